What follows belongs to an exercise in optimizing a design on an open flow for small area; a production flow would make more cautious choices. RTL that was checked went through simulation tests only; none was proved equivalent to the original. Runs are listed by start time; runs that overlapped did not see each other's results, and the first one shown may already differ from the original design. Some runs may be left out. An edit can pass the tests and still lose a function that they never use. Only the layout flow was run in runs 3 and 4; the RTL was not checked for function there.

File: design/flow/config.mk
export PLATFORM = sky130hd
export DESIGN_NAME = conv_pe_top
export DESIGN_NICKNAME = conv_pe_top
export VERILOG_FILES = /design/flow/design.v
export SDC_FILE = /design/flow/constraint.sdc
export NUM_CORES = 4
export LEC_CHECK = 0
export CAP_MARGIN = 20
export CORE_MARGIN = 5
export CORE_UTILIZATION = 40
export SLEW_MARGIN = 20
File: design/flow/constraint.sdc
create_clock -name core_clock -period 13.0 [get_ports {clk}]
set_input_delay 2.6000 -clock core_clock [delete_from_list [all_inputs] [get_ports {clk}]]
set_output_delay 2.6000 -clock core_clock [all_outputs]
set_load 0.01 [all_outputs]
File: design/flow/design.v
package conv_geom_pkg;
	localparam int DEF_KERNEL_W = 3;	 
	localparam int DEF_KERNEL_H = 3;	 
	localparam int DEF_OUT_W    = 4;	 
	localparam int DEF_OUT_H    = 2;	 
	typedef logic [5:0] col_t;
	typedef logic [5:0] row_t;
	typedef logic [3:0] win_row_t;
	typedef logic [5:0] chnl_t;	 
	typedef logic [3:0] tap_t;	 
endpackage
package conv_data_pkg;
	typedef logic signed [15:0] sample_t;
	typedef logic signed [31:0] acc_t;
	localparam int FIN_PAR = 3;
	localparam int FOUT_PAR = 2;
endpackage
`timescale 1ns/100ps
module mac_array
#(
	parameter int KERNEL_W = 3
)
(
	input  logic    clk,
	input  logic    rst_n,
	input  logic    tap_vld,
	input  conv_data_pkg::sample_t fin_ch0,
	input  conv_data_pkg::sample_t fin_ch1,
	input  conv_data_pkg::sample_t fin_ch2,
	input  conv_data_pkg::sample_t wgt_f0_c0,
	input  conv_data_pkg::sample_t wgt_f0_c1,
	input  conv_data_pkg::sample_t wgt_f0_c2,
	input  conv_data_pkg::sample_t wgt_f1_c0,
	input  conv_data_pkg::sample_t wgt_f1_c1,
	input  conv_data_pkg::sample_t wgt_f1_c2,
	output logic    mac_done,
	output conv_data_pkg::acc_t    mac_f0_c0,
	output conv_data_pkg::acc_t    mac_f0_c1,
	output conv_data_pkg::acc_t    mac_f0_c2,
	output conv_data_pkg::acc_t    mac_f1_c0,
	output conv_data_pkg::acc_t    mac_f1_c1,
	output conv_data_pkg::acc_t    mac_f1_c2
);
	conv_data_pkg::sample_t fin [conv_data_pkg::FIN_PAR];
	conv_data_pkg::sample_t wgt [conv_data_pkg::FOUT_PAR][conv_data_pkg::FIN_PAR];
	conv_data_pkg::acc_t    prod [conv_data_pkg::FOUT_PAR][conv_data_pkg::FIN_PAR];
	conv_data_pkg::acc_t    acc [conv_data_pkg::FOUT_PAR][conv_data_pkg::FIN_PAR];
	conv_geom_pkg::tap_t    tap_cnt;
	logic    tap_last;
	assign fin[0] = fin_ch0;
	assign fin[1] = fin_ch1;
	assign fin[2] = fin_ch2;
	assign wgt[0][0] = wgt_f0_c0;
	assign wgt[0][1] = wgt_f0_c1;
	assign wgt[0][2] = wgt_f0_c2;
	assign wgt[1][0] = wgt_f1_c0;
	assign wgt[1][1] = wgt_f1_c1;
	assign wgt[1][2] = wgt_f1_c2;
	assign tap_last = (tap_cnt == conv_geom_pkg::tap_t'(KERNEL_W - 1));
	always_ff @(posedge clk or negedge rst_n)
	begin
		if (!rst_n)
		begin
			tap_cnt  <= '0;
			mac_done <= 1'b0;
		end
		else
		begin
			mac_done <= tap_vld && tap_last;	 
			if (tap_vld)
				tap_cnt <= tap_last ? '0 : tap_cnt + 1'b1;
		end
	end
	always_comb
	begin
		for (int o = 0; o < conv_data_pkg::FOUT_PAR; o++)
		begin
			for (int i = 0; i < conv_data_pkg::FIN_PAR; i++)
				prod[o][i] = conv_data_pkg::acc_t'(fin[i]) * conv_data_pkg::acc_t'(wgt[o][i]);
		end
	end
	always_ff @(posedge clk)
	begin
		if (tap_vld)
		begin
			for (int o = 0; o < conv_data_pkg::FOUT_PAR; o++)
			begin
				for (int i = 0; i < conv_data_pkg::FIN_PAR; i++)
				begin
					if (tap_cnt == '0)
						acc[o][i] <= prod[o][i];	 
					else
						acc[o][i] <= acc[o][i] + prod[o][i];
				end
			end
		end
	end
	assign mac_f0_c0 = acc[0][0];
	assign mac_f0_c1 = acc[0][1];
	assign mac_f0_c2 = acc[0][2];
	assign mac_f1_c0 = acc[1][0];
	assign mac_f1_c1 = acc[1][1];
	assign mac_f1_c2 = acc[1][2];
endmodule
`timescale 1ns/100ps
module channel_sum
(
	input  logic clk,
	input  logic rst_n,
	input  logic mac_done,
	input  conv_data_pkg::acc_t mac_f0_c0,
	input  conv_data_pkg::acc_t mac_f0_c1,
	input  conv_data_pkg::acc_t mac_f0_c2,
	input  conv_data_pkg::acc_t mac_f1_c0,
	input  conv_data_pkg::acc_t mac_f1_c1,
	input  conv_data_pkg::acc_t mac_f1_c2,
	input  conv_data_pkg::acc_t bias_0,
	input  conv_data_pkg::acc_t bias_1,
	input  conv_data_pkg::acc_t psum_0,
	input  conv_data_pkg::acc_t psum_1,
	input  logic first_win_row,
	input  logic win_row_last,
	output logic psum_pop,
	output logic psum_push,
	output conv_data_pkg::acc_t sum_0,
	output conv_data_pkg::acc_t sum_1,
	output logic sum_vld,
	output logic fout_vld,
	output conv_data_pkg::acc_t fout_ch0,
	output conv_data_pkg::acc_t fout_ch1
);
	conv_data_pkg::acc_t chan_0;
	conv_data_pkg::acc_t chan_1;
	conv_data_pkg::acc_t base_0;
	conv_data_pkg::acc_t base_1;
	function automatic logic signed [31:0] relu(input logic signed [31:0] val);
		relu = val[31] ? '0 : val;
	endfunction
	assign chan_0 = mac_f0_c0 + mac_f0_c1 + mac_f0_c2;
	assign chan_1 = mac_f1_c0 + mac_f1_c1 + mac_f1_c2;
	assign base_0 = first_win_row ? bias_0 : psum_0;
	assign base_1 = first_win_row ? bias_1 : psum_1;
	assign psum_pop  = mac_done && !first_win_row;	 
	assign psum_push = sum_vld && !win_row_last;
	always_ff @(posedge clk or negedge rst_n)
	begin
		if (!rst_n)
		begin
			sum_vld  <= 1'b0;
			fout_vld <= 1'b0;
		end
		else
		begin
			sum_vld  <= mac_done;
			fout_vld <= sum_vld && win_row_last;
		end
	end
	always_ff @(posedge clk)
	begin
		if (mac_done)
		begin
			sum_0 <= base_0 + chan_0;
			sum_1 <= base_1 + chan_1;
		end
		if (sum_vld && win_row_last)
		begin
			fout_ch0 <= relu(sum_0);
			fout_ch1 <= relu(sum_1);
		end
	end
endmodule
`timescale 1ns/100ps
module psum_fifo
#(
	parameter int DEPTH = 4
)
(
	input  logic clk,
	input  logic rst_n,
	input  logic push,
	input  logic pop,
	input  conv_data_pkg::acc_t din,
	output conv_data_pkg::acc_t dout
);
	localparam int AW = (DEPTH > 1) ? $clog2(DEPTH) : 1;
	conv_data_pkg::acc_t           mem [DEPTH];
	logic [AW-1:0]  wr_ptr;
	logic [AW-1:0]  rd_ptr;
	always_ff @(posedge clk or negedge rst_n)
	begin
		if (!rst_n)
		begin
			wr_ptr <= '0;
			rd_ptr <= '0;
		end
		else
		begin
			if (push)
				wr_ptr <= (wr_ptr == AW'(DEPTH - 1)) ? '0 : wr_ptr + 1'b1;
			if (pop)
				rd_ptr <= (rd_ptr == AW'(DEPTH - 1)) ? '0 : rd_ptr + 1'b1;
		end
	end
	always_ff @(posedge clk)
	begin
		if (push)
			mem[wr_ptr] <= din;
	end
	assign dout = mem[rd_ptr];	 
endmodule
`timescale 1ns/100ps
module window_counter
#(
	parameter int OUT_W    = 4,
	parameter int KERNEL_H = 3,
	parameter int OUT_H    = 2
)
(
	input  logic     clk,
	input  logic     rst_n,
	input  logic     sum_vld,
	output conv_geom_pkg::col_t     proc_col,
	output conv_geom_pkg::win_row_t proc_win_row,
	output conv_geom_pkg::row_t     proc_row,
	output conv_geom_pkg::chnl_t    proc_chnl,
	output logic     col_last,
	output logic     win_row_last,
	output logic     row_last,
	output logic     first_win_row
);
	assign col_last      = (proc_col == conv_geom_pkg::col_t'(OUT_W - 1));
	assign win_row_last  = (proc_win_row == conv_geom_pkg::win_row_t'(KERNEL_H - 1));
	assign row_last      = (proc_row == conv_geom_pkg::row_t'(OUT_H - 1));
	assign first_win_row = (proc_win_row == '0);
	always_ff @(posedge clk or negedge rst_n)
	begin
		if (!rst_n)
		begin
			proc_col     <= '0;
			proc_win_row <= '0;
			proc_row     <= '0;
			proc_chnl    <= '0;
		end
		else if (sum_vld)
		begin
			if (!col_last)
				proc_col <= proc_col + 1'b1;
			else
			begin
				proc_col <= '0;
				if (!win_row_last)
					proc_win_row <= proc_win_row + 1'b1;
				else
				begin
					proc_win_row <= '0;
					if (!row_last)
						proc_row <= proc_row + 1'b1;
					else
					begin
						proc_row  <= '0;
						proc_chnl <= proc_chnl + 1'b1;	 
					end
				end
			end
		end
	end
endmodule
`timescale 1ns/100ps
module conv_pe_top
#(
	parameter int KERNEL_W = conv_geom_pkg::DEF_KERNEL_W,
	parameter int KERNEL_H = conv_geom_pkg::DEF_KERNEL_H,
	parameter int OUT_W    = conv_geom_pkg::DEF_OUT_W,
	parameter int OUT_H    = conv_geom_pkg::DEF_OUT_H
)
(
	input  logic     clk,
	input  logic     rst_n,
	input  logic     tap_vld,
	input  conv_data_pkg::sample_t  fin_ch0,
	input  conv_data_pkg::sample_t  fin_ch1,
	input  conv_data_pkg::sample_t  fin_ch2,
	input  conv_data_pkg::sample_t  wgt_f0_c0,
	input  conv_data_pkg::sample_t  wgt_f0_c1,
	input  conv_data_pkg::sample_t  wgt_f0_c2,
	input  conv_data_pkg::sample_t  wgt_f1_c0,
	input  conv_data_pkg::sample_t  wgt_f1_c1,
	input  conv_data_pkg::sample_t  wgt_f1_c2,
	input  conv_data_pkg::acc_t     bias_0,
	input  conv_data_pkg::acc_t     bias_1,
	output logic     fout_vld,
	output conv_data_pkg::acc_t     fout_ch0,
	output conv_data_pkg::acc_t     fout_ch1,
	output conv_geom_pkg::chnl_t    proc_chnl,
	output conv_geom_pkg::row_t     proc_row,
	output conv_geom_pkg::col_t     proc_col,
	output conv_geom_pkg::win_row_t proc_win_row,
	output logic     col_last,
	output logic     win_row_last,
	output logic     row_last
);
	logic mac_done;
	conv_data_pkg::acc_t mac_f0_c0, mac_f0_c1, mac_f0_c2;
	conv_data_pkg::acc_t mac_f1_c0, mac_f1_c1, mac_f1_c2;
	logic psum_pop;
	logic psum_push;
	conv_data_pkg::acc_t psum_0, psum_1;
	conv_data_pkg::acc_t sum_0, sum_1;	 
	logic sum_vld;
	logic first_win_row;
	mac_array #(.KERNEL_W(KERNEL_W)) mac_array_inst (
		.clk(clk), .rst_n(rst_n), .tap_vld(tap_vld),
		.fin_ch0(fin_ch0), .fin_ch1(fin_ch1), .fin_ch2(fin_ch2),
		.wgt_f0_c0(wgt_f0_c0), .wgt_f0_c1(wgt_f0_c1), .wgt_f0_c2(wgt_f0_c2),
		.wgt_f1_c0(wgt_f1_c0), .wgt_f1_c1(wgt_f1_c1), .wgt_f1_c2(wgt_f1_c2),
		.mac_done(mac_done),
		.mac_f0_c0(mac_f0_c0), .mac_f0_c1(mac_f0_c1), .mac_f0_c2(mac_f0_c2),
		.mac_f1_c0(mac_f1_c0), .mac_f1_c1(mac_f1_c1), .mac_f1_c2(mac_f1_c2)
	);
	channel_sum channel_sum_inst (
		.clk(clk), .rst_n(rst_n), .mac_done(mac_done),
		.mac_f0_c0(mac_f0_c0), .mac_f0_c1(mac_f0_c1), .mac_f0_c2(mac_f0_c2),
		.mac_f1_c0(mac_f1_c0), .mac_f1_c1(mac_f1_c1), .mac_f1_c2(mac_f1_c2),
		.bias_0(bias_0), .bias_1(bias_1), .psum_0(psum_0), .psum_1(psum_1),
		.first_win_row(first_win_row), .win_row_last(win_row_last),
		.psum_pop(psum_pop), .psum_push(psum_push),
		.sum_0(sum_0), .sum_1(sum_1), .sum_vld(sum_vld),
		.fout_vld(fout_vld), .fout_ch0(fout_ch0), .fout_ch1(fout_ch1)
	);
	psum_fifo #(.DEPTH(OUT_W)) psum_fifo_0 (
		.clk(clk), .rst_n(rst_n), .push(psum_push), .pop(psum_pop),
		.din(sum_0), .dout(psum_0)
	);
	psum_fifo #(.DEPTH(OUT_W)) psum_fifo_1 (
		.clk(clk), .rst_n(rst_n), .push(psum_push), .pop(psum_pop),
		.din(sum_1), .dout(psum_1)
	);
	window_counter #(.OUT_W(OUT_W), .KERNEL_H(KERNEL_H), .OUT_H(OUT_H)) window_counter_inst (
		.clk(clk), .rst_n(rst_n), .sum_vld(sum_vld),
		.proc_col(proc_col), .proc_win_row(proc_win_row),
		.proc_row(proc_row), .proc_chnl(proc_chnl),
		.col_last(col_last), .win_row_last(win_row_last),
		.row_last(row_last), .first_win_row(first_win_row)
	);
endmodule
File: design/flow/run.sh
#!/bin/bash
# synth_recipe.tcl (not shown) runs the flow's synth.tcl, then flattens the netlist and writes it again
# the make line also repeats each setting of config.mk as NAME=value (left out here)
make -C /OpenROAD-flow-scripts/flow DESIGN_CONFIG=/design/flow/config.mk WORK_HOME=/design/flow/orfs CLKGATE_MAP_FILE= SYNTH_SCRIPT=/design/flow/synth_recipe.tcl finish
==> run summary, run 1 <==
- Cell type with the largest total area after synthesis: fa_1
- Fill cells: 22600
- Clock Latency Late Sink: 630 ps
- Largest family of logic cells by synthesized area: adder cells
- Maximum buffer depth of the clock tree: 3
- Number of H-tree levels: 3
- Fmax: 87.5 MHz
- Seq/Total Area, Yosys: 19.0%
- CTS sink count: 611
- Vias in the first global route: 70800
- Warnings from Yosys: 8
- Reg area: 18200 um^2
- Hold crit path type: reg -> reg
- GRT Overall Usage: 20.6%
- CTS root buffer: clkbuf_16
- Adder-Cell Fraction of Synth Area: 45.7%
- Post-CTS setup repair buffer count: 0
- Gpl congestion: 0.883
- Tmin final: 11430 ps
- Mux cell area share after synthesis: 2.44%
- Remaining global-route overflow: 0
- Routed len/inst: 19.8 um
- Post-synth EDFFs: 574
- Area Growth Syn to Fin: 9.31%
- Status: finished clean
- HPWL after DPL: 209 mm
- Post-Syn Area: 95600 um^2
- Hold Fails Final Rpt: 0
- Syn_area_per_cell: 10.1 um^2
- Crit path launch type: input pin
- Post-synthesis simple-gate area fraction: 12.6%
- Area contributors post-synth: fa_1 (36%), edfxtp_1 (18%), ha_1 (10%), inv_1 (7.4%), and2_1 (4.9%)
- Library cells used by synthesis: 89
- # setup viols final: 0
- Top-count cell post-synth: inv_1
- Initial Util: 40.2%
- Synth Register Bits: 611
- Worst hold slack: 471 ps
- Residual DRC count: 0
- Synth cell count leaders: inv_1 (1879), fa_1 (1702), nand2_1 (967)
- Setup TNS: 0 ps
- Die Footprint: 249000 um^2
- Crit-path most repeated cell: fa_1
- CTS hold repair buffers: 0
- FP Rows: 179
- Critical Path RT: 13340 ps
- I/O pins: 301
- Slew Viols, Final: 0
- Prevailing post-synth register cell: edfxtp_1
- CTS Buf Count: 71
- Xor-xnor portion of the synthesized cell area: 4.12%
- CTS clk-pin slew, worst paths: 60 ps
- Final Cycle Share: 87.9%
- Worst setup path category: in -> reg
- Share of cells above drive strength 1: 4.24%
- WL final: 255 mm
- Max-cap viol count: 0
- Die span in x: 499 um
- Core ar.: 238000 um^2
- Synth top area share: 35.6%
- Worst Setup End Kind: flip-flop
- Multi-input gate area: 69200 um^2
- Placed Instances: 12700
- Max-slew headroom: 24.7%
- Crit-path slowest cell: clkdlybuf4s50_1
- CTS tree: built
- Max incr delay on CP: 1210 ps
- Nets: 12300
- Via count: 66400
- Compound-Gate Fraction of Synth Area: 7.55%
- Die Height: 499 um
- Clock Skew: 27.0 ps
- DRT antenna net count: 0
- Global-route wire length before repair: 405 mm
- Iter 0 DRT Violations: 4607
- Drt first pass iters: 5
- Syn Inst Count: 9467
- Worst slew pin tran: 1130 ps
- Initial antenna violation count: 22
- Largest net degree at the start of global routing: 80
- Worst Path Max Fanout: 12
- Post-CTS sizing: 0
- Non-Filler Instances: 12900
- RSZ-0062 raised after global routing: no
- Vias per cell: 5.16
- Port bufs: 298
- Ys async rst share: 6.06%
- Worst Path Arrival: 11770 ps
worst max-delay path: cells and delay by family:
family	cells	cell delay, ps
XOR/XNOR	3	730
buffers and inverters	5	1620
AO/OA/AOI/OAI	9	2270
AND/OR/NAND/NOR	8	780
adder cells (fa/ha/maj)	8	3760
flip-flops by register name (all words and copies together) (netlist names):
signal / flops
channel_sum_inst.fout_ch0: 31
channel_sum_inst.fout_ch1: 31
channel_sum_inst.fout_vld: 1
channel_sum_inst.sum_0: 32
channel_sum_inst.sum_1: 32
channel_sum_inst.sum_vld: 1
mac_array_inst.acc: 192
mac_array_inst.mac_done: 1
mac_array_inst.tap_cnt: 4
psum_fifo_0.mem: 128
psum_fifo_0.rd_ptr: 2
psum_fifo_0.wr_ptr: 2
psum_fifo_1.mem: 128
psum_fifo_1.rd_ptr: 2
psum_fifo_1.wr_ptr: 2
window_counter_inst.proc_chnl: 6
window_counter_inst.proc_col: 6
window_counter_inst.proc_row: 6
window_counter_inst.proc_win_row: 4
logic make-up (layout without fill, tap and decap cells):
kind of cell	after synthesis	after routing
xor+xnor	450	450
buf+inv	2198	2415
flops	611	611
other cells	1	10
simple gates	2448	2448
mux	144	144
compound gates	1147	1147
fa+ha+maj	2468	2468
area by class of cell:
type                       count  share of cell area (%)
clock buffer                  93                    1.83
tap                         3167                    3.79
antenna                        8                  0.0192
sequential                   611                    17.4
multi-input combinational   6659                    66.2
timing repair buffer         405                    3.58
clock inverter                38                   0.424
inverter                    1879                    6.75
cell usage in the layout (no fill, tap or decap), types with 9 or more instances in the layout:
cell | synthesis | layout
a211o_1 | 9 | 9
a211oi_1 | 30 | 30
a21o_1 | 171 | 171
a21oi_1 | 387 | 387
a31oi_1 | 33 | 33
and2_1 | 755 | 755
and3_1 | 36 | 35
buf_2 | 1 | 10
buf_4 | 2 | 107
clkbuf_1 | 300 | 18
clkbuf_16 | 0 | 72
clkdlybuf4s50_1 | 0 | 287
clkinv_2 | 0 | 12
dfrtp_1 | 37 | 34
edfxtp_1 | 574 | 574
fa_1 | 1702 | 1702
ha_1 | 766 | 766
inv_1 | 1879 | 1879
mux2_2 | 75 | 75
mux4_2 | 64 | 64
nand2_1 | 967 | 966
nand2b_1 | 85 | 85
nand3_1 | 53 | 53
nand4_1 | 30 | 30
nor2_1 | 317 | 317
nor2b_1 | 99 | 99
nor3_1 | 42 | 42
nor4_1 | 11 | 9
o211ai_1 | 15 | 15
o21a_1 | 49 | 49
o21ai_0 | 236 | 236
o21ai_1 | 14 | 14
o21bai_1 | 55 | 55
o31ai_1 | 25 | 25
or3_1 | 18 | 18
xnor2_1 | 315 | 315
xor2_1 | 135 | 135
per-layer routing:
metal / global-route usage [%] / vias up / wire length [um]
met1: 30.1 / 34100 / 117000
met3: 2.67 / 290 / 15400
met2: 33.3 / 1931 / 117000
met5: 0 / - / 106
met4: 4.07 / 14 / 5350
li1: - / 30100 / -
worst paths after layout:
path	start	to	slack (ps)	cells past startpoint
worst max-delay path	fin_ch2[10]	mac_array_inst.acc[5][31]	1570	33
worst min-delay path	window_counter_inst.proc_chnl[5]	window_counter_inst.proc_chnl[5]	470	1
worst max register to register	psum_fifo_1.rd_ptr[0]	channel_sum_inst.sum_1[31]	6830	17
worst min register to register	window_counter_inst.proc_chnl[5]	window_counter_inst.proc_chnl[5]	470	1
max in group asynchronous	rst_n	mac_array_inst.mac_done	10180	1
min in group asynchronous	rst_n	window_counter_inst.proc_chnl[2]	2120	1
metrics by stage:
stage          cell area (um^2)  utilization, %  setup slack (ps)
3_3_place_gp             102000            42.9               916
5_1_grt                  104000            43.9              1170
2_1_floorplan             95600               -              2760
6_report                 105000            43.9              1570
4_1_cts                  104000            43.9              1490
3_5_place_dp             102000            42.9               906
Power of run 1 is not shown: default switching activity piles up to over one toggle a cycle in this logic, so the estimate is an artifact.
==> inputs of run 2 (changes only) <==
==> design/flow/design.v (replaced) <==
package conv_geom_pkg;
	localparam int DEF_KERNEL_W = 3;	 
	localparam int DEF_KERNEL_H = 3;	 
	localparam int DEF_OUT_W    = 4;	 
	localparam int DEF_OUT_H    = 2;	 
	typedef logic [5:0] col_t;
	typedef logic [5:0] row_t;
	typedef logic [3:0] win_row_t;
	typedef logic [5:0] chnl_t;	 
	typedef logic [3:0] tap_t;	 
endpackage
package conv_data_pkg;
	typedef logic signed [15:0] sample_t;
	typedef logic signed [31:0] acc_t;
	localparam int FIN_PAR = 3;
	localparam int FOUT_PAR = 2;
endpackage
`timescale 1ns/100ps
module mac3 (
	input  logic [15:0] a0, a1, a2,
	input  logic [15:0] b0, b1, b2,
	input  logic [31:0] addend,
	output logic [31:0] sum
);
	logic one1;
	logic two2;
	logic neg3;
	logic pp4;
	logic pp5;
	logic pp6;
	logic pp7;
	logic pp8;
	logic pp9;
	logic pp10;
	logic pp11;
	logic pp12;
	logic pp13;
	logic pp14;
	logic pp15;
	logic pp16;
	logic pp17;
	logic pp18;
	logic pp19;
	logic pp20;
	logic one21;
	logic two22;
	logic neg23;
	logic pp24;
	logic pp25;
	logic pp26;
	logic pp27;
	logic pp28;
	logic pp29;
	logic pp30;
	logic pp31;
	logic pp32;
	logic pp33;
	logic pp34;
	logic pp35;
	logic pp36;
	logic pp37;
	logic pp38;
	logic pp39;
	logic pp40;
	logic one41;
	logic two42;
	logic neg43;
	logic pp44;
	logic pp45;
	logic pp46;
	logic pp47;
	logic pp48;
	logic pp49;
	logic pp50;
	logic pp51;
	logic pp52;
	logic pp53;
	logic pp54;
	logic pp55;
	logic pp56;
	logic pp57;
	logic pp58;
	logic pp59;
	logic pp60;
	logic one61;
	logic two62;
	logic neg63;
	logic pp64;
	logic pp65;
	logic pp66;
	logic pp67;
	logic pp68;
	logic pp69;
	logic pp70;
	logic pp71;
	logic pp72;
	logic pp73;
	logic pp74;
	logic pp75;
	logic pp76;
	logic pp77;
	logic pp78;
	logic pp79;
	logic pp80;
	logic one81;
	logic two82;
	logic neg83;
	logic pp84;
	logic pp85;
	logic pp86;
	logic pp87;
	logic pp88;
	logic pp89;
	logic pp90;
	logic pp91;
	logic pp92;
	logic pp93;
	logic pp94;
	logic pp95;
	logic pp96;
	logic pp97;
	logic pp98;
	logic pp99;
	logic pp100;
	logic one101;
	logic two102;
	logic neg103;
	logic pp104;
	logic pp105;
	logic pp106;
	logic pp107;
	logic pp108;
	logic pp109;
	logic pp110;
	logic pp111;
	logic pp112;
	logic pp113;
	logic pp114;
	logic pp115;
	logic pp116;
	logic pp117;
	logic pp118;
	logic pp119;
	logic pp120;
	logic one121;
	logic two122;
	logic neg123;
	logic pp124;
	logic pp125;
	logic pp126;
	logic pp127;
	logic pp128;
	logic pp129;
	logic pp130;
	logic pp131;
	logic pp132;
	logic pp133;
	logic pp134;
	logic pp135;
	logic pp136;
	logic pp137;
	logic pp138;
	logic pp139;
	logic pp140;
	logic one141;
	logic two142;
	logic neg143;
	logic pp144;
	logic pp145;
	logic pp146;
	logic pp147;
	logic pp148;
	logic pp149;
	logic pp150;
	logic pp151;
	logic pp152;
	logic pp153;
	logic pp154;
	logic pp155;
	logic pp156;
	logic pp157;
	logic pp158;
	logic pp159;
	logic pp160;
	logic one161;
	logic two162;
	logic neg163;
	logic pp164;
	logic pp165;
	logic pp166;
	logic pp167;
	logic pp168;
	logic pp169;
	logic pp170;
	logic pp171;
	logic pp172;
	logic pp173;
	logic pp174;
	logic pp175;
	logic pp176;
	logic pp177;
	logic pp178;
	logic pp179;
	logic pp180;
	logic one181;
	logic two182;
	logic neg183;
	logic pp184;
	logic pp185;
	logic pp186;
	logic pp187;
	logic pp188;
	logic pp189;
	logic pp190;
	logic pp191;
	logic pp192;
	logic pp193;
	logic pp194;
	logic pp195;
	logic pp196;
	logic pp197;
	logic pp198;
	logic pp199;
	logic pp200;
	logic one201;
	logic two202;
	logic neg203;
	logic pp204;
	logic pp205;
	logic pp206;
	logic pp207;
	logic pp208;
	logic pp209;
	logic pp210;
	logic pp211;
	logic pp212;
	logic pp213;
	logic pp214;
	logic pp215;
	logic pp216;
	logic pp217;
	logic pp218;
	logic pp219;
	logic pp220;
	logic one221;
	logic two222;
	logic neg223;
	logic pp224;
	logic pp225;
	logic pp226;
	logic pp227;
	logic pp228;
	logic pp229;
	logic pp230;
	logic pp231;
	logic pp232;
	logic pp233;
	logic pp234;
	logic pp235;
	logic pp236;
	logic pp237;
	logic pp238;
	logic pp239;
	logic pp240;
	logic one241;
	logic two242;
	logic neg243;
	logic pp244;
	logic pp245;
	logic pp246;
	logic pp247;
	logic pp248;
	logic pp249;
	logic pp250;
	logic pp251;
	logic pp252;
	logic pp253;
	logic pp254;
	logic pp255;
	logic pp256;
	logic pp257;
	logic pp258;
	logic pp259;
	logic pp260;
	logic one261;
	logic two262;
	logic neg263;
	logic pp264;
	logic pp265;
	logic pp266;
	logic pp267;
	logic pp268;
	logic pp269;
	logic pp270;
	logic pp271;
	logic pp272;
	logic pp273;
	logic pp274;
	logic pp275;
	logic pp276;
	logic pp277;
	logic pp278;
	logic pp279;
	logic pp280;
	logic one281;
	logic two282;
	logic neg283;
	logic pp284;
	logic pp285;
	logic pp286;
	logic pp287;
	logic pp288;
	logic pp289;
	logic pp290;
	logic pp291;
	logic pp292;
	logic pp293;
	logic pp294;
	logic pp295;
	logic pp296;
	logic pp297;
	logic pp298;
	logic pp299;
	logic pp300;
	logic one301;
	logic two302;
	logic neg303;
	logic pp304;
	logic pp305;
	logic pp306;
	logic pp307;
	logic pp308;
	logic pp309;
	logic pp310;
	logic pp311;
	logic pp312;
	logic pp313;
	logic pp314;
	logic pp315;
	logic pp316;
	logic pp317;
	logic pp318;
	logic pp319;
	logic pp320;
	logic one321;
	logic two322;
	logic neg323;
	logic pp324;
	logic pp325;
	logic pp326;
	logic pp327;
	logic pp328;
	logic pp329;
	logic pp330;
	logic pp331;
	logic pp332;
	logic pp333;
	logic pp334;
	logic pp335;
	logic pp336;
	logic pp337;
	logic pp338;
	logic pp339;
	logic pp340;
	logic one341;
	logic two342;
	logic neg343;
	logic pp344;
	logic pp345;
	logic pp346;
	logic pp347;
	logic pp348;
	logic pp349;
	logic pp350;
	logic pp351;
	logic pp352;
	logic pp353;
	logic pp354;
	logic pp355;
	logic pp356;
	logic pp357;
	logic pp358;
	logic pp359;
	logic pp360;
	logic one361;
	logic two362;
	logic neg363;
	logic pp364;
	logic pp365;
	logic pp366;
	logic pp367;
	logic pp368;
	logic pp369;
	logic pp370;
	logic pp371;
	logic pp372;
	logic pp373;
	logic pp374;
	logic pp375;
	logic pp376;
	logic pp377;
	logic pp378;
	logic pp379;
	logic pp380;
	logic one381;
	logic two382;
	logic neg383;
	logic pp384;
	logic pp385;
	logic pp386;
	logic pp387;
	logic pp388;
	logic pp389;
	logic pp390;
	logic pp391;
	logic pp392;
	logic pp393;
	logic pp394;
	logic pp395;
	logic pp396;
	logic pp397;
	logic pp398;
	logic pp399;
	logic pp400;
	logic one401;
	logic two402;
	logic neg403;
	logic pp404;
	logic pp405;
	logic pp406;
	logic pp407;
	logic pp408;
	logic pp409;
	logic pp410;
	logic pp411;
	logic pp412;
	logic pp413;
	logic pp414;
	logic pp415;
	logic pp416;
	logic pp417;
	logic pp418;
	logic pp419;
	logic pp420;
	logic one421;
	logic two422;
	logic neg423;
	logic pp424;
	logic pp425;
	logic pp426;
	logic pp427;
	logic pp428;
	logic pp429;
	logic pp430;
	logic pp431;
	logic pp432;
	logic pp433;
	logic pp434;
	logic pp435;
	logic pp436;
	logic pp437;
	logic pp438;
	logic pp439;
	logic pp440;
	logic one441;
	logic two442;
	logic neg443;
	logic pp444;
	logic pp445;
	logic pp446;
	logic pp447;
	logic pp448;
	logic pp449;
	logic pp450;
	logic pp451;
	logic pp452;
	logic pp453;
	logic pp454;
	logic pp455;
	logic pp456;
	logic pp457;
	logic pp458;
	logic pp459;
	logic pp460;
	logic one461;
	logic two462;
	logic neg463;
	logic pp464;
	logic pp465;
	logic pp466;
	logic pp467;
	logic pp468;
	logic pp469;
	logic pp470;
	logic pp471;
	logic pp472;
	logic pp473;
	logic pp474;
	logic pp475;
	logic pp476;
	logic pp477;
	logic pp478;
	logic pp479;
	logic pp480;
	logic nx481;
	logic s482;
	logic c483;
	logic s484;
	logic c485;
	logic s486;
	logic c487;
	logic s488;
	logic c489;
	logic s490;
	logic c491;
	logic s492;
	logic c493;
	logic s494;
	logic c495;
	logic s496;
	logic c497;
	logic s498;
	logic c499;
	logic s500;
	logic c501;
	logic s502;
	logic c503;
	logic s504;
	logic c505;
	logic s506;
	logic c507;
	logic s508;
	logic c509;
	logic s510;
	logic c511;
	logic s512;
	logic c513;
	logic s514;
	logic c515;
	logic s516;
	logic c517;
	logic s518;
	logic c519;
	logic s520;
	logic c521;
	logic s522;
	logic c523;
	logic s524;
	logic c525;
	logic s526;
	logic c527;
	logic s528;
	logic c529;
	logic s530;
	logic c531;
	logic s532;
	logic c533;
	logic s534;
	logic c535;
	logic s536;
	logic c537;
	logic s538;
	logic c539;
	logic s540;
	logic c541;
	logic s542;
	logic c543;
	logic s544;
	logic c545;
	logic s546;
	logic c547;
	logic s548;
	logic c549;
	logic s550;
	logic c551;
	logic s552;
	logic c553;
	logic s554;
	logic c555;
	logic s556;
	logic c557;
	logic s558;
	logic c559;
	logic s560;
	logic c561;
	logic s562;
	logic c563;
	logic s564;
	logic c565;
	logic s566;
	logic c567;
	logic s568;
	logic c569;
	logic s570;
	logic c571;
	logic s572;
	logic c573;
	logic s574;
	logic c575;
	logic s576;
	logic c577;
	logic s578;
	logic c579;
	logic s580;
	logic c581;
	logic s582;
	logic c583;
	logic s584;
	logic c585;
	logic s586;
	logic c587;
	logic s588;
	logic c589;
	logic s590;
	logic c591;
	logic s592;
	logic c593;
	logic s594;
	logic c595;
	logic s596;
	logic c597;
	logic s598;
	logic c599;
	logic s600;
	logic c601;
	logic s602;
	logic c603;
	logic s604;
	logic c605;
	logic s606;
	logic c607;
	logic s608;
	logic c609;
	logic s610;
	logic c611;
	logic s612;
	logic c613;
	logic s614;
	logic c615;
	logic s616;
	logic c617;
	logic s618;
	logic c619;
	logic s620;
	logic c621;
	logic s622;
	logic c623;
	logic s624;
	logic c625;
	logic s626;
	logic c627;
	logic s628;
	logic c629;
	logic s630;
	logic c631;
	logic s632;
	logic c633;
	logic s634;
	logic c635;
	logic s636;
	logic c637;
	logic s638;
	logic c639;
	logic s640;
	logic c641;
	logic s642;
	logic c643;
	logic s644;
	logic c645;
	logic s646;
	logic c647;
	logic s648;
	logic c649;
	logic s650;
	logic c651;
	logic s652;
	logic c653;
	logic s654;
	logic c655;
	logic s656;
	logic c657;
	logic s658;
	logic c659;
	logic s660;
	logic c661;
	logic s662;
	logic c663;
	logic s664;
	logic c665;
	logic s666;
	logic c667;
	logic s668;
	logic c669;
	logic s670;
	logic c671;
	logic s672;
	logic c673;
	logic s674;
	logic c675;
	logic s676;
	logic c677;
	logic s678;
	logic c679;
	logic s680;
	logic c681;
	logic s682;
	logic c683;
	logic s684;
	logic c685;
	logic s686;
	logic c687;
	logic s688;
	logic c689;
	logic s690;
	logic c691;
	logic s692;
	logic c693;
	logic s694;
	logic c695;
	logic s696;
	logic c697;
	logic s698;
	logic c699;
	logic s700;
	logic c701;
	logic s702;
	logic c703;
	logic s704;
	logic c705;
	logic s706;
	logic c707;
	logic s708;
	logic c709;
	logic s710;
	logic c711;
	logic s712;
	logic c713;
	logic s714;
	logic c715;
	logic s716;
	logic c717;
	logic s718;
	logic c719;
	logic s720;
	logic c721;
	logic s722;
	logic c723;
	logic s724;
	logic c725;
	logic s726;
	logic c727;
	logic s728;
	logic c729;
	logic s730;
	logic c731;
	logic s732;
	logic c733;
	logic s734;
	logic c735;
	logic s736;
	logic c737;
	logic s738;
	logic c739;
	logic s740;
	logic c741;
	logic s742;
	logic c743;
	logic s744;
	logic c745;
	logic s746;
	logic c747;
	logic s748;
	logic c749;
	logic s750;
	logic c751;
	logic s752;
	logic c753;
	logic s754;
	logic c755;
	logic s756;
	logic c757;
	logic s758;
	logic c759;
	logic s760;
	logic c761;
	logic s762;
	logic c763;
	logic s764;
	logic c765;
	logic s766;
	logic c767;
	logic s768;
	logic c769;
	logic s770;
	logic c771;
	logic s772;
	logic c773;
	logic s774;
	logic c775;
	logic s776;
	logic c777;
	logic s778;
	logic c779;
	logic s780;
	logic c781;
	logic s782;
	logic c783;
	logic s784;
	logic c785;
	logic s786;
	logic c787;
	logic s788;
	logic c789;
	logic s790;
	logic c791;
	logic s792;
	logic c793;
	logic s794;
	logic c795;
	logic s796;
	logic c797;
	logic s798;
	logic c799;
	logic s800;
	logic c801;
	logic s802;
	logic c803;
	logic s804;
	logic c805;
	logic s806;
	logic c807;
	logic s808;
	logic c809;
	logic s810;
	logic c811;
	logic s812;
	logic c813;
	logic s814;
	logic c815;
	logic s816;
	logic c817;
	logic s818;
	logic c819;
	logic s820;
	logic c821;
	logic s822;
	logic c823;
	logic s824;
	logic c825;
	logic s826;
	logic c827;
	logic s828;
	logic c829;
	logic s830;
	logic c831;
	logic s832;
	logic c833;
	logic s834;
	logic c835;
	logic s836;
	logic c837;
	logic s838;
	logic c839;
	logic s840;
	logic c841;
	logic s842;
	logic c843;
	logic s844;
	logic c845;
	logic s846;
	logic c847;
	logic s848;
	logic c849;
	logic s850;
	logic c851;
	logic s852;
	logic c853;
	logic s854;
	logic c855;
	logic s856;
	logic c857;
	logic s858;
	logic c859;
	logic s860;
	logic c861;
	logic s862;
	logic c863;
	logic s864;
	logic c865;
	logic s866;
	logic c867;
	logic s868;
	logic c869;
	logic s870;
	logic c871;
	logic s872;
	logic c873;
	logic s874;
	logic c875;
	logic s876;
	logic c877;
	logic s878;
	logic c879;
	logic s880;
	logic c881;
	logic s882;
	logic c883;
	logic s884;
	logic c885;
	logic s886;
	logic c887;
	logic s888;
	logic c889;
	logic s890;
	logic c891;
	logic s892;
	logic c893;
	logic s894;
	logic c895;
	logic s896;
	logic c897;
	logic s898;
	logic c899;
	logic s900;
	logic c901;
	logic s902;
	logic c903;
	logic s904;
	logic c905;
	logic s906;
	logic c907;
	logic s908;
	logic c909;
	logic s910;
	logic c911;
	logic s912;
	logic c913;
	logic s914;
	logic c915;
	logic s916;
	logic c917;
	logic s918;
	logic c919;
	logic s920;
	logic c921;
	logic s922;
	logic c923;
	logic s924;
	logic c925;
	logic s926;
	logic c927;
	logic s928;
	logic c929;
	logic s930;
	logic c931;
	logic s932;
	logic c933;
	logic s934;
	logic c935;
	logic s936;
	logic c937;
	logic s938;
	logic c939;
	logic s940;
	logic c941;
	logic s942;
	logic c943;
	logic s944;
	logic c945;
	logic s946;
	logic c947;
	logic s948;
	logic c949;
	logic s950;
	logic c951;
	logic s952;
	logic c953;
	logic s954;
	logic c955;
	logic s956;
	logic c957;
	logic s958;
	logic c959;
	logic s960;
	logic c961;
	logic s962;
	logic c963;
	logic s964;
	logic c965;
	logic s966;
	logic c967;
	logic s968;
	logic c969;
	logic s970;
	logic c971;
	logic s972;
	logic c973;
	logic s974;
	logic c975;
	logic s976;
	logic c977;
	logic s978;
	logic c979;
	logic s980;
	logic c981;
	logic s982;
	logic c983;
	logic s984;
	logic c985;
	logic s986;
	logic c987;
	logic s988;
	logic c989;
	logic s990;
	logic c991;
	logic s992;
	logic c993;
	logic s994;
	logic c995;
	logic s996;
	logic c997;
	logic s998;
	logic c999;
	logic s1000;
	logic c1001;
	logic s1002;
	logic c1003;
	logic s1004;
	logic c1005;
	logic s1006;
	logic c1007;
	logic s1008;
	logic c1009;
	logic s1010;
	logic c1011;
	logic s1012;
	logic c1013;
	logic s1014;
	logic c1015;
	logic s1016;
	logic c1017;
	logic s1018;
	logic c1019;
	logic s1020;
	logic c1021;
	logic s1022;
	logic c1023;
	logic s1024;
	logic c1025;
	logic s1026;
	logic c1027;
	logic s1028;
	logic c1029;
	logic s1030;
	logic c1031;
	logic s1032;
	logic c1033;
	logic s1034;
	logic c1035;
	logic s1036;
	logic c1037;
	logic s1038;
	logic c1039;
	logic s1040;
	logic c1041;
	logic s1042;
	logic c1043;
	logic s1044;
	logic c1045;
	logic s1046;
	logic c1047;
	logic s1048;
	logic c1049;
	logic s1050;
	logic c1051;
	logic s1052;
	logic c1053;
	logic s1054;
	logic c1055;
	logic s1056;
	logic c1057;
	logic s1058;
	logic c1059;
	logic s1060;
	logic c1061;
	logic s1062;
	logic c1063;
	logic s1064;
	logic c1065;
	logic s1066;
	logic c1067;
	logic s1068;
	logic c1069;
	logic s1070;
	logic c1071;
	logic s1072;
	logic c1073;
	logic s1074;
	logic c1075;
	logic s1076;
	logic c1077;
	logic s1078;
	logic c1079;
	logic s1080;
	logic c1081;
	logic s1082;
	logic c1083;
	logic s1084;
	logic c1085;
	logic s1086;
	logic c1087;
	logic s1088;
	logic c1089;
	logic s1090;
	logic c1091;
	logic s1092;
	logic c1093;
	logic s1094;
	logic c1095;
	logic s1096;
	logic c1097;
	logic s1098;
	logic c1099;
	logic s1100;
	logic c1101;
	logic s1102;
	logic c1103;
	logic s1104;
	logic c1105;
	logic s1106;
	logic c1107;
	logic s1108;
	logic c1109;
	logic s1110;
	logic c1111;
	logic s1112;
	logic c1113;
	logic s1114;
	logic c1115;
	logic s1116;
	logic c1117;
	logic s1118;
	logic c1119;
	logic s1120;
	logic c1121;
	logic s1122;
	logic c1123;
	logic s1124;
	logic c1125;
	logic s1126;
	logic c1127;
	logic s1128;
	logic c1129;
	logic s1130;
	logic c1131;
	logic s1132;
	logic c1133;
	logic s1134;
	logic c1135;
	logic s1136;
	logic c1137;
	logic s1138;
	logic c1139;
	logic s1140;
	logic c1141;
	logic s1142;
	logic c1143;
	logic s1144;
	logic c1145;
	logic s1146;
	logic c1147;
	logic s1148;
	logic c1149;
	logic s1150;
	logic c1151;
	logic s1152;
	logic c1153;
	logic s1154;
	logic c1155;
	logic s1156;
	logic c1157;
	logic s1158;
	logic c1159;
	logic s1160;
	logic c1161;
	logic s1162;
	logic c1163;
	logic s1164;
	logic c1165;
	logic s1166;
	logic c1167;
	logic s1168;
	logic c1169;
	logic s1170;
	logic c1171;
	logic s1172;
	logic c1173;
	logic s1174;
	logic c1175;
	logic s1176;
	logic c1177;
	logic s1178;
	logic c1179;
	logic s1180;
	logic c1181;
	logic s1182;
	logic c1183;
	logic s1184;
	logic c1185;
	logic s1186;
	logic c1187;
	logic s1188;
	logic c1189;
	logic s1190;
	logic c1191;
	logic s1192;
	logic c1193;
	logic s1194;
	logic c1195;
	logic s1196;
	logic c1197;
	logic s1198;
	logic c1199;
	logic s1200;
	logic c1201;
	logic s1202;
	logic c1203;
	logic s1204;
	logic c1205;
	logic s1206;
	logic c1207;
	logic s1208;
	logic c1209;
	logic s1210;
	logic c1211;
	logic s1212;
	logic c1213;
	logic s1214;
	logic c1215;
	logic s1216;
	logic c1217;
	logic s1218;
	logic c1219;
	logic s1220;
	logic c1221;
	logic s1222;
	logic c1223;
	logic s1224;
	logic c1225;
	logic s1226;
	logic c1227;
	logic s1228;
	logic c1229;
	logic s1230;
	logic c1231;
	logic s1232;
	logic c1233;
	logic s1234;
	logic c1235;
	logic s1236;
	logic c1237;
	logic s1238;
	logic c1239;
	logic s1240;
	logic c1241;
	logic s1242;
	logic c1243;
	logic s1244;
	logic c1245;
	logic s1246;
	logic c1247;
	logic s1248;
	logic c1249;
	logic s1250;
	logic c1251;
	logic s1252;
	logic c1253;
	logic s1254;
	logic c1255;
	logic s1256;
	logic c1257;
	logic s1258;
	logic c1259;
	logic s1260;
	logic c1261;
	logic s1262;
	logic c1263;
	logic s1264;
	logic c1265;
	logic s1266;
	logic c1267;
	logic s1268;
	logic c1269;
	logic s1270;
	logic c1271;
	logic s1272;
	logic c1273;
	logic s1274;
	logic c1275;
	logic s1276;
	logic c1277;
	logic s1278;
	logic c1279;
	logic s1280;
	logic c1281;
	logic s1282;
	logic c1283;
	logic s1284;
	logic c1285;
	logic s1286;
	logic c1287;
	logic s1288;
	logic c1289;
	logic s1290;
	logic c1291;
	logic s1292;
	logic c1293;
	logic s1294;
	logic c1295;
	logic s1296;
	logic c1297;
	logic s1298;
	logic c1299;
	logic s1300;
	logic c1301;
	logic s1302;
	logic c1303;
	logic s1304;
	logic c1305;
	logic s1306;
	logic c1307;
	logic s1308;
	logic c1309;
	logic s1310;
	logic c1311;
	logic s1312;
	logic c1313;
	logic s1314;
	logic c1315;
	logic s1316;
	logic c1317;
	logic s1318;
	logic c1319;
	logic s1320;
	logic c1321;
	logic s1322;
	logic c1323;
	logic s1324;
	logic c1325;
	logic s1326;
	logic c1327;
	logic s1328;
	logic c1329;
	logic s1330;
	logic c1331;
	logic s1332;
	logic c1333;
	logic s1334;
	logic c1335;
	logic s1336;
	logic c1337;
	logic s1338;
	logic c1339;
	logic x1340;
	logic x1341;
	logic x1342;
	logic x1343;
	logic s1344;
	logic c1345;
	logic s1346;
	logic c1347;
	logic s1348;
	logic c1349;
	logic s1350;
	logic c1351;
	logic s1352;
	logic c1353;
	logic s1354;
	logic c1355;
	logic s1356;
	logic c1357;
	logic s1358;
	logic c1359;
	logic s1360;
	logic c1361;
	logic s1362;
	logic c1363;
	logic s1364;
	logic c1365;
	logic s1366;
	logic c1367;
	logic s1368;
	logic c1369;
	logic s1370;
	logic c1371;
	logic s1372;
	logic c1373;
	logic x1374;
	logic s1375;
	logic c1376;
	logic x1377;
	logic s1378;
	logic c1379;
	logic x1380;
	logic s1381;
	logic c1382;
	logic s1383;
	logic c1384;
	logic x1385;
	logic s1386;
	logic c1387;
	logic s1388;
	logic c1389;
	logic x1390;
	logic s1391;
	logic c1392;
	logic s1393;
	logic c1394;
	logic x1395;
	logic x1396;
	logic g1397;
	logic x1398;
	logic g1399;
	logic g1400;
	logic x1401;
	logic g1402;
	logic g1403;
	logic x1404;
	logic g1405;
	logic g1406;
	logic x1407;
	logic g1408;
	logic g1409;
	logic x1410;
	logic g1411;
	logic g1412;
	logic x1413;
	logic g1414;
	logic g1415;
	logic x1416;
	logic g1417;
	logic g1418;
	logic x1419;
	assign one1 = b0[0] ^ 1'b0;
	assign two2 = (b0[1] & ~b0[0] & ~1'b0) | (~b0[1] & b0[0] & 1'b0);
	assign neg3 = b0[1];
	assign pp4 = (a0[0] & one1) ^ neg3;
	assign pp5 = ((a0[1] & one1) | (a0[0] & two2)) ^ neg3;
	assign pp6 = ((a0[2] & one1) | (a0[1] & two2)) ^ neg3;
	assign pp7 = ((a0[3] & one1) | (a0[2] & two2)) ^ neg3;
	assign pp8 = ((a0[4] & one1) | (a0[3] & two2)) ^ neg3;
	assign pp9 = ((a0[5] & one1) | (a0[4] & two2)) ^ neg3;
	assign pp10 = ((a0[6] & one1) | (a0[5] & two2)) ^ neg3;
	assign pp11 = ((a0[7] & one1) | (a0[6] & two2)) ^ neg3;
	assign pp12 = ((a0[8] & one1) | (a0[7] & two2)) ^ neg3;
	assign pp13 = ((a0[9] & one1) | (a0[8] & two2)) ^ neg3;
	assign pp14 = ((a0[10] & one1) | (a0[9] & two2)) ^ neg3;
	assign pp15 = ((a0[11] & one1) | (a0[10] & two2)) ^ neg3;
	assign pp16 = ((a0[12] & one1) | (a0[11] & two2)) ^ neg3;
	assign pp17 = ((a0[13] & one1) | (a0[12] & two2)) ^ neg3;
	assign pp18 = ((a0[14] & one1) | (a0[13] & two2)) ^ neg3;
	assign pp19 = ((a0[15] & one1) | (a0[14] & two2)) ^ neg3;
	assign pp20 = ~(((a0[15] & one1) | (a0[15] & two2)) ^ neg3);
	assign one21 = b0[2] ^ b0[1];
	assign two22 = (b0[3] & ~b0[2] & ~b0[1]) | (~b0[3] & b0[2] & b0[1]);
	assign neg23 = b0[3];
	assign pp24 = (a0[0] & one21) ^ neg23;
	assign pp25 = ((a0[1] & one21) | (a0[0] & two22)) ^ neg23;
	assign pp26 = ((a0[2] & one21) | (a0[1] & two22)) ^ neg23;
	assign pp27 = ((a0[3] & one21) | (a0[2] & two22)) ^ neg23;
	assign pp28 = ((a0[4] & one21) | (a0[3] & two22)) ^ neg23;
	assign pp29 = ((a0[5] & one21) | (a0[4] & two22)) ^ neg23;
	assign pp30 = ((a0[6] & one21) | (a0[5] & two22)) ^ neg23;
	assign pp31 = ((a0[7] & one21) | (a0[6] & two22)) ^ neg23;
	assign pp32 = ((a0[8] & one21) | (a0[7] & two22)) ^ neg23;
	assign pp33 = ((a0[9] & one21) | (a0[8] & two22)) ^ neg23;
	assign pp34 = ((a0[10] & one21) | (a0[9] & two22)) ^ neg23;
	assign pp35 = ((a0[11] & one21) | (a0[10] & two22)) ^ neg23;
	assign pp36 = ((a0[12] & one21) | (a0[11] & two22)) ^ neg23;
	assign pp37 = ((a0[13] & one21) | (a0[12] & two22)) ^ neg23;
	assign pp38 = ((a0[14] & one21) | (a0[13] & two22)) ^ neg23;
	assign pp39 = ((a0[15] & one21) | (a0[14] & two22)) ^ neg23;
	assign pp40 = ~(((a0[15] & one21) | (a0[15] & two22)) ^ neg23);
	assign one41 = b0[4] ^ b0[3];
	assign two42 = (b0[5] & ~b0[4] & ~b0[3]) | (~b0[5] & b0[4] & b0[3]);
	assign neg43 = b0[5];
	assign pp44 = (a0[0] & one41) ^ neg43;
	assign pp45 = ((a0[1] & one41) | (a0[0] & two42)) ^ neg43;
	assign pp46 = ((a0[2] & one41) | (a0[1] & two42)) ^ neg43;
	assign pp47 = ((a0[3] & one41) | (a0[2] & two42)) ^ neg43;
	assign pp48 = ((a0[4] & one41) | (a0[3] & two42)) ^ neg43;
	assign pp49 = ((a0[5] & one41) | (a0[4] & two42)) ^ neg43;
	assign pp50 = ((a0[6] & one41) | (a0[5] & two42)) ^ neg43;
	assign pp51 = ((a0[7] & one41) | (a0[6] & two42)) ^ neg43;
	assign pp52 = ((a0[8] & one41) | (a0[7] & two42)) ^ neg43;
	assign pp53 = ((a0[9] & one41) | (a0[8] & two42)) ^ neg43;
	assign pp54 = ((a0[10] & one41) | (a0[9] & two42)) ^ neg43;
	assign pp55 = ((a0[11] & one41) | (a0[10] & two42)) ^ neg43;
	assign pp56 = ((a0[12] & one41) | (a0[11] & two42)) ^ neg43;
	assign pp57 = ((a0[13] & one41) | (a0[12] & two42)) ^ neg43;
	assign pp58 = ((a0[14] & one41) | (a0[13] & two42)) ^ neg43;
	assign pp59 = ((a0[15] & one41) | (a0[14] & two42)) ^ neg43;
	assign pp60 = ~(((a0[15] & one41) | (a0[15] & two42)) ^ neg43);
	assign one61 = b0[6] ^ b0[5];
	assign two62 = (b0[7] & ~b0[6] & ~b0[5]) | (~b0[7] & b0[6] & b0[5]);
	assign neg63 = b0[7];
	assign pp64 = (a0[0] & one61) ^ neg63;
	assign pp65 = ((a0[1] & one61) | (a0[0] & two62)) ^ neg63;
	assign pp66 = ((a0[2] & one61) | (a0[1] & two62)) ^ neg63;
	assign pp67 = ((a0[3] & one61) | (a0[2] & two62)) ^ neg63;
	assign pp68 = ((a0[4] & one61) | (a0[3] & two62)) ^ neg63;
	assign pp69 = ((a0[5] & one61) | (a0[4] & two62)) ^ neg63;
	assign pp70 = ((a0[6] & one61) | (a0[5] & two62)) ^ neg63;
	assign pp71 = ((a0[7] & one61) | (a0[6] & two62)) ^ neg63;
	assign pp72 = ((a0[8] & one61) | (a0[7] & two62)) ^ neg63;
	assign pp73 = ((a0[9] & one61) | (a0[8] & two62)) ^ neg63;
	assign pp74 = ((a0[10] & one61) | (a0[9] & two62)) ^ neg63;
	assign pp75 = ((a0[11] & one61) | (a0[10] & two62)) ^ neg63;
	assign pp76 = ((a0[12] & one61) | (a0[11] & two62)) ^ neg63;
	assign pp77 = ((a0[13] & one61) | (a0[12] & two62)) ^ neg63;
	assign pp78 = ((a0[14] & one61) | (a0[13] & two62)) ^ neg63;
	assign pp79 = ((a0[15] & one61) | (a0[14] & two62)) ^ neg63;
	assign pp80 = ~(((a0[15] & one61) | (a0[15] & two62)) ^ neg63);
	assign one81 = b0[8] ^ b0[7];
	assign two82 = (b0[9] & ~b0[8] & ~b0[7]) | (~b0[9] & b0[8] & b0[7]);
	assign neg83 = b0[9];
	assign pp84 = (a0[0] & one81) ^ neg83;
	assign pp85 = ((a0[1] & one81) | (a0[0] & two82)) ^ neg83;
	assign pp86 = ((a0[2] & one81) | (a0[1] & two82)) ^ neg83;
	assign pp87 = ((a0[3] & one81) | (a0[2] & two82)) ^ neg83;
	assign pp88 = ((a0[4] & one81) | (a0[3] & two82)) ^ neg83;
	assign pp89 = ((a0[5] & one81) | (a0[4] & two82)) ^ neg83;
	assign pp90 = ((a0[6] & one81) | (a0[5] & two82)) ^ neg83;
	assign pp91 = ((a0[7] & one81) | (a0[6] & two82)) ^ neg83;
	assign pp92 = ((a0[8] & one81) | (a0[7] & two82)) ^ neg83;
	assign pp93 = ((a0[9] & one81) | (a0[8] & two82)) ^ neg83;
	assign pp94 = ((a0[10] & one81) | (a0[9] & two82)) ^ neg83;
	assign pp95 = ((a0[11] & one81) | (a0[10] & two82)) ^ neg83;
	assign pp96 = ((a0[12] & one81) | (a0[11] & two82)) ^ neg83;
	assign pp97 = ((a0[13] & one81) | (a0[12] & two82)) ^ neg83;
	assign pp98 = ((a0[14] & one81) | (a0[13] & two82)) ^ neg83;
	assign pp99 = ((a0[15] & one81) | (a0[14] & two82)) ^ neg83;
	assign pp100 = ~(((a0[15] & one81) | (a0[15] & two82)) ^ neg83);
	assign one101 = b0[10] ^ b0[9];
	assign two102 = (b0[11] & ~b0[10] & ~b0[9]) | (~b0[11] & b0[10] & b0[9]);
	assign neg103 = b0[11];
	assign pp104 = (a0[0] & one101) ^ neg103;
	assign pp105 = ((a0[1] & one101) | (a0[0] & two102)) ^ neg103;
	assign pp106 = ((a0[2] & one101) | (a0[1] & two102)) ^ neg103;
	assign pp107 = ((a0[3] & one101) | (a0[2] & two102)) ^ neg103;
	assign pp108 = ((a0[4] & one101) | (a0[3] & two102)) ^ neg103;
	assign pp109 = ((a0[5] & one101) | (a0[4] & two102)) ^ neg103;
	assign pp110 = ((a0[6] & one101) | (a0[5] & two102)) ^ neg103;
	assign pp111 = ((a0[7] & one101) | (a0[6] & two102)) ^ neg103;
	assign pp112 = ((a0[8] & one101) | (a0[7] & two102)) ^ neg103;
	assign pp113 = ((a0[9] & one101) | (a0[8] & two102)) ^ neg103;
	assign pp114 = ((a0[10] & one101) | (a0[9] & two102)) ^ neg103;
	assign pp115 = ((a0[11] & one101) | (a0[10] & two102)) ^ neg103;
	assign pp116 = ((a0[12] & one101) | (a0[11] & two102)) ^ neg103;
	assign pp117 = ((a0[13] & one101) | (a0[12] & two102)) ^ neg103;
	assign pp118 = ((a0[14] & one101) | (a0[13] & two102)) ^ neg103;
	assign pp119 = ((a0[15] & one101) | (a0[14] & two102)) ^ neg103;
	assign pp120 = ~(((a0[15] & one101) | (a0[15] & two102)) ^ neg103);
	assign one121 = b0[12] ^ b0[11];
	assign two122 = (b0[13] & ~b0[12] & ~b0[11]) | (~b0[13] & b0[12] & b0[11]);
	assign neg123 = b0[13];
	assign pp124 = (a0[0] & one121) ^ neg123;
	assign pp125 = ((a0[1] & one121) | (a0[0] & two122)) ^ neg123;
	assign pp126 = ((a0[2] & one121) | (a0[1] & two122)) ^ neg123;
	assign pp127 = ((a0[3] & one121) | (a0[2] & two122)) ^ neg123;
	assign pp128 = ((a0[4] & one121) | (a0[3] & two122)) ^ neg123;
	assign pp129 = ((a0[5] & one121) | (a0[4] & two122)) ^ neg123;
	assign pp130 = ((a0[6] & one121) | (a0[5] & two122)) ^ neg123;
	assign pp131 = ((a0[7] & one121) | (a0[6] & two122)) ^ neg123;
	assign pp132 = ((a0[8] & one121) | (a0[7] & two122)) ^ neg123;
	assign pp133 = ((a0[9] & one121) | (a0[8] & two122)) ^ neg123;
	assign pp134 = ((a0[10] & one121) | (a0[9] & two122)) ^ neg123;
	assign pp135 = ((a0[11] & one121) | (a0[10] & two122)) ^ neg123;
	assign pp136 = ((a0[12] & one121) | (a0[11] & two122)) ^ neg123;
	assign pp137 = ((a0[13] & one121) | (a0[12] & two122)) ^ neg123;
	assign pp138 = ((a0[14] & one121) | (a0[13] & two122)) ^ neg123;
	assign pp139 = ((a0[15] & one121) | (a0[14] & two122)) ^ neg123;
	assign pp140 = ~(((a0[15] & one121) | (a0[15] & two122)) ^ neg123);
	assign one141 = b0[14] ^ b0[13];
	assign two142 = (b0[15] & ~b0[14] & ~b0[13]) | (~b0[15] & b0[14] & b0[13]);
	assign neg143 = b0[15];
	assign pp144 = (a0[0] & one141) ^ neg143;
	assign pp145 = ((a0[1] & one141) | (a0[0] & two142)) ^ neg143;
	assign pp146 = ((a0[2] & one141) | (a0[1] & two142)) ^ neg143;
	assign pp147 = ((a0[3] & one141) | (a0[2] & two142)) ^ neg143;
	assign pp148 = ((a0[4] & one141) | (a0[3] & two142)) ^ neg143;
	assign pp149 = ((a0[5] & one141) | (a0[4] & two142)) ^ neg143;
	assign pp150 = ((a0[6] & one141) | (a0[5] & two142)) ^ neg143;
	assign pp151 = ((a0[7] & one141) | (a0[6] & two142)) ^ neg143;
	assign pp152 = ((a0[8] & one141) | (a0[7] & two142)) ^ neg143;
	assign pp153 = ((a0[9] & one141) | (a0[8] & two142)) ^ neg143;
	assign pp154 = ((a0[10] & one141) | (a0[9] & two142)) ^ neg143;
	assign pp155 = ((a0[11] & one141) | (a0[10] & two142)) ^ neg143;
	assign pp156 = ((a0[12] & one141) | (a0[11] & two142)) ^ neg143;
	assign pp157 = ((a0[13] & one141) | (a0[12] & two142)) ^ neg143;
	assign pp158 = ((a0[14] & one141) | (a0[13] & two142)) ^ neg143;
	assign pp159 = ((a0[15] & one141) | (a0[14] & two142)) ^ neg143;
	assign pp160 = ~(((a0[15] & one141) | (a0[15] & two142)) ^ neg143);
	assign one161 = b1[0] ^ 1'b0;
	assign two162 = (b1[1] & ~b1[0] & ~1'b0) | (~b1[1] & b1[0] & 1'b0);
	assign neg163 = b1[1];
	assign pp164 = (a1[0] & one161) ^ neg163;
	assign pp165 = ((a1[1] & one161) | (a1[0] & two162)) ^ neg163;
	assign pp166 = ((a1[2] & one161) | (a1[1] & two162)) ^ neg163;
	assign pp167 = ((a1[3] & one161) | (a1[2] & two162)) ^ neg163;
	assign pp168 = ((a1[4] & one161) | (a1[3] & two162)) ^ neg163;
	assign pp169 = ((a1[5] & one161) | (a1[4] & two162)) ^ neg163;
	assign pp170 = ((a1[6] & one161) | (a1[5] & two162)) ^ neg163;
	assign pp171 = ((a1[7] & one161) | (a1[6] & two162)) ^ neg163;
	assign pp172 = ((a1[8] & one161) | (a1[7] & two162)) ^ neg163;
	assign pp173 = ((a1[9] & one161) | (a1[8] & two162)) ^ neg163;
	assign pp174 = ((a1[10] & one161) | (a1[9] & two162)) ^ neg163;
	assign pp175 = ((a1[11] & one161) | (a1[10] & two162)) ^ neg163;
	assign pp176 = ((a1[12] & one161) | (a1[11] & two162)) ^ neg163;
	assign pp177 = ((a1[13] & one161) | (a1[12] & two162)) ^ neg163;
	assign pp178 = ((a1[14] & one161) | (a1[13] & two162)) ^ neg163;
	assign pp179 = ((a1[15] & one161) | (a1[14] & two162)) ^ neg163;
	assign pp180 = ~(((a1[15] & one161) | (a1[15] & two162)) ^ neg163);
	assign one181 = b1[2] ^ b1[1];
	assign two182 = (b1[3] & ~b1[2] & ~b1[1]) | (~b1[3] & b1[2] & b1[1]);
	assign neg183 = b1[3];
	assign pp184 = (a1[0] & one181) ^ neg183;
	assign pp185 = ((a1[1] & one181) | (a1[0] & two182)) ^ neg183;
	assign pp186 = ((a1[2] & one181) | (a1[1] & two182)) ^ neg183;
	assign pp187 = ((a1[3] & one181) | (a1[2] & two182)) ^ neg183;
	assign pp188 = ((a1[4] & one181) | (a1[3] & two182)) ^ neg183;
	assign pp189 = ((a1[5] & one181) | (a1[4] & two182)) ^ neg183;
	assign pp190 = ((a1[6] & one181) | (a1[5] & two182)) ^ neg183;
	assign pp191 = ((a1[7] & one181) | (a1[6] & two182)) ^ neg183;
	assign pp192 = ((a1[8] & one181) | (a1[7] & two182)) ^ neg183;
	assign pp193 = ((a1[9] & one181) | (a1[8] & two182)) ^ neg183;
	assign pp194 = ((a1[10] & one181) | (a1[9] & two182)) ^ neg183;
	assign pp195 = ((a1[11] & one181) | (a1[10] & two182)) ^ neg183;
	assign pp196 = ((a1[12] & one181) | (a1[11] & two182)) ^ neg183;
	assign pp197 = ((a1[13] & one181) | (a1[12] & two182)) ^ neg183;
	assign pp198 = ((a1[14] & one181) | (a1[13] & two182)) ^ neg183;
	assign pp199 = ((a1[15] & one181) | (a1[14] & two182)) ^ neg183;
	assign pp200 = ~(((a1[15] & one181) | (a1[15] & two182)) ^ neg183);
	assign one201 = b1[4] ^ b1[3];
	assign two202 = (b1[5] & ~b1[4] & ~b1[3]) | (~b1[5] & b1[4] & b1[3]);
	assign neg203 = b1[5];
	assign pp204 = (a1[0] & one201) ^ neg203;
	assign pp205 = ((a1[1] & one201) | (a1[0] & two202)) ^ neg203;
	assign pp206 = ((a1[2] & one201) | (a1[1] & two202)) ^ neg203;
	assign pp207 = ((a1[3] & one201) | (a1[2] & two202)) ^ neg203;
	assign pp208 = ((a1[4] & one201) | (a1[3] & two202)) ^ neg203;
	assign pp209 = ((a1[5] & one201) | (a1[4] & two202)) ^ neg203;
	assign pp210 = ((a1[6] & one201) | (a1[5] & two202)) ^ neg203;
	assign pp211 = ((a1[7] & one201) | (a1[6] & two202)) ^ neg203;
	assign pp212 = ((a1[8] & one201) | (a1[7] & two202)) ^ neg203;
	assign pp213 = ((a1[9] & one201) | (a1[8] & two202)) ^ neg203;
	assign pp214 = ((a1[10] & one201) | (a1[9] & two202)) ^ neg203;
	assign pp215 = ((a1[11] & one201) | (a1[10] & two202)) ^ neg203;
	assign pp216 = ((a1[12] & one201) | (a1[11] & two202)) ^ neg203;
	assign pp217 = ((a1[13] & one201) | (a1[12] & two202)) ^ neg203;
	assign pp218 = ((a1[14] & one201) | (a1[13] & two202)) ^ neg203;
	assign pp219 = ((a1[15] & one201) | (a1[14] & two202)) ^ neg203;
	assign pp220 = ~(((a1[15] & one201) | (a1[15] & two202)) ^ neg203);
	assign one221 = b1[6] ^ b1[5];
	assign two222 = (b1[7] & ~b1[6] & ~b1[5]) | (~b1[7] & b1[6] & b1[5]);
	assign neg223 = b1[7];
	assign pp224 = (a1[0] & one221) ^ neg223;
	assign pp225 = ((a1[1] & one221) | (a1[0] & two222)) ^ neg223;
	assign pp226 = ((a1[2] & one221) | (a1[1] & two222)) ^ neg223;
	assign pp227 = ((a1[3] & one221) | (a1[2] & two222)) ^ neg223;
	assign pp228 = ((a1[4] & one221) | (a1[3] & two222)) ^ neg223;
	assign pp229 = ((a1[5] & one221) | (a1[4] & two222)) ^ neg223;
	assign pp230 = ((a1[6] & one221) | (a1[5] & two222)) ^ neg223;
	assign pp231 = ((a1[7] & one221) | (a1[6] & two222)) ^ neg223;
	assign pp232 = ((a1[8] & one221) | (a1[7] & two222)) ^ neg223;
	assign pp233 = ((a1[9] & one221) | (a1[8] & two222)) ^ neg223;
	assign pp234 = ((a1[10] & one221) | (a1[9] & two222)) ^ neg223;
	assign pp235 = ((a1[11] & one221) | (a1[10] & two222)) ^ neg223;
	assign pp236 = ((a1[12] & one221) | (a1[11] & two222)) ^ neg223;
	assign pp237 = ((a1[13] & one221) | (a1[12] & two222)) ^ neg223;
	assign pp238 = ((a1[14] & one221) | (a1[13] & two222)) ^ neg223;
	assign pp239 = ((a1[15] & one221) | (a1[14] & two222)) ^ neg223;
	assign pp240 = ~(((a1[15] & one221) | (a1[15] & two222)) ^ neg223);
	assign one241 = b1[8] ^ b1[7];
	assign two242 = (b1[9] & ~b1[8] & ~b1[7]) | (~b1[9] & b1[8] & b1[7]);
	assign neg243 = b1[9];
	assign pp244 = (a1[0] & one241) ^ neg243;
	assign pp245 = ((a1[1] & one241) | (a1[0] & two242)) ^ neg243;
	assign pp246 = ((a1[2] & one241) | (a1[1] & two242)) ^ neg243;
	assign pp247 = ((a1[3] & one241) | (a1[2] & two242)) ^ neg243;
	assign pp248 = ((a1[4] & one241) | (a1[3] & two242)) ^ neg243;
	assign pp249 = ((a1[5] & one241) | (a1[4] & two242)) ^ neg243;
	assign pp250 = ((a1[6] & one241) | (a1[5] & two242)) ^ neg243;
	assign pp251 = ((a1[7] & one241) | (a1[6] & two242)) ^ neg243;
	assign pp252 = ((a1[8] & one241) | (a1[7] & two242)) ^ neg243;
	assign pp253 = ((a1[9] & one241) | (a1[8] & two242)) ^ neg243;
	assign pp254 = ((a1[10] & one241) | (a1[9] & two242)) ^ neg243;
	assign pp255 = ((a1[11] & one241) | (a1[10] & two242)) ^ neg243;
	assign pp256 = ((a1[12] & one241) | (a1[11] & two242)) ^ neg243;
	assign pp257 = ((a1[13] & one241) | (a1[12] & two242)) ^ neg243;
	assign pp258 = ((a1[14] & one241) | (a1[13] & two242)) ^ neg243;
	assign pp259 = ((a1[15] & one241) | (a1[14] & two242)) ^ neg243;
	assign pp260 = ~(((a1[15] & one241) | (a1[15] & two242)) ^ neg243);
	assign one261 = b1[10] ^ b1[9];
	assign two262 = (b1[11] & ~b1[10] & ~b1[9]) | (~b1[11] & b1[10] & b1[9]);
	assign neg263 = b1[11];
	assign pp264 = (a1[0] & one261) ^ neg263;
	assign pp265 = ((a1[1] & one261) | (a1[0] & two262)) ^ neg263;
	assign pp266 = ((a1[2] & one261) | (a1[1] & two262)) ^ neg263;
	assign pp267 = ((a1[3] & one261) | (a1[2] & two262)) ^ neg263;
	assign pp268 = ((a1[4] & one261) | (a1[3] & two262)) ^ neg263;
	assign pp269 = ((a1[5] & one261) | (a1[4] & two262)) ^ neg263;
	assign pp270 = ((a1[6] & one261) | (a1[5] & two262)) ^ neg263;
	assign pp271 = ((a1[7] & one261) | (a1[6] & two262)) ^ neg263;
	assign pp272 = ((a1[8] & one261) | (a1[7] & two262)) ^ neg263;
	assign pp273 = ((a1[9] & one261) | (a1[8] & two262)) ^ neg263;
	assign pp274 = ((a1[10] & one261) | (a1[9] & two262)) ^ neg263;
	assign pp275 = ((a1[11] & one261) | (a1[10] & two262)) ^ neg263;
	assign pp276 = ((a1[12] & one261) | (a1[11] & two262)) ^ neg263;
	assign pp277 = ((a1[13] & one261) | (a1[12] & two262)) ^ neg263;
	assign pp278 = ((a1[14] & one261) | (a1[13] & two262)) ^ neg263;
	assign pp279 = ((a1[15] & one261) | (a1[14] & two262)) ^ neg263;
	assign pp280 = ~(((a1[15] & one261) | (a1[15] & two262)) ^ neg263);
	assign one281 = b1[12] ^ b1[11];
	assign two282 = (b1[13] & ~b1[12] & ~b1[11]) | (~b1[13] & b1[12] & b1[11]);
	assign neg283 = b1[13];
	assign pp284 = (a1[0] & one281) ^ neg283;
	assign pp285 = ((a1[1] & one281) | (a1[0] & two282)) ^ neg283;
	assign pp286 = ((a1[2] & one281) | (a1[1] & two282)) ^ neg283;
	assign pp287 = ((a1[3] & one281) | (a1[2] & two282)) ^ neg283;
	assign pp288 = ((a1[4] & one281) | (a1[3] & two282)) ^ neg283;
	assign pp289 = ((a1[5] & one281) | (a1[4] & two282)) ^ neg283;
	assign pp290 = ((a1[6] & one281) | (a1[5] & two282)) ^ neg283;
	assign pp291 = ((a1[7] & one281) | (a1[6] & two282)) ^ neg283;
	assign pp292 = ((a1[8] & one281) | (a1[7] & two282)) ^ neg283;
	assign pp293 = ((a1[9] & one281) | (a1[8] & two282)) ^ neg283;
	assign pp294 = ((a1[10] & one281) | (a1[9] & two282)) ^ neg283;
	assign pp295 = ((a1[11] & one281) | (a1[10] & two282)) ^ neg283;
	assign pp296 = ((a1[12] & one281) | (a1[11] & two282)) ^ neg283;
	assign pp297 = ((a1[13] & one281) | (a1[12] & two282)) ^ neg283;
	assign pp298 = ((a1[14] & one281) | (a1[13] & two282)) ^ neg283;
	assign pp299 = ((a1[15] & one281) | (a1[14] & two282)) ^ neg283;
	assign pp300 = ~(((a1[15] & one281) | (a1[15] & two282)) ^ neg283);
	assign one301 = b1[14] ^ b1[13];
	assign two302 = (b1[15] & ~b1[14] & ~b1[13]) | (~b1[15] & b1[14] & b1[13]);
	assign neg303 = b1[15];
	assign pp304 = (a1[0] & one301) ^ neg303;
	assign pp305 = ((a1[1] & one301) | (a1[0] & two302)) ^ neg303;
	assign pp306 = ((a1[2] & one301) | (a1[1] & two302)) ^ neg303;
	assign pp307 = ((a1[3] & one301) | (a1[2] & two302)) ^ neg303;
	assign pp308 = ((a1[4] & one301) | (a1[3] & two302)) ^ neg303;
	assign pp309 = ((a1[5] & one301) | (a1[4] & two302)) ^ neg303;
	assign pp310 = ((a1[6] & one301) | (a1[5] & two302)) ^ neg303;
	assign pp311 = ((a1[7] & one301) | (a1[6] & two302)) ^ neg303;
	assign pp312 = ((a1[8] & one301) | (a1[7] & two302)) ^ neg303;
	assign pp313 = ((a1[9] & one301) | (a1[8] & two302)) ^ neg303;
	assign pp314 = ((a1[10] & one301) | (a1[9] & two302)) ^ neg303;
	assign pp315 = ((a1[11] & one301) | (a1[10] & two302)) ^ neg303;
	assign pp316 = ((a1[12] & one301) | (a1[11] & two302)) ^ neg303;
	assign pp317 = ((a1[13] & one301) | (a1[12] & two302)) ^ neg303;
	assign pp318 = ((a1[14] & one301) | (a1[13] & two302)) ^ neg303;
	assign pp319 = ((a1[15] & one301) | (a1[14] & two302)) ^ neg303;
	assign pp320 = ~(((a1[15] & one301) | (a1[15] & two302)) ^ neg303);
	assign one321 = b2[0] ^ 1'b0;
	assign two322 = (b2[1] & ~b2[0] & ~1'b0) | (~b2[1] & b2[0] & 1'b0);
	assign neg323 = b2[1];
	assign pp324 = (a2[0] & one321) ^ neg323;
	assign pp325 = ((a2[1] & one321) | (a2[0] & two322)) ^ neg323;
	assign pp326 = ((a2[2] & one321) | (a2[1] & two322)) ^ neg323;
	assign pp327 = ((a2[3] & one321) | (a2[2] & two322)) ^ neg323;
	assign pp328 = ((a2[4] & one321) | (a2[3] & two322)) ^ neg323;
	assign pp329 = ((a2[5] & one321) | (a2[4] & two322)) ^ neg323;
	assign pp330 = ((a2[6] & one321) | (a2[5] & two322)) ^ neg323;
	assign pp331 = ((a2[7] & one321) | (a2[6] & two322)) ^ neg323;
	assign pp332 = ((a2[8] & one321) | (a2[7] & two322)) ^ neg323;
	assign pp333 = ((a2[9] & one321) | (a2[8] & two322)) ^ neg323;
	assign pp334 = ((a2[10] & one321) | (a2[9] & two322)) ^ neg323;
	assign pp335 = ((a2[11] & one321) | (a2[10] & two322)) ^ neg323;
	assign pp336 = ((a2[12] & one321) | (a2[11] & two322)) ^ neg323;
	assign pp337 = ((a2[13] & one321) | (a2[12] & two322)) ^ neg323;
	assign pp338 = ((a2[14] & one321) | (a2[13] & two322)) ^ neg323;
	assign pp339 = ((a2[15] & one321) | (a2[14] & two322)) ^ neg323;
	assign pp340 = ~(((a2[15] & one321) | (a2[15] & two322)) ^ neg323);
	assign one341 = b2[2] ^ b2[1];
	assign two342 = (b2[3] & ~b2[2] & ~b2[1]) | (~b2[3] & b2[2] & b2[1]);
	assign neg343 = b2[3];
	assign pp344 = (a2[0] & one341) ^ neg343;
	assign pp345 = ((a2[1] & one341) | (a2[0] & two342)) ^ neg343;
	assign pp346 = ((a2[2] & one341) | (a2[1] & two342)) ^ neg343;
	assign pp347 = ((a2[3] & one341) | (a2[2] & two342)) ^ neg343;
	assign pp348 = ((a2[4] & one341) | (a2[3] & two342)) ^ neg343;
	assign pp349 = ((a2[5] & one341) | (a2[4] & two342)) ^ neg343;
	assign pp350 = ((a2[6] & one341) | (a2[5] & two342)) ^ neg343;
	assign pp351 = ((a2[7] & one341) | (a2[6] & two342)) ^ neg343;
	assign pp352 = ((a2[8] & one341) | (a2[7] & two342)) ^ neg343;
	assign pp353 = ((a2[9] & one341) | (a2[8] & two342)) ^ neg343;
	assign pp354 = ((a2[10] & one341) | (a2[9] & two342)) ^ neg343;
	assign pp355 = ((a2[11] & one341) | (a2[10] & two342)) ^ neg343;
	assign pp356 = ((a2[12] & one341) | (a2[11] & two342)) ^ neg343;
	assign pp357 = ((a2[13] & one341) | (a2[12] & two342)) ^ neg343;
	assign pp358 = ((a2[14] & one341) | (a2[13] & two342)) ^ neg343;
	assign pp359 = ((a2[15] & one341) | (a2[14] & two342)) ^ neg343;
	assign pp360 = ~(((a2[15] & one341) | (a2[15] & two342)) ^ neg343);
	assign one361 = b2[4] ^ b2[3];
	assign two362 = (b2[5] & ~b2[4] & ~b2[3]) | (~b2[5] & b2[4] & b2[3]);
	assign neg363 = b2[5];
	assign pp364 = (a2[0] & one361) ^ neg363;
	assign pp365 = ((a2[1] & one361) | (a2[0] & two362)) ^ neg363;
	assign pp366 = ((a2[2] & one361) | (a2[1] & two362)) ^ neg363;
	assign pp367 = ((a2[3] & one361) | (a2[2] & two362)) ^ neg363;
	assign pp368 = ((a2[4] & one361) | (a2[3] & two362)) ^ neg363;
	assign pp369 = ((a2[5] & one361) | (a2[4] & two362)) ^ neg363;
	assign pp370 = ((a2[6] & one361) | (a2[5] & two362)) ^ neg363;
	assign pp371 = ((a2[7] & one361) | (a2[6] & two362)) ^ neg363;
	assign pp372 = ((a2[8] & one361) | (a2[7] & two362)) ^ neg363;
	assign pp373 = ((a2[9] & one361) | (a2[8] & two362)) ^ neg363;
	assign pp374 = ((a2[10] & one361) | (a2[9] & two362)) ^ neg363;
	assign pp375 = ((a2[11] & one361) | (a2[10] & two362)) ^ neg363;
	assign pp376 = ((a2[12] & one361) | (a2[11] & two362)) ^ neg363;
	assign pp377 = ((a2[13] & one361) | (a2[12] & two362)) ^ neg363;
	assign pp378 = ((a2[14] & one361) | (a2[13] & two362)) ^ neg363;
	assign pp379 = ((a2[15] & one361) | (a2[14] & two362)) ^ neg363;
	assign pp380 = ~(((a2[15] & one361) | (a2[15] & two362)) ^ neg363);
	assign one381 = b2[6] ^ b2[5];
	assign two382 = (b2[7] & ~b2[6] & ~b2[5]) | (~b2[7] & b2[6] & b2[5]);
	assign neg383 = b2[7];
	assign pp384 = (a2[0] & one381) ^ neg383;
	assign pp385 = ((a2[1] & one381) | (a2[0] & two382)) ^ neg383;
	assign pp386 = ((a2[2] & one381) | (a2[1] & two382)) ^ neg383;
	assign pp387 = ((a2[3] & one381) | (a2[2] & two382)) ^ neg383;
	assign pp388 = ((a2[4] & one381) | (a2[3] & two382)) ^ neg383;
	assign pp389 = ((a2[5] & one381) | (a2[4] & two382)) ^ neg383;
	assign pp390 = ((a2[6] & one381) | (a2[5] & two382)) ^ neg383;
	assign pp391 = ((a2[7] & one381) | (a2[6] & two382)) ^ neg383;
	assign pp392 = ((a2[8] & one381) | (a2[7] & two382)) ^ neg383;
	assign pp393 = ((a2[9] & one381) | (a2[8] & two382)) ^ neg383;
	assign pp394 = ((a2[10] & one381) | (a2[9] & two382)) ^ neg383;
	assign pp395 = ((a2[11] & one381) | (a2[10] & two382)) ^ neg383;
	assign pp396 = ((a2[12] & one381) | (a2[11] & two382)) ^ neg383;
	assign pp397 = ((a2[13] & one381) | (a2[12] & two382)) ^ neg383;
	assign pp398 = ((a2[14] & one381) | (a2[13] & two382)) ^ neg383;
	assign pp399 = ((a2[15] & one381) | (a2[14] & two382)) ^ neg383;
	assign pp400 = ~(((a2[15] & one381) | (a2[15] & two382)) ^ neg383);
	assign one401 = b2[8] ^ b2[7];
	assign two402 = (b2[9] & ~b2[8] & ~b2[7]) | (~b2[9] & b2[8] & b2[7]);
	assign neg403 = b2[9];
	assign pp404 = (a2[0] & one401) ^ neg403;
	assign pp405 = ((a2[1] & one401) | (a2[0] & two402)) ^ neg403;
	assign pp406 = ((a2[2] & one401) | (a2[1] & two402)) ^ neg403;
	assign pp407 = ((a2[3] & one401) | (a2[2] & two402)) ^ neg403;
	assign pp408 = ((a2[4] & one401) | (a2[3] & two402)) ^ neg403;
	assign pp409 = ((a2[5] & one401) | (a2[4] & two402)) ^ neg403;
	assign pp410 = ((a2[6] & one401) | (a2[5] & two402)) ^ neg403;
	assign pp411 = ((a2[7] & one401) | (a2[6] & two402)) ^ neg403;
	assign pp412 = ((a2[8] & one401) | (a2[7] & two402)) ^ neg403;
	assign pp413 = ((a2[9] & one401) | (a2[8] & two402)) ^ neg403;
	assign pp414 = ((a2[10] & one401) | (a2[9] & two402)) ^ neg403;
	assign pp415 = ((a2[11] & one401) | (a2[10] & two402)) ^ neg403;
	assign pp416 = ((a2[12] & one401) | (a2[11] & two402)) ^ neg403;
	assign pp417 = ((a2[13] & one401) | (a2[12] & two402)) ^ neg403;
	assign pp418 = ((a2[14] & one401) | (a2[13] & two402)) ^ neg403;
	assign pp419 = ((a2[15] & one401) | (a2[14] & two402)) ^ neg403;
	assign pp420 = ~(((a2[15] & one401) | (a2[15] & two402)) ^ neg403);
	assign one421 = b2[10] ^ b2[9];
	assign two422 = (b2[11] & ~b2[10] & ~b2[9]) | (~b2[11] & b2[10] & b2[9]);
	assign neg423 = b2[11];
	assign pp424 = (a2[0] & one421) ^ neg423;
	assign pp425 = ((a2[1] & one421) | (a2[0] & two422)) ^ neg423;
	assign pp426 = ((a2[2] & one421) | (a2[1] & two422)) ^ neg423;
	assign pp427 = ((a2[3] & one421) | (a2[2] & two422)) ^ neg423;
	assign pp428 = ((a2[4] & one421) | (a2[3] & two422)) ^ neg423;
	assign pp429 = ((a2[5] & one421) | (a2[4] & two422)) ^ neg423;
	assign pp430 = ((a2[6] & one421) | (a2[5] & two422)) ^ neg423;
	assign pp431 = ((a2[7] & one421) | (a2[6] & two422)) ^ neg423;
	assign pp432 = ((a2[8] & one421) | (a2[7] & two422)) ^ neg423;
	assign pp433 = ((a2[9] & one421) | (a2[8] & two422)) ^ neg423;
	assign pp434 = ((a2[10] & one421) | (a2[9] & two422)) ^ neg423;
	assign pp435 = ((a2[11] & one421) | (a2[10] & two422)) ^ neg423;
	assign pp436 = ((a2[12] & one421) | (a2[11] & two422)) ^ neg423;
	assign pp437 = ((a2[13] & one421) | (a2[12] & two422)) ^ neg423;
	assign pp438 = ((a2[14] & one421) | (a2[13] & two422)) ^ neg423;
	assign pp439 = ((a2[15] & one421) | (a2[14] & two422)) ^ neg423;
	assign pp440 = ~(((a2[15] & one421) | (a2[15] & two422)) ^ neg423);
	assign one441 = b2[12] ^ b2[11];
	assign two442 = (b2[13] & ~b2[12] & ~b2[11]) | (~b2[13] & b2[12] & b2[11]);
	assign neg443 = b2[13];
	assign pp444 = (a2[0] & one441) ^ neg443;
	assign pp445 = ((a2[1] & one441) | (a2[0] & two442)) ^ neg443;
	assign pp446 = ((a2[2] & one441) | (a2[1] & two442)) ^ neg443;
	assign pp447 = ((a2[3] & one441) | (a2[2] & two442)) ^ neg443;
	assign pp448 = ((a2[4] & one441) | (a2[3] & two442)) ^ neg443;
	assign pp449 = ((a2[5] & one441) | (a2[4] & two442)) ^ neg443;
	assign pp450 = ((a2[6] & one441) | (a2[5] & two442)) ^ neg443;
	assign pp451 = ((a2[7] & one441) | (a2[6] & two442)) ^ neg443;
	assign pp452 = ((a2[8] & one441) | (a2[7] & two442)) ^ neg443;
	assign pp453 = ((a2[9] & one441) | (a2[8] & two442)) ^ neg443;
	assign pp454 = ((a2[10] & one441) | (a2[9] & two442)) ^ neg443;
	assign pp455 = ((a2[11] & one441) | (a2[10] & two442)) ^ neg443;
	assign pp456 = ((a2[12] & one441) | (a2[11] & two442)) ^ neg443;
	assign pp457 = ((a2[13] & one441) | (a2[12] & two442)) ^ neg443;
	assign pp458 = ((a2[14] & one441) | (a2[13] & two442)) ^ neg443;
	assign pp459 = ((a2[15] & one441) | (a2[14] & two442)) ^ neg443;
	assign pp460 = ~(((a2[15] & one441) | (a2[15] & two442)) ^ neg443);
	assign one461 = b2[14] ^ b2[13];
	assign two462 = (b2[15] & ~b2[14] & ~b2[13]) | (~b2[15] & b2[14] & b2[13]);
	assign neg463 = b2[15];
	assign pp464 = (a2[0] & one461) ^ neg463;
	assign pp465 = ((a2[1] & one461) | (a2[0] & two462)) ^ neg463;
	assign pp466 = ((a2[2] & one461) | (a2[1] & two462)) ^ neg463;
	assign pp467 = ((a2[3] & one461) | (a2[2] & two462)) ^ neg463;
	assign pp468 = ((a2[4] & one461) | (a2[3] & two462)) ^ neg463;
	assign pp469 = ((a2[5] & one461) | (a2[4] & two462)) ^ neg463;
	assign pp470 = ((a2[6] & one461) | (a2[5] & two462)) ^ neg463;
	assign pp471 = ((a2[7] & one461) | (a2[6] & two462)) ^ neg463;
	assign pp472 = ((a2[8] & one461) | (a2[7] & two462)) ^ neg463;
	assign pp473 = ((a2[9] & one461) | (a2[8] & two462)) ^ neg463;
	assign pp474 = ((a2[10] & one461) | (a2[9] & two462)) ^ neg463;
	assign pp475 = ((a2[11] & one461) | (a2[10] & two462)) ^ neg463;
	assign pp476 = ((a2[12] & one461) | (a2[11] & two462)) ^ neg463;
	assign pp477 = ((a2[13] & one461) | (a2[12] & two462)) ^ neg463;
	assign pp478 = ((a2[14] & one461) | (a2[13] & two462)) ^ neg463;
	assign pp479 = ((a2[15] & one461) | (a2[14] & two462)) ^ neg463;
	assign pp480 = ~(((a2[15] & one461) | (a2[15] & two462)) ^ neg463);
	assign nx481 = ~addend[16];
	assign {c483, s482} = addend[0] + neg163 + neg3;
	assign {c485, s484} = neg323 + s482 + pp164;
	assign {c487, s486} = pp324 + pp4 + s484;
	assign {c489, s488} = addend[1] + c483 + pp165;
	assign {c491, s490} = pp325 + pp5 + c485;
	assign {c493, s492} = s488 + c487 + s490;
	assign {c495, s494} = addend[2] + neg183 + neg23;
	assign {c497, s496} = neg343 + s494 + pp166;
	assign {c499, s498} = pp184 + pp24 + pp326;
	assign {c501, s500} = pp344 + pp6 + c489;
	assign {c503, s502} = s496 + s498 + c491;
	assign {c505, s504} = s500 + s502 + c493;
	assign {c507, s506} = addend[3] + c495 + pp167;
	assign {c509, s508} = pp185 + pp25 + pp327;
	assign {c511, s510} = pp345 + pp7 + c497;
	assign {c513, s512} = c499 + s506 + s508;
	assign {c515, s514} = c501 + s510 + s512;
	assign {c517, s516} = c503 + s514 + c505;
	assign {c519, s518} = addend[4] + neg203 + neg363;
	assign {c521, s520} = neg43 + s518 + pp168;
	assign {c523, s522} = pp186 + pp204 + pp26;
	assign {c525, s524} = pp328 + pp346 + pp364;
	assign {c527, s526} = pp44 + pp8 + c507;
	assign {c529, s528} = c509 + s520 + s522;
	assign {c531, s530} = s524 + c511 + s526;
	assign {c533, s532} = c513 + s528 + s530;
	assign {c535, s534} = c515 + s532 + c517;
	assign {c537, s536} = addend[5] + c519 + pp169;
	assign {c539, s538} = pp187 + pp205 + pp27;
	assign {c541, s540} = pp329 + pp347 + pp365;
	assign {c543, s542} = pp45 + pp9 + c521;
	assign {c545, s544} = c523 + c525 + s536;
	assign {c547, s546} = s538 + s540 + c527;
	assign {c549, s548} = s542 + c529 + s544;
	assign {c551, s550} = s546 + c531 + s548;
	assign {c553, s552} = c533 + s550 + c535;
	assign {c555, s554} = addend[6] + neg223 + neg383;
	assign {c557, s556} = neg63 + s554 + pp10;
	assign {c559, s558} = pp170 + pp188 + pp206;
	assign {c561, s560} = pp224 + pp28 + pp330;
	assign {c563, s562} = pp348 + pp366 + pp384;
	assign {c565, s564} = pp46 + pp64 + c537;
	assign {c567, s566} = c539 + c541 + s556;
	assign {c569, s568} = s558 + s560 + s562;
	assign {c571, s570} = c543 + s564 + c545;
	assign {c573, s572} = s566 + c547 + s568;
	assign {c575, s574} = c549 + s570 + s572;
	assign {c577, s576} = c551 + s574 + c553;
	assign {c579, s578} = addend[7] + c555 + pp11;
	assign {c581, s580} = pp171 + pp189 + pp207;
	assign {c583, s582} = pp225 + pp29 + pp331;
	assign {c585, s584} = pp349 + pp367 + pp385;
	assign {c587, s586} = pp47 + pp65 + c557;
	assign {c589, s588} = c559 + c561 + c563;
	assign {c591, s590} = s578 + s580 + s582;
	assign {c593, s592} = s584 + c565 + s586;
	assign {c595, s594} = c567 + c569 + s588;
	assign {c597, s596} = s590 + c571 + s592;
	assign {c599, s598} = c573 + s594 + s596;
	assign {c601, s600} = c575 + s598 + c577;
	assign {c603, s602} = addend[8] + neg243 + neg403;
	assign {c605, s604} = neg83 + s602 + pp12;
	assign {c607, s606} = pp172 + pp190 + pp208;
	assign {c609, s608} = pp226 + pp244 + pp30;
	assign {c611, s610} = pp332 + pp350 + pp368;
	assign {c613, s612} = pp386 + pp404 + pp48;
	assign {c615, s614} = pp66 + pp84 + c579;
	assign {c617, s616} = c581 + c583 + c585;
	assign {c619, s618} = s604 + s606 + s608;
	assign {c621, s620} = s610 + s612 + c587;
	assign {c623, s622} = s614 + c589 + c591;
	assign {c625, s624} = s616 + s618 + s620;
	assign {c627, s626} = c593 + c595 + s622;
	assign {c629, s628} = c597 + s624 + s626;
	assign {c631, s630} = c599 + s628;
	assign {c633, s632} = addend[9] + c603 + pp13;
	assign {c635, s634} = pp173 + pp191 + pp209;
	assign {c637, s636} = pp227 + pp245 + pp31;
	assign {c639, s638} = pp333 + pp351 + pp369;
	assign {c641, s640} = pp387 + pp405 + pp49;
	assign {c643, s642} = pp67 + pp85 + c605;
	assign {c645, s644} = c607 + c609 + c611;
	assign {c647, s646} = c613 + s632 + s634;
	assign {c649, s648} = s636 + s638 + s640;
	assign {c651, s650} = c615 + s642 + c617;
	assign {c653, s652} = c619 + s644 + s646;
	assign {c655, s654} = c621 + s648 + c623;
	assign {c657, s656} = s650 + c625 + s652;
	assign {c659, s658} = s654 + c627 + s656;
	assign {c661, s660} = c629 + s658 + c631;
	assign {c663, s662} = addend[10] + neg103 + neg263;
	assign {c665, s664} = neg423 + s662 + pp104;
	assign {c667, s666} = pp14 + pp174 + pp192;
	assign {c669, s668} = pp210 + pp228 + pp246;
	assign {c671, s670} = pp264 + pp32 + pp334;
	assign {c673, s672} = pp352 + pp370 + pp388;
	assign {c675, s674} = pp406 + pp424 + pp50;
	assign {c677, s676} = pp68 + pp86 + c633;
	assign {c679, s678} = c635 + c637 + c639;
	assign {c681, s680} = c641 + s664 + s666;
	assign {c683, s682} = s668 + s670 + s672;
	assign {c685, s684} = s674 + c643 + s676;
	assign {c687, s686} = c645 + c647 + c649;
	assign {c689, s688} = s678 + s680 + s682;
	assign {c691, s690} = c651 + s684 + c653;
	assign {c693, s692} = s686 + s688 + c655;
	assign {c695, s694} = s690 + c657 + s692;
	assign {c697, s696} = c659 + s694 + c661;
	assign {c699, s698} = addend[11] + c663 + pp105;
	assign {c701, s700} = pp15 + pp175 + pp193;
	assign {c703, s702} = pp211 + pp229 + pp247;
	assign {c705, s704} = pp265 + pp33 + pp335;
	assign {c707, s706} = pp353 + pp371 + pp389;
	assign {c709, s708} = pp407 + pp425 + pp51;
	assign {c711, s710} = pp69 + pp87 + c665;
	assign {c713, s712} = c667 + c669 + c671;
	assign {c715, s714} = c673 + c675 + s698;
	assign {c717, s716} = s700 + s702 + s704;
	assign {c719, s718} = s706 + s708 + c677;
	assign {c721, s720} = s710 + c679 + c681;
	assign {c723, s722} = c683 + s712 + s714;
	assign {c725, s724} = s716 + s718 + c685;
	assign {c727, s726} = c687 + c689 + s720;
	assign {c729, s728} = s722 + s724 + c691;
	assign {c731, s730} = c693 + s726 + s728;
	assign {c733, s732} = c695 + s730;
	assign {c735, s734} = addend[12] + neg123 + neg283;
	assign {c737, s736} = neg443 + s734 + pp106;
	assign {c739, s738} = pp124 + pp16 + pp176;
	assign {c741, s740} = pp194 + pp212 + pp230;
	assign {c743, s742} = pp248 + pp266 + pp284;
	assign {c745, s744} = pp336 + pp34 + pp354;
	assign {c747, s746} = pp372 + pp390 + pp408;
	assign {c749, s748} = pp426 + pp444 + pp52;
	assign {c751, s750} = pp70 + pp88 + c699;
	assign {c753, s752} = c701 + c703 + c705;
	assign {c755, s754} = c707 + c709 + s736;
	assign {c757, s756} = s738 + s740 + s742;
	assign {c759, s758} = s744 + s746 + s748;
	assign {c761, s760} = c711 + s750 + c713;
	assign {c763, s762} = c715 + c717 + s752;
	assign {c765, s764} = s754 + c719 + s756;
	assign {c767, s766} = s758 + c721 + s760;
	assign {c769, s768} = c723 + c725 + s762;
	assign {c771, s770} = s764 + c727 + s766;
	assign {c773, s772} = c729 + s768 + s770;
	assign {c775, s774} = c731 + s772 + c733;
	assign {c777, s776} = addend[13] + c735 + pp107;
	assign {c779, s778} = pp125 + pp17 + pp177;
	assign {c781, s780} = pp195 + pp213 + pp231;
	assign {c783, s782} = pp249 + pp267 + pp285;
	assign {c785, s784} = pp337 + pp35 + pp355;
	assign {c787, s786} = pp373 + pp391 + pp409;
	assign {c789, s788} = pp427 + pp445 + pp53;
	assign {c791, s790} = pp71 + pp89 + c737;
	assign {c793, s792} = c739 + c741 + c743;
	assign {c795, s794} = c745 + c747 + c749;
	assign {c797, s796} = s776 + s778 + s780;
	assign {c799, s798} = s782 + s784 + s786;
	assign {c801, s800} = s788 + c751 + s790;
	assign {c803, s802} = c753 + c755 + c757;
	assign {c805, s804} = c759 + s792 + s794;
	assign {c807, s806} = s796 + s798 + c761;
	assign {c809, s808} = s800 + c763 + s802;
	assign {c811, s810} = c765 + s804 + s806;
	assign {c813, s812} = c767 + c769 + s808;
	assign {c815, s814} = s810 + c771 + s812;
	assign {c817, s816} = c773 + s814;
	assign {c819, s818} = addend[14] + neg143 + neg303;
	assign {c821, s820} = neg463 + s818 + pp108;
	assign {c823, s822} = pp126 + pp144 + pp178;
	assign {c825, s824} = pp18 + pp196 + pp214;
	assign {c827, s826} = pp232 + pp250 + pp268;
	assign {c829, s828} = pp286 + pp304 + pp338;
	assign {c831, s830} = pp356 + pp36 + pp374;
	assign {c833, s832} = pp392 + pp410 + pp428;
	assign {c835, s834} = pp446 + pp464 + pp54;
	assign {c837, s836} = pp72 + pp90 + c777;
	assign {c839, s838} = c779 + c781 + c783;
	assign {c841, s840} = c785 + c787 + c789;
	assign {c843, s842} = s820 + s822 + s824;
	assign {c845, s844} = s826 + s828 + s830;
	assign {c847, s846} = s832 + s834 + c791;
	assign {c849, s848} = s836 + c793 + c795;
	assign {c851, s850} = c797 + c799 + s838;
	assign {c853, s852} = s840 + s842 + s844;
	assign {c855, s854} = s846 + c801 + c803;
	assign {c857, s856} = c805 + s848 + c807;
	assign {c859, s858} = s850 + s852 + s854;
	assign {c861, s860} = c809 + c811 + s856;
	assign {c863, s862} = s858 + c813 + s860;
	assign {c865, s864} = c815 + s862;
	assign {c867, s866} = addend[15] + c819 + pp109;
	assign {c869, s868} = pp127 + pp145 + pp179;
	assign {c871, s870} = pp19 + pp197 + pp215;
	assign {c873, s872} = pp233 + pp251 + pp269;
	assign {c875, s874} = pp287 + pp305 + pp339;
	assign {c877, s876} = pp357 + pp37 + pp375;
	assign {c879, s878} = pp393 + pp411 + pp429;
	assign {c881, s880} = pp447 + pp465 + pp55;
	assign {c883, s882} = pp73 + pp91 + c821;
	assign {c885, s884} = c823 + c825 + c827;
	assign {c887, s886} = c829 + c831 + c833;
	assign {c889, s888} = c835 + s866 + s868;
	assign {c891, s890} = s870 + s872 + s874;
	assign {c893, s892} = s876 + s878 + s880;
	assign {c895, s894} = c837 + s882 + c839;
	assign {c897, s896} = c841 + c843 + c845;
	assign {c899, s898} = s884 + s886 + s888;
	assign {c901, s900} = c847 + s890 + s892;
	assign {c903, s902} = c849 + s894 + c851;
	assign {c905, s904} = c853 + s896 + s898;
	assign {c907, s906} = c855 + s900 + c857;
	assign {c909, s908} = s902 + c859 + s904;
	assign {c911, s910} = s906 + c861 + s908;
	assign {c913, s912} = c863 + s910;
	assign {c915, s914} = nx481 + pp110 + pp128;
	assign {c917, s916} = pp146 + pp180 + pp198;
	assign {c919, s918} = pp20 + pp216 + pp234;
	assign {c921, s920} = pp252 + pp270 + pp288;
	assign {c923, s922} = pp306 + pp340 + pp358;
	assign {c925, s924} = pp376 + pp38 + pp394;
	assign {c927, s926} = pp412 + pp430 + pp448;
	assign {c929, s928} = pp466 + pp56 + pp74;
	assign {c931, s930} = pp92 + c867 + c869;
	assign {c933, s932} = c871 + c873 + c875;
	assign {c935, s934} = c877 + c879 + c881;
	assign {c937, s936} = s914 + s916 + s918;
	assign {c939, s938} = s920 + s922 + s924;
	assign {c941, s940} = s926 + s928 + c883;
	assign {c943, s942} = c885 + c887 + c889;
	assign {c945, s944} = s930 + c891 + c893;
	assign {c947, s946} = s932 + s934 + s936;
	assign {c949, s948} = s938 + s940 + c895;
	assign {c951, s950} = c897 + c899 + s942;
	assign {c953, s952} = c901 + s944 + s946;
	assign {c955, s954} = s948 + c903 + c905;
	assign {c957, s956} = s950 + s952 + c907;
	assign {c959, s958} = s954 + c909 + s956;
	assign {c961, s960} = c911 + s958;
	assign {c963, s962} = addend[16] + addend[17] + pp111;
	assign {c965, s964} = pp129 + pp147 + pp199;
	assign {c967, s966} = pp217 + pp235 + pp253;
	assign {c969, s968} = pp271 + pp289 + pp307;
	assign {c971, s970} = pp359 + pp377 + pp39;
	assign {c973, s972} = pp395 + pp413 + pp431;
	assign {c975, s974} = pp449 + pp467 + pp57;
	assign {c977, s976} = pp75 + pp93 + c915;
	assign {c979, s978} = c917 + c919 + c921;
	assign {c981, s980} = c923 + c925 + c927;
	assign {c983, s982} = c929 + s962 + s964;
	assign {c985, s984} = s966 + s968 + s970;
	assign {c987, s986} = s972 + s974 + c931;
	assign {c989, s988} = c933 + c935 + s976;
	assign {c991, s990} = c937 + c939 + s978;
	assign {c993, s992} = s980 + s982 + c941;
	assign {c995, s994} = s984 + s986 + c943;
	assign {c997, s996} = c945 + c947 + s988;
	assign {c999, s998} = c949 + s990 + s992;
	assign {c1001, s1000} = s994 + c951 + c953;
	assign {c1003, s1002} = s996 + s998 + c955;
	assign {c1005, s1004} = s1000 + c957 + s1002;
	assign {c1007, s1006} = c959 + s1004;
	assign {c1009, s1008} = addend[18] + pp112 + pp130;
	assign {c1011, s1010} = pp148 + pp200 + pp218;
	assign {c1013, s1012} = pp236 + pp254 + pp272;
	assign {c1015, s1014} = pp290 + pp308 + pp360;
	assign {c1017, s1016} = pp378 + pp396 + pp40;
	assign {c1019, s1018} = pp414 + pp432 + pp450;
	assign {c1021, s1020} = pp468 + pp58 + pp76;
	assign {c1023, s1022} = pp94 + c963 + c965;
	assign {c1025, s1024} = c967 + c969 + c971;
	assign {c1027, s1026} = c973 + c975 + s1008;
	assign {c1029, s1028} = s1010 + s1012 + s1014;
	assign {c1031, s1030} = s1016 + s1018 + s1020;
	assign {c1033, s1032} = c977 + c979 + c981;
	assign {c1035, s1034} = c983 + s1022 + c985;
	assign {c1037, s1036} = s1024 + s1026 + s1028;
	assign {c1039, s1038} = s1030 + c987 + c989;
	assign {c1041, s1040} = c991 + c993 + s1032;
	assign {c1043, s1042} = s1034 + s1036 + c995;
	assign {c1045, s1044} = s1038 + c997 + c999;
	assign {c1047, s1046} = s1040 + s1042 + c1001;
	assign {c1049, s1048} = s1044 + c1003 + s1046;
	assign {c1051, s1050} = c1005 + s1048;
	assign {c1053, s1052} = addend[19] + pp113 + pp131;
	assign {c1055, s1054} = pp149 + pp219 + pp237;
	assign {c1057, s1056} = pp255 + pp273 + pp291;
	assign {c1059, s1058} = pp309 + pp379 + pp397;
	assign {c1061, s1060} = pp415 + pp433 + pp451;
	assign {c1063, s1062} = pp469 + pp59 + pp77;
	assign {c1065, s1064} = pp95 + c1009 + c1011;
	assign {c1067, s1066} = c1013 + c1015 + c1017;
	assign {c1069, s1068} = c1019 + c1021 + s1052;
	assign {c1071, s1070} = s1054 + s1056 + s1058;
	assign {c1073, s1072} = s1060 + s1062 + c1023;
	assign {c1075, s1074} = c1025 + c1027 + c1029;
	assign {c1077, s1076} = c1031 + s1064 + s1066;
	assign {c1079, s1078} = s1068 + s1070 + s1072;
	assign {c1081, s1080} = c1033 + c1035 + c1037;
	assign {c1083, s1082} = s1074 + s1076 + c1039;
	assign {c1085, s1084} = s1078 + c1041 + s1080;
	assign {c1087, s1086} = c1043 + s1082 + c1045;
	assign {c1089, s1088} = s1084 + c1047 + s1086;
	assign {c1091, s1090} = c1049 + s1088;
	assign {c1093, s1092} = addend[20] + pp114 + pp132;
	assign {c1095, s1094} = pp150 + pp220 + pp238;
	assign {c1097, s1096} = pp256 + pp274 + pp292;
	assign {c1099, s1098} = pp310 + pp380 + pp398;
	assign {c1101, s1100} = pp416 + pp434 + pp452;
	assign {c1103, s1102} = pp470 + pp60 + pp78;
	assign {c1105, s1104} = pp96 + c1053 + c1055;
	assign {c1107, s1106} = c1057 + c1059 + c1061;
	assign {c1109, s1108} = c1063 + s1092 + s1094;
	assign {c1111, s1110} = s1096 + s1098 + s1100;
	assign {c1113, s1112} = s1102 + c1065 + c1067;
	assign {c1115, s1114} = c1069 + c1071 + s1104;
	assign {c1117, s1116} = s1106 + s1108 + s1110;
	assign {c1119, s1118} = c1073 + c1075 + c1077;
	assign {c1121, s1120} = s1112 + c1079 + s1114;
	assign {c1123, s1122} = s1116 + c1081 + s1118;
	assign {c1125, s1124} = c1083 + s1120 + c1085;
	assign {c1127, s1126} = s1122 + c1087 + s1124;
	assign {c1129, s1128} = c1089 + s1126;
	assign {c1131, s1130} = addend[21] + pp115 + pp133;
	assign {c1133, s1132} = pp151 + pp239 + pp257;
	assign {c1135, s1134} = pp275 + pp293 + pp311;
	assign {c1137, s1136} = pp399 + pp417 + pp435;
	assign {c1139, s1138} = pp453 + pp471 + pp79;
	assign {c1141, s1140} = pp97 + c1093 + c1095;
	assign {c1143, s1142} = c1097 + c1099 + c1101;
	assign {c1145, s1144} = c1103 + s1130 + s1132;
	assign {c1147, s1146} = s1134 + s1136 + s1138;
	assign {c1149, s1148} = c1105 + c1107 + c1109;
	assign {c1151, s1150} = c1111 + s1140 + s1142;
	assign {c1153, s1152} = s1144 + s1146 + c1113;
	assign {c1155, s1154} = c1115 + s1148 + c1117;
	assign {c1157, s1156} = s1150 + s1152 + c1119;
	assign {c1159, s1158} = c1121 + s1154 + c1123;
	assign {c1161, s1160} = s1156 + c1125 + s1158;
	assign {c1163, s1162} = c1127 + s1160;
	assign {c1165, s1164} = addend[22] + pp116 + pp134;
	assign {c1167, s1166} = pp152 + pp240 + pp258;
	assign {c1169, s1168} = pp276 + pp294 + pp312;
	assign {c1171, s1170} = pp400 + pp418 + pp436;
	assign {c1173, s1172} = pp454 + pp472 + pp80;
	assign {c1175, s1174} = pp98 + c1131 + c1133;
	assign {c1177, s1176} = c1135 + c1137 + c1139;
	assign {c1179, s1178} = s1164 + s1166 + s1168;
	assign {c1181, s1180} = s1170 + s1172 + c1141;
	assign {c1183, s1182} = c1143 + c1145 + c1147;
	assign {c1185, s1184} = s1174 + s1176 + s1178;
	assign {c1187, s1186} = c1149 + s1180 + c1151;
	assign {c1189, s1188} = s1182 + s1184 + c1153;
	assign {c1191, s1190} = c1155 + s1186 + s1188;
	assign {c1193, s1192} = c1157 + c1159 + s1190;
	assign {c1195, s1194} = c1161 + s1192;
	assign {c1197, s1196} = addend[23] + pp117 + pp135;
	assign {c1199, s1198} = pp153 + pp259 + pp277;
	assign {c1201, s1200} = pp295 + pp313 + pp419;
	assign {c1203, s1202} = pp437 + pp455 + pp473;
	assign {c1205, s1204} = pp99 + c1165 + c1167;
	assign {c1207, s1206} = c1169 + c1171 + c1173;
	assign {c1209, s1208} = s1196 + s1198 + s1200;
	assign {c1211, s1210} = s1202 + c1175 + c1177;
	assign {c1213, s1212} = c1179 + s1204 + s1206;
	assign {c1215, s1214} = s1208 + c1181 + c1183;
	assign {c1217, s1216} = c1185 + s1210 + s1212;
	assign {c1219, s1218} = c1187 + s1214 + c1189;
	assign {c1221, s1220} = s1216 + c1191 + s1218;
	assign {c1223, s1222} = c1193 + s1220;
	assign {c1225, s1224} = addend[24] + pp100 + pp118;
	assign {c1227, s1226} = pp136 + pp154 + pp260;
	assign {c1229, s1228} = pp278 + pp296 + pp314;
	assign {c1231, s1230} = pp420 + pp438 + pp456;
	assign {c1233, s1232} = pp474 + c1197 + c1199;
	assign {c1235, s1234} = c1201 + c1203 + s1224;
	assign {c1237, s1236} = s1226 + s1228 + s1230;
	assign {c1239, s1238} = c1205 + c1207 + c1209;
	assign {c1241, s1240} = s1232 + s1234 + s1236;
	assign {c1243, s1242} = c1211 + c1213 + s1238;
	assign {c1245, s1244} = s1240 + c1215 + c1217;
	assign {c1247, s1246} = s1242 + c1219 + s1244;
	assign {c1249, s1248} = c1221 + s1246;
	assign {c1251, s1250} = addend[25] + pp119 + pp137;
	assign {c1253, s1252} = pp155 + pp279 + pp297;
	assign {c1255, s1254} = pp315 + pp439 + pp457;
	assign {c1257, s1256} = pp475 + c1225 + c1227;
	assign {c1259, s1258} = c1229 + c1231 + s1250;
	assign {c1261, s1260} = s1252 + s1254 + c1233;
	assign {c1263, s1262} = c1235 + c1237 + s1256;
	assign {c1265, s1264} = s1258 + c1239 + s1260;
	assign {c1267, s1266} = c1241 + s1262 + c1243;
	assign {c1269, s1268} = s1264 + c1245 + s1266;
	assign {c1271, s1270} = c1247 + s1268;
	assign {c1273, s1272} = addend[26] + pp120 + pp138;
	assign {c1275, s1274} = pp156 + pp280 + pp298;
	assign {c1277, s1276} = pp316 + pp440 + pp458;
	assign {c1279, s1278} = pp476 + c1251 + c1253;
	assign {c1281, s1280} = c1255 + s1272 + s1274;
	assign {c1283, s1282} = s1276 + c1257 + c1259;
	assign {c1285, s1284} = s1278 + s1280 + c1261;
	assign {c1287, s1286} = c1263 + s1282 + s1284;
	assign {c1289, s1288} = c1265 + s1286 + c1267;
	assign {c1291, s1290} = c1269 + s1288 + c1271;
	assign {c1293, s1292} = addend[27] + pp139 + pp157;
	assign {c1295, s1294} = pp299 + pp317 + pp459;
	assign {c1297, s1296} = pp477 + c1273 + c1275;
	assign {c1299, s1298} = c1277 + s1292 + s1294;
	assign {c1301, s1300} = c1279 + c1281 + s1296;
	assign {c1303, s1302} = s1298 + c1283 + c1285;
	assign {c1305, s1304} = s1300 + c1287 + s1302;
	assign {c1307, s1306} = c1289 + s1304;
	assign {c1309, s1308} = addend[28] + pp140 + pp158;
	assign {c1311, s1310} = pp300 + pp318 + pp460;
	assign {c1313, s1312} = pp478 + c1293 + c1295;
	assign {c1315, s1314} = s1308 + s1310 + c1297;
	assign {c1317, s1316} = c1299 + s1312 + s1314;
	assign {c1319, s1318} = c1301 + s1316 + c1303;
	assign {c1321, s1320} = s1318 + c1305 + c1307;
	assign {c1323, s1322} = addend[29] + pp159 + pp319;
	assign {c1325, s1324} = pp479 + c1309 + c1311;
	assign {c1327, s1326} = s1322 + c1313 + s1324;
	assign {c1329, s1328} = c1315 + s1326 + c1317;
	assign {c1331, s1330} = s1328 + c1319;
	assign {c1333, s1332} = addend[30] + pp160 + pp320;
	assign {c1335, s1334} = pp480 + c1323 + s1332;
	assign {c1337, s1336} = c1325 + s1334 + c1327;
	assign {c1339, s1338} = s1336 + c1329 + c1331;
	assign x1340 = addend[31] ^ c1333;
	assign x1341 = x1340 ^ c1335;
	assign x1342 = x1341 ^ c1337;
	assign x1343 = x1342 ^ c1339;
	assign {c1345, s1344} = s630 + c601;
	assign {c1347, s1346} = s660 + c1345;
	assign {c1349, s1348} = s696 + c1347;
	assign {c1351, s1350} = s732 + c697 + c1349;
	assign {c1353, s1352} = s774 + c1351;
	assign {c1355, s1354} = s816 + c775 + c1353;
	assign {c1357, s1356} = c817 + s864 + c1355;
	assign {c1359, s1358} = c865 + s912 + c1357;
	assign {c1361, s1360} = c913 + s960 + c1359;
	assign {c1363, s1362} = c961 + s1006 + c1361;
	assign {c1365, s1364} = c1007 + s1050 + c1363;
	assign {c1367, s1366} = c1051 + s1090 + c1365;
	assign {c1369, s1368} = c1091 + s1128 + c1367;
	assign {c1371, s1370} = c1129 + s1162 + c1369;
	assign {c1373, s1372} = s1194 + c1163 + c1371;
	assign x1374 = s1222 ^ c1195;
	assign {c1376, s1375} = s1222 + c1195;
	assign x1377 = s1248 ^ c1223;
	assign {c1379, s1378} = s1248 + c1223 + c1376;
	assign x1380 = s1270 ^ c1249;
	assign {c1382, s1381} = s1270 + c1249 + c1379;
	assign {c1384, s1383} = s1290 + c1382;
	assign x1385 = s1306 ^ c1291;
	assign {c1387, s1386} = s1306 + c1291 + c1384;
	assign {c1389, s1388} = s1320 + c1387;
	assign x1390 = s1330 ^ c1321;
	assign {c1392, s1391} = s1330 + c1321 + c1389;
	assign {c1394, s1393} = s1338 + c1392;
	assign x1395 = x1343 ^ c1394;
	assign x1396 = s1375 ^ c1373;
	assign g1397 = c1373 & x1374;
	assign x1398 = s1378 ^ g1397;
	assign g1399 = x1374 & x1377;
	assign g1400 = c1373 & g1399;
	assign x1401 = s1381 ^ g1400;
	assign g1402 = g1399 & x1380;
	assign g1403 = c1373 & g1402;
	assign x1404 = s1383 ^ g1403;
	assign g1405 = g1402 & s1290;
	assign g1406 = c1373 & g1405;
	assign x1407 = s1386 ^ g1406;
	assign g1408 = g1405 & x1385;
	assign g1409 = c1373 & g1408;
	assign x1410 = s1388 ^ g1409;
	assign g1411 = g1408 & s1320;
	assign g1412 = c1373 & g1411;
	assign x1413 = s1391 ^ g1412;
	assign g1414 = g1411 & x1390;
	assign g1415 = c1373 & g1414;
	assign x1416 = s1393 ^ g1415;
	assign g1417 = g1414 & s1338;
	assign g1418 = c1373 & g1417;
	assign x1419 = x1395 ^ g1418;
	assign sum[0] = s486;
	assign sum[1] = s492;
	assign sum[2] = s504;
	assign sum[3] = s516;
	assign sum[4] = s534;
	assign sum[5] = s552;
	assign sum[6] = s576;
	assign sum[7] = s600;
	assign sum[8] = s1344;
	assign sum[9] = s1346;
	assign sum[10] = s1348;
	assign sum[11] = s1350;
	assign sum[12] = s1352;
	assign sum[13] = s1354;
	assign sum[14] = s1356;
	assign sum[15] = s1358;
	assign sum[16] = s1360;
	assign sum[17] = s1362;
	assign sum[18] = s1364;
	assign sum[19] = s1366;
	assign sum[20] = s1368;
	assign sum[21] = s1370;
	assign sum[22] = s1372;
	assign sum[23] = x1396;
	assign sum[24] = x1398;
	assign sum[25] = x1401;
	assign sum[26] = x1404;
	assign sum[27] = x1407;
	assign sum[28] = x1410;
	assign sum[29] = x1413;
	assign sum[30] = x1416;
	assign sum[31] = x1419;
endmodule
`timescale 1ns/100ps
module conv_pe_top
(
	input  logic     clk,
	input  logic     rst_n,
	input  logic     tap_vld,
	input  conv_data_pkg::sample_t  fin_ch0,
	input  conv_data_pkg::sample_t  fin_ch1,
	input  conv_data_pkg::sample_t  fin_ch2,
	input  conv_data_pkg::sample_t  wgt_f0_c0,
	input  conv_data_pkg::sample_t  wgt_f0_c1,
	input  conv_data_pkg::sample_t  wgt_f0_c2,
	input  conv_data_pkg::sample_t  wgt_f1_c0,
	input  conv_data_pkg::sample_t  wgt_f1_c1,
	input  conv_data_pkg::sample_t  wgt_f1_c2,
	input  conv_data_pkg::acc_t     bias_0,
	input  conv_data_pkg::acc_t     bias_1,
	output logic     fout_vld,
	output conv_data_pkg::acc_t     fout_ch0,
	output conv_data_pkg::acc_t     fout_ch1,
	output conv_geom_pkg::chnl_t    proc_chnl,
	output conv_geom_pkg::row_t     proc_row,
	output conv_geom_pkg::col_t     proc_col,
	output conv_geom_pkg::win_row_t proc_win_row,
	output logic     col_last,
	output logic     win_row_last,
	output logic     row_last
);
	logic [1:0] tap_cnt;
	logic       tap_last, tap_first;
	logic       mac_done, sum_vld;
	logic [1:0] col, wrow;
	logic       row;
	logic [5:0] chnl;
	logic       first_win_row, pending, next_fwr, use_bias;
	assign tap_last  = tap_cnt[1];
	assign tap_first = (tap_cnt == 2'd0);
	assign col_last      = (col == 2'd3);
	assign win_row_last  = wrow[1];
	assign row_last      = row;
	assign first_win_row = (wrow == 2'd0);
	assign proc_col      = {4'd0, col};
	assign proc_win_row  = {2'd0, wrow};
	assign proc_row      = {5'd0, row};
	assign proc_chnl     = chnl;
	assign pending  = mac_done | sum_vld;
	assign next_fwr = pending ? (col_last ? win_row_last : first_win_row) : first_win_row;
	assign use_bias = tap_first & next_fwr;
	always_ff @(posedge clk or negedge rst_n)
	begin
		if (!rst_n)
		begin
			tap_cnt  <= '0;
			mac_done <= 1'b0;
			sum_vld  <= 1'b0;
			fout_vld <= 1'b0;
			col      <= '0;
			wrow     <= '0;
			row      <= 1'b0;
			chnl     <= '0;
		end
		else
		begin
			mac_done <= tap_vld & tap_last;
			sum_vld  <= mac_done;
			fout_vld <= sum_vld & win_row_last;
			if (tap_vld)
				tap_cnt <= tap_last ? 2'd0 : tap_cnt + 2'd1;
			if (sum_vld)
			begin
				col <= col + 2'd1;
				if (col_last)
				begin
					wrow <= win_row_last ? 2'd0 : wrow + 2'd1;
					if (win_row_last)
					begin
						row <= ~row;
						if (row_last)
							chnl <= chnl + 6'd1;
					end
				end
			end
		end
	end
	logic signed [31:0] acc0, acc1, s1_0, s1_1, s2_0, s2_1, s3_0, s3_1;
	logic signed [31:0] sum0, sum1;
	mac3 mac_0 (
		.a0(wgt_f0_c0), .a1(wgt_f0_c1), .a2(wgt_f0_c2),
		.b0(fin_ch0), .b1(fin_ch1), .b2(fin_ch2),
		.addend(use_bias ? bias_0 : acc0), .sum(sum0)
	);
	mac3 mac_1 (
		.a0(wgt_f1_c0), .a1(wgt_f1_c1), .a2(wgt_f1_c2),
		.b0(fin_ch0), .b1(fin_ch1), .b2(fin_ch2),
		.addend(use_bias ? bias_1 : acc1), .sum(sum1)
	);
	always_ff @(posedge clk)
	begin
		if (tap_vld)
		begin
			if (tap_last)
			begin
				acc0 <= s1_0; s1_0 <= s2_0; s2_0 <= s3_0; s3_0 <= sum0;
				acc1 <= s1_1; s1_1 <= s2_1; s2_1 <= s3_1; s3_1 <= sum1;
			end
			else
			begin
				acc0 <= sum0;
				acc1 <= sum1;
			end
		end
	end
	assign fout_ch0 = s3_0[31] ? 32'd0 : s3_0;
	assign fout_ch1 = s3_1[31] ? 32'd0 : s3_1;
endmodule
--- a/design/flow/config.mk
+++ b/design/flow/config.mk
@@ -6,4 +6,5 @@
 export NUM_CORES = 4
 export LEC_CHECK = 0
+export ABC_AREA = 1
 export CAP_MARGIN = 20
 export CORE_MARGIN = 5
==> run 2 against run 1 <==
Effect of this change: still clean on timing, DRC and antenna; clock skew down 14 ps; non-clock buffer count up 460; setup slack worse by 1100 ps; via count down 45%; critical path type unchanged.
==> run summary, run 2 <==
- Status: finished clean
- Multi-input gate area: 33000 um^2 (-52%)
- Max incr delay on CP: 570 ps (-640 ps)
- Synth cell count leaders: fa_1 (854), xor2_1 (769), o22ai_1 (640)
- Most frequent cells in the layout: fa_1 (827), xor2_1 (767), o22ai_1 (636)
- Syn Inst Count: 4407 (-53%)
- Library cells used by synthesis: 38 (-57%)
- Worst Path Max Fanout: 10 (-2)
- Number of H-tree levels: 1 (-2)
- Remaining global-route overflow: 0 (unchanged)
- Routed len/inst: 29.3 um (+48%)
- Initial Util: 40.4% (+0.17 points)
- CP startpoint: fin_ch1[3]
- DRT antenna net count: 0 (unchanged)
- WL final: 189 mm (-26%)
- Hold Fails Final Rpt: 0 (unchanged)
- Share of cells above drive strength 1: 15.0% (+11 points)
- CTS root buffer: clkbuf_16
- Gpl congestion: 1.06 (+20%)
- Cell type with the largest total area after synthesis: fa_1
- Crit-path most repeated cell: fa_1
- Setup TNS: 0 ps (unchanged)
- Max-slew headroom: 31.3% (+6.6 points)
- Clock Latency Late Sink: 590 ps (-40 ps)
- Worst Path Arrival: 12900 ps (+1130 ps)
- Final Cycle Share: 96.6% (+8.7 points)
- Synth Register Bits: 272 (-55%)
- Synth top area share: 38.2% (+2.6 points)
- Crit path buf inv count: 12 (+7)
- Hold Crit Depth: 0 (-1)
- Adder-Cell Fraction of Synth Area: 39.7% (-5.9 points)
- CTS Buf Count: 29 (-59%)
- Drt first pass iters: 7 (+2)
- CTS tree: built
- Clock Skew: 13.0 ps (-14.0 ps)
- GRT Overall Usage: 31.7% (+11 points)
- Area Growth Syn to Fin: 20.1%
- Nets: 6056 (-51%)
- Iter 0 DRT Violations: 4444 (-3.5%)
- Dominant delay contributor by cell family on the critical path: adder cells
- I/O pins: 301 (unchanged)
- Post-synth EDFFs: 256 (-55%)
- R2r startpoint: col[0]
- Final setup margin: 439 ps (-1130 ps)
- Seq/Total Area, Yosys: 18.1% (-0.92 points)
- Largest net degree at the start of global routing: 70 (-13%)
- Worst Setup End Kind: flip-flop
- Reg area: 8090 um^2 (-55%)
- Die span in x: 344 um (-31%)
- CP Depth: 40 (+21%)
- Warnings from Yosys: 1 (-7)
- FF-to-FF path depth: 42 (+25)
- Fill cells: 10400 (-54%)
- Top-count cell post-synth: fa_1
- Ys async rst share: 5.88% (-0.17 points)
- Commonest non-fill, non-tap cell in the layout: fa_1
- Max-cap viol count: 0 (unchanged)
- FP Rows: 122 (-32%)
- Tmin final: 12560 ps (+1130 ps)
- Dpl ws: -656 ps (-1560 ps)
- Maximum buffer depth of the clock tree: 3 (unchanged)
- Die Height: 344 um (-31%)
- Prevailing post-synth register cell: edfxtp_1
- CTS clk-pin slew, worst paths: 60 ps (about the same)
- Area contributors post-synth: fa_1 (38%), edfxtp_1 (17%), xor2_1 (15%), o22ai_1 (9.0%), inv_1 (4.5%)
- Worst hold slack: 393 ps (-77.8 ps)
- Die Footprint: 119000 um^2 (-52%)
- Post-synthesis simple-gate area fraction: 5.52% (-7.1 points)
- Post-Syn Area: 44700 um^2 (-53%)
- Core ar.: 111000 um^2 (-53%)
- Fmax: 79.6 MHz (-9.0%)
- Hold crit path type: reg -> reg
- Slew Viols, Final: 0 (unchanged)
- Crit-path slowest cell: fa_1
- Hold path startpoint: mac_done
- Critical Path RT: 13340 ps (about the same)
- Worst setup path category: in -> reg
- Mux cell area share after synthesis: 1.53% (-0.91 points)
- Vias in the first global route: 37600 (-47%)
- Initial antenna violation count: 2 (-91%)
- Port bufs: 287 (-3.7%)
- Residual DRC count: 0 (unchanged)
- Largest family of logic cells by synthesized area: adder cells
- Xor-xnor portion of the synthesized cell area: 15.3% (+11 points)
- Global-route wire length before repair: 269 mm (-34%)
- Via count: 36600 (-45%)
- Syn_area_per_cell: 10.1 um^2 (+0.50%)
- CTS sink count: 272 (-55%)
- Worst slew pin tran: 1030 ps (-95.4 ps)
- HPWL after DPL: 159 mm (-24%)
- # setup viols final: 0 (unchanged)
- Crit path launch type: input pin
- Compound-Gate Fraction of Synth Area: 11.1% (+3.5 points)
- Vias per cell: 5.67 (+9.8%)
run 2: changes by cell type after synthesis, sizes merged, moves of 631 or more:
cell   change
ha       -712
and2     -754
o22ai    +631
fa       -848
inv     -1317
xor2     +634
run 2: routing by layer:
metal,wire length (um),vias to the layer above,global-route usage [%]
li1,-,15400,-
met1,73800,18400,42.4
met2,81300,2307,47.3
met3,18700,462,6.94
met4,15200,0,18.9
met5,0,-,0
run 2: logic make-up (layout without fill, tap and decap cells):
kind of cell	after synthesis	in the layout
multiplexers	64	64
XOR/XNOR	780	780
other	1	16
flip-flops	272	272
buffers and inverters	941	1480
AND/OR/NAND/NOR	624	624
adder cells (fa/ha/maj)	908	908
AO/OA/AOI/OAI	817	817
run 2: final timing paths:
check | to | slack (ps)
worst min-delay path | sum_vld | 390
max in group asynchronous | tap_cnt[1] | 10030
worst min register to register | sum_vld | 390
worst max register to register | s3_0[31] | 1390
min in group asynchronous | fout_vld | 2440
worst max-delay path | s3_0[31] | 440
run 2: worst register-to-register path: cells and delay by family, from the launching register on:
| family | cells | cell delay, ps |
|---|---|---|
| AO/OA/AOI/OAI | 1 | 170 |
| buffers and inverters | 8 | 1030 |
| AND/OR/NAND/NOR | 10 | 1320 |
| flip-flops | 1 | 410 |
| adder cells (fa/ha/maj) | 22 | 7970 |
| multiplexers | 1 | 440 |
run 2: timing repair:
item,4_1_cts,5_1_grt
pin swaps,1,14
endpoints found under the setup margin,3,36
hold buffers,0,0
setup buffers,0,0
gates resized for setup,2,45
run 2: final cells by class:
class	count	area share [%]
Antenna cell	3	0.0140
Clock buffer	33	1.38
Clock inverter	19	0.526
Inverter	563	3.95
Multi-Input combinational cell	3206	61.3
Sequential cell	272	15.1
Tap cell	1488	3.46
Timing Repair Buffer	865	14.3
run 2: per-stage QoR:
step	util, %	cells	cell area (um^2)
final	48.5	6449	53700
after global routing	48.5	6446	53700
after CTS	48.4	6446	53600
after detailed placement	47.4	6394	52600
after global placement	47.4	6394	52600
after floorplan	-	4419	44800
Power of run 2 is left out for the same reason.
==> inputs of run 3 (changes only) <==
--- a/design/flow/design.v
+++ b/design/flow/design.v
@@ -20,4 +20,5 @@
 	input  logic [15:0] a0, a1, a2,
 	input  logic [15:0] b0, b1, b2,
+	input  logic        vld,
 	input  logic [31:0] addend,
 	output logic [31:0] sum
@@ -1442,7 +1443,7 @@
 	logic g1418;
 	logic x1419;
-	assign one1 = b0[0] ^ 1'b0;
-	assign two2 = (b0[1] & ~b0[0] & ~1'b0) | (~b0[1] & b0[0] & 1'b0);
-	assign neg3 = b0[1];
+	assign one1 = vld & (b0[0] ^ 1'b0);
+	assign two2 = vld & ((b0[1] & ~b0[0] & ~1'b0) | (~b0[1] & b0[0] & 1'b0));
+	assign neg3 = vld & b0[1];
 	assign pp4 = (a0[0] & one1) ^ neg3;
 	assign pp5 = ((a0[1] & one1) | (a0[0] & two2)) ^ neg3;
@@ -1462,7 +1463,7 @@
 	assign pp19 = ((a0[15] & one1) | (a0[14] & two2)) ^ neg3;
 	assign pp20 = ~(((a0[15] & one1) | (a0[15] & two2)) ^ neg3);
-	assign one21 = b0[2] ^ b0[1];
-	assign two22 = (b0[3] & ~b0[2] & ~b0[1]) | (~b0[3] & b0[2] & b0[1]);
-	assign neg23 = b0[3];
+	assign one21 = vld & (b0[2] ^ b0[1]);
+	assign two22 = vld & ((b0[3] & ~b0[2] & ~b0[1]) | (~b0[3] & b0[2] & b0[1]));
+	assign neg23 = vld & b0[3];
 	assign pp24 = (a0[0] & one21) ^ neg23;
 	assign pp25 = ((a0[1] & one21) | (a0[0] & two22)) ^ neg23;
@@ -1482,7 +1483,7 @@
 	assign pp39 = ((a0[15] & one21) | (a0[14] & two22)) ^ neg23;
 	assign pp40 = ~(((a0[15] & one21) | (a0[15] & two22)) ^ neg23);
-	assign one41 = b0[4] ^ b0[3];
-	assign two42 = (b0[5] & ~b0[4] & ~b0[3]) | (~b0[5] & b0[4] & b0[3]);
-	assign neg43 = b0[5];
+	assign one41 = vld & (b0[4] ^ b0[3]);
+	assign two42 = vld & ((b0[5] & ~b0[4] & ~b0[3]) | (~b0[5] & b0[4] & b0[3]));
+	assign neg43 = vld & b0[5];
 	assign pp44 = (a0[0] & one41) ^ neg43;
 	assign pp45 = ((a0[1] & one41) | (a0[0] & two42)) ^ neg43;
@@ -1502,7 +1503,7 @@
 	assign pp59 = ((a0[15] & one41) | (a0[14] & two42)) ^ neg43;
 	assign pp60 = ~(((a0[15] & one41) | (a0[15] & two42)) ^ neg43);
-	assign one61 = b0[6] ^ b0[5];
-	assign two62 = (b0[7] & ~b0[6] & ~b0[5]) | (~b0[7] & b0[6] & b0[5]);
-	assign neg63 = b0[7];
+	assign one61 = vld & (b0[6] ^ b0[5]);
+	assign two62 = vld & ((b0[7] & ~b0[6] & ~b0[5]) | (~b0[7] & b0[6] & b0[5]));
+	assign neg63 = vld & b0[7];
 	assign pp64 = (a0[0] & one61) ^ neg63;
 	assign pp65 = ((a0[1] & one61) | (a0[0] & two62)) ^ neg63;
@@ -1522,7 +1523,7 @@
 	assign pp79 = ((a0[15] & one61) | (a0[14] & two62)) ^ neg63;
 	assign pp80 = ~(((a0[15] & one61) | (a0[15] & two62)) ^ neg63);
-	assign one81 = b0[8] ^ b0[7];
-	assign two82 = (b0[9] & ~b0[8] & ~b0[7]) | (~b0[9] & b0[8] & b0[7]);
-	assign neg83 = b0[9];
+	assign one81 = vld & (b0[8] ^ b0[7]);
+	assign two82 = vld & ((b0[9] & ~b0[8] & ~b0[7]) | (~b0[9] & b0[8] & b0[7]));
+	assign neg83 = vld & b0[9];
 	assign pp84 = (a0[0] & one81) ^ neg83;
 	assign pp85 = ((a0[1] & one81) | (a0[0] & two82)) ^ neg83;
@@ -1542,7 +1543,7 @@
 	assign pp99 = ((a0[15] & one81) | (a0[14] & two82)) ^ neg83;
 	assign pp100 = ~(((a0[15] & one81) | (a0[15] & two82)) ^ neg83);
-	assign one101 = b0[10] ^ b0[9];
-	assign two102 = (b0[11] & ~b0[10] & ~b0[9]) | (~b0[11] & b0[10] & b0[9]);
-	assign neg103 = b0[11];
+	assign one101 = vld & (b0[10] ^ b0[9]);
+	assign two102 = vld & ((b0[11] & ~b0[10] & ~b0[9]) | (~b0[11] & b0[10] & b0[9]));
+	assign neg103 = vld & b0[11];
 	assign pp104 = (a0[0] & one101) ^ neg103;
 	assign pp105 = ((a0[1] & one101) | (a0[0] & two102)) ^ neg103;
@@ -1562,7 +1563,7 @@
 	assign pp119 = ((a0[15] & one101) | (a0[14] & two102)) ^ neg103;
 	assign pp120 = ~(((a0[15] & one101) | (a0[15] & two102)) ^ neg103);
-	assign one121 = b0[12] ^ b0[11];
-	assign two122 = (b0[13] & ~b0[12] & ~b0[11]) | (~b0[13] & b0[12] & b0[11]);
-	assign neg123 = b0[13];
+	assign one121 = vld & (b0[12] ^ b0[11]);
+	assign two122 = vld & ((b0[13] & ~b0[12] & ~b0[11]) | (~b0[13] & b0[12] & b0[11]));
+	assign neg123 = vld & b0[13];
 	assign pp124 = (a0[0] & one121) ^ neg123;
 	assign pp125 = ((a0[1] & one121) | (a0[0] & two122)) ^ neg123;
@@ -1582,7 +1583,7 @@
 	assign pp139 = ((a0[15] & one121) | (a0[14] & two122)) ^ neg123;
 	assign pp140 = ~(((a0[15] & one121) | (a0[15] & two122)) ^ neg123);
-	assign one141 = b0[14] ^ b0[13];
-	assign two142 = (b0[15] & ~b0[14] & ~b0[13]) | (~b0[15] & b0[14] & b0[13]);
-	assign neg143 = b0[15];
+	assign one141 = vld & (b0[14] ^ b0[13]);
+	assign two142 = vld & ((b0[15] & ~b0[14] & ~b0[13]) | (~b0[15] & b0[14] & b0[13]));
+	assign neg143 = vld & b0[15];
 	assign pp144 = (a0[0] & one141) ^ neg143;
 	assign pp145 = ((a0[1] & one141) | (a0[0] & two142)) ^ neg143;
@@ -1602,7 +1603,7 @@
 	assign pp159 = ((a0[15] & one141) | (a0[14] & two142)) ^ neg143;
 	assign pp160 = ~(((a0[15] & one141) | (a0[15] & two142)) ^ neg143);
-	assign one161 = b1[0] ^ 1'b0;
-	assign two162 = (b1[1] & ~b1[0] & ~1'b0) | (~b1[1] & b1[0] & 1'b0);
-	assign neg163 = b1[1];
+	assign one161 = vld & (b1[0] ^ 1'b0);
+	assign two162 = vld & ((b1[1] & ~b1[0] & ~1'b0) | (~b1[1] & b1[0] & 1'b0));
+	assign neg163 = vld & b1[1];
 	assign pp164 = (a1[0] & one161) ^ neg163;
 	assign pp165 = ((a1[1] & one161) | (a1[0] & two162)) ^ neg163;
@@ -1622,7 +1623,7 @@
 	assign pp179 = ((a1[15] & one161) | (a1[14] & two162)) ^ neg163;
 	assign pp180 = ~(((a1[15] & one161) | (a1[15] & two162)) ^ neg163);
-	assign one181 = b1[2] ^ b1[1];
-	assign two182 = (b1[3] & ~b1[2] & ~b1[1]) | (~b1[3] & b1[2] & b1[1]);
-	assign neg183 = b1[3];
+	assign one181 = vld & (b1[2] ^ b1[1]);
+	assign two182 = vld & ((b1[3] & ~b1[2] & ~b1[1]) | (~b1[3] & b1[2] & b1[1]));
+	assign neg183 = vld & b1[3];
 	assign pp184 = (a1[0] & one181) ^ neg183;
 	assign pp185 = ((a1[1] & one181) | (a1[0] & two182)) ^ neg183;
@@ -1642,7 +1643,7 @@
 	assign pp199 = ((a1[15] & one181) | (a1[14] & two182)) ^ neg183;
 	assign pp200 = ~(((a1[15] & one181) | (a1[15] & two182)) ^ neg183);
-	assign one201 = b1[4] ^ b1[3];
-	assign two202 = (b1[5] & ~b1[4] & ~b1[3]) | (~b1[5] & b1[4] & b1[3]);
-	assign neg203 = b1[5];
+	assign one201 = vld & (b1[4] ^ b1[3]);
+	assign two202 = vld & ((b1[5] & ~b1[4] & ~b1[3]) | (~b1[5] & b1[4] & b1[3]));
+	assign neg203 = vld & b1[5];
 	assign pp204 = (a1[0] & one201) ^ neg203;
 	assign pp205 = ((a1[1] & one201) | (a1[0] & two202)) ^ neg203;
@@ -1662,7 +1663,7 @@
 	assign pp219 = ((a1[15] & one201) | (a1[14] & two202)) ^ neg203;
 	assign pp220 = ~(((a1[15] & one201) | (a1[15] & two202)) ^ neg203);
-	assign one221 = b1[6] ^ b1[5];
-	assign two222 = (b1[7] & ~b1[6] & ~b1[5]) | (~b1[7] & b1[6] & b1[5]);
-	assign neg223 = b1[7];
+	assign one221 = vld & (b1[6] ^ b1[5]);
+	assign two222 = vld & ((b1[7] & ~b1[6] & ~b1[5]) | (~b1[7] & b1[6] & b1[5]));
+	assign neg223 = vld & b1[7];
 	assign pp224 = (a1[0] & one221) ^ neg223;
 	assign pp225 = ((a1[1] & one221) | (a1[0] & two222)) ^ neg223;
@@ -1682,7 +1683,7 @@
 	assign pp239 = ((a1[15] & one221) | (a1[14] & two222)) ^ neg223;
 	assign pp240 = ~(((a1[15] & one221) | (a1[15] & two222)) ^ neg223);
-	assign one241 = b1[8] ^ b1[7];
-	assign two242 = (b1[9] & ~b1[8] & ~b1[7]) | (~b1[9] & b1[8] & b1[7]);
-	assign neg243 = b1[9];
+	assign one241 = vld & (b1[8] ^ b1[7]);
+	assign two242 = vld & ((b1[9] & ~b1[8] & ~b1[7]) | (~b1[9] & b1[8] & b1[7]));
+	assign neg243 = vld & b1[9];
 	assign pp244 = (a1[0] & one241) ^ neg243;
 	assign pp245 = ((a1[1] & one241) | (a1[0] & two242)) ^ neg243;
@@ -1702,7 +1703,7 @@
 	assign pp259 = ((a1[15] & one241) | (a1[14] & two242)) ^ neg243;
 	assign pp260 = ~(((a1[15] & one241) | (a1[15] & two242)) ^ neg243);
-	assign one261 = b1[10] ^ b1[9];
-	assign two262 = (b1[11] & ~b1[10] & ~b1[9]) | (~b1[11] & b1[10] & b1[9]);
-	assign neg263 = b1[11];
+	assign one261 = vld & (b1[10] ^ b1[9]);
+	assign two262 = vld & ((b1[11] & ~b1[10] & ~b1[9]) | (~b1[11] & b1[10] & b1[9]));
+	assign neg263 = vld & b1[11];
 	assign pp264 = (a1[0] & one261) ^ neg263;
 	assign pp265 = ((a1[1] & one261) | (a1[0] & two262)) ^ neg263;
@@ -1722,7 +1723,7 @@
 	assign pp279 = ((a1[15] & one261) | (a1[14] & two262)) ^ neg263;
 	assign pp280 = ~(((a1[15] & one261) | (a1[15] & two262)) ^ neg263);
-	assign one281 = b1[12] ^ b1[11];
-	assign two282 = (b1[13] & ~b1[12] & ~b1[11]) | (~b1[13] & b1[12] & b1[11]);
-	assign neg283 = b1[13];
+	assign one281 = vld & (b1[12] ^ b1[11]);
+	assign two282 = vld & ((b1[13] & ~b1[12] & ~b1[11]) | (~b1[13] & b1[12] & b1[11]));
+	assign neg283 = vld & b1[13];
 	assign pp284 = (a1[0] & one281) ^ neg283;
 	assign pp285 = ((a1[1] & one281) | (a1[0] & two282)) ^ neg283;
@@ -1742,7 +1743,7 @@
 	assign pp299 = ((a1[15] & one281) | (a1[14] & two282)) ^ neg283;
 	assign pp300 = ~(((a1[15] & one281) | (a1[15] & two282)) ^ neg283);
-	assign one301 = b1[14] ^ b1[13];
-	assign two302 = (b1[15] & ~b1[14] & ~b1[13]) | (~b1[15] & b1[14] & b1[13]);
-	assign neg303 = b1[15];
+	assign one301 = vld & (b1[14] ^ b1[13]);
+	assign two302 = vld & ((b1[15] & ~b1[14] & ~b1[13]) | (~b1[15] & b1[14] & b1[13]));
+	assign neg303 = vld & b1[15];
 	assign pp304 = (a1[0] & one301) ^ neg303;
 	assign pp305 = ((a1[1] & one301) | (a1[0] & two302)) ^ neg303;
@@ -1762,7 +1763,7 @@
 	assign pp319 = ((a1[15] & one301) | (a1[14] & two302)) ^ neg303;
 	assign pp320 = ~(((a1[15] & one301) | (a1[15] & two302)) ^ neg303);
-	assign one321 = b2[0] ^ 1'b0;
-	assign two322 = (b2[1] & ~b2[0] & ~1'b0) | (~b2[1] & b2[0] & 1'b0);
-	assign neg323 = b2[1];
+	assign one321 = vld & (b2[0] ^ 1'b0);
+	assign two322 = vld & ((b2[1] & ~b2[0] & ~1'b0) | (~b2[1] & b2[0] & 1'b0));
+	assign neg323 = vld & b2[1];
 	assign pp324 = (a2[0] & one321) ^ neg323;
 	assign pp325 = ((a2[1] & one321) | (a2[0] & two322)) ^ neg323;
@@ -1782,7 +1783,7 @@
 	assign pp339 = ((a2[15] & one321) | (a2[14] & two322)) ^ neg323;
 	assign pp340 = ~(((a2[15] & one321) | (a2[15] & two322)) ^ neg323);
-	assign one341 = b2[2] ^ b2[1];
-	assign two342 = (b2[3] & ~b2[2] & ~b2[1]) | (~b2[3] & b2[2] & b2[1]);
-	assign neg343 = b2[3];
+	assign one341 = vld & (b2[2] ^ b2[1]);
+	assign two342 = vld & ((b2[3] & ~b2[2] & ~b2[1]) | (~b2[3] & b2[2] & b2[1]));
+	assign neg343 = vld & b2[3];
 	assign pp344 = (a2[0] & one341) ^ neg343;
 	assign pp345 = ((a2[1] & one341) | (a2[0] & two342)) ^ neg343;
@@ -1802,7 +1803,7 @@
 	assign pp359 = ((a2[15] & one341) | (a2[14] & two342)) ^ neg343;
 	assign pp360 = ~(((a2[15] & one341) | (a2[15] & two342)) ^ neg343);
-	assign one361 = b2[4] ^ b2[3];
-	assign two362 = (b2[5] & ~b2[4] & ~b2[3]) | (~b2[5] & b2[4] & b2[3]);
-	assign neg363 = b2[5];
+	assign one361 = vld & (b2[4] ^ b2[3]);
+	assign two362 = vld & ((b2[5] & ~b2[4] & ~b2[3]) | (~b2[5] & b2[4] & b2[3]));
+	assign neg363 = vld & b2[5];
 	assign pp364 = (a2[0] & one361) ^ neg363;
 	assign pp365 = ((a2[1] & one361) | (a2[0] & two362)) ^ neg363;
@@ -1822,7 +1823,7 @@
 	assign pp379 = ((a2[15] & one361) | (a2[14] & two362)) ^ neg363;
 	assign pp380 = ~(((a2[15] & one361) | (a2[15] & two362)) ^ neg363);
-	assign one381 = b2[6] ^ b2[5];
-	assign two382 = (b2[7] & ~b2[6] & ~b2[5]) | (~b2[7] & b2[6] & b2[5]);
-	assign neg383 = b2[7];
+	assign one381 = vld & (b2[6] ^ b2[5]);
+	assign two382 = vld & ((b2[7] & ~b2[6] & ~b2[5]) | (~b2[7] & b2[6] & b2[5]));
+	assign neg383 = vld & b2[7];
 	assign pp384 = (a2[0] & one381) ^ neg383;
 	assign pp385 = ((a2[1] & one381) | (a2[0] & two382)) ^ neg383;
@@ -1842,7 +1843,7 @@
 	assign pp399 = ((a2[15] & one381) | (a2[14] & two382)) ^ neg383;
 	assign pp400 = ~(((a2[15] & one381) | (a2[15] & two382)) ^ neg383);
-	assign one401 = b2[8] ^ b2[7];
-	assign two402 = (b2[9] & ~b2[8] & ~b2[7]) | (~b2[9] & b2[8] & b2[7]);
-	assign neg403 = b2[9];
+	assign one401 = vld & (b2[8] ^ b2[7]);
+	assign two402 = vld & ((b2[9] & ~b2[8] & ~b2[7]) | (~b2[9] & b2[8] & b2[7]));
+	assign neg403 = vld & b2[9];
 	assign pp404 = (a2[0] & one401) ^ neg403;
 	assign pp405 = ((a2[1] & one401) | (a2[0] & two402)) ^ neg403;
@@ -1862,7 +1863,7 @@
 	assign pp419 = ((a2[15] & one401) | (a2[14] & two402)) ^ neg403;
 	assign pp420 = ~(((a2[15] & one401) | (a2[15] & two402)) ^ neg403);
-	assign one421 = b2[10] ^ b2[9];
-	assign two422 = (b2[11] & ~b2[10] & ~b2[9]) | (~b2[11] & b2[10] & b2[9]);
-	assign neg423 = b2[11];
+	assign one421 = vld & (b2[10] ^ b2[9]);
+	assign two422 = vld & ((b2[11] & ~b2[10] & ~b2[9]) | (~b2[11] & b2[10] & b2[9]));
+	assign neg423 = vld & b2[11];
 	assign pp424 = (a2[0] & one421) ^ neg423;
 	assign pp425 = ((a2[1] & one421) | (a2[0] & two422)) ^ neg423;
@@ -1882,7 +1883,7 @@
 	assign pp439 = ((a2[15] & one421) | (a2[14] & two422)) ^ neg423;
 	assign pp440 = ~(((a2[15] & one421) | (a2[15] & two422)) ^ neg423);
-	assign one441 = b2[12] ^ b2[11];
-	assign two442 = (b2[13] & ~b2[12] & ~b2[11]) | (~b2[13] & b2[12] & b2[11]);
-	assign neg443 = b2[13];
+	assign one441 = vld & (b2[12] ^ b2[11]);
+	assign two442 = vld & ((b2[13] & ~b2[12] & ~b2[11]) | (~b2[13] & b2[12] & b2[11]));
+	assign neg443 = vld & b2[13];
 	assign pp444 = (a2[0] & one441) ^ neg443;
 	assign pp445 = ((a2[1] & one441) | (a2[0] & two442)) ^ neg443;
@@ -1902,7 +1903,7 @@
 	assign pp459 = ((a2[15] & one441) | (a2[14] & two442)) ^ neg443;
 	assign pp460 = ~(((a2[15] & one441) | (a2[15] & two442)) ^ neg443);
-	assign one461 = b2[14] ^ b2[13];
-	assign two462 = (b2[15] & ~b2[14] & ~b2[13]) | (~b2[15] & b2[14] & b2[13]);
-	assign neg463 = b2[15];
+	assign one461 = vld & (b2[14] ^ b2[13]);
+	assign two462 = vld & ((b2[15] & ~b2[14] & ~b2[13]) | (~b2[15] & b2[14] & b2[13]));
+	assign neg463 = vld & b2[15];
 	assign pp464 = (a2[0] & one461) ^ neg463;
 	assign pp465 = ((a2[1] & one461) | (a2[0] & two462)) ^ neg463;
@@ -2489,5 +2490,5 @@
 	assign pending  = mac_done | sum_vld;
 	assign next_fwr = pending ? (col_last ? win_row_last : first_win_row) : first_win_row;
-	assign use_bias = tap_first & next_fwr;
+	assign use_bias = tap_vld & tap_first & next_fwr;
 	always_ff @(posedge clk or negedge rst_n)
 	begin
@@ -2531,25 +2532,22 @@
 		.a0(wgt_f0_c0), .a1(wgt_f0_c1), .a2(wgt_f0_c2),
 		.b0(fin_ch0), .b1(fin_ch1), .b2(fin_ch2),
-		.addend(use_bias ? bias_0 : acc0), .sum(sum0)
+		.vld(tap_vld), .addend(use_bias ? bias_0 : acc0), .sum(sum0)
 	);
 	mac3 mac_1 (
 		.a0(wgt_f1_c0), .a1(wgt_f1_c1), .a2(wgt_f1_c2),
 		.b0(fin_ch0), .b1(fin_ch1), .b2(fin_ch2),
-		.addend(use_bias ? bias_1 : acc1), .sum(sum1)
+		.vld(tap_vld), .addend(use_bias ? bias_1 : acc1), .sum(sum1)
 	);
 	always_ff @(posedge clk)
 	begin
-		if (tap_vld)
+		if (tap_vld && tap_last)
 		begin
-			if (tap_last)
-			begin
-				acc0 <= s1_0; s1_0 <= s2_0; s2_0 <= s3_0; s3_0 <= sum0;
-				acc1 <= s1_1; s1_1 <= s2_1; s2_1 <= s3_1; s3_1 <= sum1;
-			end
-			else
-			begin
-				acc0 <= sum0;
-				acc1 <= sum1;
-			end
+			acc0 <= s1_0; s1_0 <= s2_0; s2_0 <= s3_0; s3_0 <= sum0;
+			acc1 <= s1_1; s1_1 <= s2_1; s2_1 <= s3_1; s3_1 <= sum1;
+		end
+		else
+		begin
+			acc0 <= sum0;
+			acc1 <= sum1;
 		end
 	end
==> run 3 against run 2 <==
Effect of this change: cell count rose by 0.17%; global-route usage fell by 0.43 points; register-to-register slack improved by 320 ps; core utilization fell by 0.60 points; die area rose by 2.0%; critical path depth rose by 3; final area rose by 1.5%; synthesized area rose by 2.0%; maximum frequency fell by 0.58%; synthesized cell count fell by 1.1%; critical endpoint unchanged.
==> run summary, run 3 <==
- Area Growth Syn to Fin: 19.5%
- Met2 Routed Length: 82.7 mm (+1.7%)
- Post-synth EDFFs: 192 (-25%)
- CTS tree: built
- Slew Viols, Final: 0 (unchanged)
- Crit-path slowest cell: fa_1
- Worst slew pin tran: 980 ps (-51.0 ps)
- Final Util: 47.9% (-0.60 points)
- Setup TNS: 0 ps (unchanged)
- Adder-Cell Fraction of Synth Area: 38.9% (-0.78 points)
- Largest family of logic cells by synthesized area: adder cells
- Fmax: 79.1 MHz (-0.58%)
- Commonest non-fill, non-tap cell in the layout: fa_1
- Initial Util: 40.1% (-0.29 points)
- Cell type with the largest total area after synthesis: fa_1
- Max incr delay on CP: 540 ps (-30 ps)
- Tmin final: 12630 ps (+73.1 ps)
- Dpl ws: -958 ps (-302 ps)
- Synth Register Bits: 272 (unchanged)
- Clock Skew: 12.4 ps (-0.624 ps)
- Warnings from Yosys: 1 (unchanged)
- Crit path launch type: input pin
- Vias in the first global route: 38200 (+1.8%)
- Crit-path most repeated cell: fa_1
- Top-count cell post-synth: fa_1
- Seq/Total Area, Yosys: 16.3% (-1.8 points)
- Post-synthesis simple-gate area fraction: 5.78% (+0.26 points)
- Hold Crit Depth: 0 (unchanged)
- Library cells used by synthesis: 44 (+16%)
- Syn_area_per_cell: 10.5 um^2 (+3.1%)
- Xor-xnor portion of the synthesized cell area: 15.8% (+0.52 points)
- Share of cells above drive strength 1: 18.2% (+3.2 points)
- Post-Syn Area: 45600 um^2 (+2.0%)
- Worst setup path category: in -> reg
- Nets: 6043 (-0.21%)
- Hold crit path type: reg -> reg
- Compound-Gate Fraction of Synth Area: 12.9% (+1.9 points)
- Initial antenna violation count: 2 (unchanged)
- Gpl congestion: 1.02 (-3.5%)
- Maximum buffer depth of the clock tree: 3 (unchanged)
- Fill cells: 10700 (+2.8%)
- CTS clk-pin slew, worst paths: 60 ps (about the same)
- Iter 0 DRT Violations: 4014 (-9.7%)
- Vias per cell: 5.65 (-0.39%)
- Final setup margin: 366 ps (-73.1 ps)
- Status: finished clean
- Mux cell area share after synthesis: 1.19% (-0.34 points)
- FF-to-FF path depth: 42 (unchanged)
- GRT Overall Usage: 31.2% (-0.43 points)
- Final Cycle Share: 97.2% (+0.56 points)
- Routed len/inst: 29.7 um (+1.3%)
- Ys async rst share: 5.88% (unchanged)
- Worst Path Arrival: 12990 ps (+90 ps)
- I/O pins: 301 (unchanged)
- Synth top area share: 37.5% (-0.75 points)
- Highest Signal Layer: met5
- Via count: 36500 (-0.22%)
- Critical Path RT: 13350 ps (about the same)
- Hold Fails Final Rpt: 0 (unchanged)
- Multi-input gate area: 34300 um^2 (+4.1%)
- FP Rows: 124 (+1.6%)
- HPWL after DPL: 160 mm (+0.64%)
- Remaining global-route overflow: 0 (unchanged)
- Port bufs: 287 (unchanged)
- Met3 wire length: 20.5 mm (+9.7%)
- CTS Buf Count: 31 (+6.9%)
- Die Height: 348 um (+0.97%)
- Residual DRC count: 0 (unchanged)
- CTS root buffer: clkbuf_16
- Area contributors post-synth: fa_1 (37%), xor2_1 (16%), edfxtp_1 (13%), o22ai_1 (8.5%), inv_1 (4.7%)
- Drt first pass iters: 6 (-1)
- Worst Setup End Kind: flip-flop
- CTS hold repair buffers: 0 (unchanged)
- Synth cell count leaders: fa_1 (854), xor2_1 (816), o22ai_1 (621)
- CTS sink count: 272 (unchanged)
- Most frequent cells in the layout: fa_1 (827), xor2_1 (815), o22ai_1 (613)
- WL final: 192 mm (+1.5%)
- Max-cap viol count: 0 (unchanged)
- # setup viols final: 0 (unchanged)
- Worst Path Max Fanout: 15 (+5)
- Die span in x: 348 um (+0.97%)
- Max-slew headroom: 34.7% (+3.4 points)
- Global-route wire length before repair: 273 mm (+1.5%)
- Core ar.: 114000 um^2 (+2.8%)
- Largest net degree at the start of global routing: 112 (+60%)
- Prevailing post-synth register cell: edfxtp_1
- Number of H-tree levels: 1 (unchanged)
- Routed length on met1: 74.9 mm (+1.5%)
- Clock Latency Late Sink: 600 ps (about the same)
- DRT antenna net count: 0 (unchanged)
- Die Footprint: 121000 um^2 (+2.0%)
- Reg area: 7450 um^2 (-8.0%)
- Syn Inst Count: 4360 (-1.1%)
run 3: final cells by class:
cell class                 count  share of cell area, %
antenna                        1                0.00459
sequential                   272                   13.7
inverter                     577                   3.99
clock inverter                11                  0.259
timing repair buffer         878                   14.1
clock buffer                  45                   1.59
multi-input combinational   3164                   62.9
tap                         1512                   3.47
run 3: cell families after synthesis:
family,Yosys count
muxes,54
adders and majority gates,908
DFF,272
xor gates and xnor gates,823
other,1
buffers and inverters,936
AOI/OAI and AO/OA,819
and+or+nand+nor,547
run 3: per-stage QoR:
step	hold slack [ps]	cells	instance area, um^2
after floorplan	354	4372	45700
after global placement	362	6401	53300
after detailed placement	360	6401	53300
after CTS	379	6457	54300
after global routing	402	6459	54500
final	378	6460	54500
run 3: critical path: cells and delay by family:
family | cells | cell delay [ps]
fa+ha+maj | 21 | 7380
simple gates | 10 | 1300
buf+inv | 9 | 1300
xor+xnor | 1 | 210
compound gates | 2 | 200
run 3: metal layers:
metal	track usage [%]	vias to the layer above
met3	9.11	479
met2	46.9	2241
met5	0	-
met4	16.6	4
li1	-	15300
met1	41.0	18500
run 3: final timing paths:
| path | slack, ps | start | end |
|---|---|---|---|
| max | 370 | fin_ch0[1] | s3_0[31] |
| min | 380 | mac_done | sum_vld |
| max reg2reg | 1710 | col[0] | s3_1[31] |
| min reg2reg | 380 | mac_done | sum_vld |
| max in group asynchronous | 10080 | rst_n | chnl[0] |
| min in group asynchronous | 2450 | rst_n | fout_vld |
run 3: what timing repair did:
| item | in CTS | in global routing |
|---|---|---|
| setup buffers | 0 | 2 |
| resized for setup | 14 | 45 |
| endpoints found under the setup margin | 20 | 36 |
| pin swaps | 2 | 19 |
Power of run 3 is left out for the same reason.
==> inputs of run 4 (changes only) <==
--- a/design/flow/config.mk
+++ b/design/flow/config.mk
@@ -10,3 +10,4 @@
 export CORE_MARGIN = 5
 export CORE_UTILIZATION = 40
+export GPL_TIMING_DRIVEN = 0
 export SLEW_MARGIN = 20
==> run 4 against run 3 <==
Effect of this change: global-route usage grew 13 points; first-iteration DRC count grew 31%; cell count shrank 2.3%; still clean; synthesized cell count is the same; flip-flop and latch count is the same; highest routed layer unchanged; non-clock buffer count shrank 164; largest cell class unchanged; critical endpoint unchanged; via count grew 7.0%; synthesized area is the same; clock skew grew 47 ps; maximum frequency shrank 1.2%; register-to-register slack lost 160 ps; sequential share of layout area grew 0.33 points.
==> run summary, run 4 <==
- Non-Filler Instances: 6310 (-2.3%)
- Tmin final: 12780 ps (+149 ps)
- Vias in the first global route: 40000 (+4.6%)
- Largest net degree at the start of global routing: 97 (-13%)
- Synth cell count leaders: fa_1 (854), xor2_1 (816), o22ai_1 (621)
- Synth Register Bits: 272 (unchanged)
- Crit path launch type: input pin
- # setup viols final: 0 (unchanged)
- Setup TNS: 0 ps (unchanged)
- CTS hold repair buffers: 0 (unchanged)
- Number of H-tree levels: 1 (unchanged)
- Multi-input gate area: 34400 um^2 (+0.28%)
- Syn Inst Count: 4360 (unchanged)
- Drt first pass iters: 5 (-1)
- GRT Overall Usage: 44.1% (+13 points)
- Clock Skew: 59.0 ps (+46.6 ps)
- Clock Latency Late Sink: 690 ps (+90 ps)
- CTS clk-pin slew, worst paths: 60 ps (about the same)
- R2r startpoint: col[0]
- CTS sink count: 272 (unchanged)
- Post-Syn Area: 45600 um^2 (unchanged)
- Hold crit path type: reg -> reg
- Initial Util: 40.1% (unchanged)
- Critical Path RT: 13390 ps (+40 ps)
- Worst slew pin tran: 1320 ps (+340 ps)
- Prevailing post-synth register cell: edfxtp_1
- Die span in x: 348 um (unchanged)
- Hold Fails Final Rpt: 0 (unchanged)
- Worst Setup End Kind: flip-flop
- Seq/Total Area, Yosys: 16.3% (unchanged)
- CP startpoint: wgt_f0_c2[10]
- Worst setup path category: in -> reg
- Slew Viols, Final: 0 (unchanged)
- Final Cycle Share: 98.3% (+1.1 points)
- Reg area: 7450 um^2 (unchanged)
- Commonest non-fill, non-tap cell in the layout: fa_1
- Hold path startpoint: s2_1[16]
- Max incr delay on CP: 810 ps (+270 ps)
- CTS tree: built
- Residual DRC count: 0 (unchanged)
- Global-route wire length before repair: 355 mm (+30%)
- Fill cells: 10900 (+2.2%)
- Fmax: 78.2 MHz (-1.2%)
- Nets: 5879 (-2.7%)
- WL final: 272 mm (+42%)
- Gpl congestion: 1.07 (+4.3%)
- Crit-path slowest cell: clkbuf_1
- HPWL after DPL: 219 mm (+37%)
- Ys async rst share: 5.88% (unchanged)
- Area contributors post-synth: fa_1 (37%), xor2_1 (16%), edfxtp_1 (13%), o22ai_1 (8.5%), inv_1 (4.7%)
- CTS root buffer: clkbuf_16
- Crit-path most repeated cell: fa_2
- Library cells used by synthesis: 44 (unchanged)
- Worst Path Arrival: 13180 ps (+190 ps)
- Synth top area share: 37.5% (unchanged)
- Vias per cell: 6.19 (+9.5%)
- Worst Path Max Fanout: 10 (-5)
- Share of cells above drive strength 1: 15.5% (-2.7 points)
- Status: finished clean
- CTS Buf Count: 31 (unchanged)
- FP Rows: 124 (unchanged)
- Routed len/inst: 43.1 um (+45%)
- Top-count cell post-synth: fa_1
- Iter 0 DRT Violations: 5248 (+31%)
- Syn_area_per_cell: 10.5 um^2 (unchanged)
- Port bufs: 283 (-1.4%)
- Post-synth EDFFs: 192 (unchanged)
- Area Growth Syn to Fin: 16.7%
- Die Height: 348 um (unchanged)
- DRT antenna net count: 0 (unchanged)
- Maximum buffer depth of the clock tree: 3 (unchanged)
- I/O pins: 301 (unchanged)
- Remaining global-route overflow: 0 (unchanged)
- Core ar.: 114000 um^2 (unchanged)
- Die Footprint: 121000 um^2 (unchanged)
- Placed Instances: 6172 (-3.6%)
- Max-cap viol count: 0 (unchanged)
- Most frequent cells in the layout: fa_1 (818), xor2_1 (814), o22ai_1 (620)
- Final Util: 46.8% (-1.1 points)
- Max-slew headroom: 12.0% (-23 points)
- Cell type with the largest total area after synthesis: fa_1
- Via count: 39000 (+7.0%)
- Initial antenna violation count: 21 (+19)
- Warnings from Yosys: 1 (unchanged)
[run 4: cells by family after synthesis]
kind of cell / count (synthesis) / share of synthesized area (%)
muxes: 54 / 1.19
xor gates and xnor gates: 823 / 15.8
AOI/OAI and AO/OA: 819 / 12.9
other: 1 / 0.00822
and+or+nand+nor: 547 / 5.78
buffers and inverters: 936 / 9.03
DFF: 272 / 16.3
adders and majority gates: 908 / 38.9
[run 4: timing repair]
| item | CTS | global route |
|---|---|---|
| gates resized for setup | 172 | 174 |
| setup buffers | 17 | 50 |
| pin swaps | 9 | 28 |
| setup endpoints to repair | 45 | 34 |
[run 4: worst paths after layout]
check	endpoint	depth (start not counted)	slack, ps
worst max-delay path	s3_0[31]	36	220
worst min-delay path	s1_1[16]	0	370
worst max register to register	s3_0[30]	44	1550
worst min register to register	s1_1[16]	0	370
max in group asynchronous	chnl[5]	1	10170
min in group asynchronous	col[1]	1	2380
[run 4: critical path: cells and delay by family]
family                   cells  cell delay [ps]
AND/OR/NAND/NOR              8              900
XOR/XNOR                     1              590
buffers and inverters        8             2000
adder cells (fa/ha/maj)     18             6770
AO/OA/AOI/OAI                1              270
[run 4: per-stage QoR]
step / hold WS [ps] / worst slack (ps) / cell area (um^2)
after detailed placement: 363 / -1930 / 50600
after global routing: 394 / -26.6 / 53200
after CTS: 371 / 7.01 / 52400
after global placement: 371 / -2440 / 50400
final: 368 / 216 / 53300
after floorplan: 354 / 25.0 / 45700
[run 4: routing by layer]
| layer | vias to the layer above | wire length, um | GRT usage (%) |
|---|---|---|---|
| li1 | 15000 | - | - |
| met1 | 20100 | 105000 | 57.6 |
| met2 | 3065 | 111000 | 62.2 |
| met3 | 850 | 30900 | 13.5 |
| met4 | 4 | 25300 | 31.2 |
| met5 | - | 29 | 0 |
[run 4: area by class of cell]
cell class              count  area share, %
plain buffers             359           4.66
well taps                1512           3.55
clock buffers              36           1.51
clock inverters            22          0.719
repair buffers            355           6.62
diodes                     13         0.0611
flip-flops and latches    272           14.0
inverters                 577           4.26
multi-input cells        3164           64.6
Power of run 4 is left out for the same reason.

port drivers added, routing unchanged:
No port has a modelled driver above. Below, the same layouts with a new extraction and two added sets of constraints.
Step 1: set_driving_cell puts a clkbuf_16 on clk and a buf_2 on each other input, an assumption about the parent block.
Step 2 adds t to the input delays and takes it off the output delays; t is the mean of the earliest and latest rising clock arrival at the registers after step 1. Input paths then give back, and output paths get back, about the clock's delay inside the block.
Slacks: ideal / step 1 / step 2; pairs: ideal / step 1.
run | t, ns | setup slack, ns | hold WS [ns] | worst data-port slew with drivers (ns)
run 1 | 0.692 | 1.571 / 1.522 / 0.830 | 0.471 / 0.471 / 0.471 | 0.20
run 2 | 0.651 | 0.439 / 0.399 / -0.252 | 0.393 / 0.393 / 0.393 | 0.24
run 3 | 0.667 | 0.366 / 0.408 / -0.259 | 0.378 / 0.378 / 0.378 | 0.11
run 4 | 0.744 | 0.216 / 0.272 / -0.472 | 0.368 / 0.368 / 0.368 | 0.07
With both steps, setup timing fails in run 2, run 3 and run 4, where it was met with ideal ports. The setup slack of run 1, which loses most, moves by -0.049 ns with the drivers and by -0.741 ns with both steps.
